This design comes from an exercise in tuning for small area, a short achievable clock period and few clock cycles per item on the open sky130 flow, not from production work.
At most, simulation tests tie the RTL to the original design; equivalence was not proved.
Order is by start time. A run may have started before the one above it ended, and the first run may already hold edits.
The series may have gaps, and a smaller design here may also do less where the tests do not look.
The RTL of runs 3 to 5, 7 to 13 and 15 was laid out without a check of its function.

==> flow/design.v <==
`default_nettype none
package cbspl_pkg;
    localparam int SI_BITS = 7;
    localparam int N_TAPS = 4;
    localparam int N_AXES = 3;
    localparam int WGT_CYCLES = 3;
    localparam int MAC_STEPS = 12;
    localparam int DIV_CYCLES = 2;
    localparam logic OP_PUSH = 1'b0;
    localparam logic OP_EVAL = 1'b1;
    typedef enum logic [2:0] {
        S_IDLE,
        S_WGT,
        S_MAC,
        S_DIV,
        S_DONE
    } t_state;
    typedef struct packed {
        logic       push;
        logic       eval_accept;
        logic       acc_clear;
        logic       mac_en;
        logic [1:0] mac_tap;
        logic [1:0] mac_axis;
        logic       acc_en;
        logic       div_init;
        logic       div_step;
        logic       load_out;
    } t_cmd;
    typedef struct packed {
        logic full;
    } t_status;
endpackage
`default_nettype wire
`default_nettype none
module cbspl_ctrl
(
    input  wire     i_clk,
    input  wire     i_rst_n,
    input  wire     i_valid,
    input  wire     i_opcode,
    output logic    o_stall,
    output logic    o_valid,
    input  wire     i_stall,
    input  cbspl_pkg::t_status i_status,
    output cbspl_pkg::t_cmd o_cmd
);
    localparam int CTW = $clog2(cbspl_pkg::MAC_STEPS + 1);
    cbspl_pkg::t_state           r_state, n_state;
    logic [CTW-1:0]   r_cnt, n_cnt;
    logic             r_out_valid, n_out_valid;
    always_ff @(posedge i_clk) begin
        if (!i_rst_n) begin
            r_state     <= cbspl_pkg::S_IDLE;
            r_cnt       <= '0;
            r_out_valid <= 1'b0;
        end else begin
            r_state     <= n_state;
            r_cnt       <= n_cnt;
            r_out_valid <= n_out_valid;
        end
    end
    always_comb begin
        n_state     = r_state;
        n_cnt       = r_cnt;
        n_out_valid = r_out_valid;
        o_cmd       = '0;
        if (r_out_valid && !i_stall) begin
            n_out_valid = 1'b0;
        end
        case (r_state)
            cbspl_pkg::S_IDLE: begin
                if (i_valid) begin
                    if (i_opcode == cbspl_pkg::OP_PUSH) begin
                        o_cmd.push = 1'b1;
                    end else begin
                        o_cmd.eval_accept = 1'b1;
                        n_cnt             = '0;
                        n_state           = i_status.full ? cbspl_pkg::S_WGT : cbspl_pkg::S_DONE;
                    end
                end
            end
            cbspl_pkg::S_WGT: begin
                o_cmd.acc_clear = 1'b1;
                if (r_cnt == CTW'(cbspl_pkg::WGT_CYCLES - 1)) begin
                    n_cnt   = '0;
                    n_state = cbspl_pkg::S_MAC;
                end else begin
                    n_cnt = r_cnt + 1'b1;
                end
            end
            cbspl_pkg::S_MAC: begin
                if (r_cnt < CTW'(cbspl_pkg::MAC_STEPS)) begin
                    o_cmd.mac_en   = 1'b1;
                    o_cmd.mac_tap  = r_cnt[1:0];
                    o_cmd.mac_axis = r_cnt[3:2];
                end
                if (r_cnt != '0) begin
                    o_cmd.acc_en = 1'b1;
                end
                if (r_cnt == CTW'(cbspl_pkg::MAC_STEPS)) begin
                    n_cnt   = '0;
                    n_state = cbspl_pkg::S_DIV;
                end else begin
                    n_cnt = r_cnt + 1'b1;
                end
            end
            cbspl_pkg::S_DIV: begin
                if (r_cnt == '0) begin
                    o_cmd.div_init = 1'b1;
                end else begin
                    o_cmd.div_step = 1'b1;
                end
                if (r_cnt == CTW'(cbspl_pkg::DIV_CYCLES - 1)) begin
                    n_cnt   = '0;
                    n_state = cbspl_pkg::S_DONE;
                end else begin
                    n_cnt = r_cnt + 1'b1;
                end
            end
            cbspl_pkg::S_DONE: begin
                if (!r_out_valid || !i_stall) begin
                    o_cmd.load_out = 1'b1;
                    n_out_valid    = 1'b1;
                    n_state        = cbspl_pkg::S_IDLE;
                end
            end
            default: begin
                n_state = cbspl_pkg::S_IDLE;
            end
        endcase
    end
    assign o_stall = (r_state != cbspl_pkg::S_IDLE);
    assign o_valid = r_out_valid;
endmodule
`default_nettype wire
`default_nettype none
module cbspl_dpath
#(
    parameter int SAMPLES_PER_SEGMENT = 100,
    parameter int COORD_BITS          = 16
) (
    input  wire                         i_clk,
    input  wire                         i_rst_n,
    input  cbspl_pkg::t_cmd              i_cmd,
    output cbspl_pkg::t_status           o_status,
    input  wire signed [COORD_BITS-1:0] i_point_x,
    input  wire signed [COORD_BITS-1:0] i_point_y,
    input  wire signed [COORD_BITS-1:0] i_point_z,
    input  wire        [cbspl_pkg::SI_BITS-1:0] i_sample_index,
    output logic signed [COORD_BITS-1:0] o_curve_x,
    output logic signed [COORD_BITS-1:0] o_curve_y,
    output logic signed [COORD_BITS-1:0] o_curve_z,
    output logic                        o_not_ready
);
    localparam int CB = COORD_BITS;
    localparam longint unsigned DL   = SAMPLES_PER_SEGMENT - 1;
    localparam longint unsigned D3   = DL * DL * DL;
    localparam longint unsigned DEN  = 6 * D3;
    localparam longint unsigned HALF = DEN / 2;
    localparam longint unsigned D3X4 = 4 * D3;
    localparam int DB = $clog2(SAMPLES_PER_SEGMENT);
    localparam int WB = $clog2(DEN + 1);
    localparam int XB = WB + 2;
    localparam int AB = WB + CB;
    localparam int JW = (DB > cbspl_pkg::SI_BITS) ? DB : cbspl_pkg::SI_BITS;
    localparam int LB = WB - 1;
    localparam int HB = AB - LB;
    localparam int MB = CB + 2;
    localparam int PB = HB + MB;
    localparam logic [AB:0]   POW_AB = {1'b1, {AB{1'b0}}};
    localparam logic [MB-1:0] RECIP  = MB'(POW_AB / (AB+1)'(DEN));
    logic [CB-1:0]   r_win [cbspl_pkg::N_TAPS][cbspl_pkg::N_AXES];
    logic [2:0]      r_held;
    logic            r_nr;
    logic [DB-1:0]   r_jc, r_m;
    logic [2*DB-1:0] r_j2, r_m2;
    logic [3*DB-1:0] r_j3, r_m3, r_j2d;
    logic [WB-1:0]   r_w [cbspl_pkg::N_TAPS];
    logic [JW-1:0]   j_ext;
    logic [DB-1:0]   n_jc;
    logic [2*DB-1:0] n_j2, n_m2;
    logic [3*DB-1:0] n_j3, n_m3, n_j2d;
    logic [XB-1:0]   n_w1x;
    logic [CB-1:0]   u_sel;
    logic [AB-1:0]   n_prod, r_prod;
    logic [1:0]      r_prod_axis;
    logic [AB-1:0]   r_acc [cbspl_pkg::N_AXES];
    logic [PB-1:0]   div_prod [cbspl_pkg::N_AXES];
    logic [CB-1:0]   div_q    [cbspl_pkg::N_AXES];
    logic [CB-1:0]   r_qe     [cbspl_pkg::N_AXES];
    logic [WB+1:0]   r_rem    [cbspl_pkg::N_AXES];
    logic [CB-1:0]   r_curve [cbspl_pkg::N_AXES];
    logic [CB-1:0]   pt_in [cbspl_pkg::N_AXES];
    assign pt_in[0] = i_point_x;
    assign pt_in[1] = i_point_y;
    assign pt_in[2] = i_point_z;
    always_ff @(posedge i_clk) begin
        if (!i_rst_n) begin
            r_held <= '0;
        end else if (i_cmd.push && !r_held[2]) begin
            r_held <= r_held + 1'b1;
        end
    end
    assign o_status.full = r_held[2];
    always_ff @(posedge i_clk) begin
        if (i_cmd.push) begin
            for (int k = 0; k < cbspl_pkg::N_TAPS - 1; k++) begin
                for (int a = 0; a < cbspl_pkg::N_AXES; a++) begin
                    r_win[k][a] <= r_win[k+1][a];
                end
            end
            for (int a = 0; a < cbspl_pkg::N_AXES; a++) begin
                r_win[cbspl_pkg::N_TAPS-1][a] <= pt_in[a];
            end
        end
    end
    assign j_ext = JW'(i_sample_index);
    assign n_jc  = (j_ext > JW'(DL)) ? DB'(DL) : DB'(j_ext);
    assign n_j2  = r_jc * r_jc;
    assign n_m2  = r_m * r_m;
    assign n_j3  = r_j2 * r_jc;
    assign n_m3  = r_m2 * r_m;
    assign n_j2d = r_j2 * DB'(DL);
    assign n_w1x = (XB'(r_j3) << 1) + XB'(r_j3) + XB'(D3X4)
                 - (XB'(r_j2d) << 2) - (XB'(r_j2d) << 1);
    always_ff @(posedge i_clk) begin
        if (i_cmd.eval_accept) begin
            r_jc <= n_jc;
            r_m  <= DB'(DL) - n_jc;
            r_nr <= !r_held[2];
        end
        r_j2   <= n_j2;
        r_m2   <= n_m2;
        r_j3   <= n_j3;
        r_m3   <= n_m3;
        r_j2d  <= n_j2d;
        r_w[0] <= WB'(r_m3);
        r_w[1] <= WB'(n_w1x);
        r_w[3] <= WB'(r_j3);
        r_w[2] <= WB'(DEN) - r_w[0] - r_w[1] - r_w[3];
    end
    always_comb begin
        u_sel = '0;
        for (int a = 0; a < cbspl_pkg::N_AXES; a++) begin
            if (i_cmd.mac_axis == 2'(a)) begin
                u_sel = r_win[i_cmd.mac_tap][a] ^ {1'b1, {(CB-1){1'b0}}};
            end
        end
    end
    assign n_prod = AB'(r_w[i_cmd.mac_tap]) * AB'(u_sel);
    always_ff @(posedge i_clk) begin
        if (i_cmd.mac_en) begin
            r_prod      <= n_prod;
            r_prod_axis <= i_cmd.mac_axis;
        end
        for (int a = 0; a < cbspl_pkg::N_AXES; a++) begin
            if (i_cmd.acc_clear) begin
                r_acc[a] <= AB'(HALF);
            end else if (i_cmd.acc_en && r_prod_axis == 2'(a)) begin
                r_acc[a] <= r_acc[a] + r_prod;
            end
        end
    end
    always_comb begin
        for (int a = 0; a < cbspl_pkg::N_AXES; a++) begin
            div_prod[a] = PB'(r_acc[a][AB-1:LB]) * PB'(RECIP);
            if (r_rem[a] >= (WB+2)'(2 * DEN)) begin
                div_q[a] = r_qe[a] + CB'(2);
            end else if (r_rem[a] >= (WB+2)'(DEN)) begin
                div_q[a] = r_qe[a] + CB'(1);
            end else begin
                div_q[a] = r_qe[a];
            end
        end
    end
    always_ff @(posedge i_clk) begin
        for (int a = 0; a < cbspl_pkg::N_AXES; a++) begin
            if (i_cmd.div_init) begin
                r_qe[a] <= div_prod[a][HB+CB-1:HB];
            end
            if (i_cmd.div_step) begin
                r_rem[a] <= (WB+2)'(r_acc[a] - AB'(r_qe[a]) * AB'(DEN));
            end
        end
    end
    always_ff @(posedge i_clk) begin
        if (i_cmd.load_out) begin
            for (int a = 0; a < cbspl_pkg::N_AXES; a++) begin
                r_curve[a] <= r_nr ? '0 : (div_q[a] ^ {1'b1, {(CB-1){1'b0}}});
            end
            o_not_ready <= r_nr;
        end
    end
    assign o_curve_x = r_curve[0];
    assign o_curve_y = r_curve[1];
    assign o_curve_z = r_curve[2];
endmodule
`default_nettype wire
`default_nettype none
module cubic_bspline_point_eval
#(
    parameter int SAMPLES_PER_SEGMENT = 100,
    parameter int COORD_BITS          = 16
) (
    input  wire                          i_clk,
    input  wire                          i_rst_n,
    input  wire                          i_valid,
    output logic                         o_stall,
    input  wire                          i_opcode,
    input  wire signed [COORD_BITS-1:0]  i_point_x,
    input  wire signed [COORD_BITS-1:0]  i_point_y,
    input  wire signed [COORD_BITS-1:0]  i_point_z,
    input  wire        [cbspl_pkg::SI_BITS-1:0] i_sample_index,
    output logic                         o_valid,
    input  wire                          i_stall,
    output logic signed [COORD_BITS-1:0] o_curve_x,
    output logic signed [COORD_BITS-1:0] o_curve_y,
    output logic signed [COORD_BITS-1:0] o_curve_z,
    output logic                         o_not_ready
);
    cbspl_pkg::t_cmd    cmd;
    cbspl_pkg::t_status status;
    cbspl_ctrl u_ctrl (
        .i_clk    (i_clk),
        .i_rst_n  (i_rst_n),
        .i_valid  (i_valid),
        .i_opcode (i_opcode),
        .o_stall  (o_stall),
        .o_valid  (o_valid),
        .i_stall  (i_stall),
        .i_status (status),
        .o_cmd    (cmd)
    );
    cbspl_dpath #(
        .SAMPLES_PER_SEGMENT (SAMPLES_PER_SEGMENT),
        .COORD_BITS          (COORD_BITS)
    ) u_dpath (
        .i_clk          (i_clk),
        .i_rst_n        (i_rst_n),
        .i_cmd          (cmd),
        .o_status       (status),
        .i_point_x      (i_point_x),
        .i_point_y      (i_point_y),
        .i_point_z      (i_point_z),
        .i_sample_index (i_sample_index),
        .o_curve_x      (o_curve_x),
        .o_curve_y      (o_curve_y),
        .o_curve_z      (o_curve_z),
        .o_not_ready    (o_not_ready)
    );
endmodule
`default_nettype wire
==> flow/run.sh <==
#!/bin/bash
# synth_recipe.tcl (not shown) runs the flow's synth.tcl, then flattens the netlist and writes it again
# the make line also repeats each setting of config.mk as NAME=value (left out here)
make -C /OpenROAD-flow-scripts/flow DESIGN_CONFIG=/design/flow/config.mk WORK_HOME=/design/flow/orfs CLKGATE_MAP_FILE= SYNTH_SCRIPT=/design/flow/synth_recipe.tcl finish
==> flow/config.mk <==
export PLATFORM = sky130hd
export DESIGN_NAME = cubic_bspline_point_eval
export DESIGN_NICKNAME = cubic_bspline_point_eval
export VERILOG_FILES = /design/flow/design.v
export SDC_FILE = /design/flow/constraint.sdc
export NUM_CORES = 4
export LEC_CHECK = 0
export CAP_MARGIN = 20
export CORE_MARGIN = 2
export CORE_UTILIZATION = 40
export SLEW_MARGIN = 20
==> flow/constraint.sdc <==
create_clock -name core_clock -period 9.5 [get_ports {i_clk}]
set_input_delay 1.9000 -clock core_clock [delete_from_list [all_inputs] [get_ports {i_clk}]]
set_output_delay 1.9000 -clock core_clock [all_outputs]
set_load 0.01 [all_outputs]
==> results of run 1 <==
==> path summary, 6_finish.rpt <==
check,start,end,slack (ns),depth (start not counted)
max,u_ctrl.r_state[0],u_dpath.r_prod[37],0.28,31
min,u_dpath.r_m3[14],u_dpath.r_w[0][14],0.32,0
max reg2reg,u_ctrl.r_state[0],u_dpath.r_prod[37],0.28,31
min reg2reg,u_dpath.r_m3[14],u_dpath.r_w[0][14],0.32,0
==> layout make-up <==
| type | instances | share of cell area [%] |
|---|---|---|
| multi-input cells | 6198 | 64.38 |
| flip-flops and latches | 719 | 19.95 |
| inverters | 1513 | 6.116 |
| well taps | 2805 | 3.774 |
| clock buffers | 115 | 2.575 |
| repair buffers | 246 | 2.462 |
| clock inverters | 49 | 0.7413 |
==> per-layer routing <==
| layer | track usage, % | vias to the layer above |
|---|---|---|
| li1 | - | 29064 |
| met3 | 2.634 | 338 |
| met4 | 6.110 | 0 |
| met1 | 27.16 | 30205 |
| met5 | 0 | - |
| met2 | 34.40 | 1498 |
==> registers in the layout (all words and copies together), names as in the netlist, 4 cells and up <==
name and cells:
u_dpath.r_qe 48, u_dpath.r_j2 13, u_dpath.r_j2d 20, u_dpath.r_m2 13, u_dpath.r_m3 21, u_dpath.r_curve 48
u_dpath.r_jc 6, u_dpath.r_j3 21, u_dpath.r_rem 72, u_dpath.r_prod 39, u_ctrl.r_cnt 4, u_dpath.r_m 7
u_dpath.r_win 192, u_dpath.r_acc 117, u_dpath.r_w 87
==> through the flow <==
| stage | area [µm²] | TNS (ns) | hold slack [ns] | util, % |
|---|---|---|---|---|
| global placement | 89510 | 0 | 0.3145 | 42.67 |
| global route | 93000 | -0.1085 | 0.3305 | 44.33 |
| finish | 93000 | 0 | 0.3247 | 44.33 |
| CTS | 92590 | 0 | 0.3280 | 44.14 |
| floorplan | 84690 | 0 | 0.3096 | - |
| detailed placement | 89510 | 0 | 0.3132 | 42.67 |
==> Yosys cell counts, types with 72 or more instances <==
cell type                     n  share of area (%)
sky130_fd_sc_hd__clkbuf_1   183               0.81
sky130_fd_sc_hd__a21oi_1    392                2.3
sky130_fd_sc_hd__dfxtp_1    303                7.2
sky130_fd_sc_hd__ha_1      1244                 18
sky130_fd_sc_hd__nand2_1    700                3.1
sky130_fd_sc_hd__nor3_1     103               0.61
sky130_fd_sc_hd__a21o_1     124                1.1
sky130_fd_sc_hd__and2_1     155                1.1
sky130_fd_sc_hd__o21a_1      83               0.74
sky130_fd_sc_hd__edfxtp_1   416                 15
sky130_fd_sc_hd__nand3_1    132               0.78
sky130_fd_sc_hd__fa_1      1032                 24
sky130_fd_sc_hd__nand2b_1    93               0.69
sky130_fd_sc_hd__o21ai_0    263                1.6
sky130_fd_sc_hd__xnor2_1    322                3.3
sky130_fd_sc_hd__nor2b_1     72               0.53
sky130_fd_sc_hd__nor2_1     484                2.1
sky130_fd_sc_hd__inv_1     1511                6.7
sky130_fd_sc_hd__xor2_1     130                1.3
==> repair_timing <==
item / 4_1_cts / 5_1_grt
endpoints found under the setup margin: 0 / 10
setup buffers: 0 / 19
hold buffers: 0 / 0
hold endpoints to repair: 0 / 0
resized for setup: 0 / 43
==> kinds of logic after synthesis <==
| group | after synthesis | synth area share (%) |
|---|---|---|
| XOR/XNOR | 453 | 4.709 |
| multiplexers | 50 | 0.6216 |
| other | 2 | 0.008883 |
| adder cells (fa/ha/maj) | 2276 | 42.85 |
| buffers and inverters | 1719 | 7.644 |
| flip-flops | 719 | 21.95 |
| AND/OR/NAND/NOR | 1972 | 10.91 |
| AO/OA/AOI/OAI | 1439 | 11.31 |
==> critical path: cells and delay by family, from the launching register on <==
family	cells	cell delay [ns]
AND/OR/NAND/NOR	5	1.50
flip-flops	1	0.33
buffers and inverters	6	0.75
adder cells (fa/ha/maj)	8	3.35
AO/OA/AOI/OAI	12	3.11
==> summary.txt, run 1 <==
• status: complete, no violations
• post-synthesis instance area: 84540 µm²
• effective utilization at floorplan: 40.30%
• met1 layer wirelength in the final routing: 96750 µm
• count of different cell masters after synthesis: 90
• count of nets after finishing: 11102
• Setup-failing EPs final: 0
• worst-case clock skew: 0.05241 ns
• WL/cell: 18.70 µm
• number of vias in the routed layout: 61105
• number of clock sinks: 719
• clock transition at the registers of the reported paths: 0.06 ns
• data required time of the critical path: 10.08 ns
• initial DRC count: 3789
• arrival time at the worst endpoint: 9.80 ns
• post-DR vias/cell: 5.247
• antenna violation net count after detailed routing: 0
• most repeated library cell on the critical path: sky130_fd_sc_hd__fa_1
• clock root buffer: sky130_fd_sc_hd__clkbuf_16
• Final period util: 97.09%
• Worst Max-Slew Pin Slew: 1.052 ns
• top sig layer: met4
• proportion of synthesized chip area in sequential cells: 21.95%
• CP max stage cell: sky130_fd_sc_hd__fa_1
• Crit path largest cell delay: 0.63 ns
• Hold WC Path Type: reg2reg
• final worst slack: 0.2769 ns
• proportion of register bits with asynchronous set or reset after synthesis: 0%
• global placer's final weighted congestion: 0.9119
• startpoint kind of the worst setup timing path: register
• vertical die dimension: 463.7 µm
• Most used DFF post-synth: sky130_fd_sc_hd__edfxtp_1
• number of detailed-routing iterations run before antenna repair: 7
• dpl cells: 11460
• ratio of cells with drive above 1 in the final layout: 4.604%
• register bit total from synthesis: 719
• overall global routing resource usage: 20.37%
• maximum fanout count along the critical path: 12
• final period demand of the worst path: 9.223 ns
• worst slack, placed: 0.06428 ns
• clock latency on the worst-skew pair: 0.75 ns
• floorplan row count: 168
• DR WL met3: 11040 µm
• most frequent cells in the layout: sky130_fd_sc_hd__inv_1 (1508), sky130_fd_sc_hd__ha_1 (1237), sky130_fd_sc_hd__fa_1 (1032), sky130_fd_sc_hd__nand2_1 (698), sky130_fd_sc_hd__nor2_1 (477)
• number of design rule violations left after detail routing: 0
• Port Buffer Count: 110
• standard cell core area: 209800 µm²
• average footprint of a synthesized cell: 9.796 µm²
• Boundary Pins: 111
• Synth Instances: 8630
• Total Die Area: 215000 µm²
• type of the worst setup path: reg2reg
• Routed WL: 217800 µm
• Post-synth EDFFs: 416
• warnings from Yosys: 11
• antenna fix cells: 0
• achievable clock frequency: 108.4 MHz
• Relative slew margins: 29.85%
• Clock Path Buffers: 3
• CP endpoint kind: register
• wire length of the first global-routing pass: 351000 µm
• most frequent standard cell in the layout excluding fill and tap cells: sky130_fd_sc_hd__inv_1
• Final HPWL DP: 174100 µm
• number of non-filler instances in the completed layout: 11645
• clock buffers created by TritonCTS: 88
• sequential cell area: 18560 µm²
• width of the chip: 463.7 µm
• clock tree from TritonCTS: done
• via count of the first global-routing pass: 63832
• number of failing hold endpoints at the final stage: 0
• final number of max-transition violations: 0
• WL met2: 103300 µm
• Max Cap Viol: 0
• H-tree levels: 3
• total grt overflow: 0
• number of antenna violations at the first check in global routing: 1
• relative area change from synthesis to final layout: 10.01%
• largest net degree at the start of global routing: 180
• count of filler cells inserted in the layout: 20041
• combined area of the multi-input logic cells: 59870 µm²
Testbench counts, summed over its fixed seeds: cycles 70,131, evals 3,455.
Power of run 1 is not shown: the default activity estimate is doubtful for this run.
## Run 2: large edit since run 1, in outline
flow/design.v: 353 -> 1903 lines; modules unchanged: 0
  cbspl_booth: new, 19 lines
  cbspl_axis: new, 1727 lines, shown in part
  cubic_bspline_point_eval: edited, 52 -> 143 lines
  removed: cbspl_ctrl, cbspl_dpath
  code outside the modules changed too, not shown
==> module cbspl_booth as of run 2 <==
module cbspl_booth (
    input  wire [6:0] i_j,
    output wire [3:0] o_one,
    output wire [3:0] o_two,
    output wire [3:0] o_neg
);
    wire [8:0] jb = {1'b0, 1'b0, i_j, 1'b0};
    genvar i;
    generate
        for (i = 0; i < 4; i++) begin : g_dig
            wire b0 = jb[2*i];
            wire b1 = jb[2*i+1];
            wire b2 = jb[2*i+2];
            assign o_one[i] = b1 ^ b0;
            assign o_two[i] = (b2 & ~b1 & ~b0) | (~b2 & b1 & b0);
            assign o_neg[i] = b2 & ~(b1 & b0);
        end
    endgenerate
endmodule
==> module cbspl_axis as of run 2, first 46 of 1727 lines <==
module cbspl_axis (
    input  wire        i_clk,
    input  wire        i_adv,
    input  wire        i_ld1,
    input  wire [15:0] i_c0,
    input  wire [15:0] i_c1,
    input  wire [15:0] i_c2,
    input  wire [15:0] i_c3,
    input  wire [3:0]  i_j1_one, i_j1_two, i_j1_neg,
    input  wire [3:0]  i_j2_one, i_j2_two, i_j2_neg,
    input  wire [3:0]  i_j3_one, i_j3_two, i_j3_neg,
    output wire [15:0] o_u
);
    wire signed [15:0] c0 = i_c0, c1 = i_c1, c2 = i_c2, c3 = i_c3;
    wire ca_t1 = i_c3[2] ^ ~i_c0[2];
    wire ca_t2 = i_c3[2] & ~i_c0[2];
    wire ca_t3 = i_c3[3] ^ ~i_c0[3];
    wire ca_t4 = i_c3[3] & ~i_c0[3];
    wire ca_t5 = i_c3[4] ^ ~i_c0[4];
    wire ca_t6 = i_c3[4] & ~i_c0[4];
    wire ca_t7 = i_c3[5] ^ ~i_c0[5];
    wire ca_t8 = i_c3[5] & ~i_c0[5];
    wire ca_t9 = i_c3[6] ^ ~i_c0[6];
    wire ca_t10 = i_c3[6] & ~i_c0[6];
    wire ca_t11 = i_c3[7] ^ ~i_c0[7];
    wire ca_t12 = i_c3[7] & ~i_c0[7];
    wire ca_t13 = i_c3[8] ^ ~i_c0[8];
    wire ca_t14 = i_c3[8] & ~i_c0[8];
    wire ca_t15 = i_c3[9] ^ ~i_c0[9];
    wire ca_t16 = i_c3[9] & ~i_c0[9];
    wire ca_t17 = i_c3[10] ^ ~i_c0[10];
    wire ca_t18 = i_c3[10] & ~i_c0[10];
    wire ca_t19 = i_c3[11] ^ ~i_c0[11];
    wire ca_t20 = i_c3[11] & ~i_c0[11];
    wire ca_t21 = i_c3[12] ^ ~i_c0[12];
    wire ca_t22 = i_c3[12] & ~i_c0[12];
    wire ca_t23 = i_c3[13] ^ ~i_c0[13];
    wire ca_t24 = i_c3[13] & ~i_c0[13];
    wire ca_t25 = i_c3[14] ^ ~i_c0[14];
    wire ca_t26 = i_c3[14] & ~i_c0[14];
    wire ca_t27 = ~i_c3[15] ^ i_c0[15];
    wire ca_t28 = ~i_c3[15] & i_c0[15];
    wire ca_t29 = i_c3[1] ^ ~i_c0[1] ^ i_c1[1];
    wire ca_t30 = (i_c3[1] & ~i_c0[1]) | (i_c1[1] & (i_c3[1] ^ ~i_c0[1]));
    wire ca_t31 = ~(i_c1[2] ^ i_c1[1]);
    wire ca_t32 = i_c1[2] | i_c1[1];
==> module cubic_bspline_point_eval as of run 2 <==
module cubic_bspline_point_eval
#(
    parameter int SAMPLES_PER_SEGMENT = 100,
    parameter int COORD_BITS          = 16
) (
    input  wire                          i_clk,
    input  wire                          i_rst_n,
    input  wire                          i_valid,
    output logic                         o_stall,
    input  wire                          i_opcode,
    input  wire signed [COORD_BITS-1:0]  i_point_x,
    input  wire signed [COORD_BITS-1:0]  i_point_y,
    input  wire signed [COORD_BITS-1:0]  i_point_z,
    input  wire        [cbspl_pkg::SI_BITS-1:0] i_sample_index,
    output logic                         o_valid,
    input  wire                          i_stall,
    output logic signed [COORD_BITS-1:0] o_curve_x,
    output logic signed [COORD_BITS-1:0] o_curve_y,
    output logic signed [COORD_BITS-1:0] o_curve_z,
    output logic                         o_not_ready
);
    logic        r_sk_v, r_sk_op;
    logic [47:0] r_sk_d;
    logic        r_ir_v, r_ir_op;
    logic [47:0] r_ir_d;
    logic        r_ov;
    logic        adv, accept;
    logic [6:0]  jcl;
    logic [47:0] in_d;
    assign o_stall = r_sk_v;
    assign o_valid = r_ov;
    assign accept  = i_valid && !r_sk_v;
    assign adv     = !(r_ov && i_stall);
    assign jcl     = (i_sample_index > 7'(cbspl_pkg::D_LAST)) ? 7'(cbspl_pkg::D_LAST) : i_sample_index;
    assign in_d    = {i_point_x, i_point_y, i_point_z[15:7],
                      (i_opcode == cbspl_pkg::OP_EVAL) ? jcl : i_point_z[6:0]};
    always_ff @(posedge i_clk) begin
        if (!i_rst_n) begin
            r_sk_v <= 1'b0;
            r_ir_v <= 1'b0;
        end else if (adv) begin
            r_sk_v <= 1'b0;
            r_ir_v <= r_sk_v || accept;
        end else if (accept) begin
            r_sk_v <= 1'b1;
        end
    end
    always_ff @(posedge i_clk) begin
        if (adv) begin
            r_ir_op <= r_sk_v ? r_sk_op : i_opcode;
            r_ir_d  <= r_sk_v ? r_sk_d  : in_d;
        end
        if (!adv && accept) begin
            r_sk_op <= i_opcode;
            r_sk_d  <= in_d;
        end
    end
    logic [47:0] r_win [4];
    logic [2:0]  r_held;
    logic        do_push, do_eval;
    assign do_push = adv && r_ir_v && (r_ir_op == cbspl_pkg::OP_PUSH);
    assign do_eval = r_ir_v && (r_ir_op == cbspl_pkg::OP_EVAL);
    always_ff @(posedge i_clk) begin
        if (do_push) begin
            r_win[0] <= r_win[1];
            r_win[1] <= r_win[2];
            r_win[2] <= r_win[3];
            r_win[3] <= r_ir_d;
        end
    end
    always_ff @(posedge i_clk) begin
        if (!i_rst_n) begin
            r_held <= '0;
        end else if (do_push && !r_held[2]) begin
            r_held <= r_held + 1'b1;
        end
    end
    logic       r_v2, r_v3, r_v4, r_v5;
    logic       r_nr2, r_nr3, r_nr4, r_nr5;
    logic [6:0] r_j2, r_j3;
    always_ff @(posedge i_clk) begin
        if (!i_rst_n) begin
            r_v2 <= 1'b0;
            r_v3 <= 1'b0;
            r_v4 <= 1'b0;
            r_v5 <= 1'b0;
            r_ov <= 1'b0;
        end else if (adv) begin
            r_v2 <= do_eval;
            r_v3 <= r_v2;
            r_v4 <= r_v3;
            r_v5 <= r_v4;
            r_ov <= r_v5;
        end
    end
    always_ff @(posedge i_clk) begin
        if (adv) begin
            r_nr2 <= !r_held[2];
            r_nr3 <= r_nr2;
            r_nr4 <= r_nr3;
            r_nr5 <= r_nr4;
            r_j2  <= r_ir_d[6:0];
            r_j3  <= r_j2;
        end
    end
    logic [3:0] j1_one, j1_two, j1_neg;
    logic [3:0] j2_one, j2_two, j2_neg;
    logic [3:0] j3_one, j3_two, j3_neg;
    cbspl_booth u_b1 (.i_j(r_ir_d[6:0]), .o_one(j1_one), .o_two(j1_two), .o_neg(j1_neg));
    cbspl_booth u_b2 (.i_j(r_j2),        .o_one(j2_one), .o_two(j2_two), .o_neg(j2_neg));
    cbspl_booth u_b3 (.i_j(r_j3),        .o_one(j3_one), .o_two(j3_two), .o_neg(j3_neg));
    logic [15:0] u [3];
    logic [15:0] r_curve [3];
    genvar a;
    generate
        for (a = 0; a < 3; a++) begin : g_ax
            cbspl_axis u_axis (
                .i_clk    (i_clk),
                .i_adv    (adv),
                .i_ld1    (do_eval),
                .i_c0     (r_win[0][47-16*a -: 16]),
                .i_c1     (r_win[1][47-16*a -: 16]),
                .i_c2     (r_win[2][47-16*a -: 16]),
                .i_c3     (r_win[3][47-16*a -: 16]),
                .i_j1_one (j1_one), .i_j1_two (j1_two), .i_j1_neg (j1_neg),
                .i_j2_one (j2_one), .i_j2_two (j2_two), .i_j2_neg (j2_neg),
                .i_j3_one (j3_one), .i_j3_two (j3_two), .i_j3_neg (j3_neg),
                .o_u      (u[a])
            );
        end
    endgenerate
    always_ff @(posedge i_clk) begin
        if (adv && r_v5) begin
            for (int k = 0; k < 3; k++) begin
                r_curve[k] <= r_nr5 ? 16'd0 : (u[k] ^ 16'h8000);
            end
            o_not_ready <= r_nr5;
        end
    end
    assign o_curve_x = r_curve[0];
    assign o_curve_y = r_curve[1];
    assign o_curve_z = r_curve[2];
endmodule
==> run 2 against run 1 <==
Still clean on timing, DRC and antenna. Worst setup slack gained 0.091 ns. Wire length grew 59%. Non-clock buffer count grew 64. Flip-flop and latch count grew 224. Critical path type unchanged. Critical endpoint is now g_ax[0].u_axis.r_s1[25]. Largest cell class unchanged.
==> summary.txt, run 2 <==
• status: complete, no violations
• relative area change from synthesis to final layout: 8.226%
• type of the worst setup path: reg2reg
• Crit path largest cell delay: 0.54 ns, -0.09 ns
• number of design rule violations left after detail routing: 0, unchanged
• final number of max-transition violations: 0, unchanged
• largest net degree at the start of global routing: 156, -13%
• setup slack on the worst flop-to-flop path: 0.37 ns, +0.09 ns
• final-layout setup total negative slack: 0 ns, unchanged
• Synth Instances: 13710, +59%
• Max Cap Viol: 0, unchanged
• leading post-synthesis cells by cell area: sky130_fd_sc_hd__fa_1 (29%), sky130_fd_sc_hd__edfxtp_1 (21%), sky130_fd_sc_hd__ha_1 (11%), sky130_fd_sc_hd__inv_1 (8.5%), sky130_fd_sc_hd__xnor2_1 (5.4%)
• H-tree levels: 3, unchanged
• count of different cell masters after synthesis: 88, -2.2%
• Port Buffer Count: 110, unchanged
• proportion of synthesized chip area in sequential cells: 21.03%, -0.93 points
• clock root buffer: sky130_fd_sc_hd__clkbuf_16
• Hold WC Path Type: reg2reg
• number of vias in the routed layout: 91950, +50%
• unrepaired setup endpoints after global routing: true
• post-synthesis instance area: 134200 µm², +59%
• worst path buffer plus inverter count: 9, +3
• registers with the highest flip-flop counts: r_win (192), g_ax.u_axis.r_x (114), g_ax.u_axis.r_s2 (102)
• average footprint of a synthesized cell: 9.788 µm², about the same
• area share of the largest cell type after synthesis: 29.36%, +4.9 points
• post-DR vias/cell: 5.077, -3.2%
• startpoint kind of the worst setup timing path: register
• DR WL met3: 19370 µm, +75%
• wire length of the first global-routing pass: 547600 µm, +56%
• Final HPWL DP: 282800 µm, +62%
• Routed WL: 346900 µm, +59%
• number of failing hold endpoints at the final stage: 0, unchanged
• overall global routing resource usage: 20.53%, +0.16 points
• Worst Max-Slew Pin Slew: 1.150 ns, +0.09752 ns
• clock tree from TritonCTS: done
• clock transition at the registers of the reported paths: 0.07 ns, about the same
• count of nets after finishing: 16820, +52%
• most frequent standard cell in the layout excluding fill and tap cells: sky130_fd_sc_hd__inv_1
• vertical die dimension: 583.2 µm, +26%
• Total Die Area: 340100 µm², +58%
• number of detailed-routing iterations run before antenna repair: 6, -1
• CP max stage cell: sky130_fd_sc_hd__fa_1
• largest register by flop count: r_win
• ratio of cells with drive above 1 in the final layout: 4.359%, -0.24 points
• Relative slew margins: 23.17%, -6.7 points
• worst-case clock skew: 0.04926 ns, -0.003149 ns
• maximum fanout count along the critical path: 4, -8
• total grt overflow: 0, unchanged
• standard cell core area: 333700 µm², +59%
• Final period util: 96.13%, -0.96 points
• achievable clock frequency: 109.5 MHz, +1.0%
• warnings from Yosys: 7, -4
• Setup-failing EPs final: 0, unchanged
• area of placed instances: 140700 µm², +57%
• proportion of register bits with asynchronous set or reset after synthesis: 0%, unchanged
• register bit total from synthesis: 943, +31%
• Most used DFF post-synth: sky130_fd_sc_hd__edfxtp_1
• arrival time at the worst endpoint: 9.75 ns, -0.05 ns
• top-count cell post-synth: sky130_fd_sc_hd__inv_1
• Boundary Pins: 111, unchanged
• Finished Cell Area: 145200 µm², +56%
• initial DRC count: 6770, +79%
• Clock Path Buffers: 4, +1
• clock latency on the worst-skew pair: 0.90 ns, +0.15 ns
• global placer's final weighted congestion: 0.8955, -1.8%
• WL met2: 154300 µm, +49%
• WL/cell: 19.16 µm, +2.4%
• antenna violation net count after detailed routing: 0, unchanged
• top cells by count, synth: sky130_fd_sc_hd__inv_1 (3045), sky130_fd_sc_hd__fa_1 (1968), sky130_fd_sc_hd__ha_1 (1166)
• final period demand of the worst path: 9.132 ns, -0.09121 ns
• number of clock sinks: 943, +31%
• CP top delay family: adder cells
• via count of the first global-routing pass: 92029, +44%
• top sig layer: met4
• number of antenna violations at the first check in global routing: 33, +32
• cell type with the highest aggregate area in the netlist: sky130_fd_sc_hd__fa_1
• Post-synth EDFFs: 933, +120%
• most frequent cells in the layout: sky130_fd_sc_hd__inv_1 (3045), sky130_fd_sc_hd__fa_1 (1968), sky130_fd_sc_hd__ha_1 (1149), sky130_fd_sc_hd__edfxtp_1 (933), sky130_fd_sc_hd__nor2_1 (911)
• clock buffers created by TritonCTS: 120, +36%
• CP endpoint kind: register
• effective utilization at floorplan: 40.22%, -0.083 points
• met1 layer wirelength in the final routing: 164600 µm, +70%
• flip-flop count of the largest register after layout: 192, unchanged
• width of the chip: 583.2 µm, +26%
• most repeated library cell on the critical path: sky130_fd_sc_hd__inv_1
• data required time of the critical path: 10.12 ns, +0.04 ns
• floorplan row count: 212, +26%
[run 2: cell count changes in the layout (fill, tap and decap cells not counted), moves of 94 or more]
cell,previous run,this run
sky130_fd_sc_hd__inv_1,1508,3045
sky130_fd_sc_hd__fa_1,1032,1968
sky130_fd_sc_hd__edfxtp_1,416,933
sky130_fd_sc_hd__xnor2_1,322,822
sky130_fd_sc_hd__mux2i_1,28,486
sky130_fd_sc_hd__nor2_1,477,911
sky130_fd_sc_hd__dfxtp_1,303,9
sky130_fd_sc_hd__a21oi_1,384,604
sky130_fd_sc_hd__o21ai_0,258,443
sky130_fd_sc_hd__and2_1,153,34
sky130_fd_sc_hd__xor2_1,130,236
sky130_fd_sc_hd__a22oi_1,52,146
[run 2: stage by stage]
stage / std cells / hold slack, ns / setup WS [ns] / util (%)
detailed placement: 17879 / 0.4045 / -0.04080 / 42.17
floorplan: 13710 / 0.4003 / 0.5598 / -
global route: 18109 / 0.4062 / -0.04739 / 43.52
global placement: 17879 / 0.4011 / -0.07311 / 42.17
finish: 18111 / 0.4010 / 0.3681 / 43.52
CTS: 18093 / 0.3975 / 0.02271 / 43.36
[run 2: cells by family (layout without fill, tap and decap cells)]
logic type / count (synthesis) / after routing / synth area share [%]
AO/OA/AOI/OAI: 1969 / 1969 / 9.318
XOR/XNOR: 1073 / 1073 / 7.003
adder cells (fa/ha/maj): 3134 / 3134 / 40.23
buffers and inverters: 3565 / 3573 / 9.974
flip-flops: 943 / 943 / 21.03
multiplexers: 551 / 551 / 4.170
other: 0 / 6 / 0
AND/OR/NAND/NOR: 2475 / 2475 / 8.278
[run 2: metal layers]
| layer | up-vias | GRT usage (%) |
|---|---|---|
| li1 | 43643 | - |
| met1 | 45503 | 30.37 |
| met2 | 2421 | 32.06 |
| met3 | 383 | 2.321 |
| met4 | 0 | 4.898 |
| met5 | - | 0 |
[run 2: final cells by class]
cell class              instances  area [µm²]
diodes                          6       15.01
clock buffers                 140        3099
clock inverters                74       850.8
fillers                     32089      188500
inverters                    3049       11470
multi-input cells            9202       93270
flip-flops and latches        943       28220
well taps                    4387        5489
repair buffers                310        2815
[run 2: timing repair]
item,4_1_cts,5_1_grt
gates resized for setup,1,81
setup endpoints to repair,2,24
setup buffers,0,11
pin swaps,0,24
hold buffers,0,0
endpoints found under the hold margin,0,0
[run 2: path summary, 6_finish.rpt]
check                         from  cells past startpoint                       to
min reg2reg  g_ax[0].u_axis.r_x[2]                      0   g_ax[0].u_axis.r_xl[2]
max reg2reg           r_win[0][39]                     36  g_ax[0].u_axis.r_s1[25]
min          g_ax[0].u_axis.r_x[2]                      0   g_ax[0].u_axis.r_xl[2]
max                   r_win[0][39]                     36  g_ax[0].u_axis.r_s1[25]
Testbench counts for the RTL of run 2, summed over its fixed seeds: cycles 4,526, evals 3,455.
Power of run 2 is left out: the tool's default activity adds up to more than one toggle a clock period on the data nets, which glitch-free logic cannot reach.
## Run 3: large edit since run 2, in outline
flow/design.v: 1903 -> 1902 lines; modules unchanged: 1
  cbspl_axis: edited, 1727 -> 1748 lines, shown in part
  cubic_bspline_point_eval: edited, 143 -> 121 lines
==> module cbspl_axis, changes in run 3, first 30 of 3009 lines <==
@@ -3,3 +3,2 @@
     input  wire        i_adv,
-    input  wire        i_ld1,
     input  wire [15:0] i_c0,
@@ -43,3 +42,3 @@
     wire ca_t29 = i_c3[1] ^ ~i_c0[1] ^ i_c1[1];
-    wire ca_t30 = (i_c3[1] & ~i_c0[1]) | (i_c1[1] & (i_c3[1] ^ ~i_c0[1]));
+    wire ca_t30 = (i_c3[1] & ~i_c0[1]) | (i_c3[1] & i_c1[1]) | (~i_c0[1] & i_c1[1]);
     wire ca_t31 = ~(i_c1[2] ^ i_c1[1]);
@@ -49,53 +48,53 @@
     wire ca_t35 = i_c1[3] ^ i_c1[2] ^ ~i_c2[3];
-    wire ca_t36 = (i_c1[3] & i_c1[2]) | (~i_c2[3] & (i_c1[3] ^ i_c1[2]));
+    wire ca_t36 = (i_c1[3] & i_c1[2]) | (i_c1[3] & ~i_c2[3]) | (i_c1[2] & ~i_c2[3]);
     wire ca_t37 = ~i_c2[2] ^ ca_t3 ^ ca_t2;
-    wire ca_t38 = (~i_c2[2] & ca_t3) | (ca_t2 & (~i_c2[2] ^ ca_t3));
+    wire ca_t38 = (~i_c2[2] & ca_t3) | (~i_c2[2] & ca_t2) | (ca_t3 & ca_t2);
     wire ca_t39 = i_c1[4] ^ i_c1[3] ^ ~i_c2[4];
-    wire ca_t40 = (i_c1[4] & i_c1[3]) | (~i_c2[4] & (i_c1[4] ^ i_c1[3]));
+    wire ca_t40 = (i_c1[4] & i_c1[3]) | (i_c1[4] & ~i_c2[4]) | (i_c1[3] & ~i_c2[4]);
     wire ca_t41 = ~i_c2[3] ^ ca_t5 ^ ca_t4;
-    wire ca_t42 = (~i_c2[3] & ca_t5) | (ca_t4 & (~i_c2[3] ^ ca_t5));
+    wire ca_t42 = (~i_c2[3] & ca_t5) | (~i_c2[3] & ca_t4) | (ca_t5 & ca_t4);
     wire ca_t43 = i_c1[5] ^ i_c1[4] ^ ~i_c2[5];
-    wire ca_t44 = (i_c1[5] & i_c1[4]) | (~i_c2[5] & (i_c1[5] ^ i_c1[4]));
+    wire ca_t44 = (i_c1[5] & i_c1[4]) | (i_c1[5] & ~i_c2[5]) | (i_c1[4] & ~i_c2[5]);
     wire ca_t45 = ~i_c2[4] ^ ca_t7 ^ ca_t6;
-    wire ca_t46 = (~i_c2[4] & ca_t7) | (ca_t6 & (~i_c2[4] ^ ca_t7));
+    wire ca_t46 = (~i_c2[4] & ca_t7) | (~i_c2[4] & ca_t6) | (ca_t7 & ca_t6);
     wire ca_t47 = i_c1[6] ^ i_c1[5] ^ ~i_c2[6];
-    wire ca_t48 = (i_c1[6] & i_c1[5]) | (~i_c2[6] & (i_c1[6] ^ i_c1[5]));
==> module cubic_bspline_point_eval as of run 3 <==
module cubic_bspline_point_eval
#(
    parameter int SAMPLES_PER_SEGMENT = 100,
    parameter int COORD_BITS          = 16
) (
    input  wire                          i_clk,
    input  wire                          i_rst_n,
    input  wire                          i_valid,
    output logic                         o_stall,
    input  wire                          i_opcode,
    input  wire signed [COORD_BITS-1:0]  i_point_x,
    input  wire signed [COORD_BITS-1:0]  i_point_y,
    input  wire signed [COORD_BITS-1:0]  i_point_z,
    input  wire        [cbspl_pkg::SI_BITS-1:0] i_sample_index,
    output logic                         o_valid,
    input  wire                          i_stall,
    output logic signed [COORD_BITS-1:0] o_curve_x,
    output logic signed [COORD_BITS-1:0] o_curve_y,
    output logic signed [COORD_BITS-1:0] o_curve_z,
    output logic                         o_not_ready
);
    localparam int NST = 5;      
    logic        r_sk;           
    logic [6:0]  r_sk_j;
    logic        r_ov;
    logic        adv, accept, push_acc, eval_acc;
    logic [6:0]  jcl;
    assign o_stall  = r_sk;
    assign o_valid  = r_ov;
    assign accept   = i_valid && !r_sk;
    assign push_acc = accept && (i_opcode == cbspl_pkg::OP_PUSH);
    assign eval_acc = accept && (i_opcode == cbspl_pkg::OP_EVAL);
    assign adv      = !(r_ov && i_stall);
    assign jcl      = (i_sample_index > 7'(cbspl_pkg::D_LAST)) ? 7'(cbspl_pkg::D_LAST) : i_sample_index;
    always_ff @(posedge i_clk) begin
        if (!i_rst_n) begin
            r_sk <= 1'b0;
        end else if (adv) begin
            r_sk <= 1'b0;
        end else if (eval_acc) begin
            r_sk <= 1'b1;
        end
    end
    always_ff @(posedge i_clk) begin
        if (!adv && eval_acc) begin
            r_sk_j <= jcl;
        end
    end
    logic [47:0] r_win [4];
    logic [2:0]  r_held;
    always_ff @(posedge i_clk) begin
        if (push_acc) begin
            r_win[0] <= r_win[1];
            r_win[1] <= r_win[2];
            r_win[2] <= r_win[3];
            r_win[3] <= {i_point_x, i_point_y, i_point_z};
        end
    end
    always_ff @(posedge i_clk) begin
        if (!i_rst_n) begin
            r_held <= '0;
        end else if (push_acc && !r_held[2]) begin
            r_held <= r_held + 1'b1;
        end
    end
    logic [NST:1] r_v, r_nr;
    logic [6:0]   r_j1, r_j2, r_j3;
    always_ff @(posedge i_clk) begin
        if (!i_rst_n) begin
            r_v  <= '0;
            r_ov <= 1'b0;
        end else if (adv) begin
            r_v  <= {r_v[NST-1:1], eval_acc || r_sk};
            r_ov <= r_v[NST];
        end
    end
    always_ff @(posedge i_clk) begin
        if (adv) begin
            r_nr <= {r_nr[NST-1:1], !r_held[2]};
            r_j1 <= r_sk ? r_sk_j : jcl;
            r_j2 <= r_j1;
            r_j3 <= r_j2;
        end
    end
    logic [3:0] j1_one, j1_two, j1_neg;
    logic [3:0] j2_one, j2_two, j2_neg;
    logic [3:0] j3_one, j3_two, j3_neg;
    cbspl_booth u_b1 (.i_j(r_j1), .o_one(j1_one), .o_two(j1_two), .o_neg(j1_neg));
    cbspl_booth u_b2 (.i_j(r_j2), .o_one(j2_one), .o_two(j2_two), .o_neg(j2_neg));
    cbspl_booth u_b3 (.i_j(r_j3), .o_one(j3_one), .o_two(j3_two), .o_neg(j3_neg));
    logic [15:0] u [3];
    logic [15:0] r_curve [3];
    genvar a;
    generate
        for (a = 0; a < 3; a++) begin : g_ax
            cbspl_axis u_axis (
                .i_clk    (i_clk),
                .i_adv    (adv),
                .i_c0     (r_win[0][47-16*a -: 16]),
                .i_c1     (r_win[1][47-16*a -: 16]),
                .i_c2     (r_win[2][47-16*a -: 16]),
                .i_c3     (r_win[3][47-16*a -: 16]),
                .i_j1_one (j1_one), .i_j1_two (j1_two), .i_j1_neg (j1_neg),
                .i_j2_one (j2_one), .i_j2_two (j2_two), .i_j2_neg (j2_neg),
                .i_j3_one (j3_one), .i_j3_two (j3_two), .i_j3_neg (j3_neg),
                .o_u      (u[a])
            );
        end
    endgenerate
    always_ff @(posedge i_clk) begin
        if (adv) begin
            for (int k = 0; k < 3; k++) begin
                r_curve[k] <= r_nr[NST] ? 16'd0 : (u[k] ^ 16'h8000);
            end
            o_not_ready <= r_nr[NST];
        end
    end
    assign o_curve_x = r_curve[0];
    assign o_curve_y = r_curve[1];
    assign o_curve_z = r_curve[2];
endmodule
==> run 3 against run 2 <==
Final area rose by 11%. Fmax rose by 20%. Sequential share of layout area rose by 3.3 points. Highest routed layer unchanged. Register-to-register slack improved by 1.5 ns. Utilization fell by 0.23 points. Final cell count rose by 9.6%. Die area rose by 11%. Non-clock buffer count fell by 105. Critical path depth fell by 12. Via count rose by 8.1%. Wire length rose by 4.7%.
==> summary.txt, run 3 <==
• area share of the largest cell type after synthesis: 24.40%, -5.0 points
• clock tree from TritonCTS: done
• unrepaired setup endpoints after global routing: false
• type of the worst setup path: reg2reg
• setup slack on the worst flop-to-flop path: 1.87 ns, +1.50 ns
• width of the chip: 615.6 µm, +5.6%
• Synth Instances: 14940, +9.0%
• most frequent cells in the layout: sky130_fd_sc_hd__inv_1 (2792), sky130_fd_sc_hd__fa_1 (1782), sky130_fd_sc_hd__ha_1 (1561), sky130_fd_sc_hd__edfxtp_1 (1216), sky130_fd_sc_hd__xnor2_1 (997)
• Relative slew margins: 30.29%, +7.1 points
• arrival time at the worst endpoint: 8.22 ns, -1.53 ns
• effective utilization at floorplan: 40.18%, -0.041 points
• flip-flop count of the largest register after layout: 192, unchanged
• standard cell core area: 372500 µm², +12%
• registers with the highest flip-flop counts: r_win (192), g_ax.u_axis.r_h (117), g_ax.u_axis.r_x (114)
• H-tree levels: 4, +1
• Gates resized, CTS repair: 0, -1
• Final period util: 80.31%, -16 points
• Boundary Pins: 111, unchanged
• floorplan row count: 224, +5.7%
• proportion of register bits with asynchronous set or reset after synthesis: 0%, unchanged
• maximum fanout count along the critical path: 70, +66
• number of vias in the routed layout: 99404, +8.1%
• initial DRC count: 6347, -6.2%
• CP max stage cell: sky130_fd_sc_hd__a211oi_4
• average footprint of a synthesized cell: 10.02 µm², +2.3%
• data required time of the critical path: 10.09 ns, -0.03 ns
• Clock Path Buffers: 4, unchanged
• Post-synth EDFFs: 1216, +30%
• ratio of cells with drive above 1 in the final layout: 3.019%, -1.3 points
• total grt overflow: 0, unchanged
• final cell utilization of the core: 43.30%, -0.23 points
• final period demand of the worst path: 7.630 ns, -1.502 ns
• clock root buffer: sky130_fd_sc_hd__clkbuf_16
• number of detailed-routing iterations run before antenna repair: 8, +2
• cell type with the highest aggregate area in the netlist: sky130_fd_sc_hd__edfxtp_1
• number of design rule violations left after detail routing: 0, unchanged
• number of clock sinks: 1226, +30%
• leading post-synthesis cells by cell area: sky130_fd_sc_hd__edfxtp_1 (24%), sky130_fd_sc_hd__fa_1 (24%), sky130_fd_sc_hd__ha_1 (13%), sky130_fd_sc_hd__inv_1 (7.0%), sky130_fd_sc_hd__xnor2_1 (5.8%)
• clock transition at the registers of the reported paths: 0.06 ns, about the same
• wire length of the first global-routing pass: 579200 µm, +5.8%
• top cells by count, synth: sky130_fd_sc_hd__inv_1 (2793), sky130_fd_sc_hd__fa_1 (1782), sky130_fd_sc_hd__ha_1 (1570)
• post-DR vias/cell: 5.009, -1.3%
• Total Die Area: 379000 µm², +11%
• clock latency on the worst-skew pair: 0.88 ns, -0.02 ns
• Hold WC Path Type: reg2reg
• antenna violation net count after detailed routing: 0, unchanged
• worst-case clock skew: 0.06410 ns, +0.01484 ns
• Most used DFF post-synth: sky130_fd_sc_hd__edfxtp_1
• final-layout setup total negative slack: 0 ns, unchanged
• relative area change from synthesis to final layout: 7.771%
• post-synthesis instance area: 149600 µm², +12%
• number of antenna violations at the first check in global routing: 7, -79%
• hold bufs inserted after CTS: 0, unchanged
• via count of the first global-routing pass: 101051, +9.8%
• Max Cap Viol: 0, unchanged
• vertical die dimension: 615.6 µm, +5.6%
• status: complete, no violations
• count of nets after finishing: 18160, +8.0%
• cell-by-cell trace of the critical path: buf_4 > nor2_1 > a211oi_4 > buf_4 > buf_4 > nor2_1 > xnor2_1 > fa_1 > inv_1 > fa_1 > fa_1 > inv_1 > ha_1 > a21o_1 > a21o_1 > a21oi_1 > o21ai_0 > a31o_2 > a31o_2 > a311oi_2 > o21bai_1 > a21o_1 > a211oi_1 > xnor2_1
• achievable clock frequency: 131.1 MHz, +20%
• largest register by flop count: r_win
• Final HPWL DP: 295900 µm, +4.6%
• CP endpoint kind: register
• count of different cell masters after synthesis: 103, +17%
• clock buffers created by TritonCTS: 157, +31%
• Port Buffer Count: 110, unchanged
• proportion of synthesized chip area in sequential cells: 24.54%, +3.5 points
• Setup-failing EPs final: 0, unchanged
• WL/cell: 18.31 µm, -4.4%
• register bit total from synthesis: 1226, +30%
• number of failing hold endpoints at the final stage: 0, unchanged
• Worst Max-Slew Pin Slew: 1.042 ns, -0.1074 ns
• Post-CTS Repair Setup Buffers: 0, unchanged
• Routed WL: 363300 µm, +4.7%
• top-count cell post-synth: sky130_fd_sc_hd__inv_1
• global placer's final weighted congestion: 0.8873, -0.92%
• startpoint kind of the worst setup timing path: register
• warnings from Yosys: 7, unchanged
• Crit path largest cell delay: 0.83 ns, +0.29 ns
• final number of max-transition violations: 0, unchanged
• overall global routing resource usage: 19.25%, -1.3 points
• most frequent standard cell in the layout excluding fill and tap cells: sky130_fd_sc_hd__inv_1
• largest net degree at the start of global routing: 141, -9.6%
## run 3: worst paths after layout
check                                       startpoint  cells past startpoint                 endpoint
worst min-delay path            g_ax[1].u_axis.r_x[19]                      0  g_ax[1].u_axis.r_xl[19]
worst min register to register  g_ax[1].u_axis.r_x[19]                      0  g_ax[1].u_axis.r_xl[19]
worst max-delay path                           r_j3[1]                     24   g_ax[2].u_axis.r_x[37]
worst max register to register                 r_j3[1]                     24   g_ax[2].u_axis.r_x[37]
## run 3: area by class of cell
class                           count  area (µm²)
Antenna cell                        1       2.502
Timing Repair Buffer              205        2006
Sequential cell                  1226       36720
Fill cell                       35750      211200
Clock inverter                     90        1084
Tap cell                         4972        6221
Inverter                         2796       10500
Clock buffer                      192        4165
Multi-Input combinational cell  10362      100600
## run 3: cells by family (layout without fill, tap and decap cells)
logic type	count (synthesis)	count (layout)	share of synthesized area [%]
AOI/OAI and AO/OA	2277	2277	9.534
xor gates and xnor gates	1437	1437	8.416
adders and majority gates	3352	3352	36.97
buffers and inverters	3352	3283	8.428
DFF	1226	1226	24.54
muxes	542	542	3.647
other	0	1	0
and+or+nand+nor	2754	2754	8.473
## run 3: through the flow
stage	instance area [µm²]	cells	worst slack, ns	hold slack, ns
3_3_place_gp	156000	19561	1.976	0.4010
3_5_place_dp	156000	19561	1.929	0.4045
5_1_grt	161300	19844	1.495	0.4084
2_1_floorplan	149600	14940	-8.433	0.4003
4_1_cts	161300	19843	1.905	0.4006
6_report	161300	19844	1.870	0.3942
## run 3: routing by layer
metal	share of wire (%)	vias to the layer above	global-route usage, %
met5	0	-	0
met2	46	1910	31.50
li1	-	48341	-
met4	2.4	0	4.393
met3	4.7	377	2.470
met1	47	48776	27.12
## run 3: worst max-delay path: cells and delay by family, from the launching register on
kind / cells / cell delay (ns)
buffers and inverters: 5 / 1.50
xor gates and xnor gates: 2 / 0.25
adders and majority gates: 4 / 1.83
AOI/OAI and AO/OA: 11 / 3.11
DFF: 1 / 0.39
and+or+nand+nor: 2 / 0.27
Power of run 3 is left out for the same reason.
==> run 4, diff against run 3 <==
--- a/flow/design.v
+++ b/flow/design.v
@@ -1802,28 +1802,14 @@
     localparam int NST = 5;      
-    logic        r_sk;           
-    logic [6:0]  r_sk_j;
-    logic        r_ov;
     logic        adv, accept, push_acc, eval_acc;
     logic [6:0]  jcl;
-    assign o_stall  = r_sk;
+    logic        r_ov, r_q1v;        
+    logic [48:0] r_q0, r_q1;         
+    logic [48:0] pout;
+    assign adv      = !r_q1v;
+    assign o_stall  = r_q1v;
     assign o_valid  = r_ov;
-    assign accept   = i_valid && !r_sk;
+    assign accept   = i_valid && adv;
     assign push_acc = accept && (i_opcode == cbspl_pkg::OP_PUSH);
     assign eval_acc = accept && (i_opcode == cbspl_pkg::OP_EVAL);
-    assign adv      = !(r_ov && i_stall);
     assign jcl      = (i_sample_index > 7'(cbspl_pkg::D_LAST)) ? 7'(cbspl_pkg::D_LAST) : i_sample_index;
-    always_ff @(posedge i_clk) begin
-        if (!i_rst_n) begin
-            r_sk <= 1'b0;
-        end else if (adv) begin
-            r_sk <= 1'b0;
-        end else if (eval_acc) begin
-            r_sk <= 1'b1;
-        end
-    end
-    always_ff @(posedge i_clk) begin
-        if (!adv && eval_acc) begin
-            r_sk_j <= jcl;
-        end
-    end
     logic [47:0] r_win [4];
@@ -1846,28 +1832,28 @@
     logic [NST:1] r_v, r_nr;
-    logic [6:0]   r_j1, r_j2, r_j3;
+    logic [3:0]   d0_one, d0_two, d0_neg;
+    logic [3:0]   r_one [1:3];
+    logic [3:0]   r_two [1:3];
+    logic [3:0]   r_neg [1:3];
     always_ff @(posedge i_clk) begin
         if (!i_rst_n) begin
-            r_v  <= '0;
-            r_ov <= 1'b0;
+            r_v <= '0;
         end else if (adv) begin
-            r_v  <= {r_v[NST-1:1], eval_acc || r_sk};
-            r_ov <= r_v[NST];
+            r_v <= {r_v[NST-1:1], eval_acc};
         end
     end
+    cbspl_booth u_b0 (.i_j(jcl), .o_one(d0_one), .o_two(d0_two), .o_neg(d0_neg));
     always_ff @(posedge i_clk) begin
         if (adv) begin
-            r_nr <= {r_nr[NST-1:1], !r_held[2]};
-            r_j1 <= r_sk ? r_sk_j : jcl;
-            r_j2 <= r_j1;
-            r_j3 <= r_j2;
+            r_nr     <= {r_nr[NST-1:1], !r_held[2]};
+            r_one[1] <= d0_one;
+            r_two[1] <= d0_two;
+            r_neg[1] <= d0_neg;
+            for (int k = 2; k <= 3; k++) begin
+                r_one[k] <= r_one[k-1];
+                r_two[k] <= r_two[k-1];
+                r_neg[k] <= r_neg[k-1];
+            end
         end
     end
-    logic [3:0] j1_one, j1_two, j1_neg;
-    logic [3:0] j2_one, j2_two, j2_neg;
-    logic [3:0] j3_one, j3_two, j3_neg;
-    cbspl_booth u_b1 (.i_j(r_j1), .o_one(j1_one), .o_two(j1_two), .o_neg(j1_neg));
-    cbspl_booth u_b2 (.i_j(r_j2), .o_one(j2_one), .o_two(j2_two), .o_neg(j2_neg));
-    cbspl_booth u_b3 (.i_j(r_j3), .o_one(j3_one), .o_two(j3_two), .o_neg(j3_neg));
     logic [15:0] u [3];
-    logic [15:0] r_curve [3];
     genvar a;
@@ -1882,5 +1868,5 @@
                 .i_c3     (r_win[3][47-16*a -: 16]),
-                .i_j1_one (j1_one), .i_j1_two (j1_two), .i_j1_neg (j1_neg),
-                .i_j2_one (j2_one), .i_j2_two (j2_two), .i_j2_neg (j2_neg),
-                .i_j3_one (j3_one), .i_j3_two (j3_two), .i_j3_neg (j3_neg),
+                .i_j1_one (r_one[1]), .i_j1_two (r_two[1]), .i_j1_neg (r_neg[1]),
+                .i_j2_one (r_one[2]), .i_j2_two (r_two[2]), .i_j2_neg (r_neg[2]),
+                .i_j3_one (r_one[3]), .i_j3_two (r_two[3]), .i_j3_neg (r_neg[3]),
                 .o_u      (u[a])
@@ -1889,13 +1875,29 @@
     endgenerate
+    assign pout = r_nr[NST] ? {1'b1, 48'd0}
+                            : {1'b0, u[0] ^ 16'h8000, u[1] ^ 16'h8000, u[2] ^ 16'h8000};
+    logic q0_free;
+    assign q0_free = !r_ov || !i_stall;
     always_ff @(posedge i_clk) begin
-        if (adv) begin
-            for (int k = 0; k < 3; k++) begin
-                r_curve[k] <= r_nr[NST] ? 16'd0 : (u[k] ^ 16'h8000);
+        if (!i_rst_n) begin
+            r_ov  <= 1'b0;
+            r_q1v <= 1'b0;
+        end else begin
+            if (q0_free) begin
+                r_ov <= r_q1v || r_v[NST];
             end
-            o_not_ready <= r_nr[NST];
+            r_q1v <= r_q1v ? !q0_free : (!q0_free && r_v[NST]);
+        end
+    end
+    always_ff @(posedge i_clk) begin
+        if (q0_free) begin
+            r_q0 <= r_q1v ? r_q1 : pout;
+        end
+        if (!r_q1v) begin
+            r_q1 <= pout;
         end
     end
-    assign o_curve_x = r_curve[0];
-    assign o_curve_y = r_curve[1];
-    assign o_curve_z = r_curve[2];
+    assign o_not_ready = r_q0[48];
+    assign o_curve_x   = r_q0[47:32];
+    assign o_curve_y   = r_q0[31:16];
+    assign o_curve_z   = r_q0[15:0];
 endmodule
--- a/flow/config.mk
+++ b/flow/config.mk
@@ -10,2 +10,3 @@
 export CORE_UTILIZATION = 40
+export SETUP_SLACK_MARGIN = 4
 export SLEW_MARGIN = 20
==> run 4 against run 3 <==
Still clean on timing, DRC and antenna. Count of clock-buffer cells in the layout grew 5. Final cell count shrank 3.1%. Wire length grew 2.6%. Critical path depth is the same. Flip-flop and latch count grew 54. Utilization grew 2.6 points. Sequential share of layout area shrank 0.21 points. Non-clock buffer count grew 486. Area after synthesis shrank 1.8%. Die area shrank 1.8%. Critical path type unchanged.
==> summary.txt, run 4 <==
• number of cells on the worst hold path: 0, unchanged
• registers with the highest flip-flop counts: r_win (192), g_ax.u_axis.r_h (117), g_ax.u_axis.r_x (114)
• count of different cell masters after synthesis: 99, -3.9%
• Hold WC Path Type: reg2reg
• top cells by count, synth: sky130_fd_sc_hd__inv_1 (2740), sky130_fd_sc_hd__fa_1 (1782), sky130_fd_sc_hd__ha_1 (1564)
• most frequent standard cell in the layout excluding fill and tap cells: sky130_fd_sc_hd__inv_1
• Max Cap Viol: 0, unchanged
• most frequent cells in the layout: sky130_fd_sc_hd__inv_1 (2651), sky130_fd_sc_hd__fa_1 (1719), sky130_fd_sc_hd__ha_1 (1459), sky130_fd_sc_hd__edfxtp_1 (1221), sky130_fd_sc_hd__xnor2_1 (1067)
• Finished Cell Area: 167800 µm², +4.1%
• register bit total from synthesis: 1280, +4.4%
• Total Die Area: 372300 µm², -1.8%
• standard cell core area: 365800 µm², -1.8%
• setup slack on the worst flop-to-flop path: 3.76 ns, +1.89 ns
• status: complete, no violations
• clock root buffer: sky130_fd_sc_hd__clkbuf_16
• cell type with the highest aggregate area in the netlist: sky130_fd_sc_hd__edfxtp_1
• ratio of cells with drive above 1 in the final layout: 11.15%, +8.1 points
• count of nets after finishing: 17680, -2.6%
• Synth Instances: 13993, -6.3%
• effective utilization at floorplan: 40.18%, about the same
• hold bufs inserted after CTS: 0, unchanged
• largest register by flop count: r_win
• data required time of the critical path: 10.23 ns, +0.14 ns
• origin of the critical flop-to-flop path: r_one[1][2]
• total grt overflow: 0, unchanged
• Relative slew margins: 29.72%, -0.57 points
• final period demand of the worst path: 5.741 ns, -1.889 ns
• Most used DFF post-synth: sky130_fd_sc_hd__edfxtp_1
• warnings from Yosys: 11, +4
• Port Buffer Count: 110, unchanged
• global placer's final weighted congestion: 0.8805, -0.77%
• final cell utilization of the core: 45.87%, +2.6 points
• clock latency on the worst-skew pair: 0.88 ns, about the same
• number of antenna violations at the first check in global routing: 9, +2
• Hold Crit Endpoint: g_ax[0].u_axis.r_xl[6]
• via count of the first global-routing pass: 100698, -0.35%
• WL/cell: 19.37 µm, +5.8%
• Post-synth EDFFs: 1221, +0.41%
• Worst Max-Slew Pin Slew: 1.054 ns, +0.01192 ns
• area share of the largest cell type after synthesis: 24.95%, +0.55 points
• number of failing hold endpoints at the final stage: 0, unchanged
• final number of max-transition violations: 0, unchanged
• relative area change from synthesis to final layout: 14.18%
• largest net degree at the start of global routing: 171, +21%
• number of detailed-routing iterations run before antenna repair: 6, -2
• Final HPWL DP: 270400 µm, -8.6%
• Hold Crit Start: g_ax[0].u_axis.r_x[6]
• wire length of the first global-routing pass: 580800 µm, +0.28%
• Setup-failing EPs final: 0, unchanged
• overall global routing resource usage: 19.61%, +0.36 points
• worst slack, placed: 2.587 ns, +0.6578 ns
• Crit Reg-Reg Endpoint: g_ax[1].u_axis.r_s1[25]
• arrival time at the worst endpoint: 6.47 ns, -1.75 ns
• average footprint of a synthesized cell: 10.50 µm², +4.9%
• maximum fanout count along the critical path: 5, -93%
• number of vias in the routed layout: 99622, +0.22%
• logic depth of the worst register-to-register path: 24, unchanged
• worst-case clock skew: 0.04910 ns, -0.01500 ns
• proportion of synthesized chip area in sequential cells: 25.75%, +1.2 points
• antenna violation net count after detailed routing: 0, unchanged
• number of clock sinks: 1280, +4.4%
• achievable clock frequency: 174.2 MHz, +33%
• clock transition at the registers of the reported paths: 0.06 ns, about the same
• type of the worst setup path: reg2reg
• Routed WL: 372600 µm, +2.6%
• final worst slack: 3.759 ns, +1.889 ns
• Boundary Pins: 111, unchanged
• post-synthesis instance area: 147000 µm², -1.8%
• startpoint kind of the worst setup timing path: register
• leading post-synthesis cells by cell area: sky130_fd_sc_hd__edfxtp_1 (25%), sky130_fd_sc_hd__fa_1 (24%), sky130_fd_sc_hd__ha_1 (13%), sky130_fd_sc_hd__inv_1 (7.0%), sky130_fd_sc_hd__xnor2_1 (6.6%)
• width of the chip: 610.2 µm, -0.89%
• CP endpoint kind: register
• Final period util: 60.43%, -20 points
• flip-flop count of the largest register after layout: 192, unchanged
• top-count cell post-synth: sky130_fd_sc_hd__inv_1
• proportion of register bits with asynchronous set or reset after synthesis: 0%, unchanged
• number of design rule violations left after detail routing: 0, unchanged
• floorplan row count: 222, -0.89%
• area of placed instances: 152700 µm², -2.1%
• initial DRC count: 7776, +23%
• unrepaired setup endpoints after global routing: true
• clock buffers created by TritonCTS: 167, +6.4%
• clock tree from TritonCTS: done
• post-DR vias/cell: 5.181, +3.4%
• vertical die dimension: 610.2 µm, -0.89%
• H-tree levels: 4, unchanged
• Clock Path Buffers: 4, unchanged
[run 4: changes by cell type in the layout (fill, tap and decap cells not counted), moves of 156 or more]
cell,delta
sky130_fd_sc_hd__o21ai_0,-164
sky130_fd_sc_hd__a22oi_1,+595
sky130_fd_sc_hd__a21oi_1,-294
sky130_fd_sc_hd__a22o_1,+156
sky130_fd_sc_hd__mux2i_1,-467
sky130_fd_sc_hd__buf_4,+334
sky130_fd_sc_hd__nand2_1,-335
sky130_fd_sc_hd__nor2_1,-570
[run 4: final cells by class]
class | count | area, µm²
Tap cell | 4816 | 6026
Clock buffer | 197 | 4344
Clock inverter | 107 | 1211
Inverter | 2744 | 10400
Sequential cell | 1280 | 37850
Timing Repair Buffer | 691 | 7666
Multi-Input combinational cell | 9390 | 100300
Fill cell | 33610 | 198000
Antenna cell | 5 | 12.51
[run 4: critical path: stages (launching register included)]
cell and delay [ns]:
sky130_fd_sc_hd__edfxtp_1 0.41, sky130_fd_sc_hd__buf_6 0.16, sky130_fd_sc_hd__nor2b_4 0.12, sky130_fd_sc_hd__buf_6 0.11
sky130_fd_sc_hd__buf_12 0.10, sky130_fd_sc_hd__buf_12 0.14, sky130_fd_sc_hd__buf_12 0.15, sky130_fd_sc_hd__buf_6 0.10
sky130_fd_sc_hd__a22oi_2 0.06, sky130_fd_sc_hd__xnor2_2 0.17, sky130_fd_sc_hd__fa_1 0.51, sky130_fd_sc_hd__inv_2 0.04
sky130_fd_sc_hd__fa_1 0.47, sky130_fd_sc_hd__fa_1 0.49, sky130_fd_sc_hd__inv_1 0.05, sky130_fd_sc_hd__fa_1 0.48
sky130_fd_sc_hd__ha_4 0.19, sky130_fd_sc_hd__a211o_1 0.33, sky130_fd_sc_hd__a2111oi_4 0.28, sky130_fd_sc_hd__o32ai_4 0.12
sky130_fd_sc_hd__o311a_1 0.37, sky130_fd_sc_hd__o21bai_1 0.19, sky130_fd_sc_hd__nand3_1 0.15, sky130_fd_sc_hd__a211o_1 0.32
sky130_fd_sc_hd__nand3_1 0.07
[run 4: metal layers]
layer	routed length [µm]	global-route usage [%]	up-vias	share of wire, %
met4	11440	5.410	2	3.1
met5	7	0	-	0.0019
li1	-	-	47176	-
met2	167600	31.04	2801	45
met1	171700	27.95	49144	46
met3	21830	2.893	499	5.9
[run 4: worst max-delay path by stage]
stage	startpoint	end	cells after the start
after floorplan	r_q1v	g_ax[0].u_axis.r_a[0]	5
after global placement	r_two[3][2]	g_ax[1].u_axis.r_x[38]	22
after detailed placement	r_two[3][2]	g_ax[1].u_axis.r_x[38]	22
after CTS	r_two[3][0]	g_ax[2].u_axis.r_x[35]	25
after global routing	r_one[3][0]	g_ax[2].u_axis.r_x[36]	26
final	r_one[1][2]	g_ax[1].u_axis.r_s1[25]	24
[run 4: repair_timing]
action                     in CTS  in global routing
setup endpoints to repair     282                214
gates resized for setup       501                487
setup buffers                 229                224
pin swaps                     301                382
cloned                         38                 13
[run 4: cell families (layout without fill, tap and decap cells)]
group / after synthesis / in the layout / share of synthesized area [%]
AO/OA/AOI/OAI: 2814 / 2814 / 13.13
flip-flops: 1280 / 1280 / 25.75
multiplexers: 65 / 65 / 0.4521
AND/OR/NAND/NOR: 1659 / 1665 / 5.462
XOR/XNOR: 1500 / 1500 / 8.964
other: 0 / 5 / 0
buffers and inverters: 3329 / 3739 / 8.656
adder cells (fa/ha/maj): 3346 / 3346 / 37.59
[run 4: metrics by stage]
stage                     hold slack [ns]   TNS, ns  std cells
final                              0.4023         0      19230
after global routing               0.4087         0      19226
after CTS                          0.3963         0      18988
after detailed placement           0.4045         0      18417
after global placement             0.4002         0      18416
after floorplan                    0.4003  -6543.27      13993
Power of run 4 is left out for the same reason.
==> run 5, diff against run 4 <==
--- a/flow/config.mk
+++ b/flow/config.mk
@@ -10,3 +10,3 @@
 export CORE_UTILIZATION = 40
-export SETUP_SLACK_MARGIN = 4
+export SETUP_SLACK_MARGIN = 5
 export SLEW_MARGIN = 20
==> run 5 against run 4 <==
Final area is 7.7% higher. Critical path depth rose by 2. Die area did not move. Still clean. Wire length is 6.5% higher. Fmax down 1.5%. Flip-flop and latch count unchanged. Non-clock buffer count rose by 703. Hold slack worse by 0.0032 ns. Synthesized cell count is the same. Critical endpoint is now g_ax[0].u_axis.r_x[38]. Register-to-register slack got worse by 0.09 ns. Via count is 4.4% higher.
==> summary.txt, run 5 <==
• status: complete, no violations
• Synth Instances: 13993, unchanged
• Port Buffer Count: 110, unchanged
• post-synthesis instance area: 147000 µm², unchanged
• initial DRC count: 7617, -2.0%
• maximum fanout count along the critical path: 6, +1
• average footprint of a synthesized cell: 10.50 µm², unchanged
• effective utilization at floorplan: 40.18%, unchanged
• Hold WC Path Type: reg2reg
• number of antenna violations at the first check in global routing: 12, +3
• antenna violation net count after detailed routing: 0, unchanged
• data required time of the critical path: 10.10 ns, -0.13 ns
• logic depth of the worst register-to-register path: 26, +8.3%
• clock latency on the worst-skew pair: 0.89 ns, about the same
• warnings from Yosys: 11, unchanged
• clock tree from TritonCTS: done
• area share of the largest cell type after synthesis: 24.95%, unchanged
• floorplan row count: 222, unchanged
• largest register by flop count: r_win
• via count of the first global-routing pass: 105591, +4.9%
• most frequent standard cell in the layout excluding fill and tap cells: sky130_fd_sc_hd__inv_1
• Crit Reg-Reg Endpoint: g_ax[0].u_axis.r_x[38]
• Total Die Area: 372300 µm², unchanged
• type of the worst setup path: reg2reg
• Boundary Pins: 111, unchanged
• most frequent cells in the layout: sky130_fd_sc_hd__inv_1 (2471), sky130_fd_sc_hd__fa_1 (1670), sky130_fd_sc_hd__ha_1 (1308), sky130_fd_sc_hd__edfxtp_1 (1221), sky130_fd_sc_hd__xnor2_1 (980)
• Hold Crit Endpoint: g_ax[0].u_axis.r_xl[6]
• Hold Crit Start: g_ax[0].u_axis.r_x[6]
• arrival time at the worst endpoint: 6.43 ns, -0.04 ns
• unrepaired setup endpoints after global routing: true
• registers with the highest flip-flop counts: r_win (192), g_ax.u_axis.r_h (117), g_ax.u_axis.r_x (114)
• setup slack on the worst flop-to-flop path: 3.67 ns, -0.09 ns
• number of failing hold endpoints at the final stage: 0, unchanged
• Final HPWL DP: 270400 µm, unchanged
• hold bufs inserted after CTS: 0, unchanged
• wire length of the first global-routing pass: 609700 µm, +5.0%
• post-DR vias/cell: 5.218, +0.72%
• ratio of cells with drive above 1 in the final layout: 22.33%, +11 points
• top cells by count, synth: sky130_fd_sc_hd__inv_1 (2740), sky130_fd_sc_hd__fa_1 (1782), sky130_fd_sc_hd__ha_1 (1564)
• Max Cap Viol: 0, unchanged
• clock buffers created by TritonCTS: 167, unchanged
• leading post-synthesis cells by cell area: sky130_fd_sc_hd__edfxtp_1 (25%), sky130_fd_sc_hd__fa_1 (24%), sky130_fd_sc_hd__ha_1 (13%), sky130_fd_sc_hd__inv_1 (7.0%), sky130_fd_sc_hd__xnor2_1 (6.6%)
• origin of the critical flop-to-flop path: r_one[3][0]
• width of the chip: 610.2 µm, unchanged
• worst-case clock skew: 0.04680 ns, -0.002303 ns
• Most used DFF post-synth: sky130_fd_sc_hd__edfxtp_1
• Worst Max-Slew Pin Slew: 1.101 ns, +0.04688 ns
• global placer's final weighted congestion: 0.8805, unchanged
• flip-flop count of the largest register after layout: 192, unchanged
• relative area change from synthesis to final layout: 23.03%
• number of detailed-routing iterations run before antenna repair: 6, unchanged
• top-count cell post-synth: sky130_fd_sc_hd__inv_1
• number of cells on the worst hold path: 0, unchanged
• overall global routing resource usage: 20.62%, +1.0 points
• H-tree levels: 4, unchanged
• proportion of register bits with asynchronous set or reset after synthesis: 0%, unchanged
• WL/cell: 19.91 µm, +2.8%
• clock root buffer: sky130_fd_sc_hd__clkbuf_16
• count of different cell masters after synthesis: 99, unchanged
• final number of max-transition violations: 0, unchanged
• Worst Hold Slack: 0.3991 ns, -0.003180 ns
• total grt overflow: 0, unchanged
• achievable clock frequency: 171.5 MHz, -1.5%
• final worst slack: 3.670 ns, -0.08871 ns
• vertical die dimension: 610.2 µm, unchanged
• largest net degree at the start of global routing: 171, unchanged
• Setup-failing EPs final: 0, unchanged
• number of clock sinks: 1280, unchanged
• startpoint kind of the worst setup timing path: register
• Routed WL: 396900 µm, +6.5%
• worst slack, placed: 2.587 ns, unchanged
• Clock Path Buffers: 4, unchanged
• proportion of synthesized chip area in sequential cells: 25.75%, unchanged
• number of design rule violations left after detail routing: 0, unchanged
• Relative slew margins: 26.59%, -3.1 points
• Post-synth EDFFs: 1221, unchanged
• clock transition at the registers of the reported paths: 0.06 ns, about the same
• CP endpoint kind: register
• register bit total from synthesis: 1280, unchanged
• cell type with the highest aggregate area in the netlist: sky130_fd_sc_hd__edfxtp_1
• final cell utilization of the core: 49.43%, +3.6 points
• final period demand of the worst path: 5.830 ns, +0.08871 ns
• Final period util: 61.36%, +0.93 points
• standard cell core area: 365800 µm², unchanged
• count of filler cells inserted in the layout: 31987, -4.8%
• count of nets after finishing: 18383, +4.0%
• number of vias in the routed layout: 103995, +4.4%
==> run 5: logic make-up after synthesis <==
| group | synth area share (%) |
|---|---|
| adder cells (fa/ha/maj) | 37.59 |
| buffers and inverters | 8.656 |
| AO/OA/AOI/OAI | 13.13 |
| AND/OR/NAND/NOR | 5.462 |
| XOR/XNOR | 8.964 |
| flip-flops | 25.75 |
| multiplexers | 0.4521 |
==> run 5: what timing repair did <==
item | CTS | global route
setup endpoints to repair | 546 | 500
gates resized for setup | 1704 | 965
setup buffers | 787 | 361
gates cloned | 53 | 6
pin swaps | 1063 | 887
==> run 5: metal layers <==
metal | GRT usage [%] | wire, µm
met1 | 28.84 | 177000
met4 | 6.623 | 15760
met2 | 33.04 | 181100
met5 | 0 | 15
met3 | 2.811 | 23000
==> run 5: metrics by stage <==
step	instance area (µm²)	setup TNS [ns]	instances
3_3_place_gp	152700	0	18416
5_1_grt	180800	0	19929
6_report	180800	0	19931
2_1_floorplan	147000	-6543.27	13993
3_5_place_dp	152700	0	18417
4_1_cts	173600	0	19561
==> run 5: worst max path at each step <==
stage / to / startpoint / depth (start not counted)
2_1_floorplan: g_ax[0].u_axis.r_a[0] / r_q1v / 5
3_3_place_gp: g_ax[1].u_axis.r_x[38] / r_two[3][2] / 22
3_5_place_dp: g_ax[1].u_axis.r_x[38] / r_two[3][2] / 22
4_1_cts: g_ax[2].u_axis.r_x[35] / r_two[3][0] / 25
5_1_grt: g_ax[2].u_axis.r_s2[33] / r_one[2][1] / 23
6_report: g_ax[0].u_axis.r_x[38] / r_one[3][0] / 26
==> run 5: final cells by class <==
class | instances | area (µm²) | area share, %
antenna | 3 | 7.507 | 0.004152
clock buffer | 197 | 4344 | 2.403
clock inverter | 107 | 1211 | 0.6698
inverter | 2744 | 10490 | 5.799
multi-input combinational | 9390 | 106700 | 59.03
sequential | 1280 | 37850 | 20.93
tap | 4816 | 6026 | 3.333
timing repair buffer | 1394 | 14160 | 7.832
==> run 5: critical path, stage by stage (launching register included) <==
cell	delay (ns)
sky130_fd_sc_hd__edfxtp_1	0.42
sky130_fd_sc_hd__buf_12	0.16
sky130_fd_sc_hd__nor2b_4	0.21
sky130_fd_sc_hd__buf_8	0.15
sky130_fd_sc_hd__buf_12	0.11
sky130_fd_sc_hd__clkbuf_16	0.15
sky130_fd_sc_hd__buf_12	0.15
sky130_fd_sc_hd__a22oi_2	0.08
sky130_fd_sc_hd__xnor2_2	0.18
sky130_fd_sc_hd__fa_1	0.56
sky130_fd_sc_hd__inv_2	0.05
sky130_fd_sc_hd__fa_2	0.56
sky130_fd_sc_hd__inv_2	0.05
sky130_fd_sc_hd__ha_4	0.26
sky130_fd_sc_hd__ha_4	0.20
sky130_fd_sc_hd__a21o_1	0.17
sky130_fd_sc_hd__a21o_1	0.14
sky130_fd_sc_hd__a21o_1	0.21
sky130_fd_sc_hd__a21o_1	0.18
sky130_fd_sc_hd__a21o_1	0.20
sky130_fd_sc_hd__a41oi_2	0.27
sky130_fd_sc_hd__a211oi_2	0.12
sky130_fd_sc_hd__nand3b_1	0.22
sky130_fd_sc_hd__a211oi_2	0.31
sky130_fd_sc_hd__o21ai_1	0.11
sky130_fd_sc_hd__a21oi_1	0.17
sky130_fd_sc_hd__xnor2_1	0.13
Power of run 5 is left out for the same reason.
==> run 6, diff against run 5 <==
--- a/flow/design.v
+++ b/flow/design.v
@@ -204,6 +204,99 @@
     wire [18:0] ca = ca_ra + ca_rb;
-    wire signed [16:0] s02 = c0 + c2;
-    wire signed [17:0] cb  = s02 - (c1 <<< 1);
+    wire cb_t1 = i_c0[1] ^ i_c2[1];
+    wire cb_t2 = i_c0[1] & i_c2[1];
+    wire cb_t3 = i_c0[2] ^ i_c2[2];
+    wire cb_t4 = i_c0[2] & i_c2[2];
+    wire cb_t5 = i_c0[3] ^ i_c2[3];
+    wire cb_t6 = i_c0[3] & i_c2[3];
+    wire cb_t7 = i_c0[4] ^ i_c2[4];
+    wire cb_t8 = i_c0[4] & i_c2[4];
+    wire cb_t9 = i_c0[5] ^ i_c2[5];
+    wire cb_t10 = i_c0[5] & i_c2[5];
+    wire cb_t11 = i_c0[6] ^ i_c2[6];
+    wire cb_t12 = i_c0[6] & i_c2[6];
+    wire cb_t13 = i_c0[7] ^ i_c2[7];
+    wire cb_t14 = i_c0[7] & i_c2[7];
+    wire cb_t15 = i_c0[8] ^ i_c2[8];
+    wire cb_t16 = i_c0[8] & i_c2[8];
+    wire cb_t17 = i_c0[9] ^ i_c2[9];
+    wire cb_t18 = i_c0[9] & i_c2[9];
+    wire cb_t19 = i_c0[10] ^ i_c2[10];
+    wire cb_t20 = i_c0[10] & i_c2[10];
+    wire cb_t21 = i_c0[11] ^ i_c2[11];
+    wire cb_t22 = i_c0[11] & i_c2[11];
+    wire cb_t23 = i_c0[12] ^ i_c2[12];
+    wire cb_t24 = i_c0[12] & i_c2[12];
+    wire cb_t25 = i_c0[13] ^ i_c2[13];
+    wire cb_t26 = i_c0[13] & i_c2[13];
+    wire cb_t27 = i_c0[14] ^ i_c2[14];
+    wire cb_t28 = i_c0[14] & i_c2[14];
+    wire cb_t29 = ~i_c0[15] ^ ~i_c2[15];
+    wire cb_t30 = ~i_c0[15] & ~i_c2[15];
+    wire cb_t31 = ~i_c1[0] ^ cb_t1;
+    wire cb_t32 = ~i_c1[0] & cb_t1;
+    wire cb_t33 = ~i_c1[1] ^ cb_t3 ^ cb_t2;
+    wire cb_t34 = (~i_c1[1] & cb_t3) | (~i_c1[1] & cb_t2) | (cb_t3 & cb_t2);
+    wire cb_t35 = ~i_c1[2] ^ cb_t5 ^ cb_t4;
+    wire cb_t36 = (~i_c1[2] & cb_t5) | (~i_c1[2] & cb_t4) | (cb_t5 & cb_t4);
+    wire cb_t37 = ~i_c1[3] ^ cb_t7 ^ cb_t6;
+    wire cb_t38 = (~i_c1[3] & cb_t7) | (~i_c1[3] & cb_t6) | (cb_t7 & cb_t6);
+    wire cb_t39 = ~i_c1[4] ^ cb_t9 ^ cb_t8;
+    wire cb_t40 = (~i_c1[4] & cb_t9) | (~i_c1[4] & cb_t8) | (cb_t9 & cb_t8);
+    wire cb_t41 = ~i_c1[5] ^ cb_t11 ^ cb_t10;
+    wire cb_t42 = (~i_c1[5] & cb_t11) | (~i_c1[5] & cb_t10) | (cb_t11 & cb_t10);
+    wire cb_t43 = ~i_c1[6] ^ cb_t13 ^ cb_t12;
+    wire cb_t44 = (~i_c1[6] & cb_t13) | (~i_c1[6] & cb_t12) | (cb_t13 & cb_t12);
+    wire cb_t45 = ~i_c1[7] ^ cb_t15 ^ cb_t14;
+    wire cb_t46 = (~i_c1[7] & cb_t15) | (~i_c1[7] & cb_t14) | (cb_t15 & cb_t14);
+    wire cb_t47 = ~i_c1[8] ^ cb_t17 ^ cb_t16;
+    wire cb_t48 = (~i_c1[8] & cb_t17) | (~i_c1[8] & cb_t16) | (cb_t17 & cb_t16);
+    wire cb_t49 = ~i_c1[9] ^ cb_t19 ^ cb_t18;
+    wire cb_t50 = (~i_c1[9] & cb_t19) | (~i_c1[9] & cb_t18) | (cb_t19 & cb_t18);
+    wire cb_t51 = ~i_c1[10] ^ cb_t21 ^ cb_t20;
+    wire cb_t52 = (~i_c1[10] & cb_t21) | (~i_c1[10] & cb_t20) | (cb_t21 & cb_t20);
+    wire cb_t53 = ~i_c1[11] ^ cb_t23 ^ cb_t22;
+    wire cb_t54 = (~i_c1[11] & cb_t23) | (~i_c1[11] & cb_t22) | (cb_t23 & cb_t22);
+    wire cb_t55 = ~i_c1[12] ^ cb_t25 ^ cb_t24;
+    wire cb_t56 = (~i_c1[12] & cb_t25) | (~i_c1[12] & cb_t24) | (cb_t25 & cb_t24);
+    wire cb_t57 = ~i_c1[13] ^ cb_t27 ^ cb_t26;
+    wire cb_t58 = (~i_c1[13] & cb_t27) | (~i_c1[13] & cb_t26) | (cb_t27 & cb_t26);
+    wire cb_t59 = ~i_c1[14] ^ cb_t29 ^ cb_t28;
+    wire cb_t60 = (~i_c1[14] & cb_t29) | (~i_c1[14] & cb_t28) | (cb_t29 & cb_t28);
+    wire cb_t61 = i_c1[15] ^ cb_t30;
+    wire cb_t62 = i_c1[15] & cb_t30;
+    wire [17:0] cb_ra = {cb_t62, cb_t61, cb_t59, cb_t57, cb_t55, cb_t53, cb_t51, cb_t49, cb_t47, cb_t45, cb_t43, cb_t41, cb_t39, cb_t37, cb_t35, cb_t33, cb_t31, i_c0[0]};
+    wire [17:0] cb_rb = {1'b1, cb_t60, cb_t58, cb_t56, cb_t54, cb_t52, cb_t50, cb_t48, cb_t46, cb_t44, cb_t42, cb_t40, cb_t38, cb_t36, cb_t34, cb_t32, 1'b1, i_c2[0]};
+    wire [17:0] cb = cb_ra + cb_rb;
+    wire ce_t1 = i_c0[2] ^ i_c2[2];
+    wire ce_t2 = i_c0[2] & i_c2[2];
+    wire ce_t3 = i_c0[3] ^ i_c2[3] ^ i_c1[1];
+    wire ce_t4 = (i_c0[3] & i_c2[3]) | (i_c0[3] & i_c1[1]) | (i_c2[3] & i_c1[1]);
+    wire ce_t5 = i_c0[4] ^ i_c2[4] ^ i_c1[2];
+    wire ce_t6 = (i_c0[4] & i_c2[4]) | (i_c0[4] & i_c1[2]) | (i_c2[4] & i_c1[2]);
+    wire ce_t7 = i_c0[5] ^ i_c2[5] ^ i_c1[3];
+    wire ce_t8 = (i_c0[5] & i_c2[5]) | (i_c0[5] & i_c1[3]) | (i_c2[5] & i_c1[3]);
+    wire ce_t9 = i_c0[6] ^ i_c2[6] ^ i_c1[4];
+    wire ce_t10 = (i_c0[6] & i_c2[6]) | (i_c0[6] & i_c1[4]) | (i_c2[6] & i_c1[4]);
+    wire ce_t11 = i_c0[7] ^ i_c2[7] ^ i_c1[5];
+    wire ce_t12 = (i_c0[7] & i_c2[7]) | (i_c0[7] & i_c1[5]) | (i_c2[7] & i_c1[5]);
+    wire ce_t13 = i_c0[8] ^ i_c2[8] ^ i_c1[6];
+    wire ce_t14 = (i_c0[8] & i_c2[8]) | (i_c0[8] & i_c1[6]) | (i_c2[8] & i_c1[6]);
+    wire ce_t15 = i_c0[9] ^ i_c2[9] ^ i_c1[7];
+    wire ce_t16 = (i_c0[9] & i_c2[9]) | (i_c0[9] & i_c1[7]) | (i_c2[9] & i_c1[7]);
+    wire ce_t17 = i_c0[10] ^ i_c2[10] ^ i_c1[8];
+    wire ce_t18 = (i_c0[10] & i_c2[10]) | (i_c0[10] & i_c1[8]) | (i_c2[10] & i_c1[8]);
+    wire ce_t19 = i_c0[11] ^ i_c2[11] ^ i_c1[9];
+    wire ce_t20 = (i_c0[11] & i_c2[11]) | (i_c0[11] & i_c1[9]) | (i_c2[11] & i_c1[9]);
+    wire ce_t21 = i_c0[12] ^ i_c2[12] ^ i_c1[10];
+    wire ce_t22 = (i_c0[12] & i_c2[12]) | (i_c0[12] & i_c1[10]) | (i_c2[12] & i_c1[10]);
+    wire ce_t23 = i_c0[13] ^ i_c2[13] ^ i_c1[11];
+    wire ce_t24 = (i_c0[13] & i_c2[13]) | (i_c0[13] & i_c1[11]) | (i_c2[13] & i_c1[11]);
+    wire ce_t25 = i_c0[14] ^ i_c2[14] ^ i_c1[12];
+    wire ce_t26 = (i_c0[14] & i_c2[14]) | (i_c0[14] & i_c1[12]) | (i_c2[14] & i_c1[12]);
+    wire ce_t27 = ~i_c0[15] ^ ~i_c2[15] ^ i_c1[13];
+    wire ce_t28 = (~i_c0[15] & ~i_c2[15]) | (~i_c0[15] & i_c1[13]) | (~i_c2[15] & i_c1[13]);
+    wire [18:0] ce_ra = {1'b1, ~i_c1[15], ~i_c1[14], ce_t27, ce_t25, ce_t23, ce_t21, ce_t19, ce_t17, ce_t15, ce_t13, ce_t11, ce_t9, ce_t7, ce_t5, ce_t3, i_c1[0], i_c0[1], i_c0[0]};
+    wire [18:0] ce_rb = {1'b0, i_c1[14], ce_t28, ce_t26, ce_t24, ce_t22, ce_t20, ce_t18, ce_t16, ce_t14, ce_t12, ce_t10, ce_t8, ce_t6, ce_t4, ce_t2, ce_t1, i_c2[1], i_c2[0]};
+    wire [18:0] ce = ce_ra + ce_rb;
     wire signed [16:0] cc  = c2 - c0;
-    wire signed [18:0] ce  = s02 + (c1 <<< 2);
     reg [18:0] r_a; reg [17:0] r_b; reg [16:0] r_c; reg [18:0] r_e;
@@ -1573,6 +1666,5 @@
     wire [15:0] n_q = n_qp[32:17];
-    reg [15:0] r_q; reg [15:0] r_q1; reg [23:0] r_xl;
+    reg [15:0] r_q; reg [23:0] r_xl;
     always @(posedge i_clk) if (i_adv) begin
         r_q <= n_q;
-        r_q1 <= n_q + 16'd1;
         r_xl <= r_x[23:0];
@@ -1776,3 +1868,4 @@
     wire [23:0] n_r = n_r_ra + n_r_rb;
-    assign o_u = n_r[23] ? r_q : r_q1;
+    wire [15:0] q1 = r_q + 16'd1;
+    assign o_u = n_r[23] ? r_q : q1;
 endmodule
--- a/flow/config.mk
+++ b/flow/config.mk
@@ -10,3 +10,3 @@
 export CORE_UTILIZATION = 40
-export SETUP_SLACK_MARGIN = 5
+export SETUP_SLACK_MARGIN = 4
 export SLEW_MARGIN = 20
==> run 6 against run 5 <==
Critical path type unchanged. Area after synthesis is 1.4% lower. Final cell count decreased by 5.1%. Utilization is 3.6 points lower. Wire length shrank 6.4%. Highest routed layer is now met4. Fmax increased by 2.7%. Global-route usage decreased by 0.57 points. Via count fell by 6.0%. Still clean on timing, DRC and antenna.
==> summary.txt, run 6 <==
• status: complete, no violations
• clock transition at the registers of the reported paths: 0.06 ns, about the same
• effective utilization at floorplan: 40.10%, -0.076 points
• width of the chip: 605.9 µm, -0.69%
• number of antenna violations at the first check in global routing: 10, -2
• Most used DFF post-synth: sky130_fd_sc_hd__edfxtp_1
• leading post-synthesis cells by cell area: sky130_fd_sc_hd__fa_1 (26%), sky130_fd_sc_hd__edfxtp_1 (24%), sky130_fd_sc_hd__ha_1 (14%), sky130_fd_sc_hd__inv_1 (7.1%), sky130_fd_sc_hd__xnor2_1 (6.7%)
• Relative slew margins: 32.07%, +5.5 points
• floorplan row count: 221, -0.45%
• type of the worst setup path: reg2reg
• register bit total from synthesis: 1232, -3.8%
• number of detailed-routing iterations run before antenna repair: 8, +2
• Routed WL: 371300 µm, -6.4%
• number of vias in the routed layout: 97730, -6.0%
• Total Die Area: 367100 µm², -1.4%
• most frequent standard cell in the layout excluding fill and tap cells: sky130_fd_sc_hd__inv_1
• proportion of register bits with asynchronous set or reset after synthesis: 0%, unchanged
• global placer's final weighted congestion: 0.8892, +0.99%
• number of clock sinks: 1232, -3.8%
• top cells by count, synth: sky130_fd_sc_hd__inv_1 (2734), sky130_fd_sc_hd__fa_1 (1857), sky130_fd_sc_hd__ha_1 (1570)
• arrival time at the worst endpoint: 6.29 ns, -0.14 ns
• clock latency on the worst-skew pair: 0.89 ns, about the same
• average footprint of a synthesized cell: 10.58 µm², +0.69%
• final worst slack: 3.826 ns, +0.1551 ns
• relative area change from synthesis to final layout: 14.24%
• flip-flop count of the largest register after layout: 192, unchanged
• count of different cell masters after synthesis: 88, -11%
• overall global routing resource usage: 20.05%, -0.57 points
• antenna violation net count after detailed routing: 0, unchanged
• vertical die dimension: 605.9 µm, -0.69%
• via count of the first global-routing pass: 99819, -5.5%
• WL/cell: 19.63 µm, -1.4%
• number of design rule violations left after detail routing: 0, unchanged
• proportion of synthesized chip area in sequential cells: 25.12%, -0.63 points
• Finished Cell Area: 165600 µm², -8.4%
• combined area of the multi-input logic cells: 99580 µm², -6.7%
• cell type with the highest aggregate area in the netlist: sky130_fd_sc_hd__fa_1
• Worst Max-Slew Pin Slew: 1.019 ns, -0.08223 ns
• Final HPWL DP: 267700 µm, -0.99%
• largest net degree at the start of global routing: 170, -0.58%
• ratio of cells with drive above 1 in the final layout: 10.68%, -12 points
• Max Cap Viol: 0, unchanged
• startpoint kind of the worst setup timing path: register
• count of filler cells inserted in the layout: 33259, +4.0%
• registers with the highest flip-flop counts: r_win (192), g_ax.u_axis.r_h (117), g_ax.u_axis.r_x (114)
• Boundary Pins: 111, unchanged
• wire length of the first global-routing pass: 580200 µm, -4.8%
• CP endpoint kind: register
• final period demand of the worst path: 5.674 ns, -0.1551 ns
• sequential cell area: 36410 µm², -3.8%
• number of failing hold endpoints at the final stage: 0, unchanged
• top-count cell post-synth: sky130_fd_sc_hd__inv_1
• Post-synth EDFFs: 1173, -3.9%
• Clock Path Buffers: 4, unchanged
• post-synthesis instance area: 144900 µm², -1.4%
• largest register by flop count: r_win
• initial DRC count: 7146, -6.2%
• achievable clock frequency: 176.2 MHz, +2.7%
• worst slack, placed: 2.862 ns, +0.2753 ns
• warnings from Yosys: 11, unchanged
• hold bufs inserted after CTS: 0, unchanged
• Worst Hold Slack: 0.4082 ns, +0.009036 ns
• area share of the largest cell type after synthesis: 25.65%, +0.70 points
• clock tree from TritonCTS: done
• final number of max-transition violations: 0, unchanged
• area of placed instances: 150600 µm², -1.3%
• post-DR vias/cell: 5.167, -0.98%
• Synth Instances: 13704, -2.1%
• clock buffers created by TritonCTS: 158, -5.4%
• clock root buffer: sky130_fd_sc_hd__clkbuf_16
• maximum fanout count along the critical path: 7, +1
• standard cell core area: 361400 µm², -1.2%
• unrepaired setup endpoints after global routing: true
• worst-case clock skew: 0.06162 ns, +0.01482 ns
• Final period util: 59.73%, -1.6 points
• most frequent cells in the layout: sky130_fd_sc_hd__inv_1 (2671), sky130_fd_sc_hd__fa_1 (1813), sky130_fd_sc_hd__ha_1 (1458), sky130_fd_sc_hd__edfxtp_1 (1173), sky130_fd_sc_hd__xnor2_1 (1070)
• H-tree levels: 4, unchanged
• count of nets after finishing: 17483, -4.9%
• Setup-failing EPs final: 0, unchanged
• total grt overflow: 0, unchanged
• Port Buffer Count: 110, unchanged
• Hold WC Path Type: reg2reg
• data required time of the critical path: 10.12 ns, +0.02 ns
[run 6: cell types whose count changed in the layout (fill, tap and decap cells not counted), sizes merged, moves of 39 or more]
cell,previous run,this run
o21ai,400,361
nand2,438,398
mux2i,54,14
fa,1782,1857
a21oi,591,536
edfxtp,1221,1173
buf,1254,553
[run 6: cells by family (layout without fill, tap and decap cells)]
logic type	Yosys count	in the layout	share of synthesized area [%]
xor+xnor	1456	1456	8.799
flops	1232	1232	25.12
compound gates	2706	2706	12.89
other cells	0	3	0
mux	20	20	0.1433
simple gates	1557	1561	5.143
fa+ha+maj	3427	3427	39.21
buf+inv	3306	3716	8.700
[run 6: per-stage QoR]
step | instances | utilization, % | setup TNS, ns
6_report | 18915 | 45.81 | 0
5_1_grt | 18913 | 45.81 | 0
4_1_cts | 18681 | 44.70 | 0
3_5_place_dp | 18115 | 41.68 | 0
3_3_place_gp | 18115 | 41.68 | 0
2_1_floorplan | 13704 | - | -5196.97
[run 6: cell type report]
class / count / area share (%)
multi-input combinational: 9170 / 60.15
sequential: 1232 / 21.99
inverter: 2737 / 6.254
timing repair buffer: 697 / 4.730
tap: 4794 / 3.623
clock buffer: 173 / 2.467
clock inverter: 109 / 0.7837
antenna: 3 / 0.004534
[run 6: worst paths after layout]
path / startpoint / to / slack [ns] / cells after the start
worst min-delay path: g_ax[2].u_axis.r_x[13] / g_ax[2].u_axis.r_xl[13] / 0.41 / 0
worst max register to register: r_one[1][0] / g_ax[2].u_axis.r_s1[20] / 3.83 / 23
worst min register to register: g_ax[2].u_axis.r_x[13] / g_ax[2].u_axis.r_xl[13] / 0.41 / 0
worst max-delay path: r_one[1][0] / g_ax[2].u_axis.r_s1[20] / 3.83 / 23
[run 6: metal layers]
metal	share of wire [%]	track usage, %	vias to the layer above	wire length, µm
met3	5.7	2.721	600	21080
met5	0	0	-	0
met1	45	28.18	48272	168900
met2	45	31.90	2689	167600
li1	-	-	46169	-
met4	3.7	6.562	0	13670
[run 6: critical path, stage by stage (launching register included)]
cell and delay [ns]:
sky130_fd_sc_hd__edfxtp_1 0.48, sky130_fd_sc_hd__buf_6 0.17, sky130_fd_sc_hd__nor2b_4 0.12, sky130_fd_sc_hd__buf_6 0.12, sky130_fd_sc_hd__buf_12 0.11, sky130_fd_sc_hd__a22oi_2 0.06, sky130_fd_sc_hd__xor2_1 0.17, sky130_fd_sc_hd__fa_1 0.51
sky130_fd_sc_hd__inv_2 0.04, sky130_fd_sc_hd__fa_1 0.54, sky130_fd_sc_hd__fa_1 0.45, sky130_fd_sc_hd__fa_1 0.59, sky130_fd_sc_hd__ha_4 0.22, sky130_fd_sc_hd__a21o_1 0.15, sky130_fd_sc_hd__a21o_1 0.16, sky130_fd_sc_hd__a21oi_2 0.17
sky130_fd_sc_hd__o21ai_2 0.07, sky130_fd_sc_hd__and3_1 0.17, sky130_fd_sc_hd__a221o_1 0.32, sky130_fd_sc_hd__o41ai_4 0.30, sky130_fd_sc_hd__buf_4 0.18, sky130_fd_sc_hd__o21bai_1 0.06, sky130_fd_sc_hd__a211oi_1 0.19, sky130_fd_sc_hd__nor2_1 0.06
[run 6: timing repair]
action                                  in CTS  in global routing
setup buffers                              241                221
cloned                                      43                  9
pin swaps                                  233                403
gates resized for setup                    444                453
endpoints found under the setup margin     283                187
Testbench counts for the RTL of run 6, summed over its fixed seeds: cycles 4,526, evals 3,455.
Power of run 6 is left out for the same reason.
==> run 7, diff against run 6 <==
--- a/flow/design.v
+++ b/flow/design.v
@@ -1897,7 +1897,5 @@
     logic [6:0]  jcl;
-    logic        r_ov, r_q1v;        
-    logic [48:0] r_q0, r_q1;         
-    logic [48:0] pout;
-    assign adv      = !r_q1v;
-    assign o_stall  = r_q1v;
+    logic        r_ov;
+    assign adv      = !(r_ov && i_stall);
+    assign o_stall  = !adv;
     assign o_valid  = r_ov;
@@ -1968,15 +1966,8 @@
     endgenerate
-    assign pout = r_nr[NST] ? {1'b1, 48'd0}
-                            : {1'b0, u[0] ^ 16'h8000, u[1] ^ 16'h8000, u[2] ^ 16'h8000};
-    logic q0_free;
-    assign q0_free = !r_ov || !i_stall;
+    logic [15:0] r_curve [3];
     always_ff @(posedge i_clk) begin
         if (!i_rst_n) begin
-            r_ov  <= 1'b0;
-            r_q1v <= 1'b0;
-        end else begin
-            if (q0_free) begin
-                r_ov <= r_q1v || r_v[NST];
-            end
-            r_q1v <= r_q1v ? !q0_free : (!q0_free && r_v[NST]);
+            r_ov <= 1'b0;
+        end else if (adv) begin
+            r_ov <= r_v[NST];
         end
@@ -1984,13 +1975,12 @@
     always_ff @(posedge i_clk) begin
-        if (q0_free) begin
-            r_q0 <= r_q1v ? r_q1 : pout;
-        end
-        if (!r_q1v) begin
-            r_q1 <= pout;
+        if (adv) begin
+            for (int k = 0; k < 3; k++) begin
+                r_curve[k] <= r_nr[NST] ? 16'd0 : (u[k] ^ 16'h8000);
+            end
+            o_not_ready <= r_nr[NST];
         end
     end
-    assign o_not_ready = r_q0[48];
-    assign o_curve_x   = r_q0[47:32];
-    assign o_curve_y   = r_q0[31:16];
-    assign o_curve_z   = r_q0[15:0];
+    assign o_curve_x = r_curve[0];
+    assign o_curve_y = r_curve[1];
+    assign o_curve_z = r_curve[2];
 endmodule
--- a/flow/config.mk
+++ b/flow/config.mk
@@ -10,3 +10,3 @@
 export CORE_UTILIZATION = 40
-export SETUP_SLACK_MARGIN = 4
+export SETUP_SLACK_MARGIN = 3
 export SLEW_MARGIN = 20
==> run 7 against run 6 <==
Global-route usage down 0.16 points. Count of clock-buffer cells in the layout is 1 lower. Clock skew rose by 0.010 ns. Final area shrank 5.7%. Critical path depth down 3. Wire length decreased by 1.5%. Largest cell class unchanged. Final cell count decreased by 2.4%. Via count is 1.1% lower. Utilization shrank 2.4 points. Synthesized cell count grew 0.22%.
==> summary.txt, run 7 <==
• status: complete, no violations
• total grt overflow: 0, unchanged
• Routed WL: 365700 µm, -1.5%
• initial DRC count: 7116, -0.42%
• relative area change from synthesis to final layout: 8.080%
• final period demand of the worst path: 6.236 ns, +0.5617 ns
• most frequent cells in the layout: sky130_fd_sc_hd__inv_1 (2705), sky130_fd_sc_hd__fa_1 (1857), sky130_fd_sc_hd__ha_1 (1570), sky130_fd_sc_hd__edfxtp_1 (1173), sky130_fd_sc_hd__xnor2_1 (1078)
• effective utilization at floorplan: 40.20%, +0.10 points
• arrival time at the worst endpoint: 6.85 ns, +0.56 ns
• data required time of the critical path: 10.11 ns, about the same
• clock buffers created by TritonCTS: 159, +0.63%
• post-DR vias/cell: 5.232, +1.3%
• clock tree from TritonCTS: done
• H-tree levels: 4, unchanged
• clock root buffer: sky130_fd_sc_hd__clkbuf_16
• CP max stage cell: sky130_fd_sc_hd__fa_1
• worst-case clock skew: 0.07164 ns, +0.01002 ns
• ratio of cells with drive above 1 in the final layout: 3.652%, -7.0 points
• cell-by-cell trace of the critical path: buf_12 > nor2b_4 > clkbuf_16 > a22oi_1 > xor2_1 > fa_1 > fa_1 > inv_1 > fa_1 > ha_1 > a21o_1 > a21o_1 > a21oi_1 > o2111ai_1 > a21oi_1 > o21ai_1 > a21o_1 > a21o_1 > a221oi_1 > xnor2_1
• CP endpoint kind: register
• number of failing hold endpoints at the final stage: 0, unchanged
• antenna violation net count after detailed routing: 0, unchanged
• Post-synth EDFFs: 1173, unchanged
• count of nets after finishing: 17055, -2.4%
• number of vias in the routed layout: 96613, -1.1%
• proportion of register bits with asynchronous set or reset after synthesis: 0%, unchanged
• type of the worst setup path: reg2reg
• register bit total from synthesis: 1182, -4.1%
• Hold WC Path Type: reg2reg
• final number of max-transition violations: 0, unchanged
• crit path capture: g_ax[0].u_axis.r_x[36]
• Final HPWL DP: 289100 µm, +8.0%
• clock latency on the worst-skew pair: 0.91 ns, +0.02 ns
• wire length of the first global-routing pass: 574200 µm, -1.0%
• standard cell core area: 359500 µm², -0.53%
• most repeated library cell on the critical path: sky130_fd_sc_hd__a21o_1
• CP Launch Point: r_one[3][0]
• origin of the critical flop-to-flop path: r_one[3][0]
• top cells by count, synth: sky130_fd_sc_hd__inv_1 (2705), sky130_fd_sc_hd__fa_1 (1857), sky130_fd_sc_hd__ha_1 (1570)
• number of clock sinks: 1182, -4.1%
• via count of the first global-routing pass: 98397, -1.4%
• number of antenna violations at the first check in global routing: 15, +5
• largest register by flop count: r_win
• global placer's final weighted congestion: 0.8967, +0.84%
• width of the chip: 605.1 µm, -0.14%
• post-synthesis instance area: 144500 µm², -0.27%
• Total Die Area: 366100 µm², -0.27%
• Crit path largest cell delay: 0.49 ns, -0.10 ns
• logic depth of the worst register-to-register path: 20, -13%
• Port Buffer Count: 110, unchanged
• proportion of synthesized chip area in sequential cells: 24.50%, -0.62 points
• Relative slew margins: 30.80%, -1.3 points
• clock transition at the registers of the reported paths: 0.07 ns, about the same
• warnings from Yosys: 13, +2
• count of different cell masters after synthesis: 91, +3.4%
• unrepaired setup endpoints after global routing: true
• WL/cell: 19.80 µm, +0.88%
• area share of the largest cell type after synthesis: 25.72%, +0.071 points
• average footprint of a synthesized cell: 10.52 µm², -0.49%
• Most used DFF post-synth: sky130_fd_sc_hd__edfxtp_1
• registers with the highest flip-flop counts: r_win (192), g_ax.u_axis.r_h (117), g_ax.u_axis.r_x (114)
• Synth Instances: 13734, +0.22%
• Clock Path Buffers: 4, unchanged
• hold bufs inserted after CTS: 0, unchanged
• vertical die dimension: 605.1 µm, -0.14%
• Worst Hold Slack: 0.4064 ns, -0.001740 ns
• Boundary Pins: 111, unchanged
• floorplan row count: 220, -0.45%
• flip-flop count of the largest register after layout: 192, unchanged
• Worst Max-Slew Pin Slew: 1.038 ns, +0.01906 ns
• Setup-failing EPs final: 0, unchanged
• number of detailed-routing iterations run before antenna repair: 8, unchanged
• top-count cell post-synth: sky130_fd_sc_hd__inv_1
• cell type with the highest aggregate area in the netlist: sky130_fd_sc_hd__fa_1
• largest net degree at the start of global routing: 175, +2.9%
• startpoint kind of the worst setup timing path: register
• maximum fanout count along the critical path: 113, +106
• Final period util: 65.64%, +5.9 points
• most frequent standard cell in the layout excluding fill and tap cells: sky130_fd_sc_hd__inv_1
• Crit Reg-Reg Endpoint: g_ax[0].u_axis.r_x[36]
• Max Cap Viol: 0, unchanged
• setup slack on the worst flop-to-flop path: 3.26 ns, -0.56 ns
• overall global routing resource usage: 19.89%, -0.16 points
• leading post-synthesis cells by cell area: sky130_fd_sc_hd__fa_1 (26%), sky130_fd_sc_hd__edfxtp_1 (24%), sky130_fd_sc_hd__ha_1 (14%), sky130_fd_sc_hd__inv_1 (7.0%), sky130_fd_sc_hd__xnor2_1 (6.5%)
• achievable clock frequency: 160.4 MHz, -9.0%
• number of design rule violations left after detail routing: 0, unchanged
[run 7: what timing repair did]
item / 4_1_cts / 5_1_grt
gates cloned: 2 / 9
setup buffers: 5 / 31
setup endpoints to repair: 18 / 52
gates resized for setup: 2 / 27
[run 7: area by class of cell]
type                       count  area (µm²)
antenna                        2       5.005
clock buffer                 172        4091
clock inverter               113        1354
fill                       34312      203300
inverter                    2709       10170
multi-input combinational   9288       96840
sequential                  1182       35400
tap                         4773        5972
timing repair buffer         228        2364
[run 7: worst min path at each step]
stage	start	to	slack, ns	depth (start not counted)
finish	g_ax[0].u_axis.r_x[17]	g_ax[0].u_axis.r_xl[17]	0.41	0
global route	g_ax[0].u_axis.r_x[6]	g_ax[0].u_axis.r_xl[6]	0.41	0
CTS	g_ax[0].u_axis.r_x[17]	g_ax[0].u_axis.r_xl[17]	0.40	0
detailed placement	g_ax[1].u_axis.r_x[8]	g_ax[1].u_axis.r_xl[8]	0.40	0
global placement	g_ax[1].u_axis.r_x[5]	g_ax[1].u_axis.r_xl[5]	0.40	0
floorplan	g_ax[0].u_axis.r_e[10]	g_ax[0].u_axis.r_e1[10]	0.40	0
[run 7: per-layer routing]
metal | GRT usage (%) | vias to the layer above | wire, µm
met2 | 31.50 | 2672 | 165200
met5 | 0 | - | 11
li1 | - | 45542 | -
met4 | 5.823 | 2 | 11350
met1 | 28.53 | 47914 | 169200
met3 | 2.446 | 483 | 19950
[run 7: logic make-up (layout without fill, tap and decap cells)]
kind of cell | Yosys count | after routing | share of synthesized area (%)
DFF | 1182 | 1182 | 24.50
buffers and inverters | 3268 | 3222 | 8.623
xor gates and xnor gates | 1427 | 1427 | 8.653
and+or+nand+nor | 1671 | 1675 | 5.616
AOI/OAI and AO/OA | 2724 | 2724 | 13.03
other | 0 | 2 | 0
muxes | 35 | 35 | 0.2649
adders and majority gates | 3427 | 3427 | 39.31
[run 7: through the flow]
stage               cell area, µm²  util [%]  TNS [ns]  worst slack (ns)  std cells
CTS                         155700     43.32         0             2.962      18425
floorplan                   144600         -   -654.46            -3.677      13734
global placement            150200     41.79         0             2.794      18133
detailed placement          150200     41.79         0             2.648      18133
finish                      156200     43.45         0             3.264      18467
global route                156200     43.45         0             2.862      18466
[run 7: worst max-delay path: cells and delay by family, from the launching register on]
kind            cells  cell delay (ns)
compound gates     10             2.56
fa+ha+maj           4             1.82
buf+inv             3             0.73
flops               1             0.38
xor+xnor            2             0.32
simple gates        1             0.09
Power of run 7 is left out for the same reason.
==> run 8, diff against run 7 <==
--- a/flow/config.mk
+++ b/flow/config.mk
@@ -10,3 +10,3 @@
 export CORE_UTILIZATION = 40
-export SETUP_SLACK_MARGIN = 3
+export SETUP_SLACK_MARGIN = 4
 export SLEW_MARGIN = 20
==> run 8 against run 7 <==
Non-clock buffer count rose by 338. Count of clock-buffer cells in the layout did not move. Critical endpoint is now g_ax[2].u_axis.r_s1[25]. Register-to-register slack improved by 0.54 ns. Global-route usage rose by 1.3 points. Synthesized cell count did not move. Via count rose by 2.8%. Clock skew fell by 0.0022 ns. Flip-flop and latch count did not move. Utilization rose by 2.0 points.
==> summary.txt, run 8 <==
• ratio of cells with drive above 1 in the final layout: 9.548%, +5.9 points
• origin of the critical flop-to-flop path: r_one[1][0]
• registers with the highest flip-flop counts: r_win (192), g_ax.u_axis.r_h (117), g_ax.u_axis.r_x (114)
• most frequent cells in the layout: sky130_fd_sc_hd__inv_1 (2652), sky130_fd_sc_hd__fa_1 (1829), sky130_fd_sc_hd__ha_1 (1478), sky130_fd_sc_hd__edfxtp_1 (1173), sky130_fd_sc_hd__xnor2_1 (1043)
• proportion of register bits with asynchronous set or reset after synthesis: 0%, unchanged
• maximum fanout count along the critical path: 4, -96%
• dpl cells: 18133, unchanged
• clock tree from TritonCTS: done
• cell-by-cell trace of the critical path: buf_6 > nor2b_4 > buf_8 > buf_12 > a22oi_2 > xor2_2 > fa_1 > inv_2 > fa_1 > fa_1 > inv_1 > fa_1 > inv_2 > ha_4 > a21o_1 > a21o_1 > a21o_1 > a21o_1 > o41a_1 > a211o_1 > a31o_2 > a21oi_2 > xnor2_1
• floorplan row count: 220, unchanged
• setup slack on the worst flop-to-flop path: 3.80 ns, +0.54 ns
• Crit path largest cell delay: 0.56 ns, +0.07 ns
• Boundary Pins: 111, unchanged
• top-count cell post-synth: sky130_fd_sc_hd__inv_1
• WL/cell: 20.79 µm, +5.0%
• register bit total from synthesis: 1182, unchanged
• flip-flop count of the largest register after layout: 192, unchanged
• number of clock sinks: 1182, unchanged
• proportion of synthesized chip area in sequential cells: 24.50%, unchanged
• final cell utilization of the core: 45.49%, +2.0 points
• Routed WL: 391000 µm, +6.9%
• number of non-filler instances in the completed layout: 18810, +1.9%
• Final HPWL DP: 289100 µm, unchanged
• initial DRC count: 7571, +6.4%
• clock root buffer: sky130_fd_sc_hd__clkbuf_16
• CP Launch Point: r_one[1][0]
• arrival time at the worst endpoint: 6.32 ns, -0.53 ns
• clock transition at the registers of the reported paths: 0.06 ns, about the same
• relative area change from synthesis to final layout: 13.16%
• number of antenna violations at the first check in global routing: 15, unchanged
• overall global routing resource usage: 21.18%, +1.3 points
• Synth Instances: 13734, unchanged
• number of failing hold endpoints at the final stage: 0, unchanged
• Port Buffer Count: 110, unchanged
• number of detailed-routing iterations run before antenna repair: 7, -1
• Final period util: 60.00%, -5.6 points
• leading post-synthesis cells by cell area: sky130_fd_sc_hd__fa_1 (26%), sky130_fd_sc_hd__edfxtp_1 (24%), sky130_fd_sc_hd__ha_1 (14%), sky130_fd_sc_hd__inv_1 (7.0%), sky130_fd_sc_hd__xnor2_1 (6.5%)
• via count of the first global-routing pass: 100663, +2.3%
• count of filler cells inserted in the layout: 33545, -2.2%
• startpoint kind of the worst setup timing path: register
• post-DR vias/cell: 5.280, +0.92%
• Relative slew margins: 31.97%, +1.2 points
• hold bufs inserted after CTS: 0, unchanged
• achievable clock frequency: 175.4 MHz, +9.4%
• count of nets after finishing: 17397, +2.0%
• Setup-failing EPs final: 0, unchanged
• warnings from Yosys: 13, unchanged
• total grt overflow: 0, unchanged
• sequential cell area: 35400 µm², unchanged
• clock latency on the worst-skew pair: 0.91 ns, about the same
• effective utilization at floorplan: 40.20%, unchanged
• cell type with the highest aggregate area in the netlist: sky130_fd_sc_hd__fa_1
• CP max stage cell: sky130_fd_sc_hd__fa_1
• Hold WC Path Type: reg2reg
• data required time of the critical path: 10.12 ns, about the same
• average footprint of a synthesized cell: 10.52 µm², unchanged
• vertical die dimension: 605.1 µm, unchanged
• count of different cell masters after synthesis: 91, unchanged
• Worst Max-Slew Pin Slew: 1.020 ns, -0.01757 ns
• worst path buffer plus inverter count: 6, +3
• global placer's final weighted congestion: 0.8967, unchanged
• CP top delay family: adder cells
• Total Die Area: 366100 µm², unchanged
• worst slack, placed: 2.648 ns, unchanged
• final number of max-transition violations: 0, unchanged
• clock buffers created by TritonCTS: 159, unchanged
• wire length of the first global-routing pass: 603500 µm, +5.1%
• Most used DFF post-synth: sky130_fd_sc_hd__edfxtp_1
• H-tree levels: 4, unchanged
• number of design rule violations left after detail routing: 0, unchanged
• crit path capture: g_ax[2].u_axis.r_s1[25]
• largest net degree at the start of global routing: 175, unchanged
• Clock Path Buffers: 4, unchanged
• Max Cap Viol: 0, unchanged
• largest register by flop count: r_win
• type of the worst setup path: reg2reg
• standard cell core area: 359500 µm², unchanged
• Post-synth EDFFs: 1173, unchanged
• Crit Reg-Reg Endpoint: g_ax[2].u_axis.r_s1[25]
• logic depth of the worst register-to-register path: 23, +15%
• unrepaired setup endpoints after global routing: true
• width of the chip: 605.1 µm, unchanged
• area share of the largest cell type after synthesis: 25.72%, unchanged
• post-synthesis instance area: 144500 µm², unchanged
• antenna violation net count after detailed routing: 0, unchanged
• top cells by count, synth: sky130_fd_sc_hd__inv_1 (2705), sky130_fd_sc_hd__fa_1 (1857), sky130_fd_sc_hd__ha_1 (1570)
• final period demand of the worst path: 5.700 ns, -0.5358 ns
• combined area of the multi-input logic cells: 100100 µm², +3.3%
• most frequent standard cell in the layout excluding fill and tap cells: sky130_fd_sc_hd__inv_1
• final worst slack: 3.800 ns, +0.5358 ns
• CP endpoint kind: register
• number of vias in the routed layout: 99315, +2.8%
• status: complete, no violations
• worst-case clock skew: 0.06942 ns, -0.002224 ns
• CP Depth: 23, +15%
-- run 8: cell families after synthesis --
kind of cell / after synthesis / synth area share, %
AO/OA/AOI/OAI: 2724 / 13.03
XOR/XNOR: 1427 / 8.653
adder cells (fa/ha/maj): 3427 / 39.31
buffers and inverters: 3268 / 8.623
flip-flops: 1182 / 24.50
multiplexers: 35 / 0.2649
AND/OR/NAND/NOR: 1671 / 5.616
-- run 8: worst min-delay path by stage --
stage	startpoint	to	slack (ns)	cells after the start
after floorplan	g_ax[0].u_axis.r_e[10]	g_ax[0].u_axis.r_e1[10]	0.40	0
after global placement	g_ax[1].u_axis.r_x[5]	g_ax[1].u_axis.r_xl[5]	0.40	0
after detailed placement	g_ax[1].u_axis.r_x[8]	g_ax[1].u_axis.r_xl[8]	0.40	0
after CTS	g_ax[0].u_axis.r_x[17]	g_ax[0].u_axis.r_xl[17]	0.40	0
after global routing	g_ax[0].u_axis.r_x[6]	g_ax[0].u_axis.r_xl[6]	0.41	0
final	g_ax[0].u_axis.r_x[17]	g_ax[0].u_axis.r_xl[17]	0.41	0
-- run 8: worst reg2reg max path: stages (launching register included) --
cell                       delay [ns]
sky130_fd_sc_hd__edfxtp_1        0.41
sky130_fd_sc_hd__buf_6           0.15
sky130_fd_sc_hd__nor2b_4         0.13
sky130_fd_sc_hd__buf_8           0.13
sky130_fd_sc_hd__buf_12          0.11
sky130_fd_sc_hd__a22oi_2         0.06
sky130_fd_sc_hd__xor2_2          0.17
sky130_fd_sc_hd__fa_1            0.56
sky130_fd_sc_hd__inv_2           0.04
sky130_fd_sc_hd__fa_1            0.49
sky130_fd_sc_hd__fa_1            0.51
sky130_fd_sc_hd__inv_1           0.05
sky130_fd_sc_hd__fa_1            0.52
sky130_fd_sc_hd__inv_2           0.05
sky130_fd_sc_hd__ha_4            0.23
sky130_fd_sc_hd__a21o_1          0.19
sky130_fd_sc_hd__a21o_1          0.15
sky130_fd_sc_hd__a21o_1          0.17
sky130_fd_sc_hd__a21o_1          0.19
sky130_fd_sc_hd__o41a_1          0.37
sky130_fd_sc_hd__a211o_1         0.34
sky130_fd_sc_hd__a31o_2          0.21
sky130_fd_sc_hd__a21oi_2         0.12
sky130_fd_sc_hd__xnor2_1         0.09
-- run 8: per-stage QoR --
| stage | cell area (µm²) | hold slack, ns | TNS (ns) |
|---|---|---|---|
| finish | 163500 | 0.4061 | 0 |
| global route | 163500 | 0.4138 | 0 |
| CTS | 159900 | 0.4045 | 0 |
| detailed placement | 150200 | 0.4045 | 0 |
| global placement | 150200 | 0.4003 | 0 |
| floorplan | 144600 | 0.4003 | -654.46 |
-- run 8: what timing repair did --
item / 4_1_cts / 5_1_grt
gates cloned: 38 / 7
resized for setup: 327 / 451
pin swaps: 171 / 301
setup endpoints to repair: 237 / 178
setup buffers: 178 / 166
-- run 8: area by class of cell --
cell class                 count  area share (%)
multi-input combinational   9292           61.18
sequential                  1182           21.65
inverter                    2709           6.258
timing repair buffer         566           3.929
tap                         4773           3.652
clock buffer                 172           2.502
clock inverter               113          0.8278
antenna                        3        0.004590
-- run 8: layer usage --
metal / GRT usage, % / part of all wire, % / up-vias / routed length (µm)
met5: 0 / 0.0064 / - / 25
met4: 7.289 / 4.2 / 4 / 16320
met3: 2.816 / 6.0 / 636 / 23520
met2: 33.81 / 45 / 3126 / 177600
met1: 29.59 / 44 / 49290 / 173500
li1: - / - / 46259 / -
Power of run 8 is left out for the same reason.
==> run 9, diff against run 8 <==
--- a/flow/config.mk
+++ b/flow/config.mk
@@ -9,3 +9,3 @@
 export CORE_MARGIN = 2
-export CORE_UTILIZATION = 40
+export CORE_UTILIZATION = 55
 export SETUP_SLACK_MARGIN = 4
==> run 9 against run 8 <==
Still clean on timing, DRC and antenna. Final cell count decreased by 6.5%. Final area decreased by 0.97%. Fmax grew 0.35%. Synthesized cell count unchanged. Register-to-register slack improved by 0.02 ns. Clock skew rose by 0.00069 ns. First-iteration DRC count increased by 11%. Area after synthesis stayed put. Worst setup slack better by 0.020 ns. Critical endpoint unchanged.
==> summary.txt, run 9 <==
• largest register by flop count: r_win
• Most used DFF post-synth: sky130_fd_sc_hd__edfxtp_1
• simple-gate portion of the synthesized area: 5.616%, unchanged
• synthesized-area fraction occupied by xor and xnor cells: 8.653%, unchanged
• count of different cell masters after synthesis: 91, unchanged
• top-count cell post-synth: sky130_fd_sc_hd__inv_1
• most frequent standard cell in the layout excluding fill and tap cells: sky130_fd_sc_hd__inv_1
• area share of the largest cell type after synthesis: 25.72%, unchanged
• Clock Path Buffers: 4, unchanged
• dominant combinational cell family by area after synthesis: adder cells
• ratio of cells with drive above 1 in the final layout: 9.713%, +0.17 points
• via count of the first global-routing pass: 105011, +4.3%
• number of antenna violations at the first check in global routing: 20, +5
• origin of the critical flop-to-flop path: r_one[1][2]
• setup slack on the worst flop-to-flop path: 3.82 ns, +0.02 ns
• Crit Reg-Reg Endpoint: g_ax[2].u_axis.r_s1[25]
• proportion of synthesized chip area in sequential cells: 24.50%, unchanged
• relative area change from synthesis to final layout: 12.06%
• arrival time at the worst endpoint: 6.30 ns, -0.02 ns
• clock buffers created by TritonCTS: 150, -5.7%
• leading post-synthesis cells by cell area: sky130_fd_sc_hd__fa_1 (26%), sky130_fd_sc_hd__edfxtp_1 (24%), sky130_fd_sc_hd__ha_1 (14%), sky130_fd_sc_hd__inv_1 (7.0%), sky130_fd_sc_hd__xnor2_1 (6.5%)
• adder-cell area share of the yosys netlist: 39.31%, unchanged
• cell type with the highest aggregate area in the netlist: sky130_fd_sc_hd__fa_1
• clock tree from TritonCTS: done
• clock transition at the registers of the reported paths: 0.06 ns, about the same
• data required time of the critical path: 10.12 ns, about the same
• Post-synth EDFFs: 1173, unchanged
• Routed WL: 409100 µm, +4.6%
• unrepaired setup endpoints after global routing: true
• worst slack, placed: 2.662 ns, +0.01316 ns
• type of the worst setup path: reg2reg
• post-synthesis instance area: 144500 µm², unchanged
• clock latency on the worst-skew pair: 0.88 ns, -0.03 ns
• overall global routing resource usage: 30.55%, +9.4 points
• Hold Crit Start: g_ax[0].u_axis.r_e[2]
• logic depth of the worst register-to-register path: 22, -4.3%
• width of the chip: 516.6 µm, -15%
• WL/cell: 23.27 µm, +12%
• final worst slack: 3.820 ns, +0.02001 ns
• status: complete, no violations
• effective utilization at floorplan: 55.20%, +15 points
• dpl cells: 16873, -6.9%
• count of nets after finishing: 17445, +0.28%
• standard cell core area: 261800 µm², -27%
• Max Cap Viol: 0, unchanged
• number of detailed-routing iterations run before antenna repair: 8, +1
• Boundary Pins: 111, unchanged
• post-DR vias/cell: 5.784, +9.6%
• Synth Instances: 13734, unchanged
• number of vias in the routed layout: 101700, +2.4%
• most frequent cells in the layout: sky130_fd_sc_hd__inv_1 (2648), sky130_fd_sc_hd__fa_1 (1814), sky130_fd_sc_hd__ha_1 (1489), sky130_fd_sc_hd__edfxtp_1 (1173), sky130_fd_sc_hd__xnor2_1 (1052)
• Final HPWL DP: 306500 µm, +6.0%
• total grt overflow: 0, unchanged
• multiplexer share of the synthesized area: 0.2649%, unchanged
• worst-case clock skew: 0.07011 ns, +0.0006912 ns
• met1 Use GR: 42.20%, +13 points
• wire length of the first global-routing pass: 626000 µm, +3.7%
• number of design rule violations left after detail routing: 0, unchanged
• Relative slew margins: 4.469%, -28 points
• Worst Max-Slew Pin Slew: 1.424 ns, +0.4040 ns
• Final period util: 59.79%, -0.21 points
• average footprint of a synthesized cell: 10.52 µm², unchanged
• compound-gate portion of the synthesized area: 13.03%, unchanged
• proportion of register bits with asynchronous set or reset after synthesis: 0%, unchanged
• antenna violation net count after detailed routing: 0, unchanged
• achievable clock frequency: 176.0 MHz, +0.35%
• global placer's final weighted congestion: 0.9280, +3.5%
• number of clock sinks: 1182, unchanged
• registers with the highest flip-flop counts: r_win (192), g_ax.u_axis.r_h (117), g_ax.u_axis.r_x (114)
• CP endpoint kind: register
• layer with the highest usage after global routing: met2
• initial DRC count: 8438, +11%
• Setup-failing EPs final: 0, unchanged
• GR Util met2: 49.10%, +15 points
• Hold WC Path Type: reg2reg
• final period demand of the worst path: 5.680 ns, -0.02001 ns
• warnings from Yosys: 13, unchanged
• number of failing hold endpoints at the final stage: 0, unchanged
• startpoint kind of the worst setup timing path: register
• top cells by count, synth: sky130_fd_sc_hd__inv_1 (2705), sky130_fd_sc_hd__fa_1 (1857), sky130_fd_sc_hd__ha_1 (1570)
• number of cells on the worst hold path: 0, unchanged
• clock root buffer: sky130_fd_sc_hd__clkbuf_16
• Port Buffer Count: 110, unchanged
• floorplan row count: 188, -15%
• flip-flop count of the largest register after layout: 192, unchanged
• Total Die Area: 266900 µm², -27%
• H-tree levels: 4, unchanged
• vertical die dimension: 516.6 µm, -15%
• final number of max-transition violations: 0, unchanged
• Hold Crit Endpoint: g_ax[0].u_axis.r_e1[2]
• number of non-filler instances in the completed layout: 17582, -6.5%
• largest net degree at the start of global routing: 167, -4.6%
• register bit total from synthesis: 1182, unchanged
• GR Layer Usage met3: 4.027%, +1.2 points
• maximum fanout count along the critical path: 5, +1
==> run 9: final cells by class <==
type                    count  area (µm²)
diodes                      4       10.01
clock inverters            82       879.6
fillers                 21379       99860
multi-input cells        9294      100100
inverters                2709       10240
flip-flops and latches   1182       35400
well taps                3515        4398
clock buffers             175        3953
repair buffers            621        7004
==> run 9: logic make-up (layout without fill, tap and decap cells) <==
logic type | Yosys count | count (layout)
multiplexers | 35 | 35
flip-flops | 1182 | 1182
buffers and inverters | 3268 | 3587
AO/OA/AOI/OAI | 2724 | 2724
other | 0 | 4
XOR/XNOR | 1427 | 1427
AND/OR/NAND/NOR | 1671 | 1681
adder cells (fa/ha/maj) | 3427 | 3427
==> run 9: worst max-delay path by stage <==
stage	endpoint	slack, ns	startpoint	cells past startpoint
floorplan	r_held[1]	-3.68	i_stall	6
global placement	g_ax[2].u_axis.r_s1[26]	2.79	r_two[1][0]	20
detailed placement	g_ax[1].u_axis.r_s2[32]	2.66	r_two[2][2]	19
CTS	g_ax[2].u_axis.r_s1[26]	3.84	r_one[1][2]	22
global route	g_ax[2].u_axis.r_s1[25]	3.68	r_one[1][2]	22
finish	g_ax[2].u_axis.r_s1[25]	3.82	r_one[1][2]	22
==> run 9: critical path, cell delays in order (launching register included) <==
cell	delay, ns
sky130_fd_sc_hd__edfxtp_1	0.43
sky130_fd_sc_hd__buf_12	0.16
sky130_fd_sc_hd__nor2b_4	0.14
sky130_fd_sc_hd__buf_6	0.16
sky130_fd_sc_hd__buf_6	0.13
sky130_fd_sc_hd__a22oi_2	0.06
sky130_fd_sc_hd__xor2_1	0.18
sky130_fd_sc_hd__fa_1	0.53
sky130_fd_sc_hd__inv_1	0.07
sky130_fd_sc_hd__fa_1	0.58
sky130_fd_sc_hd__fa_1	0.46
sky130_fd_sc_hd__fa_1	0.56
sky130_fd_sc_hd__ha_4	0.22
sky130_fd_sc_hd__nand2_2	0.08
sky130_fd_sc_hd__nor2_2	0.04
sky130_fd_sc_hd__and2_4	0.14
sky130_fd_sc_hd__o21a_1	0.10
sky130_fd_sc_hd__a41o_1	0.23
sky130_fd_sc_hd__o41a_1	0.41
sky130_fd_sc_hd__a211o_1	0.32
sky130_fd_sc_hd__a31o_4	0.26
sky130_fd_sc_hd__a21oi_2	0.14
sky130_fd_sc_hd__xnor2_1	0.08
==> run 9: what timing repair did <==
| item | 4_1_cts | 5_1_grt |
|---|---|---|
| setup buffers | 184 | 206 |
| setup endpoints to repair | 245 | 187 |
| hold endpoints to repair | 0 | 0 |
| hold buffers | 0 | 0 |
| cloned | 48 | 10 |
| resized for setup | 377 | 424 |
| pin swaps | 160 | 311 |
==> run 9: through the flow <==
step           setup TNS (ns)  hold slack, ns  area (µm²)  utilization (%)
2_1_floorplan         -654.46          0.4003      144600                -
3_3_place_gp                0          0.4009      148600            56.76
3_5_place_dp                0          0.4045      148600            56.76
4_1_cts                     0          0.4057      158100            60.40
5_1_grt                     0          0.4070      161900            61.86
6_report                    0          0.4130      161900            61.86
==> run 9: routing by layer <==
| layer | wire (µm) | vias to the layer above |
|---|---|---|
| met4 | 18540 | 16 |
| li1 | - | 46347 |
| met3 | 25090 | 698 |
| met5 | 158 | - |
| met1 | 175600 | 51253 |
| met2 | 189700 | 3386 |
Power of run 9 is left out for the same reason.
==> run 10, diff against run 9 <==
--- a/flow/design.v
+++ b/flow/design.v
@@ -33,2 +33,3 @@
     input  wire        i_adv,
+    input  wire        i_push,
     input  wire [15:0] i_c0,
@@ -302,3 +303,3 @@
     reg [18:0] r_a; reg [17:0] r_b; reg [16:0] r_c; reg [18:0] r_e;
-    always @(posedge i_clk) if (i_adv) begin
+    always @(posedge i_clk) if (i_push) begin
         r_a <= ca;
@@ -978,5 +979,5 @@
     wire n_s2_t228 = (s1_r3[26] & n_s2_t102) | (s1_r3[26] & n_s2_t162) | (n_s2_t102 & n_s2_t162);
-    wire [33:0] n_s2_ra = {~s1_r3[27], n_s2_t227, n_s2_t225, n_s2_t223, n_s2_t221, n_s2_t219, n_s2_t217, n_s2_t215, n_s2_t213, n_s2_t211, n_s2_t209, n_s2_t207, n_s2_t205, n_s2_t203, n_s2_t201, n_s2_t199, n_s2_t197, n_s2_t195, n_s2_t193, n_s2_t191, n_s2_t189, n_s2_t187, n_s2_t185, n_s2_t183, n_s2_t181, n_s2_t179, n_s2_t177, n_s2_t175, n_s2_t173, n_s2_t171, n_s2_t169, n_s2_t167, n_s2_t165, r_g[0]};
-    wire [33:0] n_s2_rb = {n_s2_t228, n_s2_t226, n_s2_t224, n_s2_t222, n_s2_t220, n_s2_t218, n_s2_t216, n_s2_t214, n_s2_t212, n_s2_t210, n_s2_t208, n_s2_t206, n_s2_t204, n_s2_t202, n_s2_t200, n_s2_t198, n_s2_t196, n_s2_t194, n_s2_t192, n_s2_t190, n_s2_t188, n_s2_t186, n_s2_t184, n_s2_t182, n_s2_t180, n_s2_t178, n_s2_t176, n_s2_t174, n_s2_t172, n_s2_t170, n_s2_t168, n_s2_t166, n_s2_t164, n_s2_t163};
-    wire [33:0] n_s2 = n_s2_ra + n_s2_rb;
+    wire [32:0] n_s2_ra = {n_s2_t227, n_s2_t225, n_s2_t223, n_s2_t221, n_s2_t219, n_s2_t217, n_s2_t215, n_s2_t213, n_s2_t211, n_s2_t209, n_s2_t207, n_s2_t205, n_s2_t203, n_s2_t201, n_s2_t199, n_s2_t197, n_s2_t195, n_s2_t193, n_s2_t191, n_s2_t189, n_s2_t187, n_s2_t185, n_s2_t183, n_s2_t181, n_s2_t179, n_s2_t177, n_s2_t175, n_s2_t173, n_s2_t171, n_s2_t169, n_s2_t167, n_s2_t165, r_g[0]};
+    wire [32:0] n_s2_rb = {n_s2_t226, n_s2_t224, n_s2_t222, n_s2_t220, n_s2_t218, n_s2_t216, n_s2_t214, n_s2_t212, n_s2_t210, n_s2_t208, n_s2_t206, n_s2_t204, n_s2_t202, n_s2_t200, n_s2_t198, n_s2_t196, n_s2_t194, n_s2_t192, n_s2_t190, n_s2_t188, n_s2_t186, n_s2_t184, n_s2_t182, n_s2_t180, n_s2_t178, n_s2_t176, n_s2_t174, n_s2_t172, n_s2_t170, n_s2_t168, n_s2_t166, n_s2_t164, n_s2_t163};
+    wire [32:0] n_s2 = n_s2_ra + n_s2_rb;
     wire n_h_t1 = ~r_e1[15] ^ ~r_e1[13];
@@ -1208,3 +1209,3 @@
     wire [38:0] n_h = n_h_ra + n_h_rb;
-    reg [33:0] r_s2; reg [38:0] r_h;
+    reg [32:0] r_s2; reg [38:0] r_h;
     always @(posedge i_clk) if (i_adv) begin
@@ -1213,11 +1214,11 @@
     end
-    wire signed [33:0] s2 = r_s2;
-    wire [34:0] s2_m0 = i_j3_one[0] ? {s2[33], s2} : (i_j3_two[0] ? {s2, 1'b0} : 35'd0);
-    wire [34:0] s2_r0 = s2_m0 ^ {35{i_j3_neg[0]}};
-    wire [34:0] s2_m1 = i_j3_one[1] ? {s2[33], s2} : (i_j3_two[1] ? {s2, 1'b0} : 35'd0);
-    wire [34:0] s2_r1 = s2_m1 ^ {35{i_j3_neg[1]}};
-    wire [34:0] s2_m2 = i_j3_one[2] ? {s2[33], s2} : (i_j3_two[2] ? {s2, 1'b0} : 35'd0);
-    wire [34:0] s2_r2 = s2_m2 ^ {35{i_j3_neg[2]}};
-    wire [34:0] s2_m3 = i_j3_one[3] ? {s2[33], s2} : (i_j3_two[3] ? {s2, 1'b0} : 35'd0);
-    wire [34:0] s2_r3 = s2_m3 ^ {35{i_j3_neg[3]}};
+    wire signed [32:0] s2 = r_s2;
+    wire [33:0] s2_m0 = i_j3_one[0] ? {s2[32], s2} : (i_j3_two[0] ? {s2, 1'b0} : 34'd0);
+    wire [33:0] s2_r0 = s2_m0 ^ {34{i_j3_neg[0]}};
+    wire [33:0] s2_m1 = i_j3_one[1] ? {s2[32], s2} : (i_j3_two[1] ? {s2, 1'b0} : 34'd0);
+    wire [33:0] s2_r1 = s2_m1 ^ {34{i_j3_neg[1]}};
+    wire [33:0] s2_m2 = i_j3_one[2] ? {s2[32], s2} : (i_j3_two[2] ? {s2, 1'b0} : 34'd0);
+    wire [33:0] s2_r2 = s2_m2 ^ {34{i_j3_neg[2]}};
+    wire [33:0] s2_m3 = i_j3_one[3] ? {s2[32], s2} : (i_j3_two[3] ? {s2, 1'b0} : 34'd0);
+    wire [33:0] s2_r3 = s2_m3 ^ {34{i_j3_neg[3]}};
     wire n_x_t1 = s2_r0[4] ^ s2_r1[2];
@@ -1334,172 +1335,168 @@
     wire n_x_t112 = s2_r3[26] & r_h[32];
-    wire n_x_t113 = s2_r0[33] ^ s2_r1[31] ^ s2_r2[29];
-    wire n_x_t114 = (s2_r0[33] & s2_r1[31]) | (s2_r0[33] & s2_r2[29]) | (s2_r1[31] & s2_r2[29]);
-    wire n_x_t115 = s2_r3[27] ^ r_h[33];
-    wire n_x_t116 = s2_r3[27] & r_h[33];
-    wire n_x_t117 = ~(~s2_r0[34] ^ s2_r1[32]);
-    wire n_x_t118 = ~s2_r0[34] | s2_r1[32];
-    wire n_x_t119 = s2_r2[30] ^ s2_r3[28] ^ r_h[34];
-    wire n_x_t120 = (s2_r2[30] & s2_r3[28]) | (s2_r2[30] & r_h[34]) | (s2_r3[28] & r_h[34]);
-    wire n_x_t121 = ~(s2_r1[33] ^ s2_r2[31]);
-    wire n_x_t122 = s2_r1[33] | s2_r2[31];
-    wire n_x_t123 = s2_r3[29] ^ r_h[35];
-    wire n_x_t124 = s2_r3[29] & r_h[35];
-    wire n_x_t125 = ~s2_r1[34] ^ s2_r2[32] ^ s2_r3[30];
-    wire n_x_t126 = (~s2_r1[34] & s2_r2[32]) | (~s2_r1[34] & s2_r3[30]) | (s2_r2[32] & s2_r3[30]);
-    wire n_x_t127 = s2_r2[33] ^ s2_r3[31];
-    wire n_x_t128 = s2_r2[33] & s2_r3[31];
-    wire n_x_t129 = s2_r0[2] ^ s2_r1[0];
-    wire n_x_t130 = s2_r0[2] & s2_r1[0];
-    wire n_x_t131 = s2_r0[3] ^ s2_r1[1];
-    wire n_x_t132 = s2_r0[3] & s2_r1[1];
-    wire n_x_t133 = s2_r2[0] ^ i_j3_neg[2] ^ r_h[4];
-    wire n_x_t134 = (s2_r2[0] & i_j3_neg[2]) | (s2_r2[0] & r_h[4]) | (i_j3_neg[2] & r_h[4]);
-    wire n_x_t135 = s2_r2[1] ^ r_h[5] ^ n_x_t3;
-    wire n_x_t136 = (s2_r2[1] & r_h[5]) | (s2_r2[1] & n_x_t3) | (r_h[5] & n_x_t3);
-    wire n_x_t137 = r_h[6] ^ n_x_t5 ^ n_x_t7;
-    wire n_x_t138 = (r_h[6] & n_x_t5) | (r_h[6] & n_x_t7) | (n_x_t5 & n_x_t7);
-    wire n_x_t139 = n_x_t9 ^ n_x_t11 ^ n_x_t6;
-    wire n_x_t140 = (n_x_t9 & n_x_t11) | (n_x_t9 & n_x_t6) | (n_x_t11 & n_x_t6);
-    wire n_x_t141 = n_x_t13 ^ n_x_t15 ^ n_x_t10;
-    wire n_x_t142 = (n_x_t13 & n_x_t15) | (n_x_t13 & n_x_t10) | (n_x_t15 & n_x_t10);
-    wire n_x_t143 = n_x_t17 ^ n_x_t19 ^ n_x_t14;
-    wire n_x_t144 = (n_x_t17 & n_x_t19) | (n_x_t17 & n_x_t14) | (n_x_t19 & n_x_t14);
-    wire n_x_t145 = n_x_t21 ^ n_x_t23 ^ n_x_t18;
-    wire n_x_t146 = (n_x_t21 & n_x_t23) | (n_x_t21 & n_x_t18) | (n_x_t23 & n_x_t18);
-    wire n_x_t147 = n_x_t25 ^ n_x_t27 ^ n_x_t22;
-    wire n_x_t148 = (n_x_t25 & n_x_t27) | (n_x_t25 & n_x_t22) | (n_x_t27 & n_x_t22);
-    wire n_x_t149 = n_x_t29 ^ n_x_t31 ^ n_x_t26;
-    wire n_x_t150 = (n_x_t29 & n_x_t31) | (n_x_t29 & n_x_t26) | (n_x_t31 & n_x_t26);
-    wire n_x_t151 = n_x_t33 ^ n_x_t35 ^ n_x_t30;
-    wire n_x_t152 = (n_x_t33 & n_x_t35) | (n_x_t33 & n_x_t30) | (n_x_t35 & n_x_t30);
-    wire n_x_t153 = n_x_t37 ^ n_x_t39 ^ n_x_t34;
-    wire n_x_t154 = (n_x_t37 & n_x_t39) | (n_x_t37 & n_x_t34) | (n_x_t39 & n_x_t34);
-    wire n_x_t155 = n_x_t41 ^ n_x_t43 ^ n_x_t38;
-    wire n_x_t156 = (n_x_t41 & n_x_t43) | (n_x_t41 & n_x_t38) | (n_x_t43 & n_x_t38);
-    wire n_x_t157 = n_x_t45 ^ n_x_t47 ^ n_x_t42;
-    wire n_x_t158 = (n_x_t45 & n_x_t47) | (n_x_t45 & n_x_t42) | (n_x_t47 & n_x_t42);
-    wire n_x_t159 = n_x_t49 ^ n_x_t51 ^ n_x_t46;
-    wire n_x_t160 = (n_x_t49 & n_x_t51) | (n_x_t49 & n_x_t46) | (n_x_t51 & n_x_t46);
-    wire n_x_t161 = n_x_t53 ^ n_x_t55 ^ n_x_t50;
-    wire n_x_t162 = (n_x_t53 & n_x_t55) | (n_x_t53 & n_x_t50) | (n_x_t55 & n_x_t50);
-    wire n_x_t163 = n_x_t57 ^ n_x_t59 ^ n_x_t54;
-    wire n_x_t164 = (n_x_t57 & n_x_t59) | (n_x_t57 & n_x_t54) | (n_x_t59 & n_x_t54);
-    wire n_x_t165 = n_x_t61 ^ n_x_t63 ^ n_x_t58;
-    wire n_x_t166 = (n_x_t61 & n_x_t63) | (n_x_t61 & n_x_t58) | (n_x_t63 & n_x_t58);
-    wire n_x_t167 = n_x_t65 ^ n_x_t67 ^ n_x_t62;
-    wire n_x_t168 = (n_x_t65 & n_x_t67) | (n_x_t65 & n_x_t62) | (n_x_t67 & n_x_t62);
-    wire n_x_t169 = n_x_t69 ^ n_x_t71 ^ n_x_t66;
-    wire n_x_t170 = (n_x_t69 & n_x_t71) | (n_x_t69 & n_x_t66) | (n_x_t71 & n_x_t66);
-    wire n_x_t171 = n_x_t73 ^ n_x_t75 ^ n_x_t70;
-    wire n_x_t172 = (n_x_t73 & n_x_t75) | (n_x_t73 & n_x_t70) | (n_x_t75 & n_x_t70);
-    wire n_x_t173 = n_x_t77 ^ n_x_t79 ^ n_x_t74;
-    wire n_x_t174 = (n_x_t77 & n_x_t79) | (n_x_t77 & n_x_t74) | (n_x_t79 & n_x_t74);
-    wire n_x_t175 = n_x_t81 ^ n_x_t83 ^ n_x_t78;
-    wire n_x_t176 = (n_x_t81 & n_x_t83) | (n_x_t81 & n_x_t78) | (n_x_t83 & n_x_t78);
-    wire n_x_t177 = n_x_t85 ^ n_x_t87 ^ n_x_t82;
-    wire n_x_t178 = (n_x_t85 & n_x_t87) | (n_x_t85 & n_x_t82) | (n_x_t87 & n_x_t82);
-    wire n_x_t179 = n_x_t89 ^ n_x_t91 ^ n_x_t86;
-    wire n_x_t180 = (n_x_t89 & n_x_t91) | (n_x_t89 & n_x_t86) | (n_x_t91 & n_x_t86);
-    wire n_x_t181 = n_x_t93 ^ n_x_t95 ^ n_x_t90;
-    wire n_x_t182 = (n_x_t93 & n_x_t95) | (n_x_t93 & n_x_t90) | (n_x_t95 & n_x_t90);
-    wire n_x_t183 = n_x_t97 ^ n_x_t99 ^ n_x_t94;
-    wire n_x_t184 = (n_x_t97 & n_x_t99) | (n_x_t97 & n_x_t94) | (n_x_t99 & n_x_t94);
-    wire n_x_t185 = n_x_t101 ^ n_x_t103 ^ n_x_t98;
-    wire n_x_t186 = (n_x_t101 & n_x_t103) | (n_x_t101 & n_x_t98) | (n_x_t103 & n_x_t98);
-    wire n_x_t187 = n_x_t105 ^ n_x_t107 ^ n_x_t102;
-    wire n_x_t188 = (n_x_t105 & n_x_t107) | (n_x_t105 & n_x_t102) | (n_x_t107 & n_x_t102);
-    wire n_x_t189 = n_x_t109 ^ n_x_t111 ^ n_x_t106;
-    wire n_x_t190 = (n_x_t109 & n_x_t111) | (n_x_t109 & n_x_t106) | (n_x_t111 & n_x_t106);
-    wire n_x_t191 = n_x_t113 ^ n_x_t115 ^ n_x_t110;
-    wire n_x_t192 = (n_x_t113 & n_x_t115) | (n_x_t113 & n_x_t110) | (n_x_t115 & n_x_t110);
-    wire n_x_t193 = n_x_t117 ^ n_x_t119 ^ n_x_t114;
-    wire n_x_t194 = (n_x_t117 & n_x_t119) | (n_x_t117 & n_x_t114) | (n_x_t119 & n_x_t114);
-    wire n_x_t195 = n_x_t121 ^ n_x_t123 ^ n_x_t118;
-    wire n_x_t196 = (n_x_t121 & n_x_t123) | (n_x_t121 & n_x_t118) | (n_x_t123 & n_x_t118);
-    wire n_x_t197 = r_h[36] ^ n_x_t125 ^ n_x_t122;
-    wire n_x_t198 = (r_h[36] & n_x_t125) | (r_h[36] & n_x_t122) | (n_x_t125 & n_x_t122);
-    wire n_x_t199 = ~(r_h[37] ^ n_x_t127);
-    wire n_x_t200 = r_h[37] | n_x_t127;
-    wire n_x_t201 = ~s2_r2[34] ^ s2_r3[32] ^ r_h[38];
-    wire n_x_t202 = (~s2_r2[34] & s2_r3[32]) | (~s2_r2[34] & r_h[38]) | (s2_r3[32] & r_h[38]);
-    wire n_x_t203 = s2_r0[0] ^ i_j3_neg[0];
-    wire n_x_t204 = s2_r0[0] & i_j3_neg[0];
-    wire n_x_t205 = s2_r0[1] ^ r_h[1];
-    wire n_x_t206 = s2_r0[1] & r_h[1];
-    wire n_x_t207 = i_j3_neg[1] ^ r_h[2] ^ n_x_t129;
-    wire n_x_t208 = (i_j3_neg[1] & r_h[2]) | (i_j3_neg[1] & n_x_t129) | (r_h[2] & n_x_t129);
-    wire n_x_t209 = r_h[3] ^ n_x_t131 ^ n_x_t130;
-    wire n_x_t210 = (r_h[3] & n_x_t131) | (r_h[3] & n_x_t130) | (n_x_t131 & n_x_t130);
-    wire n_x_t211 = n_x_t1 ^ n_x_t133 ^ n_x_t132;
-    wire n_x_t212 = (n_x_t1 & n_x_t133) | (n_x_t1 & n_x_t132) | (n_x_t133 & n_x_t132);
-    wire n_x_t213 = n_x_t2 ^ n_x_t135 ^ n_x_t134;
-    wire n_x_t214 = (n_x_t2 & n_x_t135) | (n_x_t2 & n_x_t134) | (n_x_t135 & n_x_t134);
-    wire n_x_t215 = n_x_t4 ^ n_x_t137 ^ n_x_t136;
-    wire n_x_t216 = (n_x_t4 & n_x_t137) | (n_x_t4 & n_x_t136) | (n_x_t137 & n_x_t136);
-    wire n_x_t217 = n_x_t8 ^ n_x_t139 ^ n_x_t138;
-    wire n_x_t218 = (n_x_t8 & n_x_t139) | (n_x_t8 & n_x_t138) | (n_x_t139 & n_x_t138);
-    wire n_x_t219 = n_x_t12 ^ n_x_t141 ^ n_x_t140;
-    wire n_x_t220 = (n_x_t12 & n_x_t141) | (n_x_t12 & n_x_t140) | (n_x_t141 & n_x_t140);
-    wire n_x_t221 = n_x_t16 ^ n_x_t143 ^ n_x_t142;
-    wire n_x_t222 = (n_x_t16 & n_x_t143) | (n_x_t16 & n_x_t142) | (n_x_t143 & n_x_t142);
-    wire n_x_t223 = n_x_t20 ^ n_x_t145 ^ n_x_t144;
-    wire n_x_t224 = (n_x_t20 & n_x_t145) | (n_x_t20 & n_x_t144) | (n_x_t145 & n_x_t144);
-    wire n_x_t225 = n_x_t24 ^ n_x_t147 ^ n_x_t146;
-    wire n_x_t226 = (n_x_t24 & n_x_t147) | (n_x_t24 & n_x_t146) | (n_x_t147 & n_x_t146);
-    wire n_x_t227 = n_x_t28 ^ n_x_t149 ^ n_x_t148;
-    wire n_x_t228 = (n_x_t28 & n_x_t149) | (n_x_t28 & n_x_t148) | (n_x_t149 & n_x_t148);
-    wire n_x_t229 = n_x_t32 ^ n_x_t151 ^ n_x_t150;
-    wire n_x_t230 = (n_x_t32 & n_x_t151) | (n_x_t32 & n_x_t150) | (n_x_t151 & n_x_t150);
-    wire n_x_t231 = n_x_t36 ^ n_x_t153 ^ n_x_t152;
-    wire n_x_t232 = (n_x_t36 & n_x_t153) | (n_x_t36 & n_x_t152) | (n_x_t153 & n_x_t152);
-    wire n_x_t233 = n_x_t40 ^ n_x_t155 ^ n_x_t154;
-    wire n_x_t234 = (n_x_t40 & n_x_t155) | (n_x_t40 & n_x_t154) | (n_x_t155 & n_x_t154);
-    wire n_x_t235 = n_x_t44 ^ n_x_t157 ^ n_x_t156;
-    wire n_x_t236 = (n_x_t44 & n_x_t157) | (n_x_t44 & n_x_t156) | (n_x_t157 & n_x_t156);
-    wire n_x_t237 = n_x_t48 ^ n_x_t159 ^ n_x_t158;
-    wire n_x_t238 = (n_x_t48 & n_x_t159) | (n_x_t48 & n_x_t158) | (n_x_t159 & n_x_t158);
-    wire n_x_t239 = n_x_t52 ^ n_x_t161 ^ n_x_t160;
-    wire n_x_t240 = (n_x_t52 & n_x_t161) | (n_x_t52 & n_x_t160) | (n_x_t161 & n_x_t160);
-    wire n_x_t241 = n_x_t56 ^ n_x_t163 ^ n_x_t162;
-    wire n_x_t242 = (n_x_t56 & n_x_t163) | (n_x_t56 & n_x_t162) | (n_x_t163 & n_x_t162);
-    wire n_x_t243 = n_x_t60 ^ n_x_t165 ^ n_x_t164;
-    wire n_x_t244 = (n_x_t60 & n_x_t165) | (n_x_t60 & n_x_t164) | (n_x_t165 & n_x_t164);
-    wire n_x_t245 = n_x_t64 ^ n_x_t167 ^ n_x_t166;
-    wire n_x_t246 = (n_x_t64 & n_x_t167) | (n_x_t64 & n_x_t166) | (n_x_t167 & n_x_t166);
-    wire n_x_t247 = n_x_t68 ^ n_x_t169 ^ n_x_t168;
-    wire n_x_t248 = (n_x_t68 & n_x_t169) | (n_x_t68 & n_x_t168) | (n_x_t169 & n_x_t168);
-    wire n_x_t249 = n_x_t72 ^ n_x_t171 ^ n_x_t170;
-    wire n_x_t250 = (n_x_t72 & n_x_t171) | (n_x_t72 & n_x_t170) | (n_x_t171 & n_x_t170);
-    wire n_x_t251 = n_x_t76 ^ n_x_t173 ^ n_x_t172;
-    wire n_x_t252 = (n_x_t76 & n_x_t173) | (n_x_t76 & n_x_t172) | (n_x_t173 & n_x_t172);
-    wire n_x_t253 = n_x_t80 ^ n_x_t175 ^ n_x_t174;
-    wire n_x_t254 = (n_x_t80 & n_x_t175) | (n_x_t80 & n_x_t174) | (n_x_t175 & n_x_t174);
-    wire n_x_t255 = n_x_t84 ^ n_x_t177 ^ n_x_t176;
-    wire n_x_t256 = (n_x_t84 & n_x_t177) | (n_x_t84 & n_x_t176) | (n_x_t177 & n_x_t176);
-    wire n_x_t257 = n_x_t88 ^ n_x_t179 ^ n_x_t178;
-    wire n_x_t258 = (n_x_t88 & n_x_t179) | (n_x_t88 & n_x_t178) | (n_x_t179 & n_x_t178);
-    wire n_x_t259 = n_x_t92 ^ n_x_t181 ^ n_x_t180;
-    wire n_x_t260 = (n_x_t92 & n_x_t181) | (n_x_t92 & n_x_t180) | (n_x_t181 & n_x_t180);
-    wire n_x_t261 = n_x_t96 ^ n_x_t183 ^ n_x_t182;
-    wire n_x_t262 = (n_x_t96 & n_x_t183) | (n_x_t96 & n_x_t182) | (n_x_t183 & n_x_t182);
-    wire n_x_t263 = n_x_t100 ^ n_x_t185 ^ n_x_t184;
-    wire n_x_t264 = (n_x_t100 & n_x_t185) | (n_x_t100 & n_x_t184) | (n_x_t185 & n_x_t184);
-    wire n_x_t265 = n_x_t104 ^ n_x_t187 ^ n_x_t186;
-    wire n_x_t266 = (n_x_t104 & n_x_t187) | (n_x_t104 & n_x_t186) | (n_x_t187 & n_x_t186);
-    wire n_x_t267 = n_x_t108 ^ n_x_t189 ^ n_x_t188;
-    wire n_x_t268 = (n_x_t108 & n_x_t189) | (n_x_t108 & n_x_t188) | (n_x_t189 & n_x_t188);
-    wire n_x_t269 = n_x_t112 ^ n_x_t191 ^ n_x_t190;
-    wire n_x_t270 = (n_x_t112 & n_x_t191) | (n_x_t112 & n_x_t190) | (n_x_t191 & n_x_t190);
-    wire n_x_t271 = n_x_t116 ^ n_x_t193 ^ n_x_t192;
-    wire n_x_t272 = (n_x_t116 & n_x_t193) | (n_x_t116 & n_x_t192) | (n_x_t193 & n_x_t192);
-    wire n_x_t273 = n_x_t120 ^ n_x_t195 ^ n_x_t194;
-    wire n_x_t274 = (n_x_t120 & n_x_t195) | (n_x_t120 & n_x_t194) | (n_x_t195 & n_x_t194);
-    wire n_x_t275 = n_x_t124 ^ n_x_t197 ^ n_x_t196;
-    wire n_x_t276 = (n_x_t124 & n_x_t197) | (n_x_t124 & n_x_t196) | (n_x_t197 & n_x_t196);
-    wire n_x_t277 = n_x_t126 ^ n_x_t199 ^ n_x_t198;
-    wire n_x_t278 = (n_x_t126 & n_x_t199) | (n_x_t126 & n_x_t198) | (n_x_t199 & n_x_t198);
-    wire n_x_t279 = n_x_t128 ^ n_x_t201 ^ n_x_t200;
-    wire n_x_t280 = (n_x_t128 & n_x_t201) | (n_x_t128 & n_x_t200) | (n_x_t201 & n_x_t200);
-    wire [38:0] n_x_ra = {n_x_t279, n_x_t277, n_x_t275, n_x_t273, n_x_t271, n_x_t269, n_x_t267, n_x_t265, n_x_t263, n_x_t261, n_x_t259, n_x_t257, n_x_t255, n_x_t253, n_x_t251, n_x_t249, n_x_t247, n_x_t245, n_x_t243, n_x_t241, n_x_t239, n_x_t237, n_x_t235, n_x_t233, n_x_t231, n_x_t229, n_x_t227, n_x_t225, n_x_t223, n_x_t221, n_x_t219, n_x_t217, n_x_t215, n_x_t213, n_x_t211, n_x_t209, n_x_t207, n_x_t205, r_h[0]};
-    wire [38:0] n_x_rb = {n_x_t278, n_x_t276, n_x_t274, n_x_t272, n_x_t270, n_x_t268, n_x_t266, n_x_t264, n_x_t262, n_x_t260, n_x_t258, n_x_t256, n_x_t254, n_x_t252, n_x_t250, n_x_t248, n_x_t246, n_x_t244, n_x_t242, n_x_t240, n_x_t238, n_x_t236, n_x_t234, n_x_t232, n_x_t230, n_x_t228, n_x_t226, n_x_t224, n_x_t222, n_x_t220, n_x_t218, n_x_t216, n_x_t214, n_x_t212, n_x_t210, n_x_t208, n_x_t206, n_x_t204, n_x_t203};
+    wire n_x_t113 = ~(~s2_r0[33] ^ s2_r1[31]);
+    wire n_x_t114 = ~s2_r0[33] | s2_r1[31];
+    wire n_x_t115 = s2_r2[29] ^ s2_r3[27] ^ r_h[33];
+    wire n_x_t116 = (s2_r2[29] & s2_r3[27]) | (s2_r2[29] & r_h[33]) | (s2_r3[27] & r_h[33]);
+    wire n_x_t117 = ~(s2_r1[32] ^ s2_r2[30]);
+    wire n_x_t118 = s2_r1[32] | s2_r2[30];
+    wire n_x_t119 = s2_r3[28] ^ r_h[34];
+    wire n_x_t120 = s2_r3[28] & r_h[34];
+    wire n_x_t121 = ~s2_r1[33] ^ s2_r2[31] ^ s2_r3[29];
+    wire n_x_t122 = (~s2_r1[33] & s2_r2[31]) | (~s2_r1[33] & s2_r3[29]) | (s2_r2[31] & s2_r3[29]);
+    wire n_x_t123 = s2_r2[32] ^ s2_r3[30];
+    wire n_x_t124 = s2_r2[32] & s2_r3[30];
+    wire n_x_t125 = s2_r0[2] ^ s2_r1[0];
+    wire n_x_t126 = s2_r0[2] & s2_r1[0];
+    wire n_x_t127 = s2_r0[3] ^ s2_r1[1];
+    wire n_x_t128 = s2_r0[3] & s2_r1[1];
+    wire n_x_t129 = s2_r2[0] ^ i_j3_neg[2] ^ r_h[4];
+    wire n_x_t130 = (s2_r2[0] & i_j3_neg[2]) | (s2_r2[0] & r_h[4]) | (i_j3_neg[2] & r_h[4]);
+    wire n_x_t131 = s2_r2[1] ^ r_h[5] ^ n_x_t3;
+    wire n_x_t132 = (s2_r2[1] & r_h[5]) | (s2_r2[1] & n_x_t3) | (r_h[5] & n_x_t3);
+    wire n_x_t133 = r_h[6] ^ n_x_t5 ^ n_x_t7;
+    wire n_x_t134 = (r_h[6] & n_x_t5) | (r_h[6] & n_x_t7) | (n_x_t5 & n_x_t7);
+    wire n_x_t135 = n_x_t9 ^ n_x_t11 ^ n_x_t6;
+    wire n_x_t136 = (n_x_t9 & n_x_t11) | (n_x_t9 & n_x_t6) | (n_x_t11 & n_x_t6);
+    wire n_x_t137 = n_x_t13 ^ n_x_t15 ^ n_x_t10;
+    wire n_x_t138 = (n_x_t13 & n_x_t15) | (n_x_t13 & n_x_t10) | (n_x_t15 & n_x_t10);
+    wire n_x_t139 = n_x_t17 ^ n_x_t19 ^ n_x_t14;
+    wire n_x_t140 = (n_x_t17 & n_x_t19) | (n_x_t17 & n_x_t14) | (n_x_t19 & n_x_t14);
+    wire n_x_t141 = n_x_t21 ^ n_x_t23 ^ n_x_t18;
+    wire n_x_t142 = (n_x_t21 & n_x_t23) | (n_x_t21 & n_x_t18) | (n_x_t23 & n_x_t18);
+    wire n_x_t143 = n_x_t25 ^ n_x_t27 ^ n_x_t22;
+    wire n_x_t144 = (n_x_t25 & n_x_t27) | (n_x_t25 & n_x_t22) | (n_x_t27 & n_x_t22);
+    wire n_x_t145 = n_x_t29 ^ n_x_t31 ^ n_x_t26;
+    wire n_x_t146 = (n_x_t29 & n_x_t31) | (n_x_t29 & n_x_t26) | (n_x_t31 & n_x_t26);
+    wire n_x_t147 = n_x_t33 ^ n_x_t35 ^ n_x_t30;
+    wire n_x_t148 = (n_x_t33 & n_x_t35) | (n_x_t33 & n_x_t30) | (n_x_t35 & n_x_t30);
+    wire n_x_t149 = n_x_t37 ^ n_x_t39 ^ n_x_t34;
+    wire n_x_t150 = (n_x_t37 & n_x_t39) | (n_x_t37 & n_x_t34) | (n_x_t39 & n_x_t34);
+    wire n_x_t151 = n_x_t41 ^ n_x_t43 ^ n_x_t38;
+    wire n_x_t152 = (n_x_t41 & n_x_t43) | (n_x_t41 & n_x_t38) | (n_x_t43 & n_x_t38);
+    wire n_x_t153 = n_x_t45 ^ n_x_t47 ^ n_x_t42;
+    wire n_x_t154 = (n_x_t45 & n_x_t47) | (n_x_t45 & n_x_t42) | (n_x_t47 & n_x_t42);
+    wire n_x_t155 = n_x_t49 ^ n_x_t51 ^ n_x_t46;
+    wire n_x_t156 = (n_x_t49 & n_x_t51) | (n_x_t49 & n_x_t46) | (n_x_t51 & n_x_t46);
+    wire n_x_t157 = n_x_t53 ^ n_x_t55 ^ n_x_t50;
+    wire n_x_t158 = (n_x_t53 & n_x_t55) | (n_x_t53 & n_x_t50) | (n_x_t55 & n_x_t50);
+    wire n_x_t159 = n_x_t57 ^ n_x_t59 ^ n_x_t54;
+    wire n_x_t160 = (n_x_t57 & n_x_t59) | (n_x_t57 & n_x_t54) | (n_x_t59 & n_x_t54);
+    wire n_x_t161 = n_x_t61 ^ n_x_t63 ^ n_x_t58;
+    wire n_x_t162 = (n_x_t61 & n_x_t63) | (n_x_t61 & n_x_t58) | (n_x_t63 & n_x_t58);
+    wire n_x_t163 = n_x_t65 ^ n_x_t67 ^ n_x_t62;
+    wire n_x_t164 = (n_x_t65 & n_x_t67) | (n_x_t65 & n_x_t62) | (n_x_t67 & n_x_t62);
+    wire n_x_t165 = n_x_t69 ^ n_x_t71 ^ n_x_t66;
+    wire n_x_t166 = (n_x_t69 & n_x_t71) | (n_x_t69 & n_x_t66) | (n_x_t71 & n_x_t66);
+    wire n_x_t167 = n_x_t73 ^ n_x_t75 ^ n_x_t70;
+    wire n_x_t168 = (n_x_t73 & n_x_t75) | (n_x_t73 & n_x_t70) | (n_x_t75 & n_x_t70);
+    wire n_x_t169 = n_x_t77 ^ n_x_t79 ^ n_x_t74;
+    wire n_x_t170 = (n_x_t77 & n_x_t79) | (n_x_t77 & n_x_t74) | (n_x_t79 & n_x_t74);
+    wire n_x_t171 = n_x_t81 ^ n_x_t83 ^ n_x_t78;
+    wire n_x_t172 = (n_x_t81 & n_x_t83) | (n_x_t81 & n_x_t78) | (n_x_t83 & n_x_t78);
+    wire n_x_t173 = n_x_t85 ^ n_x_t87 ^ n_x_t82;
+    wire n_x_t174 = (n_x_t85 & n_x_t87) | (n_x_t85 & n_x_t82) | (n_x_t87 & n_x_t82);
+    wire n_x_t175 = n_x_t89 ^ n_x_t91 ^ n_x_t86;
+    wire n_x_t176 = (n_x_t89 & n_x_t91) | (n_x_t89 & n_x_t86) | (n_x_t91 & n_x_t86);
+    wire n_x_t177 = n_x_t93 ^ n_x_t95 ^ n_x_t90;
+    wire n_x_t178 = (n_x_t93 & n_x_t95) | (n_x_t93 & n_x_t90) | (n_x_t95 & n_x_t90);
+    wire n_x_t179 = n_x_t97 ^ n_x_t99 ^ n_x_t94;
+    wire n_x_t180 = (n_x_t97 & n_x_t99) | (n_x_t97 & n_x_t94) | (n_x_t99 & n_x_t94);
+    wire n_x_t181 = n_x_t101 ^ n_x_t103 ^ n_x_t98;
+    wire n_x_t182 = (n_x_t101 & n_x_t103) | (n_x_t101 & n_x_t98) | (n_x_t103 & n_x_t98);
+    wire n_x_t183 = n_x_t105 ^ n_x_t107 ^ n_x_t102;
+    wire n_x_t184 = (n_x_t105 & n_x_t107) | (n_x_t105 & n_x_t102) | (n_x_t107 & n_x_t102);
+    wire n_x_t185 = n_x_t109 ^ n_x_t111 ^ n_x_t106;
+    wire n_x_t186 = (n_x_t109 & n_x_t111) | (n_x_t109 & n_x_t106) | (n_x_t111 & n_x_t106);
+    wire n_x_t187 = n_x_t113 ^ n_x_t115 ^ n_x_t110;
+    wire n_x_t188 = (n_x_t113 & n_x_t115) | (n_x_t113 & n_x_t110) | (n_x_t115 & n_x_t110);
+    wire n_x_t189 = n_x_t117 ^ n_x_t119 ^ n_x_t114;
+    wire n_x_t190 = (n_x_t117 & n_x_t119) | (n_x_t117 & n_x_t114) | (n_x_t119 & n_x_t114);
+    wire n_x_t191 = r_h[35] ^ n_x_t121 ^ n_x_t118;
+    wire n_x_t192 = (r_h[35] & n_x_t121) | (r_h[35] & n_x_t118) | (n_x_t121 & n_x_t118);
+    wire n_x_t193 = ~(r_h[36] ^ n_x_t123);
+    wire n_x_t194 = r_h[36] | n_x_t123;
+    wire n_x_t195 = ~s2_r2[33] ^ s2_r3[31] ^ r_h[37];
+    wire n_x_t196 = (~s2_r2[33] & s2_r3[31]) | (~s2_r2[33] & r_h[37]) | (s2_r3[31] & r_h[37]);
+    wire n_x_t197 = s2_r3[32] ^ r_h[38];
+    wire n_x_t198 = s2_r3[32] & r_h[38];
+    wire n_x_t199 = s2_r0[0] ^ i_j3_neg[0];
+    wire n_x_t200 = s2_r0[0] & i_j3_neg[0];
+    wire n_x_t201 = s2_r0[1] ^ r_h[1];
+    wire n_x_t202 = s2_r0[1] & r_h[1];
+    wire n_x_t203 = i_j3_neg[1] ^ r_h[2] ^ n_x_t125;
+    wire n_x_t204 = (i_j3_neg[1] & r_h[2]) | (i_j3_neg[1] & n_x_t125) | (r_h[2] & n_x_t125);
+    wire n_x_t205 = r_h[3] ^ n_x_t127 ^ n_x_t126;
+    wire n_x_t206 = (r_h[3] & n_x_t127) | (r_h[3] & n_x_t126) | (n_x_t127 & n_x_t126);
+    wire n_x_t207 = n_x_t1 ^ n_x_t129 ^ n_x_t128;
+    wire n_x_t208 = (n_x_t1 & n_x_t129) | (n_x_t1 & n_x_t128) | (n_x_t129 & n_x_t128);
+    wire n_x_t209 = n_x_t2 ^ n_x_t131 ^ n_x_t130;
+    wire n_x_t210 = (n_x_t2 & n_x_t131) | (n_x_t2 & n_x_t130) | (n_x_t131 & n_x_t130);
+    wire n_x_t211 = n_x_t4 ^ n_x_t133 ^ n_x_t132;
+    wire n_x_t212 = (n_x_t4 & n_x_t133) | (n_x_t4 & n_x_t132) | (n_x_t133 & n_x_t132);
+    wire n_x_t213 = n_x_t8 ^ n_x_t135 ^ n_x_t134;
+    wire n_x_t214 = (n_x_t8 & n_x_t135) | (n_x_t8 & n_x_t134) | (n_x_t135 & n_x_t134);
+    wire n_x_t215 = n_x_t12 ^ n_x_t137 ^ n_x_t136;
+    wire n_x_t216 = (n_x_t12 & n_x_t137) | (n_x_t12 & n_x_t136) | (n_x_t137 & n_x_t136);
+    wire n_x_t217 = n_x_t16 ^ n_x_t139 ^ n_x_t138;
+    wire n_x_t218 = (n_x_t16 & n_x_t139) | (n_x_t16 & n_x_t138) | (n_x_t139 & n_x_t138);
+    wire n_x_t219 = n_x_t20 ^ n_x_t141 ^ n_x_t140;
+    wire n_x_t220 = (n_x_t20 & n_x_t141) | (n_x_t20 & n_x_t140) | (n_x_t141 & n_x_t140);
+    wire n_x_t221 = n_x_t24 ^ n_x_t143 ^ n_x_t142;
+    wire n_x_t222 = (n_x_t24 & n_x_t143) | (n_x_t24 & n_x_t142) | (n_x_t143 & n_x_t142);
+    wire n_x_t223 = n_x_t28 ^ n_x_t145 ^ n_x_t144;
+    wire n_x_t224 = (n_x_t28 & n_x_t145) | (n_x_t28 & n_x_t144) | (n_x_t145 & n_x_t144);
+    wire n_x_t225 = n_x_t32 ^ n_x_t147 ^ n_x_t146;
+    wire n_x_t226 = (n_x_t32 & n_x_t147) | (n_x_t32 & n_x_t146) | (n_x_t147 & n_x_t146);
+    wire n_x_t227 = n_x_t36 ^ n_x_t149 ^ n_x_t148;
+    wire n_x_t228 = (n_x_t36 & n_x_t149) | (n_x_t36 & n_x_t148) | (n_x_t149 & n_x_t148);
+    wire n_x_t229 = n_x_t40 ^ n_x_t151 ^ n_x_t150;
+    wire n_x_t230 = (n_x_t40 & n_x_t151) | (n_x_t40 & n_x_t150) | (n_x_t151 & n_x_t150);
+    wire n_x_t231 = n_x_t44 ^ n_x_t153 ^ n_x_t152;
+    wire n_x_t232 = (n_x_t44 & n_x_t153) | (n_x_t44 & n_x_t152) | (n_x_t153 & n_x_t152);
+    wire n_x_t233 = n_x_t48 ^ n_x_t155 ^ n_x_t154;
+    wire n_x_t234 = (n_x_t48 & n_x_t155) | (n_x_t48 & n_x_t154) | (n_x_t155 & n_x_t154);
+    wire n_x_t235 = n_x_t52 ^ n_x_t157 ^ n_x_t156;
+    wire n_x_t236 = (n_x_t52 & n_x_t157) | (n_x_t52 & n_x_t156) | (n_x_t157 & n_x_t156);
+    wire n_x_t237 = n_x_t56 ^ n_x_t159 ^ n_x_t158;
+    wire n_x_t238 = (n_x_t56 & n_x_t159) | (n_x_t56 & n_x_t158) | (n_x_t159 & n_x_t158);
+    wire n_x_t239 = n_x_t60 ^ n_x_t161 ^ n_x_t160;
+    wire n_x_t240 = (n_x_t60 & n_x_t161) | (n_x_t60 & n_x_t160) | (n_x_t161 & n_x_t160);
+    wire n_x_t241 = n_x_t64 ^ n_x_t163 ^ n_x_t162;
+    wire n_x_t242 = (n_x_t64 & n_x_t163) | (n_x_t64 & n_x_t162) | (n_x_t163 & n_x_t162);
+    wire n_x_t243 = n_x_t68 ^ n_x_t165 ^ n_x_t164;
+    wire n_x_t244 = (n_x_t68 & n_x_t165) | (n_x_t68 & n_x_t164) | (n_x_t165 & n_x_t164);
+    wire n_x_t245 = n_x_t72 ^ n_x_t167 ^ n_x_t166;
+    wire n_x_t246 = (n_x_t72 & n_x_t167) | (n_x_t72 & n_x_t166) | (n_x_t167 & n_x_t166);
+    wire n_x_t247 = n_x_t76 ^ n_x_t169 ^ n_x_t168;
+    wire n_x_t248 = (n_x_t76 & n_x_t169) | (n_x_t76 & n_x_t168) | (n_x_t169 & n_x_t168);
+    wire n_x_t249 = n_x_t80 ^ n_x_t171 ^ n_x_t170;
+    wire n_x_t250 = (n_x_t80 & n_x_t171) | (n_x_t80 & n_x_t170) | (n_x_t171 & n_x_t170);
+    wire n_x_t251 = n_x_t84 ^ n_x_t173 ^ n_x_t172;
+    wire n_x_t252 = (n_x_t84 & n_x_t173) | (n_x_t84 & n_x_t172) | (n_x_t173 & n_x_t172);
+    wire n_x_t253 = n_x_t88 ^ n_x_t175 ^ n_x_t174;
+    wire n_x_t254 = (n_x_t88 & n_x_t175) | (n_x_t88 & n_x_t174) | (n_x_t175 & n_x_t174);
+    wire n_x_t255 = n_x_t92 ^ n_x_t177 ^ n_x_t176;
+    wire n_x_t256 = (n_x_t92 & n_x_t177) | (n_x_t92 & n_x_t176) | (n_x_t177 & n_x_t176);
+    wire n_x_t257 = n_x_t96 ^ n_x_t179 ^ n_x_t178;
+    wire n_x_t258 = (n_x_t96 & n_x_t179) | (n_x_t96 & n_x_t178) | (n_x_t179 & n_x_t178);
+    wire n_x_t259 = n_x_t100 ^ n_x_t181 ^ n_x_t180;
+    wire n_x_t260 = (n_x_t100 & n_x_t181) | (n_x_t100 & n_x_t180) | (n_x_t181 & n_x_t180);
+    wire n_x_t261 = n_x_t104 ^ n_x_t183 ^ n_x_t182;
+    wire n_x_t262 = (n_x_t104 & n_x_t183) | (n_x_t104 & n_x_t182) | (n_x_t183 & n_x_t182);
+    wire n_x_t263 = n_x_t108 ^ n_x_t185 ^ n_x_t184;
+    wire n_x_t264 = (n_x_t108 & n_x_t185) | (n_x_t108 & n_x_t184) | (n_x_t185 & n_x_t184);
+    wire n_x_t265 = n_x_t112 ^ n_x_t187 ^ n_x_t186;
+    wire n_x_t266 = (n_x_t112 & n_x_t187) | (n_x_t112 & n_x_t186) | (n_x_t187 & n_x_t186);
+    wire n_x_t267 = n_x_t116 ^ n_x_t189 ^ n_x_t188;
+    wire n_x_t268 = (n_x_t116 & n_x_t189) | (n_x_t116 & n_x_t188) | (n_x_t189 & n_x_t188);
+    wire n_x_t269 = n_x_t120 ^ n_x_t191 ^ n_x_t190;
+    wire n_x_t270 = (n_x_t120 & n_x_t191) | (n_x_t120 & n_x_t190) | (n_x_t191 & n_x_t190);
+    wire n_x_t271 = n_x_t122 ^ n_x_t193 ^ n_x_t192;
+    wire n_x_t272 = (n_x_t122 & n_x_t193) | (n_x_t122 & n_x_t192) | (n_x_t193 & n_x_t192);
+    wire n_x_t273 = n_x_t124 ^ n_x_t195 ^ n_x_t194;
+    wire n_x_t274 = (n_x_t124 & n_x_t195) | (n_x_t124 & n_x_t194) | (n_x_t195 & n_x_t194);
+    wire n_x_t275 = ~(n_x_t197 ^ n_x_t196);
+    wire n_x_t276 = n_x_t197 | n_x_t196;
+    wire [38:0] n_x_ra = {n_x_t275, n_x_t273, n_x_t271, n_x_t269, n_x_t267, n_x_t265, n_x_t263, n_x_t261, n_x_t259, n_x_t257, n_x_t255, n_x_t253, n_x_t251, n_x_t249, n_x_t247, n_x_t245, n_x_t243, n_x_t241, n_x_t239, n_x_t237, n_x_t235, n_x_t233, n_x_t231, n_x_t229, n_x_t227, n_x_t225, n_x_t223, n_x_t221, n_x_t219, n_x_t217, n_x_t215, n_x_t213, n_x_t211, n_x_t209, n_x_t207, n_x_t205, n_x_t203, n_x_t201, r_h[0]};
+    wire [38:0] n_x_rb = {n_x_t274, n_x_t272, n_x_t270, n_x_t268, n_x_t266, n_x_t264, n_x_t262, n_x_t260, n_x_t258, n_x_t256, n_x_t254, n_x_t252, n_x_t250, n_x_t248, n_x_t246, n_x_t244, n_x_t242, n_x_t240, n_x_t238, n_x_t236, n_x_t234, n_x_t232, n_x_t230, n_x_t228, n_x_t226, n_x_t224, n_x_t222, n_x_t220, n_x_t218, n_x_t216, n_x_t214, n_x_t212, n_x_t210, n_x_t208, n_x_t206, n_x_t204, n_x_t202, n_x_t200, n_x_t199};
     wire [38:0] n_x = n_x_ra + n_x_rb;
@@ -1905,3 +1902,5 @@
     assign jcl      = (i_sample_index > 7'(cbspl_pkg::D_LAST)) ? 7'(cbspl_pkg::D_LAST) : i_sample_index;
-    logic [47:0] r_win [4];
+    logic [47:0] r_win [1:3];
+    logic [47:0] pt_in;
+    assign pt_in = {i_point_x, i_point_y, i_point_z};
     logic [2:0]  r_held;
@@ -1909,6 +1908,5 @@
         if (push_acc) begin
-            r_win[0] <= r_win[1];
             r_win[1] <= r_win[2];
             r_win[2] <= r_win[3];
-            r_win[3] <= {i_point_x, i_point_y, i_point_z};
+            r_win[3] <= pt_in;
         end
@@ -1955,6 +1953,7 @@
                 .i_adv    (adv),
-                .i_c0     (r_win[0][47-16*a -: 16]),
-                .i_c1     (r_win[1][47-16*a -: 16]),
-                .i_c2     (r_win[2][47-16*a -: 16]),
-                .i_c3     (r_win[3][47-16*a -: 16]),
+                .i_push   (push_acc),
+                .i_c0     (r_win[1][47-16*a -: 16]),
+                .i_c1     (r_win[2][47-16*a -: 16]),
+                .i_c2     (r_win[3][47-16*a -: 16]),
+                .i_c3     (pt_in[47-16*a -: 16]),
                 .i_j1_one (r_one[1]), .i_j1_two (r_two[1]), .i_j1_neg (r_neg[1]),
==> run 10 against run 9 <==
Still clean on timing, DRC and antenna. Synthesized cell count shrank 0.92%. Utilization increased by 1.3 points. Area after synthesis decreased by 1.6%. Final cell count down 0.65%. Via count fell by 0.68%. Critical endpoint is now g_ax[0].u_axis.r_x[35]. Largest cell class unchanged.
==> summary.txt, run 10 <==
• status: complete, no violations
• most frequent cells in the layout: sky130_fd_sc_hd__inv_1 (2605), sky130_fd_sc_hd__fa_1 (1814), sky130_fd_sc_hd__ha_1 (1430), sky130_fd_sc_hd__edfxtp_1 (1122), sky130_fd_sc_hd__xnor2_1 (1030)
• number of design rule violations left after detail routing: 0, unchanged
• achievable clock frequency: 178.2 MHz, +1.3%
• Total Die Area: 262700 µm², -1.6%
• clock latency on the worst-skew pair: 0.87 ns, about the same
• Hold WC Path Type: reg2reg
• Setup-failing EPs final: 0, unchanged
• number of vias in the routed layout: 101008, -0.68%
• floorplan row count: 186, -1.1%
• flip-flop count of the largest register after layout: 144, -25%
• average footprint of a synthesized cell: 10.45 µm², -0.66%
• largest register by flop count: r_win
• WL/cell: 22.90 µm, -1.6%
• via count of the first global-routing pass: 104030, -0.93%
• Post-synth EDFFs: 1122, -4.3%
• Most used DFF post-synth: sky130_fd_sc_hd__edfxtp_1
• final number of max-transition violations: 0, unchanged
• proportion of synthesized chip area in sequential cells: 23.81%, -0.68 points
• Finished Cell Area: 162100 µm², +0.12%
• global placer's final weighted congestion: 0.9342, +0.67%
• CP Depth: 23, +4.5%
• combined area of the multi-input logic cells: 100700 µm², +0.66%
• Relative slew margins: 29.38%, +25 points
• Synth Instances: 13607, -0.92%
• H-tree levels: 4, unchanged
• registers with the highest flip-flop counts: r_win (144), g_ax.u_axis.r_h (117), g_ax.u_axis.r_x (114)
• total grt overflow: 0, unchanged
• Port Buffer Count: 110, unchanged
• maximum fanout count along the critical path: 4, -1
• crit path capture: g_ax[0].u_axis.r_x[35]
• Crit Reg-Reg Endpoint: g_ax[0].u_axis.r_x[35]
• Max Cap Viol: 0, unchanged
• clock transition at the registers of the reported paths: 0.06 ns, about the same
• cell-by-cell trace of the critical path: buf_12 > nor2b_4 > buf_6 > buf_12 > buf_8 > buf_12 > a22oi_2 > xnor2_2 > fa_1 > fa_1 > inv_1 > fa_1 > ha_4 > a211oi_4 > o21ai_2 > a32o_2 > a2111oi_4 > o31ai_4 > a31o_4 > o31ai_4 > o21ai_2 > or4b_1 > nand3_1
• Boundary Pins: 111, unchanged
• CP Launch Point: r_one[3][1]
• post-synthesis instance area: 142200 µm², -1.6%
• logic depth of the worst register-to-register path: 23, +4.5%
• startpoint kind of the worst setup timing path: register
• cell type with the highest aggregate area in the netlist: sky130_fd_sc_hd__fa_1
• initial DRC count: 7701, -8.7%
• warnings from Yosys: 13, unchanged
• post-DR vias/cell: 5.782, about the same
• number of failing hold endpoints at the final stage: 0, unchanged
• CP top delay family: adder cells
• hold bufs inserted after CTS: 0, unchanged
• count of filler cells inserted in the layout: 20882, -2.3%
• Final period util: 59.05%, -0.74 points
• number of clock sinks: 1131, -4.3%
• vertical die dimension: 512.6 µm, -0.79%
• Crit path largest cell delay: 0.52 ns, -0.06 ns
• area share of the largest cell type after synthesis: 26.05%, +0.33 points
• count of nets after finishing: 17444, -0.0057%
• standard cell core area: 256900 µm², -1.9%
• Routed WL: 400100 µm, -2.2%
• effective utilization at floorplan: 55.36%, +0.16 points
• type of the worst setup path: reg2reg
• width of the chip: 512.6 µm, -0.79%
• leading post-synthesis cells by cell area: sky130_fd_sc_hd__fa_1 (26%), sky130_fd_sc_hd__edfxtp_1 (24%), sky130_fd_sc_hd__ha_1 (14%), sky130_fd_sc_hd__inv_1 (7.1%), sky130_fd_sc_hd__xnor2_1 (6.6%)
• top-count cell post-synth: sky130_fd_sc_hd__inv_1
• largest net degree at the start of global routing: 164, -1.8%
• number of detailed-routing iterations run before antenna repair: 6, -2
• antenna violation net count after detailed routing: 0, unchanged
• proportion of register bits with asynchronous set or reset after synthesis: 0%, unchanged
• wire length of the first global-routing pass: 614700 µm, -1.8%
• clock buffers created by TritonCTS: 150, unchanged
• top cells by count, synth: sky130_fd_sc_hd__inv_1 (2676), sky130_fd_sc_hd__fa_1 (1851), sky130_fd_sc_hd__ha_1 (1564)
• CP max stage cell: sky130_fd_sc_hd__fa_1
• arrival time at the worst endpoint: 6.32 ns, +0.02 ns
• count of different cell masters after synthesis: 82, -9.9%
• number of antenna violations at the first check in global routing: 10, -50%
• Final HPWL DP: 303200 µm, -1.1%
• worst path buffer plus inverter count: 6, +2
• ratio of cells with drive above 1 in the final layout: 11.83%, +2.1 points
• origin of the critical flop-to-flop path: r_one[3][1]
• area of placed instances: 146500 µm², -1.4%
• clock root buffer: sky130_fd_sc_hd__clkbuf_16
• Clock Path Buffers: 4, unchanged
• CP endpoint kind: register
• relative area change from synthesis to final layout: 13.99%
• Worst Max-Slew Pin Slew: 1.059 ns, -0.3650 ns
• clock tree from TritonCTS: done
• setup slack on the worst flop-to-flop path: 3.89 ns, +0.07 ns
• sequential cell area: 33870 µm², -4.3%
• register bit total from synthesis: 1131, -4.3%
• worst-case clock skew: 0.05868 ns, -0.01143 ns
• unrepaired setup endpoints after global routing: true
• most frequent standard cell in the layout excluding fill and tap cells: sky130_fd_sc_hd__inv_1
• final period demand of the worst path: 5.610 ns, -0.07016 ns
• overall global routing resource usage: 30.22%, -0.33 points
• Worst Hold Slack: 0.3986 ns, -0.01438 ns
• data required time of the critical path: 10.21 ns, +0.09 ns
## run 10: worst min-delay path by stage
stage / from / end / slack, ns / cells after the start
4_1_cts: g_ax[1].u_axis.r_x[18] / g_ax[1].u_axis.r_xl[18] / 0.40 / 0
3_5_place_dp: g_ax[0].u_axis.r_x[16] / g_ax[0].u_axis.r_xl[16] / 0.40 / 0
6_report: g_ax[1].u_axis.r_x[18] / g_ax[1].u_axis.r_xl[18] / 0.40 / 0
2_1_floorplan: g_ax[0].u_axis.r_e[10] / g_ax[0].u_axis.r_e1[10] / 0.40 / 0
5_1_grt: g_ax[1].u_axis.r_x[20] / g_ax[1].u_axis.r_xl[20] / 0.40 / 0
3_3_place_gp: g_ax[0].u_axis.r_x[4] / g_ax[0].u_axis.r_xl[4] / 0.40 / 0
## run 10: layout make-up
type | count | share of cell area [%]
Multi-Input combinational cell | 9252 | 62.12
Sequential cell | 1131 | 20.89
Inverter | 2679 | 6.253
Timing Repair Buffer | 755 | 5.116
Tap cell | 3384 | 2.611
Clock buffer | 174 | 2.410
Clock inverter | 88 | 0.5919
Antenna cell | 5 | 0.007717
## run 10: cell families after synthesis
logic type      count (synthesis)  share of synthesized area [%]
compound gates               2648                          12.85
xor+xnor                     1421                          8.750
buf+inv                      3233                          8.682
simple gates                 1736                          5.922
fa+ha+maj                    3415                          39.81
flops                        1131                          23.81
mux                            23                         0.1750
## run 10: repair_timing
item / 4_1_cts / 5_1_grt
pin swaps: 221 / 466
gates resized for setup: 549 / 590
setup endpoints to repair: 266 / 184
cloned: 43 / 13
setup buffers: 227 / 260
## run 10: through the flow
| stage | std cells | setup TNS (ns) | worst slack, ns | util (%) |
|---|---|---|---|---|
| floorplan | 13607 | -2289.03 | -6.765 | - |
| global placement | 16657 | 0 | 1.877 | 56.99 |
| detailed placement | 16658 | 0 | 1.917 | 57.00 |
| CTS | 17190 | 0 | 3.907 | 61.13 |
| global route | 17464 | 0 | 3.690 | 63.10 |
| finish | 17468 | 0 | 3.890 | 63.11 |
## run 10: routing by layer
layer / vias up / GRT usage, % / wire [µm]
li1: 46084 / - / -
met1: 51008 / 42.30 / 173900
met2: 3260 / 48.05 / 183400
met3: 654 / 4.370 / 25880
met4: 2 / 10.75 / 16910
met5: - / 0 / 13
## run 10: worst reg2reg max path, cell delays in order, from the launching register on
cell and delay [ns]:
sky130_fd_sc_hd__edfxtp_1 0.43, sky130_fd_sc_hd__buf_12 0.16, sky130_fd_sc_hd__nor2b_4 0.13, sky130_fd_sc_hd__buf_6 0.12, sky130_fd_sc_hd__buf_12 0.11, sky130_fd_sc_hd__buf_8 0.11
sky130_fd_sc_hd__buf_12 0.11, sky130_fd_sc_hd__a22oi_2 0.07, sky130_fd_sc_hd__xnor2_2 0.17, sky130_fd_sc_hd__fa_1 0.51, sky130_fd_sc_hd__fa_1 0.52, sky130_fd_sc_hd__inv_1 0.06
sky130_fd_sc_hd__fa_1 0.52, sky130_fd_sc_hd__ha_4 0.22, sky130_fd_sc_hd__a211oi_4 0.28, sky130_fd_sc_hd__o21ai_2 0.09, sky130_fd_sc_hd__a32o_2 0.27, sky130_fd_sc_hd__a2111oi_4 0.28
sky130_fd_sc_hd__o31ai_4 0.11, sky130_fd_sc_hd__a31o_4 0.27, sky130_fd_sc_hd__o31ai_4 0.28, sky130_fd_sc_hd__o21ai_2 0.09, sky130_fd_sc_hd__or4b_1 0.50, sky130_fd_sc_hd__nand3_1 0.10
Power of run 10 is left out for the same reason.
==> run 11, diff against run 10 <==
--- a/flow/config.mk
+++ b/flow/config.mk
@@ -10,3 +10,3 @@
 export CORE_UTILIZATION = 55
-export SETUP_SLACK_MARGIN = 4
+export SETUP_SLACK_MARGIN = 4.5
 export SLEW_MARGIN = 20
==> run 11 against run 10 <==
Critical path depth rose by 4. Still clean. Worst setup slack got worse by 0.044 ns. Count of clock-buffer cells in the layout did not move. First-iteration DRC count rose by 5.1%.
==> summary.txt, run 11 <==
• status: complete, no violations
• count of filler cells inserted in the layout: 19988, -4.3%
• clock tree from TritonCTS: done
• wire length of the first global-routing pass: 633200 µm, +3.0%
• post-synthesis instance area: 142200 µm², unchanged
• final number of max-transition violations: 0, unchanged
• Clock Path Buffers: 4, unchanged
• width of the chip: 512.6 µm, unchanged
• largest net degree at the start of global routing: 164, unchanged
• Finished Cell Area: 169700 µm², +4.6%
• average footprint of a synthesized cell: 10.45 µm², unchanged
• number of detailed-routing iterations run before antenna repair: 7, +1
• effective utilization at floorplan: 55.36%, unchanged
• Total Die Area: 262700 µm², unchanged
• Post-synth EDFFs: 1122, unchanged
• achievable clock frequency: 176.9 MHz, -0.78%
• warnings from Yosys: 13, unchanged
• Final period util: 59.52%, +0.46 points
• standard cell core area: 256900 µm², unchanged
• top cells by count, synth: sky130_fd_sc_hd__inv_1 (2676), sky130_fd_sc_hd__fa_1 (1851), sky130_fd_sc_hd__ha_1 (1564)
• Most used DFF post-synth: sky130_fd_sc_hd__edfxtp_1
• number of clock sinks: 1131, unchanged
• most repeated library cell on the critical path: sky130_fd_sc_hd__fa_1
• unrepaired setup endpoints after global routing: true
• most frequent standard cell in the layout excluding fill and tap cells: sky130_fd_sc_hd__inv_1
• register bit total from synthesis: 1131, unchanged
• ratio of cells with drive above 1 in the final layout: 18.22%, +6.4 points
• CP max stage cell: sky130_fd_sc_hd__fa_1
• CP Launch Point: r_one[1][1]
• area share of the largest cell type after synthesis: 26.05%, unchanged
• H-tree levels: 4, unchanged
• Boundary Pins: 111, unchanged
• sequential cell area: 33870 µm², unchanged
• floorplan row count: 186, unchanged
• global placer's final weighted congestion: 0.9342, unchanged
• overall global routing resource usage: 31.18%, +0.95 points
• Hold WC Path Type: reg2reg
• Worst Hold Slack: 0.4006 ns, +0.001975 ns
• Port Buffer Count: 110, unchanged
• cell type with the highest aggregate area in the netlist: sky130_fd_sc_hd__fa_1
• via count of the first global-routing pass: 107052, +2.9%
• WL/cell: 23.31 µm, +1.8%
• area of placed instances: 146500 µm², unchanged
• initial DRC count: 8093, +5.1%
• number of antenna violations at the first check in global routing: 12, +2
• count of different cell masters after synthesis: 82, unchanged
• dpl cells: 16658, unchanged
• maximum fanout count along the critical path: 5, +1
• data required time of the critical path: 10.08 ns, -0.13 ns
• Hold Crit Start: g_ax[1].u_axis.r_x[18]
• proportion of synthesized chip area in sequential cells: 23.81%, unchanged
• clock latency on the worst-skew pair: 0.87 ns, about the same
• number of non-filler instances in the completed layout: 17831, +2.1%
• clock transition at the registers of the reported paths: 0.06 ns, about the same
• startpoint kind of the worst setup timing path: register
• Worst Max-Slew Pin Slew: 1.243 ns, +0.1835 ns
• registers with the highest flip-flop counts: r_win (144), g_ax.u_axis.r_h (117), g_ax.u_axis.r_x (114)
• total grt overflow: 0, unchanged
• leading post-synthesis cells by cell area: sky130_fd_sc_hd__fa_1 (26%), sky130_fd_sc_hd__edfxtp_1 (24%), sky130_fd_sc_hd__ha_1 (14%), sky130_fd_sc_hd__inv_1 (7.1%), sky130_fd_sc_hd__xnor2_1 (6.6%)
• combined area of the multi-input logic cells: 105000 µm², +4.2%
• final period demand of the worst path: 5.654 ns, +0.04393 ns
• Relative slew margins: 17.14%, -12 points
• count of nets after finishing: 17803, +2.1%
• vertical die dimension: 512.6 µm, unchanged
• post-DR vias/cell: 5.802, +0.34%
• number of vias in the routed layout: 103456, +2.4%
• most frequent cells in the layout: sky130_fd_sc_hd__inv_1 (2524), sky130_fd_sc_hd__fa_1 (1766), sky130_fd_sc_hd__ha_1 (1342), sky130_fd_sc_hd__edfxtp_1 (1122), sky130_fd_sc_hd__xnor2_1 (959)
• antenna violation net count after detailed routing: 0, unchanged
• largest register by flop count: r_win
• arrival time at the worst endpoint: 6.23 ns, -0.09 ns
• Crit path largest cell delay: 0.54 ns, +0.02 ns
• clock root buffer: sky130_fd_sc_hd__clkbuf_16
• Synth Instances: 13607, unchanged
• flip-flop count of the largest register after layout: 144, unchanged
• number of design rule violations left after detail routing: 0, unchanged
• Final HPWL DP: 303200 µm, unchanged
• CP endpoint kind: register
• Setup-failing EPs final: 0, unchanged
• number of failing hold endpoints at the final stage: 0, unchanged
• clock buffers created by TritonCTS: 150, unchanged
• type of the worst setup path: reg2reg
• worst-case clock skew: 0.05754 ns, -0.001142 ns
• top-count cell post-synth: sky130_fd_sc_hd__inv_1
• relative area change from synthesis to final layout: 19.27%
• origin of the critical flop-to-flop path: r_one[1][1]
• Routed WL: 415600 µm, +3.9%
• proportion of register bits with asynchronous set or reset after synthesis: 0%, unchanged
• Max Cap Viol: 0, unchanged
run 11: final timing paths:
kind,slack [ns],depth (start not counted),to
min,0.40,0,g_ax[1].u_axis.r_xl[18]
max,3.85,27,g_ax[0].u_axis.r_s1[26]
min reg2reg,0.40,0,g_ax[1].u_axis.r_xl[18]
max reg2reg,3.85,27,g_ax[0].u_axis.r_s1[26]
run 11: final cells by class:
cell class,instances,area share (%)
multi-input combinational,9252,61.87
sequential,1131,19.96
clock buffer,174,2.303
inverter,2679,6.015
timing repair buffer,1114,6.776
clock inverter,88,0.5656
tap,3384,2.496
antenna,9,0.01327
run 11: cells by family (layout without fill, tap and decap cells):
logic type                 after synthesis  in the layout  synth area share [%]
AOI/OAI and AO/OA                     2648           2648                 12.85
xor gates and xnor gates              1421           1421                 8.750
adders and majority gates             3415           3415                 39.81
buffers and inverters                 3233           4055                 8.682
DFF                                   1131           1131                 23.81
muxes                                   23             23                0.1750
other                                    0              9                     0
and+or+nand+nor                       1736           1745                 5.922
run 11: per-stage QoR:
stage | TNS [ns] | util [%] | worst slack [ns]
final | 0 | 66.04 | 3.846
after global routing | 0 | 66.03 | 3.695
after CTS | 0 | 63.80 | 3.912
after detailed placement | 0 | 57.00 | 1.917
after global placement | 0 | 56.99 | 1.877
after floorplan | -2289.03 | - | -6.765
run 11: routing by layer:
| layer | global-route usage (%) | vias to the layer above | wire (µm) |
|---|---|---|---|
| li1 | - | 46828 | - |
| met1 | 43.16 | 52293 | 177300 |
| met2 | 49.55 | 3525 | 190300 |
| met3 | 4.626 | 804 | 27260 |
| met4 | 12.16 | 6 | 20730 |
| met5 | 0 | - | 45 |
run 11: worst max-delay path, delay by kind of cell, from the launching register on:
kind                     cells  cell delay (ns)
flip-flops                   1             0.42
buffers and inverters       10             1.04
adder cells (fa/ha/maj)      5             2.23
AO/OA/AOI/OAI                7             1.02
XOR/XNOR                     2             0.29
AND/OR/NAND/NOR              3             0.39
run 11: what timing repair did:
item                       4_1_cts  5_1_grt
setup endpoints to repair      387      307
setup buffers                  577      268
cloned                          49        8
hold buffers                     0        0
pin swaps                      762      644
gates resized for setup       1425      727
Power of run 11 is left out for the same reason.
==> run 12, diff against run 11 <==
--- a/flow/config.mk
+++ b/flow/config.mk
@@ -10,3 +10,3 @@
 export CORE_UTILIZATION = 55
-export SETUP_SLACK_MARGIN = 4.5
+export SETUP_SLACK_MARGIN = 3.5
 export SLEW_MARGIN = 20
==> run 12 against run 11 <==
Still clean. Non-clock buffer count down 811. Fmax shrank 3.8%. First-iteration DRC count is 2.2% lower. Area after synthesis unchanged. Synthesized cell count unchanged. Critical endpoint is now g_ax[1].u_axis.r_s1[25].
==> summary.txt, run 12 <==
• global placer's final weighted congestion: 0.9249, -1.0%
• final number of max-transition violations: 0, unchanged
• Hold Crit Start: g_ax[2].u_axis.r_x[5]
• Boundary Pins: 111, unchanged
• Routed WL: 376100 µm, -9.5%
• initial DRC count: 7914, -2.2%
• number of failing hold endpoints at the final stage: 0, unchanged
• CP top delay family: adder cells
• largest register by flop count: r_win
• most repeated library cell on the critical path: sky130_fd_sc_hd__fa_1
• CP endpoint kind: register
• Max Cap Viol: 0, unchanged
• width of the chip: 512.6 µm, unchanged
• total grt overflow: 0, unchanged
• clock transition at the registers of the reported paths: 0.07 ns, about the same
• dpl cells: 16631, -0.16%
• worst-case clock skew: 0.04047 ns, -0.01707 ns
• final period demand of the worst path: 5.880 ns, +0.2257 ns
• most frequent cells in the layout: sky130_fd_sc_hd__inv_1 (2671), sky130_fd_sc_hd__fa_1 (1851), sky130_fd_sc_hd__ha_1 (1559), sky130_fd_sc_hd__edfxtp_1 (1122), sky130_fd_sc_hd__xnor2_1 (1055)
• cell type with the highest aggregate area in the netlist: sky130_fd_sc_hd__fa_1
• number of design rule violations left after detail routing: 0, unchanged
• warnings from Yosys: 13, unchanged
• Total Die Area: 262700 µm², unchanged
• startpoint kind of the worst setup timing path: register
• Synth Instances: 13607, unchanged
• sequential cell area: 33870 µm², unchanged
• Crit path largest cell delay: 0.56 ns, +0.02 ns
• number of detailed-routing iterations run before antenna repair: 8, +1
• proportion of register bits with asynchronous set or reset after synthesis: 0%, unchanged
• Setup-failing EPs final: 0, unchanged
• clock tree from TritonCTS: done
• Hold WC Path Type: reg2reg
• Port Buffer Count: 110, unchanged
• Relative slew margins: 25.22%, +8.1 points
• post-synthesis instance area: 142200 µm², unchanged
• flip-flop count of the largest register after layout: 144, unchanged
• average footprint of a synthesized cell: 10.45 µm², unchanged
• floorplan row count: 186, unchanged
• type of the worst setup path: reg2reg
• combined area of the multi-input logic cells: 96860 µm², -7.7%
• relative area change from synthesis to final layout: 7.754%
• achievable clock frequency: 170.1 MHz, -3.8%
• arrival time at the worst endpoint: 6.45 ns, +0.22 ns
• effective utilization at floorplan: 55.36%, unchanged
• wire length of the first global-routing pass: 589900 µm, -6.8%
• unrepaired setup endpoints after global routing: true
• top-count cell post-synth: sky130_fd_sc_hd__inv_1
• Post-synth EDFFs: 1122, unchanged
• Final HPWL DP: 297700 µm, -1.8%
• clock buffers created by TritonCTS: 147, -2.0%
• vertical die dimension: 512.6 µm, unchanged
• most frequent standard cell in the layout excluding fill and tap cells: sky130_fd_sc_hd__inv_1
• number of clock sinks: 1131, unchanged
• ratio of cells with drive above 1 in the final layout: 4.545%, -14 points
• area share of the largest cell type after synthesis: 26.05%, unchanged
• overall global routing resource usage: 28.70%, -2.5 points
• status: complete, no violations
• H-tree levels: 4, unchanged
• Most used DFF post-synth: sky130_fd_sc_hd__edfxtp_1
• Clock Path Buffers: 4, unchanged
• clock root buffer: sky130_fd_sc_hd__clkbuf_16
• number of vias in the routed layout: 97644, -5.6%
• origin of the critical flop-to-flop path: r_one[1][0]
• registers with the highest flip-flop counts: r_win (144), g_ax.u_axis.r_h (117), g_ax.u_axis.r_x (114)
• count of different cell masters after synthesis: 82, unchanged
• number of non-filler instances in the completed layout: 17008, -4.6%
• via count of the first global-routing pass: 101681, -5.0%
• Final period util: 61.89%, +2.4 points
• standard cell core area: 256900 µm², unchanged
• top cells by count, synth: sky130_fd_sc_hd__inv_1 (2676), sky130_fd_sc_hd__fa_1 (1851), sky130_fd_sc_hd__ha_1 (1564)
• CP max stage cell: sky130_fd_sc_hd__fa_1
• data required time of the critical path: 10.07 ns, about the same
• cell-by-cell trace of the critical path: nor2b_4 > buf_12 > a22oi_1 > xnor2_1 > fa_1 > inv_1 > fa_1 > fa_1 > inv_1 > fa_1 > ha_4 > a21o_4 > or4_1 > a21oi_2 > o31ai_2 > nand2b_1 > a21boi_0 > o21a_1 > o21ba_2 > a211oi_2 > xnor2_1
• CP Launch Point: r_one[1][0]
• largest net degree at the start of global routing: 161, -1.8%
• number of antenna violations at the first check in global routing: 10, -2
• post-DR vias/cell: 5.741, -1.1%
• Worst Max-Slew Pin Slew: 1.122 ns, -0.1212 ns
• final cell utilization of the core: 59.66%, -6.4 points
• proportion of synthesized chip area in sequential cells: 23.81%, unchanged
• WL/cell: 22.11 µm, -5.1%
• hold bufs inserted after CTS: 0, unchanged
• maximum fanout count along the critical path: 33, +28
• clock latency on the worst-skew pair: 0.85 ns, -0.02 ns
• leading post-synthesis cells by cell area: sky130_fd_sc_hd__fa_1 (26%), sky130_fd_sc_hd__edfxtp_1 (24%), sky130_fd_sc_hd__ha_1 (14%), sky130_fd_sc_hd__inv_1 (7.1%), sky130_fd_sc_hd__xnor2_1 (6.6%)
• count of nets after finishing: 16984, -4.6%
• final-layout setup total negative slack: 0 ns, unchanged
• count of filler cells inserted in the layout: 21622, +8.2%
• antenna violation net count after detailed routing: 0, unchanged
• register bit total from synthesis: 1131, unchanged
• worst path buffer plus inverter count: 3, -7
-- run 12: cell counts after synthesis --
No cell type changed its count.
-- run 12: path summary, 6_finish.rpt --
| check | endpoint | slack, ns | depth (start not counted) |
|---|---|---|---|
| setup / recovery | g_ax[1].u_axis.r_s1[25] | 3.62 | 21 |
| hold / removal | g_ax[2].u_axis.r_xl[5] | 0.41 | 0 |
| hold reg to reg | g_ax[2].u_axis.r_xl[5] | 0.41 | 0 |
| setup reg to reg | g_ax[1].u_axis.r_s1[25] | 3.62 | 21 |
-- run 12: layout make-up --
| cell class | count | share of cell area, % |
|---|---|---|
| Inverter | 2679 | 6.580 |
| Clock buffer | 172 | 2.544 |
| Clock inverter | 87 | 0.6245 |
| Timing Repair Buffer | 303 | 2.188 |
| Multi-Input combinational cell | 9247 | 63.19 |
| Sequential cell | 1131 | 22.10 |
| Antenna cell | 5 | 0.008163 |
| Tap cell | 3384 | 2.762 |
-- run 12: worst register-to-register path, cell delays in order (launching register included) --
cell and delay [ns]:
sky130_fd_sc_hd__edfxtp_1 0.49, sky130_fd_sc_hd__nor2b_4 0.25, sky130_fd_sc_hd__buf_12 0.23, sky130_fd_sc_hd__a22oi_1 0.17
sky130_fd_sc_hd__xnor2_1 0.17, sky130_fd_sc_hd__fa_1 0.51, sky130_fd_sc_hd__inv_1 0.05, sky130_fd_sc_hd__fa_1 0.46
sky130_fd_sc_hd__fa_1 0.51, sky130_fd_sc_hd__inv_1 0.05, sky130_fd_sc_hd__fa_1 0.56, sky130_fd_sc_hd__ha_4 0.23
sky130_fd_sc_hd__a21o_4 0.22, sky130_fd_sc_hd__or4_1 0.42, sky130_fd_sc_hd__a21oi_2 0.18, sky130_fd_sc_hd__o31ai_2 0.13
sky130_fd_sc_hd__nand2b_1 0.09, sky130_fd_sc_hd__a21boi_0 0.11, sky130_fd_sc_hd__o21a_1 0.23, sky130_fd_sc_hd__o21ba_2 0.23
sky130_fd_sc_hd__a211oi_2 0.24, sky130_fd_sc_hd__xnor2_1 0.10
-- run 12: through the flow --
step,hold slack (ns),setup WS [ns],area [µm²]
global route,0.4191,3.427,153300
detailed placement,0.4045,2.596,146200
floorplan,0.4003,-6.765,142300
CTS,0.4158,3.417,152100
global placement,0.4027,2.596,146200
finish,0.4125,3.620,153300
-- run 12: cell families (layout without fill, tap and decap cells) --
logic type               count (synthesis)  after routing  synth area share (%)
AO/OA/AOI/OAI                         2648           2648                 12.85
XOR/XNOR                              1421           1421                 8.750
buffers and inverters                 3233           3241                 8.682
other                                    0              5                     0
flip-flops                            1131           1131                 23.81
adder cells (fa/ha/maj)               3415           3415                 39.81
multiplexers                            23             23                0.1750
AND/OR/NAND/NOR                       1736           1740                 5.922
-- run 12: timing repair --
item                                    CTS  global route
endpoints found under the hold margin     0             0
gates resized for setup                  94           139
endpoints found under the setup margin  124            99
pin swaps                                 0            25
setup buffers                            45            52
gates cloned                             10             5
-- run 12: metal layers --
metal	vias up	global-route usage, %	part of all wire (%)
met5	-	0	0.0035
met4	2	9.150	3.7
met3	566	4.482	6.2
met2	2969	45.38	46
met1	48967	40.59	45
li1	45140	-	-
Power of run 12 is left out for the same reason.
==> run 13, diff against run 12 <==
--- a/flow/config.mk
+++ b/flow/config.mk
@@ -7,6 +7,6 @@
 export LEC_CHECK = 0
-export CAP_MARGIN = 20
+export CAP_MARGIN = 0
 export CORE_MARGIN = 2
 export CORE_UTILIZATION = 55
-export SETUP_SLACK_MARGIN = 3.5
-export SLEW_MARGIN = 20
+export SETUP_SLACK_MARGIN = 4
+export SLEW_MARGIN = 0
==> run 13 against run 12 <==
Still clean. Non-clock buffer count rose by 405. Count of clock-buffer cells in the layout is the same. Fmax is 4.3% higher. Register-to-register slack better by 0.24 ns. Area after synthesis unchanged. Clock skew grew 0.011 ns. Final area up 5.0%. Die area unchanged. First-iteration DRC count down 2.0%. Critical path type unchanged. Largest cell class unchanged. Highest routed layer unchanged.
==> summary.txt, run 13 <==
• Hold WC Path Type: reg2reg
• final cell utilization of the core: 62.66%, +3.0 points
• type of the worst setup path: reg2reg
• flip-flop count of the largest register after layout: 144, unchanged
• worst-case clock skew: 0.05175 ns, +0.01128 ns
• clock latency on the worst-skew pair: 0.86 ns, about the same
• post-DR vias/cell: 5.784, +0.75%
• relative area change from synthesis to final layout: 13.17%
• Total Die Area: 262700 µm², unchanged
• Crit Reg-Reg Endpoint: g_ax[1].u_axis.r_s1[25]
• Crit path largest cell delay: 0.53 ns, -0.03 ns
• dominant combinational cell family by area after synthesis: adder cells
• Relative slew margins: 2.445%, -23 points
• clock root buffer: sky130_fd_sc_hd__clkbuf_16
• multiplexer share of the synthesized area: 0.1750%, unchanged
• Setup-failing EPs final: 0, unchanged
• warnings from Yosys: 13, unchanged
• Clock Path Buffers: 4, unchanged
• global placer's final weighted congestion: 0.9342, +1.0%
• registers with the highest flip-flop counts: r_win (144), g_ax.u_axis.r_h (117), g_ax.u_axis.r_x (114)
• arrival time at the worst endpoint: 6.21 ns, -0.24 ns
• proportion of register bits with asynchronous set or reset after synthesis: 0%, unchanged
• count of different cell masters after synthesis: 82, unchanged
• area share of the largest cell type after synthesis: 26.05%, unchanged
• origin of the critical flop-to-flop path: r_one[1][1]
• cell type with the highest aggregate area in the netlist: sky130_fd_sc_hd__fa_1
• largest net degree at the start of global routing: 164, +1.9%
• final number of max-transition violations: 0, unchanged
• total grt overflow: 0, unchanged
• Max Cap Viol: 0, unchanged
• clock buffers created by TritonCTS: 145, -1.4%
• Synth Instances: 13607, unchanged
• top cells by count, synth: sky130_fd_sc_hd__inv_1 (2676), sky130_fd_sc_hd__fa_1 (1851), sky130_fd_sc_hd__ha_1 (1564)
• ratio of cells with drive above 1 in the final layout: 11.39%, +6.8 points
• logic depth of the worst register-to-register path: 23, +9.5%
• effective utilization at floorplan: 55.36%, unchanged
• initial DRC count: 7756, -2.0%
• synthesized-area fraction occupied by xor and xnor cells: 8.750%, unchanged
• number of vias in the routed layout: 100703, +3.1%
• CP max stage cell: sky130_fd_sc_hd__fa_1
• setup slack on the worst flop-to-flop path: 3.86 ns, +0.24 ns
• achievable clock frequency: 177.4 MHz, +4.3%
• number of cells on the worst hold path: 0, unchanged
• unrepaired setup endpoints after global routing: true
• average footprint of a synthesized cell: 10.45 µm², unchanged
• Routed WL: 398000 µm, +5.8%
• post-synthesis instance area: 142200 µm², unchanged
• final period demand of the worst path: 5.637 ns, -0.2426 ns
• Final period util: 59.34%, -2.6 points
• count of nets after finishing: 17392, +2.4%
• simple-gate portion of the synthesized area: 5.922%, unchanged
• Most used DFF post-synth: sky130_fd_sc_hd__edfxtp_1
• most repeated library cell on the critical path: sky130_fd_sc_hd__fa_1
• proportion of synthesized chip area in sequential cells: 23.81%, unchanged
• number of failing hold endpoints at the final stage: 0, unchanged
• leading post-synthesis cells by cell area: sky130_fd_sc_hd__fa_1 (26%), sky130_fd_sc_hd__edfxtp_1 (24%), sky130_fd_sc_hd__ha_1 (14%), sky130_fd_sc_hd__inv_1 (7.1%), sky130_fd_sc_hd__xnor2_1 (6.6%)
• most frequent standard cell in the layout excluding fill and tap cells: sky130_fd_sc_hd__inv_1
• startpoint kind of the worst setup timing path: register
• wire length of the first global-routing pass: 612600 µm, +3.9%
• Boundary Pins: 111, unchanged
• number of antenna violations at the first check in global routing: 7, -3
• standard cell core area: 256900 µm², unchanged
• number of detailed-routing iterations run before antenna repair: 6, -2
• data required time of the critical path: 10.08 ns, about the same
• width of the chip: 512.6 µm, unchanged
• number of clock sinks: 1131, unchanged
• top-count cell post-synth: sky130_fd_sc_hd__inv_1
• CP endpoint kind: register
• Post-synth EDFFs: 1122, unchanged
• worst path buffer plus inverter count: 5, +2
• Worst Max-Slew Pin Slew: 1.453 ns, +0.3318 ns
• H-tree levels: 4, unchanged
• CP top delay family: adder cells
• floorplan row count: 186, unchanged
• cell-by-cell trace of the critical path: buf_12 > nor2b_4 > buf_6 > buf_12 > a22oi_2 > xnor2_2 > fa_1 > inv_2 > fa_1 > fa_1 > inv_1 > fa_1 > ha_4 > a21o_1 > or4_4 > a21oi_4 > o31ai_4 > nand2b_1 > a21boi_2 > o21a_1 > o21ba_4 > a211oi_2 > xnor2_1
• vertical die dimension: 512.6 µm, unchanged
• largest register by flop count: r_win
• antenna violation net count after detailed routing: 0, unchanged
• adder-cell area share of the yosys netlist: 39.81%, unchanged
• clock transition at the registers of the reported paths: 0.06 ns, about the same
• most frequent cells in the layout: sky130_fd_sc_hd__inv_1 (2606), sky130_fd_sc_hd__fa_1 (1808), sky130_fd_sc_hd__ha_1 (1423), sky130_fd_sc_hd__edfxtp_1 (1122), sky130_fd_sc_hd__xnor2_1 (1033)
• WL/cell: 22.86 µm, +3.4%
• compound-gate portion of the synthesized area: 12.85%, unchanged
• Final HPWL DP: 302900 µm, +1.8%
• clock tree from TritonCTS: done
• number of design rule violations left after detail routing: 0, unchanged
• Port Buffer Count: 110, unchanged
• Hold Crit Endpoint: g_ax[1].u_axis.r_xl[20]
• Hold Crit Start: g_ax[1].u_axis.r_x[20]
• via count of the first global-routing pass: 103818, +2.1%
• overall global routing resource usage: 30.06%, +1.4 points
• count of filler cells inserted in the layout: 21042, -2.7%
• hold bufs inserted after CTS: 0, unchanged
• status: complete, no violations
• maximum fanout count along the critical path: 5, -85%
• register bit total from synthesis: 1131, unchanged
run 13: how the worst max path moves through the flow:
| stage | startpoint | end | slack [ns] | cells after the start |
|---|---|---|---|---|
| 2_1_floorplan | i_stall | r_held[1] | -6.77 | 6 |
| 3_3_place_gp | i_point_z[3] | g_ax[2].u_axis.r_a[18] | 1.88 | 15 |
| 3_5_place_dp | i_point_z[3] | g_ax[2].u_axis.r_a[18] | 1.94 | 15 |
| 4_1_cts | r_one[3][0] | g_ax[2].u_axis.r_x[36] | 3.85 | 24 |
| 5_1_grt | r_one[1][1] | g_ax[1].u_axis.r_s1[25] | 3.68 | 23 |
| 6_report | r_one[1][1] | g_ax[1].u_axis.r_s1[25] | 3.86 | 23 |
run 13: metal layers:
metal  vias up  track usage, %  routed length, µm  part of all wire [%]
li1      46001               -                  -                     -
met1     50849           42.25             174300                    44
met2      3240           47.96             182700                    46
met3       609           3.800              24550                   6.2
met4         4           10.76              16400                   4.1
met5         -               0                 25                0.0063
run 13: cell type report:
cell class | instances | area, µm² | area share, %
Tap cell | 3384 | 4234 | 2.630
Sequential cell | 1131 | 33870 | 21.04
Antenna cell | 2 | 5.005 | 0.003109
Multi-Input combinational cell | 9252 | 100400 | 62.39
Timing Repair Buffer | 708 | 7610 | 4.727
Inverter | 2679 | 10140 | 6.300
Clock buffer | 172 | 3835 | 2.382
Clock inverter | 83 | 854.6 | 0.5308
run 13: logic make-up after synthesis:
family | Yosys count
and+or+nand+nor | 1736
adders and majority gates | 3415
muxes | 23
AOI/OAI and AO/OA | 2648
DFF | 1131
xor gates and xnor gates | 1421
buffers and inverters | 3233
run 13: stage by stage:
stage | setup WS, ns | instance area, µm² | instances | hold slack (ns) | setup TNS, ns
after CTS | 3.848 | 156500 | 17179 | 0.4122 | 0
after global placement | 1.877 | 146400 | 16657 | 0.4005 | 0
after detailed placement | 1.937 | 146400 | 16657 | 0.4045 | 0
after floorplan | -6.765 | 142400 | 13607 | 0.4003 | -2289.03
after global routing | 3.679 | 161000 | 17410 | 0.4146 | 0
final | 3.863 | 161000 | 17411 | 0.4041 | 0
run 13: repair_timing:
action	in CTS	in global routing
pin swaps	245	418
resized for setup	536	548
setup endpoints to repair	265	193
setup buffers	232	219
cloned	35	11
Power of run 13 is left out for the same reason.
==> run 14, diff against run 13 <==
--- a/flow/design.v
+++ b/flow/design.v
@@ -1894,5 +1894,7 @@
     logic [6:0]  jcl;
-    logic        r_ov;
-    assign adv      = !(r_ov && i_stall);
-    assign o_stall  = !adv;
+    logic        r_ov, r_q1v;        
+    logic [48:0] r_q0, r_q1;         
+    logic [48:0] pout;
+    assign adv      = !r_q1v;
+    assign o_stall  = r_q1v;
     assign o_valid  = r_ov;
@@ -1965,8 +1967,15 @@
     endgenerate
-    logic [15:0] r_curve [3];
+    assign pout = r_nr[NST] ? {1'b1, 48'd0}
+                            : {1'b0, u[0] ^ 16'h8000, u[1] ^ 16'h8000, u[2] ^ 16'h8000};
+    logic q0_free;
+    assign q0_free = !r_ov || !i_stall;
     always_ff @(posedge i_clk) begin
         if (!i_rst_n) begin
-            r_ov <= 1'b0;
-        end else if (adv) begin
-            r_ov <= r_v[NST];
+            r_ov  <= 1'b0;
+            r_q1v <= 1'b0;
+        end else begin
+            if (q0_free) begin
+                r_ov <= r_q1v || r_v[NST];
+            end
+            r_q1v <= r_q1v ? !q0_free : (!q0_free && r_v[NST]);
         end
@@ -1974,12 +1983,13 @@
     always_ff @(posedge i_clk) begin
-        if (adv) begin
-            for (int k = 0; k < 3; k++) begin
-                r_curve[k] <= r_nr[NST] ? 16'd0 : (u[k] ^ 16'h8000);
-            end
-            o_not_ready <= r_nr[NST];
+        if (q0_free) begin
+            r_q0 <= r_q1v ? r_q1 : pout;
+        end
+        if (!r_q1v) begin
+            r_q1 <= pout;
         end
     end
-    assign o_curve_x = r_curve[0];
-    assign o_curve_y = r_curve[1];
-    assign o_curve_z = r_curve[2];
+    assign o_not_ready = r_q0[48];
+    assign o_curve_x   = r_q0[47:32];
+    assign o_curve_y   = r_q0[31:16];
+    assign o_curve_z   = r_q0[15:0];
 endmodule
--- a/flow/config.mk
+++ b/flow/config.mk
@@ -7,6 +7,7 @@
 export LEC_CHECK = 0
-export CAP_MARGIN = 0
+export ABC_AREA = 1
+export CAP_MARGIN = 20
 export CORE_MARGIN = 2
 export CORE_UTILIZATION = 55
-export SETUP_SLACK_MARGIN = 4
-export SLEW_MARGIN = 0
+export SETUP_SLACK_MARGIN = 5
+export SLEW_MARGIN = 20
==> run 14 against run 13 <==
Sequential share of layout area decreased by 3.3 points. Hold slack improved by 0.0019 ns. Critical path type unchanged. Area after synthesis increased by 9.6%. Via count increased by 30%. Count of clock-buffer cells in the layout decreased by 4. Non-clock buffer count increased by 680. Still clean. Synthesized cell count increased by 31%.
==> summary.txt, run 14 <==
• via count of the first global-routing pass: 126169, +22%
• effective utilization at floorplan: 55.29%, -0.071 points
• area share of the largest cell type after synthesis: 23.76%, -2.3 points
• Max Cap Viol: 0, unchanged
• number of design rule violations left after detail routing: 0, unchanged
• proportion of register bits with asynchronous set or reset after synthesis: 0%, unchanged
• number of antenna violations at the first check in global routing: 8, +1
• final-layout setup total negative slack: 0 ns, unchanged
• Routed WL: 518900 µm, +30%
• Relative slew margins: 28.30%, +26 points
• Clock Path Buffers: 4, unchanged
• Synth Instances: 17852, +31%
• final number of max-transition violations: 0, unchanged
• Hold WC Path Type: reg2reg
• startpoint kind of the worst setup timing path: register
• Most used DFF post-synth: sky130_fd_sc_hd__edfxtp_1
• CP max stage cell: sky130_fd_sc_hd__fa_2
• most frequent cells in the layout: sky130_fd_sc_hd__inv_1 (3571), sky130_fd_sc_hd__nand2_1 (1720), sky130_fd_sc_hd__fa_1 (1655), sky130_fd_sc_hd__ha_1 (1183), sky130_fd_sc_hd__o21ai_0 (1174)
• number of vias in the routed layout: 131249, +30%
• post-synthesis instance area: 155900 µm², +9.6%
• unrepaired setup endpoints after global routing: true
• clock root buffer: sky130_fd_sc_hd__clkbuf_16
• WL/cell: 22.63 µm, -1.0%
• Worst Max-Slew Pin Slew: 1.076 ns, -0.3780 ns
• flip-flop count of the largest register after layout: 144, unchanged
• total grt overflow: 0, unchanged
• wire length of the first global-routing pass: 748400 µm, +22%
• final period demand of the worst path: 5.113 ns, -0.5245 ns
• Crit path largest cell delay: 0.56 ns, +0.03 ns
• final cell utilization of the core: 69.83%, +7.2 points
• arrival time at the worst endpoint: 5.71 ns, -0.50 ns
• Final period util: 53.82%, -5.5 points
• CP endpoint kind: register
• count of different cell masters after synthesis: 64, -22%
• Worst Hold Slack: 0.4060 ns, +0.001880 ns
• cell type with the highest aggregate area in the netlist: sky130_fd_sc_hd__fa_1
• clock tree from TritonCTS: done
• most repeated library cell on the critical path: sky130_fd_sc_hd__fa_2
• maximum fanout count along the critical path: 7, +2
• number of non-filler instances in the completed layout: 22933, +32%
• global placer's final weighted congestion: 0.9721, +4.1%
• antenna violation net count after detailed routing: 0, unchanged
• post-DR vias/cell: 5.723, -1.0%
• CP top delay family: adder cells
• number of detailed-routing iterations run before antenna repair: 9, +3
• clock buffers created by TritonCTS: 149, +2.8%
• Final HPWL DP: 358600 µm, +18%
• top cells by count, synth: sky130_fd_sc_hd__inv_1 (3915), sky130_fd_sc_hd__nand2_1 (2249), sky130_fd_sc_hd__fa_1 (1851)
• data required time of the critical path: 10.10 ns, +0.02 ns
• Boundary Pins: 111, unchanged
• number of failing hold endpoints at the final stage: 0, unchanged
• top-count cell post-synth: sky130_fd_sc_hd__inv_1
• status: complete, no violations
• vertical die dimension: 536.5 µm, +4.7%
• leading post-synthesis cells by cell area: sky130_fd_sc_hd__fa_1 (24%), sky130_fd_sc_hd__edfxtp_1 (22%), sky130_fd_sc_hd__ha_1 (13%), sky130_fd_sc_hd__inv_1 (9.4%), sky130_fd_sc_hd__xor2_1 (6.9%)
• clock latency on the worst-skew pair: 0.88 ns, +0.02 ns
• registers with the highest flip-flop counts: r_win (144), g_ax.u_axis.r_h (117), g_ax.u_axis.r_x (114)
• width of the chip: 536.5 µm, +4.7%
• initial DRC count: 12253, +58%
• floorplan row count: 195, +4.8%
• Post-synth EDFFs: 1122, unchanged
• type of the worst setup path: reg2reg
• average footprint of a synthesized cell: 8.736 µm², -16%
• most frequent standard cell in the layout excluding fill and tap cells: sky130_fd_sc_hd__inv_1
• proportion of synthesized chip area in sequential cells: 22.36%, -1.5 points
• number of clock sinks: 1181, +4.4%
• clock transition at the registers of the reported paths: 0.06 ns, about the same
• largest register by flop count: r_win
• largest net degree at the start of global routing: 154, -6.1%
• achievable clock frequency: 195.6 MHz, +10%
• ratio of cells with drive above 1 in the final layout: 23.68%, +12 points
• cell-by-cell trace of the critical path: clkinv_4 > clkbuf_16 > o21ai_2 > o21ai_1 > xor2_1 > fa_2 > inv_2 > fa_2 > fa_2 > fa_2 > ha_4 > nand2_2 > nor2_2 > inv_2 > nor3_4 > nand4_1 > nand3_2 > a21oi_2 > xnor2_2
• warnings from Yosys: 11, -2
• dpl cells: 21420, +29%
• register bit total from synthesis: 1181, +4.4%
• Setup-failing EPs final: 0, unchanged
• Port Buffer Count: 110, unchanged
• relative area change from synthesis to final layout: 26.29%
• count of nets after finishing: 22545, +30%
• worst path buffer plus inverter count: 4, -1
• H-tree levels: 4, unchanged
• Total Die Area: 287800 µm², +9.6%
• standard cell core area: 282000 µm², +9.8%
• hold bufs inserted after CTS: 0, unchanged
• worst-case clock skew: 0.06943 ns, +0.01768 ns
• overall global routing resource usage: 33.67%, +3.6 points
run 14: cell count changes in the layout (fill, tap and decap cells not counted), sizes merged, moves of 172 or more:
cell / before / now
a22oi: 688 / 27
xor2: 356 / 1235
a21o: 258 / 86
o21ai: 370 / 1902
nor2: 474 / 899
a22o: 199 / 1
nand2: 392 / 2272
a21oi: 487 / 907
o22ai: 16 / 192
buf: 571 / 1250
xnor2: 1065 / 203
nand3: 141 / 480
inv: 2677 / 3937
run 14: area by class of cell:
type	count	area (µm²)
multi-input cells	12368	121700
fillers	21752	85090
flip-flops and latches	1181	34870
inverters	3943	15520
repair buffers	1388	14730
well taps	3743	4683
clock buffers	168	3864
clock inverters	96	1077
repair inverters	39	476.7
diodes	7	17.52
run 14: per-stage QoR:
step           worst slack [ns]  cell area, µm²
2_1_floorplan             1.638          156300
3_3_place_gp              3.162          161300
3_5_place_dp              3.124          161300
4_1_cts                   4.433          180500
5_1_grt                   4.256          196900
6_report                  4.387          197000
run 14: per-layer routing:
metal | GRT usage, % | up-vias | share of wire, %
li1 | - | 59891 | -
met2 | 52.14 | 6171 | 44
met3 | 4.870 | 1365 | 8.2
met1 | 48.04 | 63814 | 42
met4 | 12.49 | 8 | 5.4
met5 | 0 | - | 0.011
run 14: cells by family after synthesis:
kind of cell    after synthesis  synth area share (%)
compound gates             3493                 12.18
xor+xnor                   1438                 8.076
fa+ha+maj                  3415                 36.31
simple gates               4015                 10.65
buf+inv                    4310                 10.43
flops                      1181                 22.36
run 14: worst paths after layout:
path / slack, ns / endpoint / startpoint / cells after the start
setup reg to reg: 4.39 / g_ax[1].u_axis.r_s1[21] / r_two[1][2] / 19
hold reg to reg: 0.41 / g_ax[0].u_axis.r_xl[11] / g_ax[0].u_axis.r_x[11] / 0
setup / recovery: 4.39 / g_ax[1].u_axis.r_s1[21] / r_two[1][2] / 19
hold / removal: 0.41 / g_ax[0].u_axis.r_xl[11] / g_ax[0].u_axis.r_x[11] / 0
run 14: repair_timing:
action                                   CTS  global route
endpoints found under the setup margin   472           441
pin swaps                                645          1677
setup buffers                            461           643
resized for setup                       2182          2992
cloned                                    95            42
endpoints found under the hold margin      0             0
Testbench counts for the RTL of run 14, summed over its fixed seeds: cycles 4,526, evals 3,455.
Power of run 14 is left out for the same reason.
==> run 15: too many edits to list; what changed since run 14 <==
flow/design.v: 1996 -> 1976 lines; modules unchanged: 2
  cbspl_axis: edited, 1838 -> 1818 lines, shown in part
==> module cbspl_axis, changes in run 15, first 31 of 876 lines <==
@@ -647,62 +647,60 @@
     wire n_g_t126 = (~r_c[16] & ~r_c[14]) | (~r_c[16] & r_c[11]) | (~r_c[14] & r_c[11]);
-    wire n_g_t127 = ~r_c[15] ^ r_c[12];
-    wire n_g_t128 = ~r_c[15] & r_c[12];
-    wire n_g_t129 = ~r_c[2] ^ ~r_c[0];
-    wire n_g_t130 = ~r_c[2] & ~r_c[0];
-    wire n_g_t131 = ~r_c[3] ^ ~r_c[1];
-    wire n_g_t132 = ~r_c[3] & ~r_c[1];
-    wire n_g_t133 = ~r_c[4] ^ ~r_c[2];
-    wire n_g_t134 = ~r_c[4] & ~r_c[2];
-    wire n_g_t135 = ~(~r_c[0] ^ n_g_t83);
-    wire n_g_t136 = ~r_c[0] | n_g_t83;
-    wire n_g_t137 = ~r_c[1] ^ n_g_t85 ^ n_g_t84;
-    wire n_g_t138 = (~r_c[1] & n_g_t85) | (~r_c[1] & n_g_t84) | (n_g_t85 & n_g_t84);
-    wire n_g_t139 = ~r_c[2] ^ n_g_t87 ^ n_g_t86;
-    wire n_g_t140 = (~r_c[2] & n_g_t87) | (~r_c[2] & n_g_t86) | (n_g_t87 & n_g_t86);
-    wire n_g_t141 = n_g_t23 ^ n_g_t89 ^ n_g_t88;
-    wire n_g_t142 = (n_g_t23 & n_g_t89) | (n_g_t23 & n_g_t88) | (n_g_t89 & n_g_t88);
-    wire n_g_t143 = n_g_t24 ^ n_g_t91 ^ n_g_t90;
-    wire n_g_t144 = (n_g_t24 & n_g_t91) | (n_g_t24 & n_g_t90) | (n_g_t91 & n_g_t90);
-    wire n_g_t145 = n_g_t26 ^ n_g_t93 ^ n_g_t92;
-    wire n_g_t146 = (n_g_t26 & n_g_t93) | (n_g_t26 & n_g_t92) | (n_g_t93 & n_g_t92);
-    wire n_g_t147 = n_g_t28 ^ n_g_t95 ^ n_g_t94;
-    wire n_g_t148 = (n_g_t28 & n_g_t95) | (n_g_t28 & n_g_t94) | (n_g_t95 & n_g_t94);
-    wire n_g_t149 = n_g_t30 ^ n_g_t97 ^ n_g_t96;
-    wire n_g_t150 = (n_g_t30 & n_g_t97) | (n_g_t30 & n_g_t96) | (n_g_t97 & n_g_t96);
-    wire n_g_t151 = n_g_t34 ^ n_g_t99 ^ n_g_t98;
-    wire n_g_t152 = (n_g_t34 & n_g_t99) | (n_g_t34 & n_g_t98) | (n_g_t99 & n_g_t98);
-    wire n_g_t153 = n_g_t38 ^ n_g_t101 ^ n_g_t100;
-    wire n_g_t154 = (n_g_t38 & n_g_t101) | (n_g_t38 & n_g_t100) | (n_g_t101 & n_g_t100);
-    wire n_g_t155 = n_g_t42 ^ n_g_t103 ^ n_g_t102;
removed: flow/run.sh
==> flow/flow/run.sh (new file) <==
#!/bin/bash
# Layout flow: the standard layout (standard.sh, all ORFS steps from
# synthesis to the final layout), with one change to synthesis: Yosys's
# synth command skips its ABC pass in the fine stage ("synth -run fine:"
# gets -noabc), so that extract_fa finds the design's adder trees as written
# instead of after ABC's re-mapping, which leaves an inverter between many of
# the full adders.  The final ABC mapping with the cell library is unchanged.
# Every tool's output goes to a log file in this folder (and ORFS's own logs
# under orfs/logs).
set -euo pipefail
work=$(pwd)
{
    printf '%s\n' 'proc synth {args} { if {[lsearch -exact $args fine:] >= 0} { yosys synth -nofsm -noshare -noabc {*}$args } else { yosys synth -nofsm -noshare {*}$args } }'
    tail -n +2 synth_recipe.tcl
} > flow_synth.tcl
sed "s#SYNTH_SCRIPT=[^ ]*#SYNTH_SCRIPT=${work}/flow_synth.tcl#" standard.sh > flow_standard.sh
grep -q "SYNTH_SCRIPT=${work}/flow_synth.tcl" flow_standard.sh
bash flow_standard.sh > flow_standard.log 2>&1
test -s out/final.def
==> flow/standard.sh (new file) <==
#!/bin/bash
# synth_recipe.tcl (not shown) runs the flow's synth.tcl, then flattens the netlist and writes it again
# the make line also repeats each setting of config.mk as NAME=value (left out here)
make -C /OpenROAD-flow-scripts/flow DESIGN_CONFIG=/design/flow/config.mk WORK_HOME=/design/flow/orfs CLKGATE_MAP_FILE= SYNTH_SCRIPT=/design/flow/synth_recipe.tcl "${@:-finish}"
--- a/flow/config.mk
+++ b/flow/config.mk
@@ -11,3 +11,3 @@
 export CORE_UTILIZATION = 55
-export SETUP_SLACK_MARGIN = 5
+export SETUP_SLACK_MARGIN = 4.5
 export SLEW_MARGIN = 20
==> run 15 against run 14 <==
Highest routed layer unchanged. Final cell count shrank 12%. Area after synthesis decreased by 3.6%. Worst setup slack improved by 0.026 ns. Clock skew fell by 0.0053 ns. Utilization shrank 7.8 points. Final area down 15%. Non-clock buffer count shrank 911. Count of clock-buffer cells in the layout is 3 higher. Critical path type unchanged. Hold slack improved by 0.0081 ns.
==> summary.txt, run 15 <==
• flip-flop count of the largest register after layout: 144, unchanged
• clock tree from TritonCTS: done
• leading post-synthesis cells by cell area: sky130_fd_sc_hd__fa_1 (25%), sky130_fd_sc_hd__edfxtp_1 (23%), sky130_fd_sc_hd__ha_1 (13%), sky130_fd_sc_hd__xor2_1 (7.4%), sky130_fd_sc_hd__inv_1 (7.2%)
• WL/cell: 22.50 µm, -0.58%
• via count of the first global-routing pass: 114159, -9.5%
• clock transition at the registers of the reported paths: 0.07 ns, about the same
• CP endpoint kind: register
• H-tree levels: 4, unchanged
• post-DR vias/cell: 5.747, +0.42%
• number of clock sinks: 1186, +0.42%
• number of design rule violations left after detail routing: 0, unchanged
• count of different cell masters after synthesis: 63, -1.6%
• registers with the highest flip-flop counts: r_win (144), g_ax.u_axis.r_h (117), g_ax.u_axis.r_x (114)
• Port Buffer Count: 110, unchanged
• data required time of the critical path: 10.13 ns, +0.03 ns
• Hold WC Path Type: reg2reg
• effective utilization at floorplan: 55.41%, +0.12 points
• worst path buffer plus inverter count: 3, -1
• number of non-filler instances in the completed layout: 20199, -12%
• Total Die Area: 277500 µm², -3.6%
• number of failing hold endpoints at the final stage: 0, unchanged
• Most used DFF post-synth: sky130_fd_sc_hd__edfxtp_1
• Max Cap Viol: 0, unchanged
• number of antenna violations at the first check in global routing: 9, +1
• largest register by flop count: r_win
• Routed WL: 454400 µm, -12%
• ratio of cells with drive above 1 in the final layout: 8.006%, -16 points
• count of nets after finishing: 20055, -11%
• top cells by count, synth: sky130_fd_sc_hd__inv_1 (2870), sky130_fd_sc_hd__nand2_1 (2256), sky130_fd_sc_hd__fa_1 (1866)
• number of detailed-routing iterations run before antenna repair: 8, -1
• initial DRC count: 10378, -15%
• startpoint kind of the worst setup timing path: register
• Setup-failing EPs final: 0, unchanged
• clock latency on the worst-skew pair: 0.89 ns, about the same
• number of vias in the routed layout: 116082, -12%
• hold bufs inserted after CTS: 0, unchanged
• global placer's final weighted congestion: 0.9682, -0.40%
• antenna violation net count after detailed routing: 0, unchanged
• relative area change from synthesis to final layout: 11.96%
• final-layout setup total negative slack: 0 ns, unchanged
• combined area of the multi-input logic cells: 107500 µm², -12%
• standard cell core area: 271200 µm², -3.8%
• proportion of register bits with asynchronous set or reset after synthesis: 0%, unchanged
• total grt overflow: 0, unchanged
• status: complete, no violations
• floorplan row count: 191, -2.1%
• post-synthesis instance area: 150300 µm², -3.6%
• CP top delay family: adder cells
• register bit total from synthesis: 1186, +0.42%
• most frequent standard cell in the layout excluding fill and tap cells: sky130_fd_sc_hd__inv_1
• final period demand of the worst path: 5.087 ns, -0.02565 ns
• unrepaired setup endpoints after global routing: true
• vertical die dimension: 526.8 µm, -1.8%
• clock root buffer: sky130_fd_sc_hd__clkbuf_16
• most frequent cells in the layout: sky130_fd_sc_hd__inv_1 (2848), sky130_fd_sc_hd__nand2_1 (2197), sky130_fd_sc_hd__fa_1 (1838), sky130_fd_sc_hd__ha_1 (1466), sky130_fd_sc_hd__xor2_1 (1225)
• top-count cell post-synth: sky130_fd_sc_hd__inv_1
• most repeated library cell on the critical path: sky130_fd_sc_hd__fa_1
• CP max stage cell: sky130_fd_sc_hd__fa_2
• average footprint of a synthesized cell: 9.302 µm², +6.5%
• Clock Path Buffers: 4, unchanged
• count of filler cells inserted in the layout: 23439, +7.8%
• Final period util: 53.55%, -0.27 points
• proportion of synthesized chip area in sequential cells: 23.30%, +0.94 points
• Worst Max-Slew Pin Slew: 1.174 ns, +0.09852 ns
• overall global routing resource usage: 31.99%, -1.7 points
• arrival time at the worst endpoint: 5.72 ns, about the same
• clock buffers created by TritonCTS: 148, -0.67%
• area share of the largest cell type after synthesis: 24.85%, +1.1 points
• Relative slew margins: 20.90%, -7.4 points
• Synth Instances: 16157, -9.5%
• Post-synth EDFFs: 1127, +0.45%
• Boundary Pins: 111, unchanged
• maximum fanout count along the critical path: 7, unchanged
• width of the chip: 526.8 µm, -1.8%
• wire length of the first global-routing pass: 686600 µm, -8.3%
• worst-case clock skew: 0.06417 ns, -0.005264 ns
• Crit path largest cell delay: 0.59 ns, +0.03 ns
• Final HPWL DP: 351100 µm, -2.1%
• cell type with the highest aggregate area in the netlist: sky130_fd_sc_hd__fa_1
• warnings from Yosys: 11, unchanged
• sequential cell area: 35020 µm², +0.43%
• achievable clock frequency: 196.6 MHz, +0.50%
• type of the worst setup path: reg2reg
• dpl cells: 19621, -8.4%
• largest net degree at the start of global routing: 139, -9.7%
• cell-by-cell trace of the critical path: inv_2 > buf_12 > nand2_8 > clkbuf_16 > o22ai_4 > xor2_1 > fa_1 > fa_2 > fa_1 > fa_1 > ha_4 > nand2_2 > nor4_4 > nand4_1 > nand3_2 > a21oi_4 > xor2_2
• final number of max-transition violations: 0, unchanged
-- run 15: kinds of logic (layout without fill, tap and decap cells) --
group / count (synthesis) / count (layout) / synth area share [%]
other: 0 / 3 / 0
buffers and inverters: 3186 / 3644 / 8.003
flip-flops: 1186 / 1186 / 23.30
XOR/XNOR: 1448 / 1448 / 8.443
adder cells (fa/ha/maj): 3482 / 3482 / 38.31
AND/OR/NAND/NOR: 4081 / 4092 / 11.23
AO/OA/AOI/OAI: 2774 / 2774 / 10.71
-- run 15: final timing paths --
check | to | slack, ns | depth (start not counted) | from
max | g_ax[2].u_axis.r_s1[23] | 4.41 | 17 | r_one[1][0]
min reg2reg | g_ax[1].u_axis.r_e1[16] | 0.41 | 0 | g_ax[1].u_axis.r_e[16]
max reg2reg | g_ax[2].u_axis.r_s1[23] | 4.41 | 17 | r_one[1][0]
min | g_ax[1].u_axis.r_e1[16] | 0.41 | 0 | g_ax[1].u_axis.r_e[16]
-- run 15: repair_timing --
| item | CTS | global route |
|---|---|---|
| cloned | 32 | 17 |
| gates resized for setup | 384 | 622 |
| setup buffers | 91 | 172 |
| hold endpoints to repair | 0 | 0 |
| setup endpoints to repair | 312 | 307 |
| pin swaps | 104 | 276 |
-- run 15: final cells by class --
type | instances | area share, %
diodes | 3 | 0.004461
clock buffers | 171 | 2.283
clock inverters | 92 | 0.6432
inverters | 2899 | 6.572
multi-input cells | 11796 | 63.88
flip-flops and latches | 1186 | 20.81
well taps | 3570 | 2.655
repair buffers | 477 | 3.126
repair inverters | 5 | 0.02156
-- run 15: through the flow --
| stage | instance area (µm²) | hold slack (ns) | util (%) | setup slack (ns) |
|---|---|---|---|---|
| global route | 168300 | 0.4181 | 62.04 | 4.299 |
| CTS | 163800 | 0.4135 | 60.38 | 4.385 |
| finish | 168300 | 0.4141 | 62.04 | 4.413 |
| floorplan | 150300 | 0.4003 | - | 1.741 |
| global placement | 155400 | 0.4004 | 57.30 | 3.123 |
| detailed placement | 155400 | 0.4045 | 57.30 | 3.090 |
-- run 15: per-layer routing --
layer	GRT usage [%]	part of all wire, %
met2	50.20	45
met3	4.284	6.8
met1	46.14	44
met5	0.3117	0.027
met4	9.654	3.8
Power of run 15 is left out for the same reason.
==> run 16, diff against run 15 <==
==> flow/design.v: back to that of run 14 <==
==> flow/run.sh (new file) <==
#!/bin/bash
# synth_recipe.tcl (not shown) runs the flow's synth.tcl, then flattens the netlist and writes it again
# the make line also repeats each setting of config.mk as NAME=value (left out here)
make -C /OpenROAD-flow-scripts/flow DESIGN_CONFIG=/design/flow/config.mk WORK_HOME=/design/flow/orfs CLKGATE_MAP_FILE= SYNTH_SCRIPT=/design/flow/synth_recipe.tcl finish
removed: flow/flow/run.sh
removed: flow/standard.sh
==> run 16 against run 15 <==
Die area is 3.7% higher. Largest cell class unchanged. Final cell count is 9.1% higher. Final area is 3.9% higher. Still clean. Critical path type unchanged. Synthesized cell count is 10% higher. Utilization is 0.068 points lower. Hold slack worse by 0.0072 ns.
==> summary.txt, run 16 <==
• Finished Cell Area: 174800 µm², +3.9%
• Boundary Pins: 111, unchanged
• ratio of cells with drive above 1 in the final layout: 8.054%, +0.048 points
• worst path buffer plus inverter count: 7, +4
• maximum fanout count along the critical path: 7, unchanged
• CP top delay family: adder cells
• combined area of the multi-input logic cells: 108900 µm², +1.3%
• count of filler cells inserted in the layout: 25106, +7.1%
• width of the chip: 536.5 µm, +1.8%
• number of clock sinks: 1181, -0.42%
• final period demand of the worst path: 5.070 ns, -0.01735 ns
• Post-synth EDFFs: 1122, -0.44%
• Most used DFF post-synth: sky130_fd_sc_hd__edfxtp_1
• registers with the highest flip-flop counts: r_win (144), g_ax.u_axis.r_h (117), g_ax.u_axis.r_x (114)
• Port Buffer Count: 110, unchanged
• Hold WC Path Type: reg2reg
• number of antenna violations at the first check in global routing: 4, -5
• via count of the first global-routing pass: 119156, +4.4%
• count of nets after finishing: 21649, +7.9%
• sequential cell area: 34870 µm², -0.43%
• vertical die dimension: 536.5 µm, +1.8%
• unrepaired setup endpoints after global routing: true
• relative area change from synthesis to final layout: 12.08%
• average footprint of a synthesized cell: 8.736 µm², -6.1%
• clock latency on the worst-skew pair: 0.88 ns, about the same
• top cells by count, synth: sky130_fd_sc_hd__inv_1 (3915), sky130_fd_sc_hd__nand2_1 (2249), sky130_fd_sc_hd__fa_1 (1851)
• initial DRC count: 10272, -1.0%
• Setup-failing EPs final: 0, unchanged
• proportion of synthesized chip area in sequential cells: 22.36%, -0.94 points
• overall global routing resource usage: 31.02%, -0.97 points
• global placer's final weighted congestion: 0.9558, -1.3%
• warnings from Yosys: 11, unchanged
• area of placed instances: 161300 µm², +3.8%
• clock buffers created by TritonCTS: 149, +0.68%
• Relative slew margins: 29.92%, +9.0 points
• Synth Instances: 17852, +10%
• worst-case clock skew: 0.06911 ns, +0.004942 ns
• Worst Max-Slew Pin Slew: 1.051 ns, -0.1228 ns
• clock tree from TritonCTS: done
• register bit total from synthesis: 1181, -0.42%
• Final period util: 53.36%, -0.18 points
• most frequent cells in the layout: sky130_fd_sc_hd__inv_1 (3846), sky130_fd_sc_hd__nand2_1 (2187), sky130_fd_sc_hd__fa_1 (1830), sky130_fd_sc_hd__o21ai_0 (1678), sky130_fd_sc_hd__ha_1 (1388)
• final number of max-transition violations: 0, unchanged
• achievable clock frequency: 197.3 MHz, +0.34%
• effective utilization at floorplan: 55.29%, -0.12 points
• WL/cell: 21.03 µm, -6.5%
• type of the worst setup path: reg2reg
• most repeated library cell on the critical path: sky130_fd_sc_hd__fa_1
• Clock Path Buffers: 4, unchanged
• clock root buffer: sky130_fd_sc_hd__clkbuf_16
• final-layout setup total negative slack: 0 ns, unchanged
• count of different cell masters after synthesis: 64, +1.6%
• H-tree levels: 4, unchanged
• post-synthesis instance area: 155900 µm², +3.8%
• status: complete, no violations
• Max Cap Viol: 0, unchanged
• total grt overflow: 0, unchanged
• CP endpoint kind: register
• Worst Hold Slack: 0.4070 ns, -0.007181 ns
• standard cell core area: 282000 µm², +4.0%
• number of failing hold endpoints at the final stage: 0, unchanged
• arrival time at the worst endpoint: 5.72 ns, about the same
• area share of the largest cell type after synthesis: 23.76%, -1.1 points
• floorplan row count: 195, +2.1%
• number of detailed-routing iterations run before antenna repair: 7, -1
• wire length of the first global-routing pass: 695100 µm, +1.2%
• most frequent standard cell in the layout excluding fill and tap cells: sky130_fd_sc_hd__inv_1
• setup slack on the worst flop-to-flop path: 4.43 ns, +0.02 ns
• largest register by flop count: r_win
• clock transition at the registers of the reported paths: 0.06 ns, about the same
• largest net degree at the start of global routing: 167, +20%
• proportion of register bits with asynchronous set or reset after synthesis: 0%, unchanged
• final cell utilization of the core: 61.97%, -0.068 points
• post-DR vias/cell: 5.564, -3.2%
• Final HPWL DP: 355500 µm, +1.2%
• Crit path largest cell delay: 0.53 ns, -0.06 ns
• flip-flop count of the largest register after layout: 144, unchanged
• data required time of the critical path: 10.15 ns, +0.02 ns
• cell-by-cell trace of the critical path: bufinv_16 > buf_4 > buf_12 > o21ai_1 > o21ai_1 > xor2_1 > inv_1 > fa_1 > inv_2 > fa_1 > fa_1 > fa_1 > ha_4 > buf_12 > nand2_8 > inv_4 > nand3_4 > nor3_4 > a21oi_2 > o21bai_2 > xor2_2
• cell type with the highest aggregate area in the netlist: sky130_fd_sc_hd__fa_1
• CP max stage cell: sky130_fd_sc_hd__fa_1
• antenna violation net count after detailed routing: 0, unchanged
• number of design rule violations left after detail routing: 0, unchanged
• Total Die Area: 287800 µm², +3.7%
• Routed WL: 463400 µm, +2.0%
• startpoint kind of the worst setup timing path: register
• number of vias in the routed layout: 122600, +5.6%
• top-count cell post-synth: sky130_fd_sc_hd__inv_1
• leading post-synthesis cells by cell area: sky130_fd_sc_hd__fa_1 (24%), sky130_fd_sc_hd__edfxtp_1 (22%), sky130_fd_sc_hd__ha_1 (13%), sky130_fd_sc_hd__inv_1 (9.4%), sky130_fd_sc_hd__xor2_1 (6.9%)
## run 16: final timing paths
kind,startpoint,endpoint,cells after the start
hold reg to reg,g_ax[1].u_axis.r_x[15],g_ax[1].u_axis.r_xl[15],0
hold / removal,g_ax[1].u_axis.r_x[15],g_ax[1].u_axis.r_xl[15],0
setup reg to reg,r_one[1][1],g_ax[2].u_axis.r_s1[19],21
setup / recovery,r_one[1][1],g_ax[2].u_axis.r_s1[19],21
## run 16: what timing repair did
action	CTS	global route
gates cloned	23	45
setup buffers	86	193
resized for setup	365	909
hold endpoints to repair	0	0
hold buffers	0	0
pin swaps	16	193
setup endpoints to repair	343	325
## run 16: through the flow
stage,setup slack [ns],cells
5_1_grt,4.280,22035
4_1_cts,4.403,21795
3_5_place_dp,3.004,21419
2_1_floorplan,1.638,17852
3_3_place_gp,3.106,21419
6_report,4.430,22036
## run 16: cells by family (layout without fill, tap and decap cells)
| family | after synthesis | count (layout) | share of synthesized area [%] |
|---|---|---|---|
| XOR/XNOR | 1438 | 1438 | 8.076 |
| adder cells (fa/ha/maj) | 3415 | 3415 | 36.31 |
| buffers and inverters | 4310 | 4746 | 10.43 |
| flip-flops | 1181 | 1181 | 22.36 |
| AND/OR/NAND/NOR | 4015 | 4017 | 10.65 |
| other | 0 | 3 | 0 |
| AO/OA/AOI/OAI | 3493 | 3493 | 12.18 |
## run 16: per-layer routing
| layer | vias up | share of wire, % | GRT usage, % |
|---|---|---|---|
| li1 | 58005 | - | - |
| met2 | 4703 | 44 | 47.77 |
| met4 | 0 | 3.5 | 7.887 |
| met1 | 59174 | 45 | 45.87 |
| met3 | 718 | 7.6 | 4.571 |
| met5 | - | 0 | 0 |
## run 16: worst reg2reg max path, stage by stage (launching register included)
cell,delay (ns)
sky130_fd_sc_hd__edfxtp_1,0.43
sky130_fd_sc_hd__bufinv_16,0.27
sky130_fd_sc_hd__buf_4,0.14
sky130_fd_sc_hd__buf_12,0.12
sky130_fd_sc_hd__o21ai_1,0.07
sky130_fd_sc_hd__o21ai_1,0.09
sky130_fd_sc_hd__xor2_1,0.19
sky130_fd_sc_hd__inv_1,0.07
sky130_fd_sc_hd__fa_1,0.50
sky130_fd_sc_hd__inv_2,0.05
sky130_fd_sc_hd__fa_1,0.50
sky130_fd_sc_hd__fa_1,0.51
sky130_fd_sc_hd__fa_1,0.53
sky130_fd_sc_hd__ha_4,0.31
sky130_fd_sc_hd__buf_12,0.12
sky130_fd_sc_hd__nand2_8,0.06
sky130_fd_sc_hd__inv_4,0.06
sky130_fd_sc_hd__nand3_4,0.07
sky130_fd_sc_hd__nor3_4,0.26
sky130_fd_sc_hd__a21oi_2,0.12
sky130_fd_sc_hd__o21bai_2,0.17
sky130_fd_sc_hd__xor2_2,0.24
## run 16: final cells by class
type                    count  share of cell area (%)
diodes                      3                0.004295
clock buffers             174                   2.240
clock inverters            93                  0.5641
inverters                3943                   8.789
multi-input cells       12363                   62.31
flip-flops and latches   1181                   19.95
well taps                3743                   2.679
repair buffers            509                   3.314
repair inverters           27                  0.1439
Testbench counts for the RTL of run 16, summed over its fixed seeds: cycles 4,526, evals 3,455.
Power of run 16 is left out for the same reason.
==> run 17, diff against run 16 <==
--- a/flow/design.v
+++ b/flow/design.v
@@ -302,9 +302,11 @@
     wire signed [16:0] cc  = c2 - c0;
-    reg [18:0] r_a; reg [17:0] r_b; reg [16:0] r_c; reg [18:0] r_e;
+    reg [18:0] r_a; reg [17:1] r_bh; reg [16:0] r_c; reg [18:1] r_eh;
     always @(posedge i_clk) if (i_push) begin
         r_a <= ca;
-        r_b <= cb;
+        r_bh <= cb[17:1];
         r_c <= cc;
-        r_e <= ce;
+        r_eh <= ce[18:1];
     end
+    wire [17:0] r_b = {r_bh, r_c[0]};
+    wire [18:0] r_e = {r_eh, r_c[0]};
     wire signed [18:0] a = r_a;
@@ -736,8 +738,9 @@
     wire [31:0] n_g = n_g_ra + n_g_rb;
-    reg [26:0] r_s1; reg [31:0] r_g; reg [18:0] r_e1;
+    reg [26:0] r_s1; reg [31:1] r_gh; reg [18:0] r_e1;
     always @(posedge i_clk) if (i_adv) begin
         r_s1 <= n_s1;
-        r_g <= n_g;
+        r_gh <= n_g[31:1];
         r_e1 <= r_e;
     end
+    wire [31:0] r_g = {r_gh, r_e1[0]};
     wire signed [26:0] s1 = r_s1;
@@ -1969,4 +1972,5 @@
                             : {1'b0, u[0] ^ 16'h8000, u[1] ^ 16'h8000, u[2] ^ 16'h8000};
-    logic q0_free;
-    assign q0_free = !r_ov || !i_stall;
+    logic q0_hold, q0_free;
+    assign q0_hold = r_ov && i_stall;
+    assign q0_free = !q0_hold;
     always_ff @(posedge i_clk) begin
@@ -1976,3 +1980,3 @@
         end else begin
-            if (q0_free) begin
+            if (!q0_hold) begin
                 r_ov <= r_q1v || r_v[NST];
@@ -1983,3 +1987,3 @@
     always_ff @(posedge i_clk) begin
-        if (q0_free) begin
+        if (!q0_hold) begin
             r_q0 <= r_q1v ? r_q1 : pout;
==> flow/flow/run.sh (new file) <==
#!/bin/bash
# Layout flow: the standard layout (standard.sh, all ORFS steps from
# synthesis to the final layout), with one change to synthesis: Yosys's
# synth command skips its ABC pass in the fine stage ("synth -run fine:"
# gets -noabc), so that extract_fa finds the design's adder trees as written
# instead of after ABC's re-mapping, which leaves an inverter between many of
# the full adders.  The final ABC mapping with the cell library is unchanged.
# Every tool's output goes to a log file in this folder (and ORFS's own logs
# under orfs/logs).
set -euo pipefail
work=$(pwd)
{
    printf '%s\n' 'proc synth {args} { if {[lsearch -exact $args fine:] >= 0} { yosys synth -nofsm -noshare -noabc {*}$args } else { yosys synth -nofsm -noshare {*}$args } }'
    tail -n +2 synth_recipe.tcl
} > flow_synth.tcl
sed "s#SYNTH_SCRIPT=[^ ]*#SYNTH_SCRIPT=${work}/flow_synth.tcl#" standard.sh > flow_standard.sh
grep -q "SYNTH_SCRIPT=${work}/flow_synth.tcl" flow_standard.sh
bash flow_standard.sh > flow_standard.log 2>&1
test -s out/final.def
==> flow/standard.sh (new file) <==
#!/bin/bash
# synth_recipe.tcl (not shown) runs the flow's synth.tcl, then flattens the netlist and writes it again
# the make line also repeats each setting of config.mk as NAME=value (left out here)
make -C /OpenROAD-flow-scripts/flow DESIGN_CONFIG=/design/flow/config.mk WORK_HOME=/design/flow/orfs CLKGATE_MAP_FILE= SYNTH_SCRIPT=/design/flow/synth_recipe.tcl "${@:-finish}"
removed: flow/run.sh
==> run 17 against run 16 <==
Largest cell class unchanged. Via count decreased by 5.7%. Die area decreased by 3.6%. Highest routed layer is now met5. Wire length decreased by 4.8%. Final area decreased by 4.0%. First-iteration DRC count unchanged. Utilization decreased by 0.087 points. Critical path type unchanged. Flip-flop and latch count unchanged.
==> summary.txt, run 17 <==
• Hold Crit Start: g_ax[2].u_axis.r_x[6]
• top-count cell post-synth: sky130_fd_sc_hd__inv_1
• Boundary Pins: 111, unchanged
• Routed WL: 441400 µm, -4.8%
• ratio of cells with drive above 1 in the final layout: 7.542%, -0.51 points
• startpoint kind of the worst setup timing path: register
• Final HPWL DP: 342500 µm, -3.6%
• clock buffers created by TritonCTS: 149, unchanged
• post-synthesis instance area: 150300 µm², -3.6%
• flip-flop count of the largest register after layout: 144, unchanged
• warnings from Yosys: 11, unchanged
• number of detailed-routing iterations run before antenna repair: 8, +1
• largest net degree at the start of global routing: 156, -6.6%
• width of the chip: 526.8 µm, -1.8%
• proportion of synthesized chip area in sequential cells: 23.20%, +0.84 points
• final cell utilization of the core: 61.88%, -0.087 points
• total grt overflow: 0, unchanged
• unrepaired setup endpoints after global routing: true
• effective utilization at floorplan: 55.42%, +0.13 points
• final-layout setup total negative slack: 0 ns, unchanged
• Max Cap Viol: 0, unchanged
• clock tree from TritonCTS: done
• number of failing hold endpoints at the final stage: 0, unchanged
• Clock Path Buffers: 4, unchanged
• standard cell core area: 271200 µm², -3.8%
• type of the worst setup path: reg2reg
• Synth Instances: 16200, -9.3%
• top cells by count, synth: sky130_fd_sc_hd__inv_1 (2971), sky130_fd_sc_hd__nand2_1 (2286), sky130_fd_sc_hd__fa_1 (1860)
• arrival time at the worst endpoint: 5.77 ns, +0.05 ns
• vertical die dimension: 526.8 µm, -1.8%
• most frequent cells in the layout: sky130_fd_sc_hd__inv_1 (2946), sky130_fd_sc_hd__nand2_1 (2223), sky130_fd_sc_hd__fa_1 (1840), sky130_fd_sc_hd__ha_1 (1510), sky130_fd_sc_hd__xor2_1 (1231)
• overall global routing resource usage: 31.09%, +0.075 points
• area of placed instances: 155500 µm², -3.6%
• number of cells on the worst hold path: 0, unchanged
• via count of the first global-routing pass: 115395, -3.2%
• Hold WC Path Type: reg2reg
• number of antenna violations at the first check in global routing: 12, +8
• final period demand of the worst path: 5.099 ns, +0.02916 ns
• logic depth of the worst register-to-register path: 21, unchanged
• number of design rule violations left after detail routing: 0, unchanged
• status: complete, no violations
• leading post-synthesis cells by cell area: sky130_fd_sc_hd__fa_1 (25%), sky130_fd_sc_hd__edfxtp_1 (22%), sky130_fd_sc_hd__ha_1 (14%), sky130_fd_sc_hd__inv_1 (7.4%), sky130_fd_sc_hd__xor2_1 (7.4%)
• number of clock sinks: 1181, unchanged
• count of filler cells inserted in the layout: 23748, -5.4%
• Worst Max-Slew Pin Slew: 1.053 ns, +0.002123 ns
• count of different cell masters after synthesis: 56, -13%
• data required time of the critical path: 10.18 ns, +0.03 ns
• Port Buffer Count: 110, unchanged
• clock transition at the registers of the reported paths: 0.06 ns, about the same
• WL/cell: 21.79 µm, +3.6%
• Finished Cell Area: 167900 µm², -4.0%
• CP endpoint kind: register
• global placer's final weighted congestion: 0.9684, +1.3%
• CP Launch Point: r_one[1][0]
• initial DRC count: 10272, unchanged
• register bit total from synthesis: 1181, unchanged
• proportion of register bits with asynchronous set or reset after synthesis: 0%, unchanged
• Post-synth EDFFs: 1122, unchanged
• antenna violation net count after detailed routing: 0, unchanged
• H-tree levels: 4, unchanged
• Relative slew margins: 29.78%, -0.14 points
• post-DR vias/cell: 5.707, +2.6%
• area share of the largest cell type after synthesis: 24.77%, +1.0 points
• floorplan row count: 191, -2.1%
• Final period util: 53.67%, +0.31 points
• registers with the highest flip-flop counts: r_win (144), g_ax.u_axis.r_h (117), g_ax.u_axis.r_x (114)
• most frequent standard cell in the layout excluding fill and tap cells: sky130_fd_sc_hd__inv_1
• clock latency on the worst-skew pair: 0.86 ns, -0.02 ns
• Setup-failing EPs final: 0, unchanged
• number of vias in the routed layout: 115567, -5.7%
• wire length of the first global-routing pass: 674900 µm, -2.9%
• largest register by flop count: r_win
• Total Die Area: 277500 µm², -3.6%
• final number of max-transition violations: 0, unchanged
• clock root buffer: sky130_fd_sc_hd__clkbuf_16
• average footprint of a synthesized cell: 9.279 µm², +6.2%
• cell type with the highest aggregate area in the netlist: sky130_fd_sc_hd__fa_1
• maximum fanout count along the critical path: 6, -1
• Most used DFF post-synth: sky130_fd_sc_hd__edfxtp_1
• count of nets after finishing: 20132, -7.0%
• origin of the critical flop-to-flop path: r_one[1][0]
• worst-case clock skew: 0.03457 ns, -0.03454 ns
• relative area change from synthesis to final layout: 11.66%
• achievable clock frequency: 196.1 MHz, -0.57%
run 17: per-layer routing:
layer	GRT usage, %	up-vias	routed length (µm)
met1	45.00	56273	196600
met2	48.53	4358	197000
li1	-	54095	-
met5	0	-	17
met3	4.182	839	30000
met4	9.600	2	17780
run 17: final timing paths:
check	slack, ns	end
setup / recovery	4.40	g_ax[2].u_axis.r_s1[19]
hold / removal	0.40	g_ax[2].u_axis.r_xl[6]
setup reg to reg	4.40	g_ax[2].u_axis.r_s1[19]
hold reg to reg	0.40	g_ax[2].u_axis.r_xl[6]
run 17: layout make-up:
| class | instances | area (µm²) | share of cell area, % |
|---|---|---|---|
| tap | 3570 | 4467 | 2.661 |
| multi-input combinational | 11761 | 107100 | 63.79 |
| timing repair buffer | 475 | 5021 | 2.991 |
| antenna | 2 | 5.005 | 0.002982 |
| clock inverter | 89 | 845.8 | 0.5039 |
| clock buffer | 174 | 3990 | 2.377 |
| sequential | 1181 | 34870 | 20.78 |
| timing repair inverter | 6 | 57.56 | 0.03429 |
| inverter | 2993 | 11520 | 6.862 |
run 17: logic make-up after synthesis:
kind of cell | count (synthesis) | synth area share, %
buffers and inverters | 3273 | 8.202
AOI/OAI and AO/OA | 2742 | 10.63
adders and majority gates | 3505 | 38.46
DFF | 1181 | 23.20
xor gates and xnor gates | 1455 | 8.478
and+or+nand+nor | 4044 | 11.03
run 17: through the flow:
step | setup slack (ns) | std cells | hold slack [ns]
floorplan | 1.757 | 16200 | 0.4003
global placement | 2.665 | 19671 | 0.4005
detailed placement | 2.658 | 19671 | 0.4045
CTS | 4.375 | 20044 | 0.4026
global route | 4.237 | 20250 | 0.4094
finish | 4.401 | 20251 | 0.3954
run 17: timing repair:
action,CTS,global route
endpoints found under the hold margin,0,0
gates resized for setup,343,625
gates cloned,19,20
endpoints found under the setup margin,336,312
pin swaps,95,280
hold buffers,0,0
setup buffers,91,185
run 17: worst max-delay path, cell delays in order (launching register included):
cell and delay [ns]:
sky130_fd_sc_hd__edfxtp_1 0.41, sky130_fd_sc_hd__buf_12 0.18, sky130_fd_sc_hd__clkinv_16 0.08, sky130_fd_sc_hd__nand2_8 0.12, sky130_fd_sc_hd__buf_6 0.15, sky130_fd_sc_hd__clkbuf_16 0.17
sky130_fd_sc_hd__o22ai_4 0.12, sky130_fd_sc_hd__xor2_2 0.18, sky130_fd_sc_hd__fa_1 0.48, sky130_fd_sc_hd__fa_2 0.56, sky130_fd_sc_hd__fa_1 0.43, sky130_fd_sc_hd__fa_1 0.51
sky130_fd_sc_hd__ha_4 0.34, sky130_fd_sc_hd__nand2_2 0.13, sky130_fd_sc_hd__nor2_2 0.15, sky130_fd_sc_hd__inv_1 0.09, sky130_fd_sc_hd__nor3_2 0.23, sky130_fd_sc_hd__nand2_1 0.11
sky130_fd_sc_hd__nand2_2 0.13, sky130_fd_sc_hd__nand2_1 0.06, sky130_fd_sc_hd__nand2_1 0.09, sky130_fd_sc_hd__xor2_2 0.19
Testbench counts for the RTL of run 17, summed over its fixed seeds: cycles 4,526, evals 3,455.
Power of run 17 is left out for the same reason.
==> run 18, diff against run 17 <==
--- a/flow/config.mk
+++ b/flow/config.mk
@@ -11,3 +11,3 @@
 export CORE_UTILIZATION = 55
-export SETUP_SLACK_MARGIN = 4.5
+export SETUP_SLACK_MARGIN = 4.25
 export SLEW_MARGIN = 20
==> run 18 against run 17 <==
Largest cell class unchanged. Critical path type unchanged. Final cell count decreased by 0.73%. Highest routed layer unchanged. Area after synthesis unchanged. Flip-flop and latch count unchanged. First-iteration DRC count decreased by 5.1%. Fmax decreased by 1.2%. Count of clock-buffer cells in the layout unchanged. Clock skew increased by 0.0015 ns. Wire length decreased by 2.7%.
==> summary.txt, run 18 <==
• Final HPWL DP: 342500 µm, unchanged
• standard cell core area: 271200 µm², unchanged
• startpoint kind of the worst setup timing path: register
• effective utilization at floorplan: 55.42%, unchanged
• total grt overflow: 0, unchanged
• Final period util: 54.30%, +0.63 points
• WL/cell: 21.36 µm, -2.0%
• width of the chip: 526.8 µm, unchanged
• Clock Path Buffers: 4, unchanged
• number of vias in the routed layout: 113859, -1.5%
• number of clock sinks: 1181, unchanged
• initial DRC count: 9751, -5.1%
• hold bufs inserted after CTS: 0, unchanged
• origin of the critical flop-to-flop path: r_one[1][0]
• achievable clock frequency: 193.9 MHz, -1.2%
• number of cells on the worst hold path: 0, unchanged
• relative area change from synthesis to final layout: 8.960%
• number of design rule violations left after detail routing: 0, unchanged
• final number of max-transition violations: 0, unchanged
• via count of the first global-routing pass: 114321, -0.93%
• clock tree from TritonCTS: done
• registers with the highest flip-flop counts: r_win (144), g_ax.u_axis.r_h (117), g_ax.u_axis.r_x (114)
• Crit path largest cell delay: 0.54 ns, -0.02 ns
• wire length of the first global-routing pass: 666100 µm, -1.3%
• floorplan row count: 191, unchanged
• vertical die dimension: 526.8 µm, unchanged
• unrepaired setup endpoints after global routing: true
• Relative slew margins: 29.79%, about the same
• data required time of the critical path: 10.08 ns, -0.10 ns
• clock root buffer: sky130_fd_sc_hd__clkbuf_16
• Synth Instances: 16200, unchanged
• Crit Reg-Reg Endpoint: g_ax[0].u_axis.r_s1[24]
• clock transition at the registers of the reported paths: 0.06 ns, about the same
• final period demand of the worst path: 5.159 ns, +0.05974 ns
• global placer's final weighted congestion: 0.9684, unchanged
• CP endpoint kind: register
• proportion of register bits with asynchronous set or reset after synthesis: 0%, unchanged
• worst-case clock skew: 0.03605 ns, +0.001472 ns
• overall global routing resource usage: 30.62%, -0.48 points
• setup slack on the worst flop-to-flop path: 4.34 ns, -0.06 ns
• top cells by count, synth: sky130_fd_sc_hd__inv_1 (2971), sky130_fd_sc_hd__nand2_1 (2286), sky130_fd_sc_hd__fa_1 (1860)
• cell type with the highest aggregate area in the netlist: sky130_fd_sc_hd__fa_1
• cell-by-cell trace of the critical path: buf_12 > inv_12 > nand2_8 > buf_12 > buf_16 > o22ai_1 > xor2_1 > ha_1 > fa_1 > inv_1 > fa_1 > fa_1 > ha_4 > nand2_1 > nor2_2 > nor2b_4 > nand4_1 > nand3_2 > a21o_1 > nand2_1 > nand3_1 > nand2_1
• Worst Max-Slew Pin Slew: 1.053 ns, -0.00009313 ns
• Boundary Pins: 111, unchanged
• register bit total from synthesis: 1181, unchanged
• area share of the largest cell type after synthesis: 24.77%, unchanged
• status: complete, no violations
• arrival time at the worst endpoint: 5.74 ns, -0.03 ns
• Hold Crit Endpoint: g_ax[2].u_axis.r_xl[6]
• top-count cell post-synth: sky130_fd_sc_hd__inv_1
• Routed WL: 429500 µm, -2.7%
• flip-flop count of the largest register after layout: 144, unchanged
• number of antenna violations at the first check in global routing: 12, unchanged
• most frequent cells in the layout: sky130_fd_sc_hd__inv_1 (2963), sky130_fd_sc_hd__nand2_1 (2263), sky130_fd_sc_hd__fa_1 (1860), sky130_fd_sc_hd__ha_1 (1583), sky130_fd_sc_hd__xor2_1 (1259)
• final-layout setup total negative slack: 0 ns, unchanged
• maximum fanout count along the critical path: 18, +12
• proportion of synthesized chip area in sequential cells: 23.20%, unchanged
• Max Cap Viol: 0, unchanged
• H-tree levels: 4, unchanged
• ratio of cells with drive above 1 in the final layout: 4.344%, -3.2 points
• CP Launch Point: r_one[1][0]
• count of nets after finishing: 19981, -0.75%
• Setup-failing EPs final: 0, unchanged
• warnings from Yosys: 11, unchanged
• Total Die Area: 277500 µm², unchanged
• post-DR vias/cell: 5.664, -0.75%
• count of different cell masters after synthesis: 56, unchanged
• CP max stage cell: sky130_fd_sc_hd__fa_1
• Hold WC Path Type: reg2reg
• Most used DFF post-synth: sky130_fd_sc_hd__edfxtp_1
• antenna violation net count after detailed routing: 0, unchanged
• clock latency on the worst-skew pair: 0.85 ns, about the same
• Post-synth EDFFs: 1122, unchanged
• Port Buffer Count: 110, unchanged
• clock buffers created by TritonCTS: 149, unchanged
• most frequent standard cell in the layout excluding fill and tap cells: sky130_fd_sc_hd__inv_1
• largest register by flop count: r_win
• type of the worst setup path: reg2reg
• leading post-synthesis cells by cell area: sky130_fd_sc_hd__fa_1 (25%), sky130_fd_sc_hd__edfxtp_1 (22%), sky130_fd_sc_hd__ha_1 (14%), sky130_fd_sc_hd__inv_1 (7.4%), sky130_fd_sc_hd__xor2_1 (7.4%)
• average footprint of a synthesized cell: 9.279 µm², unchanged
• Hold Crit Start: g_ax[2].u_axis.r_x[6]
• number of detailed-routing iterations run before antenna repair: 6, -2
• largest net degree at the start of global routing: 156, unchanged
• logic depth of the worst register-to-register path: 22, +4.8%
• post-synthesis instance area: 150300 µm², unchanged
• number of failing hold endpoints at the final stage: 0, unchanged
run 18: cell counts after synthesis:
Identical to the previous run, type by type.
run 18: area by class of cell:
class / count / area [µm²]
Timing Repair Buffer: 328 / 3458
Tap cell: 3570 / 4467
Antenna cell: 5 / 12.51
Timing Repair inverter: 2 / 20.02
Clock buffer: 174 / 3990
Multi-Input combinational cell: 11761 / 104700
Inverter: 2993 / 11440
Fill cell: 24231 / 107500
Clock inverter: 89 / 845.8
Sequential cell: 1181 / 34870
run 18: how the worst max path moves through the flow:
| stage | end | slack (ns) | depth (start not counted) |
|---|---|---|---|
| 2_1_floorplan | g_ax[0].u_axis.r_a[0] | 1.76 | 3 |
| 4_1_cts | g_ax[2].u_axis.r_x[27] | 4.14 | 17 |
| 3_3_place_gp | g_ax[2].u_axis.r_x[27] | 2.66 | 20 |
| 3_5_place_dp | g_ax[2].u_axis.r_x[27] | 2.66 | 20 |
| 6_report | g_ax[0].u_axis.r_s1[24] | 4.34 | 22 |
| 5_1_grt | g_ax[1].u_axis.r_s1[26] | 4.15 | 20 |
run 18: worst max-delay path, delay by kind of cell, from the launching register on:
family                   cells  cell delay, ns
AND/OR/NAND/NOR              9            1.03
buffers and inverters        5            0.68
AO/OA/AOI/OAI                2            0.39
adder cells (fa/ha/maj)      5            2.15
XOR/XNOR                     1            0.20
flip-flops                   1            0.41
run 18: logic make-up (layout without fill, tap and decap cells):
group	count (synthesis)	count (layout)	synth area share, %
XOR/XNOR	1455	1455	8.478
adder cells (fa/ha/maj)	3505	3505	38.46
other	0	5	0
AO/OA/AOI/OAI	2742	2742	10.63
flip-flops	1181	1181	23.20
buffers and inverters	3273	3586	8.202
AND/OR/NAND/NOR	4044	4059	11.03
run 18: metal layers:
metal	part of all wire [%]	up-vias	track usage [%]
li1	-	53789	-
met1	46	55486	44.78
met2	45	3892	47.44
met3	6.4	688	3.995
met4	3.5	4	9.214
met5	0.0058	-	0
run 18: metrics by stage:
step	area (µm²)	cells	setup slack [ns]	util [%]	hold WS [ns]
6_report	163800	20103	4.341	60.38	0.3928
4_1_cts	161400	19969	4.145	59.50	0.4026
3_5_place_dp	155500	19671	2.658	57.33	0.4045
2_1_floorplan	150400	16200	1.757	-	0.4003
3_3_place_gp	155500	19671	2.665	57.33	0.4005
5_1_grt	163800	20099	4.154	60.38	0.4135
run 18: timing repair:
item,4_1_cts,5_1_grt
resized for setup,137,260
pin swaps,17,70
setup buffers,24,116
setup endpoints to repair,251,224
cloned,11,13
Power of run 18 is left out for the same reason.
==> run 19, diff against run 18 <==
--- a/flow/config.mk
+++ b/flow/config.mk
@@ -10,4 +10,4 @@
 export CORE_MARGIN = 2
-export CORE_UTILIZATION = 55
-export SETUP_SLACK_MARGIN = 4.25
+export CORE_UTILIZATION = 65
+export SETUP_SLACK_MARGIN = 4.5
 export SLEW_MARGIN = 20
==> run 19 against run 18 <==
Die area is 15% lower. Sequential share of layout area is 0.34 points lower. Critical endpoint is now g_ax[1].u_axis.r_s1[24]. Non-clock buffer count is 116 higher.
==> summary.txt, run 19 <==
• Final period util: 52.37%, -1.9 points
• leading post-synthesis cells by cell area: sky130_fd_sc_hd__fa_1 (25%), sky130_fd_sc_hd__edfxtp_1 (22%), sky130_fd_sc_hd__ha_1 (14%), sky130_fd_sc_hd__inv_1 (7.4%), sky130_fd_sc_hd__xor2_1 (7.4%)
• worst-case clock skew: 0.03951 ns, +0.003465 ns
• number of vias in the routed layout: 117563, +3.3%
• final number of max-transition violations: 0, unchanged
• top cells by count, synth: sky130_fd_sc_hd__inv_1 (2971), sky130_fd_sc_hd__nand2_1 (2286), sky130_fd_sc_hd__fa_1 (1860)
• effective utilization at floorplan: 65.38%, +10 points
• count of nets after finishing: 20090, +0.55%
• H-tree levels: 4, unchanged
• most frequent cells in the layout: sky130_fd_sc_hd__inv_1 (2951), sky130_fd_sc_hd__nand2_1 (2237), sky130_fd_sc_hd__fa_1 (1846), sky130_fd_sc_hd__ha_1 (1513), sky130_fd_sc_hd__xor2_1 (1246)
• antenna violation net count after detailed routing: 0, unchanged
• clock tree from TritonCTS: done
• total grt overflow: 0, unchanged
• floorplan row count: 176, -7.9%
• setup slack on the worst flop-to-flop path: 4.52 ns, +0.18 ns
• largest net degree at the start of global routing: 149, -4.5%
• initial DRC count: 11432, +17%
• number of design rule violations left after detail routing: 0, unchanged
• Crit Reg-Reg Endpoint: g_ax[1].u_axis.r_s1[24]
• Hold Crit Start: g_ax[2].u_axis.r_x[4]
• Boundary Pins: 111, unchanged
• width of the chip: 484.9 µm, -8.0%
• Synth Instances: 16200, unchanged
• worst path buffer plus inverter count: 3, -2
• CP top delay family: adder cells
• unrepaired setup endpoints after global routing: true
• Hold Crit Endpoint: g_ax[2].u_axis.r_xl[4]
• vertical die dimension: 484.9 µm, -8.0%
• number of clock sinks: 1181, unchanged
• WL/cell: 21.65 µm, +1.3%
• Total Die Area: 235100 µm², -15%
• number of failing hold endpoints at the final stage: 0, unchanged
• Clock Path Buffers: 3, -1
• Routed WL: 425900 µm, -0.83%
• CP max stage cell: sky130_fd_sc_hd__fa_1
• clock latency on the worst-skew pair: 0.84 ns, about the same
• logic depth of the worst register-to-register path: 20, -9.1%
• arrival time at the worst endpoint: 5.56 ns, -0.18 ns
• average footprint of a synthesized cell: 9.279 µm², unchanged
• registers with the highest flip-flop counts: r_win (144), g_ax.u_axis.r_h (117), g_ax.u_axis.r_x (114)
• cell-by-cell trace of the critical path: buf_12 > clkinv_16 > nand2_8 > clkbuf_16 > o22ai_4 > xor2_1 > fa_1 > fa_1 > fa_2 > fa_2 > ha_4 > a21oi_4 > o21ai_2 > a21oi_2 > nand3_2 > a21o_1 > nand2_1 > nand2_1 > nand2_1 > nand2_1
• final period demand of the worst path: 4.975 ns, -0.1835 ns
• status: complete, no violations
• number of cells on the worst hold path: 0, unchanged
• number of detailed-routing iterations run before antenna repair: 8, +2
• origin of the critical flop-to-flop path: r_one[1][0]
• Worst Max-Slew Pin Slew: 1.085 ns, +0.03160 ns
• Setup-failing EPs final: 0, unchanged
• top-count cell post-synth: sky130_fd_sc_hd__inv_1
• post-synthesis instance area: 150300 µm², unchanged
• Final HPWL DP: 328800 µm, -4.0%
• Port Buffer Count: 110, unchanged
• overall global routing resource usage: 35.30%, +4.7 points
• sequential cell area: 34870 µm², unchanged
• post-DR vias/cell: 5.976, +5.5%
• clock transition at the registers of the reported paths: 0.06 ns, about the same
• hold bufs inserted after CTS: 0, unchanged
• Crit path largest cell delay: 0.61 ns, +0.07 ns
• Post-synth EDFFs: 1122, unchanged
• most frequent standard cell in the layout excluding fill and tap cells: sky130_fd_sc_hd__inv_1
• Relative slew margins: 26.92%, -2.9 points
• data required time of the critical path: 10.08 ns, about the same
• warnings from Yosys: 11, unchanged
• register bit total from synthesis: 1181, unchanged
• CP endpoint kind: register
• wire length of the first global-routing pass: 653900 µm, -1.8%
• Most used DFF post-synth: sky130_fd_sc_hd__edfxtp_1
• relative area change from synthesis to final layout: 10.72%
• number of antenna violations at the first check in global routing: 3, -9
• most repeated library cell on the critical path: sky130_fd_sc_hd__nand2_1
• largest register by flop count: r_win
• proportion of register bits with asynchronous set or reset after synthesis: 0%, unchanged
• global placer's final weighted congestion: 1.003, +3.6%
• proportion of synthesized chip area in sequential cells: 23.20%, unchanged
• cell type with the highest aggregate area in the netlist: sky130_fd_sc_hd__fa_1
• maximum fanout count along the critical path: 7, -11
• achievable clock frequency: 201.0 MHz, +3.7%
• combined area of the multi-input logic cells: 106600 µm², +1.8%
• standard cell core area: 229900 µm², -15%
• clock root buffer: sky130_fd_sc_hd__clkbuf_16
• ratio of cells with drive above 1 in the final layout: 6.900%, +2.6 points
• area share of the largest cell type after synthesis: 24.77%, unchanged
• flip-flop count of the largest register after layout: 144, unchanged
• count of filler cells inserted in the layout: 17366, -28%
• count of different cell masters after synthesis: 56, unchanged
• clock buffers created by TritonCTS: 140, -6.0%
• Max Cap Viol: 0, unchanged
• type of the worst setup path: reg2reg
• final-layout setup total negative slack: 0 ns, unchanged
• startpoint kind of the worst setup timing path: register
• Hold WC Path Type: reg2reg
• via count of the first global-routing pass: 116776, +2.1%
-- run 19: cell counts after synthesis --
Identical to the previous run, type by type.
-- run 19: worst max path at each step --
stage | startpoint | to | slack [ns] | cells after the start
finish | r_one[1][0] | g_ax[1].u_axis.r_s1[24] | 4.52 | 20
global route | r_one[1][0] | g_ax[1].u_axis.r_s1[23] | 4.34 | 22
CTS | i_point_z[2] | g_ax[2].u_axis.r_a[12] | 4.49 | 15
detailed placement | r_one[3][0] | g_ax[2].u_axis.r_x[27] | 2.90 | 20
global placement | r_one[3][0] | g_ax[2].u_axis.r_x[27] | 2.92 | 20
floorplan | i_opcode | g_ax[0].u_axis.r_a[0] | 1.76 | 3
-- run 19: final cells by class --
class | count | area share, %
clock buffers | 158 | 2.194
inverters | 2993 | 6.897
clock inverters | 97 | 0.7660
diodes | 8 | 0.01203
well taps | 3026 | 2.275
flip-flops and latches | 1181 | 20.95
multi-input cells | 11759 | 64.05
repair inverters | 6 | 0.03308
repair buffers | 444 | 2.818
-- run 19: cells by family (layout without fill, tap and decap cells) --
| logic type | Yosys count | in the layout | share of synthesized area [%] |
|---|---|---|---|
| buffers and inverters | 3273 | 3698 | 8.202 |
| xor gates and xnor gates | 1455 | 1455 | 8.478 |
| other | 0 | 8 | 0 |
| adders and majority gates | 3505 | 3505 | 38.46 |
| and+or+nand+nor | 4044 | 4057 | 11.03 |
| DFF | 1181 | 1181 | 23.20 |
| AOI/OAI and AO/OA | 2742 | 2742 | 10.63 |
-- run 19: repair_timing --
action | in CTS | in global routing
pin swaps | 86 | 241
setup buffers | 68 | 182
gates cloned | 18 | 19
setup endpoints to repair | 319 | 323
resized for setup | 308 | 533
-- run 19: layer usage --
metal  share of wire [%]  wire (µm)  track usage, %
met1                  42     177400           49.29
met2                  45     192500           55.63
met3                 8.4      35950           6.040
met4                 4.7      20040           12.95
met5              0.0042         18               0
-- run 19: stage by stage --
step	hold WS, ns	util, %	worst slack, ns	cell area (µm²)	cells
CTS	0.4167	70.57	4.488	162200	19463
global route	0.4236	72.39	4.338	166400	19666
detailed placement	0.4045	67.32	2.899	154800	19122
finish	0.4132	72.40	4.525	166400	19672
floorplan	0.4003	-	1.757	150400	16200
global placement	0.4006	67.32	2.924	154800	19122
Power of run 19 is left out for the same reason.
==> run 20, diff against run 19 <==
--- a/flow/config.mk
+++ b/flow/config.mk
@@ -10,3 +10,3 @@
 export CORE_MARGIN = 2
-export CORE_UTILIZATION = 65
+export CORE_UTILIZATION = 75
 export SETUP_SLACK_MARGIN = 4.5
==> run 20 against run 19 <==
The run now fails in global routing. Area after synthesis unchanged. Synthesized cell count unchanged.
==> summary.txt, run 20 <==
• hold bufs inserted after CTS: 0, unchanged
• warnings from Yosys: 11, unchanged
• global placer's final weighted congestion: 1.058, +5.5%
• number of clock sinks: 1181, unchanged
• proportion of register bits with asynchronous set or reset after synthesis: 0%, unchanged
• Final HPWL DP: 355900 µm, +8.2%
• Boundary Pins: 111, unchanged
• vertical die dimension: 451.7 µm, -6.8%
• Post-synth EDFFs: 1122, unchanged
• effective utilization at floorplan: 75.37%, +10 points
• clock root buffer: sky130_fd_sc_hd__clkbuf_16
• Error: [ERROR GRT-0232] Routing congestion too high. Check the congestion heatmap in the GUI.
• floorplan row count: 164, -6.8%
• Clock Path Buffers: 3, unchanged
• width of the chip: 451.7 µm, -6.8%
• Port Buffer Count: 110, unchanged
• area share of the largest cell type after synthesis: 24.77%, unchanged
• Synth Instances: 16200, unchanged
• proportion of synthesized chip area in sequential cells: 23.20%, unchanged
• clock buffers created by TritonCTS: 136, -2.9%
• leading post-synthesis cells by cell area: sky130_fd_sc_hd__fa_1 (25%), sky130_fd_sc_hd__edfxtp_1 (22%), sky130_fd_sc_hd__ha_1 (14%), sky130_fd_sc_hd__inv_1 (7.4%), sky130_fd_sc_hd__xor2_1 (7.4%)
• top cells by count, synth: sky130_fd_sc_hd__inv_1 (2971), sky130_fd_sc_hd__nand2_1 (2286), sky130_fd_sc_hd__fa_1 (1860)
• post-synthesis instance area: 150300 µm², unchanged
• halt point of the flow: global routing
• average footprint of a synthesized cell: 9.279 µm², unchanged
• status: aborted with a tool error
• Most used DFF post-synth: sky130_fd_sc_hd__edfxtp_1
• top-count cell post-synth: sky130_fd_sc_hd__inv_1
• count of different cell masters after synthesis: 56, unchanged
• largest net degree at the start of global routing: 162
• cell type with the highest aggregate area in the netlist: sky130_fd_sc_hd__fa_1
• H-tree levels: 4, unchanged
• register bit total from synthesis: 1181, unchanged
==> run 20: cell counts after synthesis <==
Identical to the previous run, type by type.
==> run 20: worst max-delay path by stage <==
| stage | to | from | slack [ns] | cells past startpoint |
|---|---|---|---|---|
| after CTS | g_ax[2].u_axis.r_s1[25] | r_one[1][1] | 4.43 | 15 |
| after detailed placement | g_ax[1].u_axis.r_x[32] | r_one[3][2] | 2.69 | 18 |
| after global placement | g_ax[1].u_axis.r_x[32] | r_one[3][2] | 2.96 | 18 |
| after floorplan | g_ax[0].u_axis.r_a[0] | i_opcode | 1.76 | 3 |
==> run 20: metrics by stage <==
step / cells / instance area, µm² / utilization [%] / setup slack [ns] / hold slack, ns
4_1_cts: 19137 / 163200 / 81.82 / 4.433 / 0.4168
3_5_place_dp: 18746 / 154200 / 77.33 / 2.694 / 0.4045
3_3_place_gp: 18746 / 154200 / 77.33 / 2.964 / 0.4018
2_1_floorplan: 16200 / 150400 / - / 1.757 / 0.4003
==> run 20: what timing repair did <==
item,in CTS
setup endpoints to repair,306
pin swaps,209
setup buffers,111
cloned,35
resized for setup,518
==> run 20: logic make-up after synthesis <==
| group | count (synthesis) | synth area share (%) |
|---|---|---|
| simple gates | 4044 | 11.03 |
| xor+xnor | 1455 | 8.478 |
| flops | 1181 | 23.20 |
| buf+inv | 3273 | 8.202 |
| compound gates | 2742 | 10.63 |
| fa+ha+maj | 3505 | 38.46 |

static timing again, ports no longer ideal:
The flow's constraints put no driver on any port. The routed layouts listed below were extracted and timed again, unchanged, in two steps. Step 1 (the two cells are an assumption about what drives the block):
set clk [get_ports {i_clk}]
set_driving_cell -lib_cell sky130_fd_sc_hd__clkbuf_16 $clk
set_driving_cell -lib_cell sky130_fd_sc_hd__buf_2 [delete_from_list [all_inputs] $clk]
Step 2 also shifts input and output timing later by t, the mid clock arrival at the registers, as if the neighbouring blocks saw the same clock. Three values: ideal, step 1, step 2; two values: the first two.
| run | shift t [ns] | setup slack, ns | worst slew at a driven data input, ns | cell pins on the clock port's net |
|---|---|---|---|---|
| run 1 | 0.821 | 0.277 / 0.277 / 0.277 | 0.07 | 1 |
| run 2 | 0.972 | 0.368 / 0.368 / 0.368 | 0.05 | 1 |
| run 3 | 0.947 | 1.870 / 1.870 / 1.870 | 0.06 | 1 |
| run 4 | 0.970 | 3.759 / 3.759 / 3.759 | 0.09 | 1 |
| run 5 | 0.981 | 3.670 / 3.670 / 3.670 | 0.09 | 1 |
| run 6 | 0.959 | 3.826 / 3.826 / 3.826 | 0.10 | 1 |
| run 7 | 0.966 | 3.264 / 3.264 / 3.264 | 0.10 | 1 |
| run 8 | 0.970 | 3.800 / 3.800 / 3.800 | 0.10 | 1 |
| run 9 | 0.958 | 3.820 / 3.820 / 3.820 | 0.07 | 1 |
| run 10 | 0.936 | 3.890 / 3.890 / 3.235 | 0.10 | 1 |
| run 11 | 0.934 | 3.846 / 3.846 / 3.433 | 0.10 | 1 |
| run 12 | 0.924 | 3.620 / 3.620 / 2.786 | 0.08 | 1 |
| run 13 | 0.940 | 3.863 / 3.863 / 3.222 | 0.11 | 1 |
| run 14 | 0.949 | 4.387 / 4.387 / 4.071 | 0.05 | 1 |
| run 15 | 0.955 | 4.413 / 4.413 / 3.702 | 0.04 | 1 |
| run 16 | 0.944 | 4.430 / 4.430 / 3.624 | 0.04 | 1 |
| run 17 | 0.934 | 4.401 / 4.401 / 3.715 | 0.06 | 1 |
| run 18 | 0.935 | 4.341 / 4.341 / 3.496 | 0.06 | 1 |
| run 19 | 0.928 | 4.525 / 4.525 / 3.710 | 0.05 | 1 |
After both steps every run listed still meets setup and hold. The setup slack of run 18, which loses most, moves by 0.000 ns with the drivers and by -0.845 ns with both steps.
